This is an optimization exercise on Yosys and OpenROAD, whose aim is small area, a short achievable clock period and few clock cycles per item, not a production implementation.
Function was checked by simulation only, so behaviour that the tests miss may differ from the original.
The runs stand in the order in which they began. Some may have run side by side, so a run need not build on the results above it, and the first need not be the original design.
Not every run is shown, and edits may drop behaviour that the tests do not exercise.

**flow/design.v**
```verilog
`timescale 1ns / 1ps
`default_nettype none
package wrol_pkg;
   localparam int DEF_SLOTS       = 16;
   localparam int DEF_LENGTH_BITS = 20;
   localparam int IN_LEN_W   = 20;
   localparam int HANDLE_W   = 32;
   localparam int OFFSET_W   = 24;
   localparam int SLOT_IDX_W = 4;
   localparam int OUT_LEN_W  = 20;
   localparam int REQ_DATA_W = 80;
   localparam int RSP_DATA_W = 112;
   localparam logic FUNC_ADD    = 1'b0;
   localparam logic FUNC_LOOKUP = 1'b1;
   typedef struct packed {
      logic                  found;
      logic [SLOT_IDX_W-1:0] slot_index;
      logic [HANDLE_W-1:0]   record_handle;
      logic [OUT_LEN_W-1:0]  byte_in_record;
      logic                  evicted;
      logic [OUT_LEN_W-1:0]  evicted_length;
      logic [HANDLE_W-1:0]   evicted_handle;
   } result_type;
   typedef struct packed {
      logic rd_en;
      logic wr_en;
   } ram_ctl_type;
endpackage
`default_nettype wire
`timescale 1ns / 1ps
`default_nettype none
module wrol_ram #(
   parameter int WIDTH = 52,
   parameter int DEPTH = 16
) (
   input  wire logic                     clock,
   input  wire logic                     rd_en,
   input  wire logic                     wr_en,
   input  wire logic [$clog2(DEPTH)-1:0] addr,
   input  wire logic [WIDTH-1:0]         wr_data,
   output      logic [WIDTH-1:0]         rd_data
);
   logic [WIDTH-1:0] mem_ff [DEPTH];
   logic [WIDTH-1:0] rd_data_ff;
   always_ff @(posedge clock) begin
      if (wr_en) begin
         mem_ff[addr] <= wr_data;
      end
      if (rd_en) begin
         rd_data_ff <= mem_ff[addr];
      end
   end
   assign rd_data = rd_data_ff;
endmodule
`default_nettype wire
`timescale 1ns / 1ps
`default_nettype none
import wrol_pkg::*;
module wrol_ctrl #(
   parameter int SLOTS       = wrol_pkg::DEF_SLOTS,
   parameter int LENGTH_BITS = wrol_pkg::DEF_LENGTH_BITS
) (
   input  wire logic                                       clock,
   input  wire logic                                       reset,
   input  wire logic                                       req_valid,
   input  wire logic                                       req_func,
   input  wire logic [wrol_pkg::IN_LEN_W-1:0]              req_length,
   input  wire logic [wrol_pkg::HANDLE_W-1:0]              req_handle,
   input  wire logic [wrol_pkg::OFFSET_W-1:0]              req_offset,
   output      logic                                       req_ready,
   input  wire logic                                       out_free,
   output      logic                                       emit,
   output      wrol_pkg::result_type                       result,
   output      wrol_pkg::ram_ctl_type                      ram_ctl,
   output      logic [$clog2(SLOTS)-1:0]                   ram_addr,
   output      logic [LENGTH_BITS+wrol_pkg::HANDLE_W-1:0]  ram_wdata,
   input  wire logic [LENGTH_BITS+wrol_pkg::HANDLE_W-1:0]  ram_rdata
);
   localparam int SLOT_W = $clog2(SLOTS);
   localparam int CNT_W  = $clog2(SLOTS + 1);
   localparam int CMP_W  = (LENGTH_BITS > OFFSET_W) ? LENGTH_BITS : OFFSET_W;
   localparam logic [SLOT_W-1:0] LAST_SLOT = SLOT_W'(SLOTS - 1);
   typedef enum logic [1:0] {
      ST_IDLE,
      ST_ADD,
      ST_LOOK,
      ST_EMIT
   } state_type;
   function automatic logic [SLOT_W-1:0] next_slot(input logic [SLOT_W-1:0] s);
      next_slot = (s == LAST_SLOT) ? '0 : s + 1'b1;
   endfunction
   state_type              state_ff, state_in;
   logic [SLOT_W-1:0]      wr_slot_ff, wr_slot_in;
   logic [SLOT_W-1:0]      rd_slot_ff, rd_slot_in;
   logic                   full_ff, full_in;
   logic [SLOT_W-1:0]      idx_ff, idx_in;
   logic [CNT_W-1:0]       rem_ff, rem_in;
   logic [OFFSET_W-1:0]    offs_ff, offs_in;
   logic [IN_LEN_W-1:0]    len_ff, len_in;
   logic [HANDLE_W-1:0]    handle_ff, handle_in;
   wrol_pkg::result_type             res_ff, res_in;
   logic [LENGTH_BITS-1:0] rd_len;
   logic [HANDLE_W-1:0]    rd_handle;
   logic [CNT_W-1:0]       count;
   logic [SLOT_W-1:0]      idx_next;
   logic                   hit;
   logic [CMP_W-1:0]       diff;
   assign rd_len    = ram_rdata[LENGTH_BITS-1:0];
   assign rd_handle = ram_rdata[LENGTH_BITS +: HANDLE_W];
   assign idx_next  = next_slot(idx_ff);
   assign hit       = CMP_W'(offs_ff) < CMP_W'(rd_len);
   assign diff      = CMP_W'(offs_ff) - CMP_W'(rd_len);
   always_comb begin
      if (full_ff) begin
         count = CNT_W'(SLOTS);
      end else if (wr_slot_ff >= rd_slot_ff) begin
         count = CNT_W'(wr_slot_ff) - CNT_W'(rd_slot_ff);
      end else begin
         count = CNT_W'(SLOTS) - CNT_W'(rd_slot_ff) + CNT_W'(wr_slot_ff);
      end
   end
   always_comb begin
      state_in   = state_ff;
      wr_slot_in = wr_slot_ff;
      rd_slot_in = rd_slot_ff;
      full_in    = full_ff;
      idx_in     = idx_ff;
      rem_in     = rem_ff;
      offs_in    = offs_ff;
      len_in     = len_ff;
      handle_in  = handle_ff;
      res_in     = res_ff;
      ram_ctl    = '0;
      ram_addr   = idx_next;
      ram_wdata  = {handle_ff, LENGTH_BITS'(len_ff)};
      case (state_ff)
         ST_IDLE: begin
            if (req_valid) begin
               if (req_func == FUNC_ADD) begin
                  ram_ctl.rd_en = 1'b1;
                  ram_addr      = wr_slot_ff;
                  len_in        = req_length;
                  handle_in     = req_handle;
                  state_in      = ST_ADD;
               end else begin
                  ram_ctl.rd_en = 1'b1;
                  ram_addr      = rd_slot_ff;
                  idx_in        = rd_slot_ff;
                  rem_in        = count;
                  offs_in       = req_offset;
                  if (count == '0) begin
                     res_in   = '0;
                     state_in = ST_EMIT;
                  end else begin
                     state_in = ST_LOOK;
                  end
               end
            end
         end
         ST_ADD: begin
            ram_ctl.wr_en         = 1'b1;
            ram_addr              = wr_slot_ff;
            res_in.found          = 1'b1;
            res_in.slot_index     = SLOT_IDX_W'(wr_slot_ff);
            res_in.record_handle  = handle_ff;
            res_in.byte_in_record = '0;
            res_in.evicted        = full_ff;
            res_in.evicted_length = full_ff ? OUT_LEN_W'(rd_len) : '0;
            res_in.evicted_handle = full_ff ? rd_handle : '0;
            wr_slot_in            = next_slot(wr_slot_ff);
            rd_slot_in            = full_ff ? next_slot(rd_slot_ff) : rd_slot_ff;
            full_in               = (wr_slot_in == rd_slot_in);
            state_in              = ST_EMIT;
         end
         ST_LOOK: begin
            if (hit) begin
               res_in.found          = 1'b1;
               res_in.slot_index     = SLOT_IDX_W'(idx_ff);
               res_in.record_handle  = rd_handle;
               res_in.byte_in_record = OUT_LEN_W'(offs_ff);
               res_in.evicted        = 1'b0;
               res_in.evicted_length = '0;
               res_in.evicted_handle = '0;
               state_in              = ST_EMIT;
            end else begin
               offs_in = diff[OFFSET_W-1:0];
               if (rem_ff == CNT_W'(1)) begin
                  res_in   = '0;
                  state_in = ST_EMIT;
               end else begin
                  rem_in        = rem_ff - 1'b1;
                  idx_in        = idx_next;
                  ram_ctl.rd_en = 1'b1;
                  ram_addr      = idx_next;
               end
            end
         end
         ST_EMIT: begin
            if (out_free) begin
               state_in = ST_IDLE;
            end
         end
         default: begin
            state_in = ST_IDLE;
         end
      endcase
   end
   always_ff @(posedge clock) begin
      if (reset) begin
         state_ff   <= ST_IDLE;
         wr_slot_ff <= '0;
         rd_slot_ff <= '0;
         full_ff    <= 1'b0;
      end else begin
         state_ff   <= state_in;
         wr_slot_ff <= wr_slot_in;
         rd_slot_ff <= rd_slot_in;
         full_ff    <= full_in;
      end
      idx_ff    <= idx_in;
      rem_ff    <= rem_in;
      offs_ff   <= offs_in;
      len_ff    <= len_in;
      handle_ff <= handle_in;
      res_ff    <= res_in;
   end
   assign req_ready = (state_ff == ST_IDLE);
   assign emit      = (state_ff == ST_EMIT) && out_free;
   assign result    = res_ff;
endmodule
`default_nettype wire
`timescale 1ns / 1ps
`default_nettype none
module write_ring_offset_lookup_core #(
   parameter int SLOTS       = wrol_pkg::DEF_SLOTS,
   parameter int LENGTH_BITS = wrol_pkg::DEF_LENGTH_BITS
) (
   input  wire logic                            clock,
   input  wire logic                            reset,
   input  wire logic                            req_tvalid,
   output      logic                            req_tready,
   input  wire logic                            req_tuser,   
   input  wire logic [wrol_pkg::REQ_DATA_W-1:0] req_tdata,
   output      logic                            rsp_tvalid,
   input  wire logic                            rsp_tready,
   output      logic                            rsp_tuser,   
   output      logic [wrol_pkg::RSP_DATA_W-1:0] rsp_tdata
);
   localparam int SLOT_W = $clog2(SLOTS);
   localparam int REC_W  = LENGTH_BITS + HANDLE_W;
   localparam int PAD_W  = RSP_DATA_W - SLOT_IDX_W - 2 * HANDLE_W - 2 * OUT_LEN_W - 1;
   logic [IN_LEN_W-1:0] req_length;
   logic [HANDLE_W-1:0] req_handle;
   logic [OFFSET_W-1:0] req_offset;
   assign req_length = req_tdata[IN_LEN_W-1:0];
   assign req_handle = req_tdata[IN_LEN_W +: HANDLE_W];
   assign req_offset = req_tdata[IN_LEN_W + HANDLE_W +: OFFSET_W];
   wrol_pkg::ram_ctl_type       ram_ctl;
   logic [SLOT_W-1:0] ram_addr;
   logic [REC_W-1:0]  ram_wdata;
   logic [REC_W-1:0]  ram_rdata;
   logic       out_free;
   logic       emit;
   wrol_pkg::result_type result;
   logic       rsp_valid_ff, rsp_valid_in;
   wrol_pkg::result_type rsp_word_ff;
   wrol_ram #(
      .WIDTH (REC_W),
      .DEPTH (SLOTS)
   ) u_record_ram (
      .clock   (clock),
      .rd_en   (ram_ctl.rd_en),
      .wr_en   (ram_ctl.wr_en),
      .addr    (ram_addr),
      .wr_data (ram_wdata),
      .rd_data (ram_rdata)
   );
   wrol_ctrl #(
      .SLOTS       (SLOTS),
      .LENGTH_BITS (LENGTH_BITS)
   ) u_ctrl (
      .clock      (clock),
      .reset      (reset),
      .req_valid  (req_tvalid),
      .req_func   (req_tuser),
      .req_length (req_length),
      .req_handle (req_handle),
      .req_offset (req_offset),
      .req_ready  (req_tready),
      .out_free   (out_free),
      .emit       (emit),
      .result     (result),
      .ram_ctl    (ram_ctl),
      .ram_addr   (ram_addr),
      .ram_wdata  (ram_wdata),
      .ram_rdata  (ram_rdata)
   );
   assign out_free = !rsp_valid_ff || rsp_tready;
   always_comb begin
      rsp_valid_in = rsp_valid_ff;
      if (emit) begin
         rsp_valid_in = 1'b1;
      end else if (rsp_tready) begin
         rsp_valid_in = 1'b0;
      end
   end
   always_ff @(posedge clock) begin
      if (reset) begin
         rsp_valid_ff <= 1'b0;
      end else begin
         rsp_valid_ff <= rsp_valid_in;
      end
      if (emit) begin
         rsp_word_ff <= result;
      end
   end
   assign rsp_tvalid = rsp_valid_ff;
   assign rsp_tuser  = rsp_word_ff.found;
   assign rsp_tdata  = {PAD_W'(0),
                        rsp_word_ff.evicted_handle,
                        rsp_word_ff.evicted_length,
                        rsp_word_ff.evicted,
                        rsp_word_ff.byte_in_record,
                        rsp_word_ff.record_handle,
                        rsp_word_ff.slot_index};
endmodule
`default_nettype wire
```
**flow/run.sh**
```bash
#!/bin/bash
# synth_recipe.tcl (not shown) runs the flow's synth.tcl, then flattens the netlist and writes it again
# the make line also repeats each setting of config.mk as NAME=value (left out here)
make -C /OpenROAD-flow-scripts/flow DESIGN_CONFIG=/design/flow/config.mk WORK_HOME=/design/flow/orfs CLKGATE_MAP_FILE= SYNTH_SCRIPT=/design/flow/synth_recipe.tcl finish
```
**flow/config.mk**
```make
export PLATFORM = sky130hd
export DESIGN_NAME = write_ring_offset_lookup_core
export DESIGN_NICKNAME = write_ring_offset_lookup_core
export VERILOG_FILES = /design/flow/design.v
export SDC_FILE = /design/flow/constraint.sdc
export NUM_CORES = 4
export LEC_CHECK = 0
export CAP_MARGIN = 20
export CORE_MARGIN = 2
export CORE_UTILIZATION = 40
export SLEW_MARGIN = 20
```
**flow/constraint.sdc**
```tcl
create_clock -name core_clock -period 6.0 [get_ports {clock}]
set_input_delay 1.2000 -clock core_clock [delete_from_list [all_inputs] [get_ports {clock}]]
set_output_delay 1.2000 -clock core_clock [all_outputs]
set_load 0.01 [all_outputs]
```
==> run summary, run 1 <==
# TYPE chip_impl_metric gauge
chip_impl_metric{name="regArea",unit="um^2"} 35900
chip_impl_metric{name="critPathMaxFanout",unit=""} 25
chip_impl_metric{name="die_area",unit="um^2"} 119000
chip_impl_metric{name="final_nets",unit=""} 2634
chip_impl_info{name="worst_r2r_src",value="u_record_ram.rd_data_ff[0]"} 1
chip_impl_metric{name="drt-vias-per-instance",unit=""} 5.39
chip_impl_metric{name="synth_sequential_area_ratio",unit="%"} 77.5
chip_impl_metric{name="firstDrtPassIters",unit=""} 5
chip_impl_metric{name="synth.distinct_cells",unit=""} 66
chip_impl_metric{name="ioPinCount",unit=""} 200
chip_impl_metric{name="report.final.hold_viol_count",unit=""} 0
chip_impl_metric{name="via_count",unit=""} 22200
chip_impl_metric{name="final_area",unit="um^2"} 54200
chip_impl_metric{name="synth-simple-area-share",unit="%"} 3.62
chip_impl_metric{name="grt_pass1_wl",unit="mm"} 151
chip_impl_metric{name="whs",unit="ns"} 0.416
chip_impl_info{name="main_combinational_cell_family_by_area_after_synthesis",value="multiplexers"} 1
chip_impl_metric{name="synthesis.area_per_instance",unit="um^2"} 20.4
chip_impl_metric{name="grt_max_degree",unit=""} 153
chip_impl_metric{name="cts-buffers-inserted",unit=""} 117
chip_impl_info{name="holdCritPathClass",value="reg2reg"} 1
chip_impl_metric{name="layout.core_utilization",unit="%"} 47.2
chip_impl_metric{name="gr-usage-all-layers",unit="%"} 17.3
chip_impl_metric{name="syn-instance-count",unit=""} 2271
chip_impl_info{name="worstSetupEndpointType",value="flip-flop"} 1
chip_impl_info{name="cts_tree",value="built"} 1
chip_impl_metric{name="first_global_vias",unit=""} 23100
chip_impl_metric{name="dpl.hpwl",unit="mm"} 55.4
chip_impl_metric{name="antenna_found_initial",unit=""} 3
chip_impl_metric{name="fp-row-count",unit=""} 124
chip_impl_metric{name="period_share",unit="%"} 73.2
chip_impl_metric{name="post_cts_hold_buffer_count",unit=""} 0
chip_impl_metric{name="postCtsResizedCells",unit=""} 0
chip_impl_metric{name="core_area",unit="um^2"} 115000
chip_impl_metric{name="growth_of_design_area_from_synthesis_to_finish",unit="%"} 16.8
chip_impl_metric{name="cts_htree_levels",unit=""} 3
chip_impl_metric{name="post_synth_xor_area_fraction",unit="%"} 0.604
chip_impl_metric{name="worstPathRequired",unit="ns"} 6.31
chip_impl_metric{name="clock_sink_count",unit=""} 1201
chip_impl_info{name="rsz0062_at_grt",value="false"} 1
chip_impl_metric{name="synth_async_sr_flop_share",unit="%"} 0
chip_impl_metric{name="globalplace.congestion",unit=""} 0.827
chip_impl_metric{name="yosys.area_share.adder",unit="%"} 0.977
chip_impl_metric{name="relative_slew_slack",unit="%"} 27.5
chip_impl_metric{name="flop_and_latch_count_out_of_synthesis",unit=""} 1201
chip_impl_metric{name="max-cap-violations",unit=""} 0
chip_impl_metric{name="post_drt_wl_per_cell",unit="um"} 24.8
chip_impl_info{name="setup.worst_path.start_class",value="flip-flop"} 1
chip_impl_metric{name="antenna-diode-count",unit=""} 0
chip_impl_metric{name="synth_compound_gate_area_share",unit="%"} 3.73
chip_impl_metric{name="die_w",unit="um"} 344
chip_impl_metric{name="ys_warn_count",unit=""} 3
chip_impl_metric{name="syn_area",unit="um^2"} 46400
chip_impl_metric{name="buffer_ports.inserted",unit=""} 192
chip_impl_metric{name="initial_core_util",unit="%"} 40.4
chip_impl_metric{name="worst_clock_skew",unit="ns"} 0.0211
chip_impl_metric{name="setup_viol",unit=""} 0
chip_impl_info{name="timing.hold.worst.start",value="u_ctrl.res_ff[7]"} 1
chip_impl_metric{name="timing.setup.tns",unit="ns"} 0
chip_impl_metric{name="drt_wl_total",unit="mm"} 102
chip_impl_metric{name="worst-slew-pin-transition",unit="ns"} 1.08
chip_impl_metric{name="period_needed",unit="ns"} 4.39
chip_impl_metric{name="post_route_cells_drive_above_1_share",unit="%"} 18.4
chip_impl_metric{name="fmax",unit="GHz"} 0.228
chip_impl_info{name="status",value="timing/DRC/antenna clean"} 1
chip_impl_metric{name="crit_arrival",unit="ns"} 4.70
chip_impl_metric{name="synth_edf_count",unit=""} 1189
chip_impl_metric{name="cts-root-to-sink-buffers",unit=""} 3
chip_impl_metric{name="clkSlewWorstSetupHoldPaths",unit="ns"} 0.06
chip_impl_metric{name="fill_cells",unit=""} 9359
chip_impl_info{name="timing.critical_path.from",value="u_record_ram.rd_data_ff[0]"} 1
chip_impl_metric{name="drc",unit=""} 0
chip_impl_metric{name="insertion_delay",unit="ns"} 0.69
chip_impl_metric{name="first_iteration_detailed_routing_drc_count",unit=""} 2003
chip_impl_metric{name="cts_setup_buffers",unit=""} 0
chip_impl_info{name="synth_ff_type",value="edfxtp_1"} 1
chip_impl_metric{name="drtAntennaViolNets",unit=""} 0
chip_impl_metric{name="multi_input_gate_area",unit="um^2"} 9820
chip_impl_metric{name="mux_contribution_to_synthesized_area",unit="%"} 11.8
chip_impl_info{name="worst-setup-path-type",value="reg2reg"} 1
chip_impl_metric{name="die_y",unit="um"} 344
chip_impl_info{name="ctsRootBufferMaster",value="clkbuf_16"} 1
chip_impl_metric{name="final_max_slew_viol_count",unit=""} 0
chip_impl_metric{name="global_route.overflow_total",unit=""} 0
chip_impl_metric{name="placedInstanceArea",unit="um^2"} 50400
[final timing paths]
| kind | depth (start not counted) | to | slack (ns) |
|---|---|---|---|
| max | 11 | u_ctrl.rem_ff[0] | 1.61 |
| min | 0 | rsp_word_ff[7] | 0.42 |
| max reg2reg | 11 | u_ctrl.rem_ff[0] | 1.61 |
| min reg2reg | 0 | rsp_word_ff[7] | 0.42 |
[metal layers]
layer / GRT usage, % / vias to the layer above / share of wire, %
met2: 27.8 / 682 / 48
met4: 4.78 / 0 / 1.9
met3: 3.00 / 130 / 6.0
met1: 24.5 / 11700 / 44
met5: 0 / - / 0
li1: - / 9747 / -
[layout make-up]
| class | count | area share (%) |
|---|---|---|
| flip-flops and latches | 1201 | 66.4 |
| multi-input cells | 916 | 18.1 |
| clock buffers | 136 | 5.58 |
| repair buffers | 243 | 4.76 |
| well taps | 1512 | 3.49 |
| clock inverters | 83 | 1.44 |
| inverters | 35 | 0.243 |
[through the flow]
stage / std cells / setup WS, ns
after floorplan: 2273 / 0.684
after global placement: 3907 / 1.04
after detailed placement: 3907 / 1.05
after CTS: 4126 / 1.58
after global routing: 4126 / 1.40
final: 4126 / 1.61
[synth_stat cells (19+ instances only)]
cell type | count | area [um^2]
edfxtp_1 | 1189 | 35700
mux4_2 | 208 | 4680
nor2b_1 | 96 | 601
a21oi_1 | 82 | 410
mux2i_1 | 62 | 621
clkbuf_1 | 61 | 229
a211oi_1 | 54 | 405
and3_1 | 53 | 332
nor2_1 | 52 | 195
a22oi_1 | 38 | 285
inv_1 | 35 | 131
ha_1 | 33 | 413
buf_2 | 31 | 155
nand2_1 | 31 | 116
o21ai_0 | 27 | 135
xnor2_1 | 21 | 184
and2_1 | 19 | 119
[worst max-delay path, stage by stage, from the launching register on]
cell,delay [ns]
edfxtp_1,0.49
ha_1,0.30
fa_1,0.41
nand2b_1,0.19
a21oi_1,0.26
o2111ai_1,0.25
a31o_2,0.29
a21oi_2,0.34
nor3_2,0.12
a2111oi_4,0.21
buf_4,0.39
a21boi_1,0.73
[cell families after synthesis]
kind of cell	count (synthesis)
AND/OR/NAND/NOR	302
multiplexers	284
adder cells (fa/ha/maj)	35
buffers and inverters	156
flip-flops	1201
XOR/XNOR	32
other	1
AO/OA/AOI/OAI	260
[placed cells by master, fill, tap and decap left out, types with 35 or more instances in the layout]
cell type,synthesis,layout
clkbuf_16,0,118
mux2i_1,62,62
a21oi_1,82,82
inv_1,35,35
a22oi_1,38,38
mux4_2,208,208
nor2b_1,96,95
and3_1,53,53
clkdlybuf4s50_1,0,192
edfxtp_1,1189,1189
a211oi_1,54,54
[sequential cells by signal (all words and copies together) (netlist names), 5 cells and up]
signal	cells
rsp_word_ff	110
u_ctrl.handle_ff	32
u_ctrl.len_ff	20
u_ctrl.offs_ff	24
u_ctrl.rem_ff	5
u_ctrl.res_ff	110
u_record_ram.mem_ff	832
u_record_ram.rd_data_ff	52
Testbench counts, summed over its fixed seeds: cycles 72,824, items 8,000.
Power of run 1 is not shown: the default activity estimate is doubtful for this run.
==> inputs of run 2 (changes only) <==
==> flow/design.v (replaced) <==
`timescale 1ns / 1ps
`default_nettype none
package wrol_pkg;
   localparam int DEF_SLOTS       = 16;
   localparam int DEF_LENGTH_BITS = 20;
   localparam int IN_LEN_W   = 20;
   localparam int HANDLE_W   = 32;
   localparam int OFFSET_W   = 24;
   localparam int SLOT_IDX_W = 4;
   localparam int OUT_LEN_W  = 20;
   localparam int SUM_W      = 25;
   localparam int REQ_DATA_W = 80;
   localparam int RSP_DATA_W = 112;
endpackage
`default_nettype wire
`timescale 1ns / 1ps
`default_nettype none
module wrol_ram #(
   parameter int DEPTH = 16,
   parameter int HW    = 32,
   parameter int SW    = 25
) (
   input  wire logic                   clock,
   input  wire logic                   reset,
   input  wire logic                   shift,
   input  wire logic [HW-1:0]          in_handle,
   input  wire logic [SW-1:0]          in_sum,
   output      logic [DEPTH-1:0]       valid,
   output      logic [DEPTH*HW-1:0]    handles,
   output      logic [DEPTH*SW-1:0]    sums,
   output      logic [SW-1:0]          base
);
   logic [HW-1:0] hdl_ff [DEPTH];
   logic [SW-1:0] sum_ff [DEPTH];
   logic [DEPTH-1:0] valid_ff;
   logic [SW-1:0] base_ff;
   always_ff @(posedge clock) begin
      if (shift) begin
         hdl_ff[0] <= in_handle;
         sum_ff[0] <= in_sum;
         for (int p = 1; p < DEPTH; p++) begin
            hdl_ff[p] <= hdl_ff[p-1];
            sum_ff[p] <= sum_ff[p-1];
         end
      end
      if (reset) begin
         valid_ff  <= '0;
         base_ff   <= '0;
         sum_ff[0] <= '0;
      end else if (shift) begin
         valid_ff <= {valid_ff[DEPTH-2:0], 1'b1};
         if (valid_ff[DEPTH-1]) begin
            base_ff <= sum_ff[DEPTH-1];
         end
      end
   end
   always_comb begin
      for (int p = 0; p < DEPTH; p++) begin
         handles[p*HW +: HW] = hdl_ff[p];
         sums[p*SW +: SW]    = sum_ff[p];
      end
   end
   assign valid = valid_ff;
   assign base  = base_ff;
endmodule
`default_nettype wire
`timescale 1ns / 1ps
`default_nettype none
module wrol_ctrl #(
   parameter int DEPTH = 16,
   parameter int HW    = 32,
   parameter int SW    = 25,
   parameter int LW    = 20
) (
   input  wire logic [SW-1:0]       target,    
   input  wire logic [DEPTH-1:0]    valid,
   input  wire logic [DEPTH*HW-1:0] handles,
   input  wire logic [DEPTH*SW-1:0] sums,
   input  wire logic [SW-1:0]       base,
   output      logic                found,
   output      logic [3:0]          pos,
   output      logic [HW-1:0]       handle,
   output      logic [LW-1:0]       byte_in_record
);
   logic [DEPTH:0]   hv;
   logic [DEPTH-1:0] onehot;
   logic [DEPTH-1:0] prev_sel;
   logic             base_sel;
   logic [SW-1:0]    diff [DEPTH];
   logic [LW-1:0]    prev_sum;
   always_comb begin
      hv[DEPTH] = 1'b0;
      for (int p = 0; p < DEPTH; p++) begin
         diff[p] = sums[p*SW +: SW] + ~target;
         hv[p]   = valid[p] & ~diff[p][SW-1];
      end
      for (int p = 0; p < DEPTH; p++) begin
         onehot[p] = hv[p] & ~hv[p+1];
      end
      prev_sel[0] = 1'b0;
      base_sel    = onehot[DEPTH-1];
      for (int p = 1; p < DEPTH; p++) begin
         prev_sel[p] = onehot[p-1] & valid[p];
         base_sel    = base_sel | (onehot[p-1] & ~valid[p]);
      end
      handle   = '0;
      prev_sum = base_sel ? base[LW-1:0] : '0;
      pos      = '0;
      for (int p = 0; p < DEPTH; p++) begin
         handle   = handle | ({HW{onehot[p]}} & handles[p*HW +: HW]);
         prev_sum = prev_sum | ({LW{prev_sel[p]}} & sums[p*SW +: LW]);
         pos      = pos | ({4{onehot[p]}} & 4'(p));
      end
      found          = hv[0];
      byte_in_record = found ? (target[LW-1:0] - prev_sum) : '0;
   end
endmodule
`default_nettype wire
`timescale 1ns / 1ps
`default_nettype none
module write_ring_offset_lookup_core #(
   parameter int SLOTS       = wrol_pkg::DEF_SLOTS,
   parameter int LENGTH_BITS = wrol_pkg::DEF_LENGTH_BITS
) (
   input  wire logic                            clock,
   input  wire logic                            reset,
   input  wire logic                            req_tvalid,
   output      logic                            req_tready,
   input  wire logic                            req_tuser,
   input  wire logic [wrol_pkg::REQ_DATA_W-1:0] req_tdata,
   output      logic                            rsp_tvalid,
   input  wire logic                            rsp_tready,
   output      logic                            rsp_tuser,
   output      logic [wrol_pkg::RSP_DATA_W-1:0] rsp_tdata
);
   localparam int HW = wrol_pkg::HANDLE_W;
   localparam int SW = wrol_pkg::SUM_W;
   localparam int LW = wrol_pkg::OUT_LEN_W;
   logic                shift;
   logic [SLOTS-1:0]    valid;
   logic [SLOTS*HW-1:0] handles;
   logic [SLOTS*SW-1:0] sums;
   logic [SW-1:0]       base;
   logic          a_valid_ff;
   logic          a_lookup_ff;
   logic [HW-1:0] a_handle_ff;
   logic [SW-1:0] a_sum_ff;      
   logic          a_take;
   logic          b_take;
   logic          rsp_valid_ff;
   logic          rsp_found_ff;
   logic [3:0]    rsp_slot_ff;
   logic [HW-1:0] rsp_handle_ff;
   logic [LW-1:0] rsp_byte_ff;
   logic          rsp_evicted_ff;
   logic [LW-1:0] rsp_ev_len_ff;
   logic [HW-1:0] rsp_ev_handle_ff;
   logic [3:0]    wr_slot_ff;
   logic          lk_found;
   logic [3:0]    lk_pos;
   logic [HW-1:0] lk_handle;
   logic [LW-1:0] lk_byte;
   logic [SW-1:0] base_next;
   logic [SW-1:0] total_next;
   logic [SW-1:0] in_a;
   logic [SW-1:0] in_b;
   wrol_ram #(
      .DEPTH (SLOTS),
      .HW    (HW),
      .SW    (SW)
   ) u_record_ram (
      .clock     (clock),
      .reset     (reset),
      .shift     (shift),
      .in_handle (a_handle_ff),
      .in_sum    (a_sum_ff),
      .valid     (valid),
      .handles   (handles),
      .sums      (sums),
      .base      (base)
   );
   wrol_ctrl #(
      .DEPTH (SLOTS),
      .HW    (HW),
      .SW    (SW),
      .LW    (LW)
   ) u_ctrl (
      .target         (a_sum_ff),
      .valid          (valid),
      .handles        (handles),
      .sums           (sums),
      .base           (base),
      .found          (lk_found),
      .pos            (lk_pos),
      .handle         (lk_handle),
      .byte_in_record (lk_byte)
   );
   assign b_take     = a_valid_ff && (!rsp_valid_ff || rsp_tready);
   assign req_tready = !a_valid_ff || !rsp_valid_ff || rsp_tready;
   assign a_take     = req_tready;
   assign shift      = b_take && !a_lookup_ff;
   always_comb begin
      base_next  = base;
      total_next = sums[SW-1:0];
      if (shift) begin
         total_next = a_sum_ff;
         if (valid[SLOTS-1]) begin
            base_next = sums[(SLOTS-1)*SW +: SW];
         end
      end
      if (req_tuser) begin
         in_a = SW'(req_tdata[75:52]);
         in_b = base_next;
      end else begin
         in_a = SW'(req_tdata[19:0]);
         in_b = total_next;
      end
   end
   always_ff @(posedge clock) begin
      if (reset) begin
         a_valid_ff   <= 1'b0;
         rsp_valid_ff <= 1'b0;
         wr_slot_ff   <= '0;
      end else begin
         if (a_take) begin
            a_valid_ff <= req_tvalid;
         end
         if (b_take) begin
            rsp_valid_ff <= 1'b1;
         end else if (rsp_tready) begin
            rsp_valid_ff <= 1'b0;
         end
         if (shift) begin
            wr_slot_ff <= wr_slot_ff + 1'b1;
         end
      end
      if (a_take) begin
         a_lookup_ff <= req_tuser;
         a_handle_ff <= req_tdata[51:20];
         a_sum_ff    <= in_a + in_b;
      end
      if (b_take) begin
         if (a_lookup_ff) begin
            rsp_found_ff     <= lk_found;
            rsp_slot_ff      <= lk_found ? (wr_slot_ff + ~lk_pos) : '0;
            rsp_handle_ff    <= lk_handle;
            rsp_byte_ff      <= lk_byte;
            rsp_evicted_ff   <= 1'b0;
            rsp_ev_len_ff    <= '0;
            rsp_ev_handle_ff <= '0;
         end else begin
            rsp_found_ff     <= 1'b1;
            rsp_slot_ff      <= wr_slot_ff;
            rsp_handle_ff    <= a_handle_ff;
            rsp_byte_ff      <= '0;
            rsp_evicted_ff   <= valid[SLOTS-1];
            rsp_ev_len_ff    <= valid[SLOTS-1] ?
                                LW'(sums[(SLOTS-1)*SW +: SW] - base) : '0;
            rsp_ev_handle_ff <= valid[SLOTS-1] ? handles[(SLOTS-1)*HW +: HW] : '0;
         end
      end
   end
   assign rsp_tvalid = rsp_valid_ff;
   assign rsp_tuser  = rsp_found_ff;
   assign rsp_tdata  = {3'b000,
                        rsp_ev_handle_ff,
                        rsp_ev_len_ff,
                        rsp_evicted_ff,
                        rsp_byte_ff,
                        rsp_handle_ff,
                        rsp_slot_ff};
endmodule
`default_nettype wire
==> run 2 against run 1 <==
Compared with the run above: the layout now fails its checks (setup timing); sequential share of layout area down 17 points; utilization up 4.8 points; worst setup slack worse by 1.8 ns; largest cell class unchanged; highest routed layer unchanged.
==> run summary, run 2 <==
# TYPE chip_impl_metric gauge
chip_impl_info{name="status",value="complete, but fails checks"} 1
chip_impl_info{name="so.violations",value="setup timing"} 1
chip_impl_metric{name="drt_wl_total",unit="mm"} 155
chip_impl_metric{name="period_needed",unit="ns"} 6.17
chip_impl_metric{name="worst-slew-pin-transition",unit="ns"} 1.05
chip_impl_metric{name="cts-buffers-inserted",unit=""} 119
chip_impl_info{name="netlist_top_cells_count",value="edfxtp_1, ha_1, nand2_1"} 1
chip_impl_metric{name="worstPathRequired",unit="ns"} 6.59
chip_impl_metric{name="synth.distinct_cells",unit=""} 88
chip_impl_metric{name="yosys.area.top_type_share",unit="%"} 61.5
chip_impl_metric{name="firstDrtPassIters",unit=""} 8
chip_impl_metric{name="relative_slew_slack",unit="%"} 29.9
chip_impl_info{name="cp_common_cell",value="buf_4"} 1
chip_impl_metric{name="cts-root-to-sink-buffers",unit=""} 3
chip_impl_metric{name="global_route.overflow_total",unit=""} 0
chip_impl_metric{name="dpl.hpwl",unit="mm"} 108
chip_impl_metric{name="post_route_cells_drive_above_1_share",unit="%"} 25.4
chip_impl_metric{name="crit_arrival",unit="ns"} 6.76
chip_impl_info{name="holdCritPathClass",value="reg2reg"} 1
chip_impl_info{name="most-common-layout-cells",value="edfxtp_1, buf_4, ha_1, nand2_1, a21oi_1"} 1
chip_impl_info{name="yosysTopAreaCell",value="edfxtp_1"} 1
chip_impl_metric{name="report.final.hold_viol_count",unit=""} 0
chip_impl_metric{name="antenna_found_initial",unit=""} 2
chip_impl_metric{name="final_area",unit="um^2"} 66500
chip_impl_metric{name="globalplace.congestion",unit=""} 0.905
chip_impl_metric{name="cp_num_buf_inv",unit=""} 5
chip_impl_metric{name="synth_sequential_area_ratio",unit="%"} 64.3
chip_impl_info{name="mostFrequentLayoutCell",value="edfxtp_1"} 1
chip_impl_metric{name="period_share",unit="%"} 103
chip_impl_metric{name="flop_and_latch_count_out_of_synthesis",unit=""} 1127
chip_impl_info{name="worstSetupEndpointType",value="flip-flop"} 1
chip_impl_info{name="crit_family",value="compound AO/OA/AOI/OAI gates"} 1
chip_impl_info{name="worst-setup-path-type",value="reg2reg"} 1
chip_impl_metric{name="placedInstanceArea",unit="um^2"} 61300
chip_impl_metric{name="critPathMaxFanout",unit=""} 12
chip_impl_metric{name="ys_warn_count",unit=""} 6
chip_impl_metric{name="setup_viol",unit=""} 4
chip_impl_metric{name="worst_slack",unit="ns"} -0.167
chip_impl_metric{name="final_max_slew_viol_count",unit=""} 0
chip_impl_info{name="max_flop_register",value="u_record_ram.hdl_ff"} 1
chip_impl_metric{name="core_area",unit="um^2"} 128000
chip_impl_metric{name="synth_edf_count",unit=""} 1055
chip_impl_metric{name="post_cts_hold_buffer_count",unit=""} 0
chip_impl_metric{name="gr-usage-all-layers",unit="%"} 23.1
chip_impl_metric{name="multi_input_gate_area",unit="um^2"} 18500
chip_impl_metric{name="post_drt_wl_per_cell",unit="um"} 24.1
chip_impl_metric{name="insertion_delay",unit="ns"} 0.79
chip_impl_info{name="synth_ff_type",value="edfxtp_1"} 1
chip_impl_metric{name="synthesis.area_per_instance",unit="um^2"} 14.2
chip_impl_metric{name="drt-vias-per-instance",unit=""} 5.65
chip_impl_info{name="rsz0062_at_grt",value="true"} 1
chip_impl_info{name="cts_tree",value="built"} 1
chip_impl_metric{name="cts_htree_levels",unit=""} 3
chip_impl_metric{name="ioPinCount",unit=""} 200
chip_impl_info{name="most_area_consuming_cells_after_synthesis",value="edfxtp_1, ha_1, dfxtp_1, a21oi_1, a22oi_1"} 1
chip_impl_info{name="crit_path_top_delay_cell",value="a2111o_1"} 1
chip_impl_info{name="top_regs",value="u_record_ram.hdl_ff (512), u_record_ram.sum_ff (400)"} 1
chip_impl_metric{name="syn_area",unit="um^2"} 51500
chip_impl_metric{name="die_w",unit="um"} 363
chip_impl_metric{name="initial_core_util",unit="%"} 40.3
chip_impl_metric{name="worst_clock_skew",unit="ns"} 0.0740
chip_impl_metric{name="timing.critical_path.slowest_cell_delay",unit="ns"} 0.53
chip_impl_info{name="setup.worst_path.start_class",value="flip-flop"} 1
chip_impl_metric{name="syn-instance-count",unit=""} 3635
chip_impl_metric{name="drc",unit=""} 0
chip_impl_metric{name="fmax",unit="GHz"} 0.162
chip_impl_metric{name="synth_async_sr_flop_share",unit="%"} 0
chip_impl_metric{name="clock_sink_count",unit=""} 1127
chip_impl_info{name="ctsRootBufferMaster",value="clkbuf_16"} 1
chip_impl_metric{name="fill_cells",unit=""} 10600
chip_impl_metric{name="largest_register_ff_count",unit=""} 512
chip_impl_metric{name="max-cap-violations",unit=""} 0
chip_impl_metric{name="first_global_vias",unit=""} 35900
chip_impl_metric{name="first_iteration_detailed_routing_drc_count",unit=""} 4308
chip_impl_metric{name="via_count",unit=""} 36300
chip_impl_metric{name="clkSlewWorstSetupHoldPaths",unit="ns"} 0.06
chip_impl_metric{name="final_nets",unit=""} 5173
chip_impl_metric{name="die_y",unit="um"} 363
chip_impl_metric{name="grt_pass1_wl",unit="mm"} 225
chip_impl_metric{name="growth_of_design_area_from_synthesis_to_finish",unit="%"} 29.1
chip_impl_metric{name="drtAntennaViolNets",unit=""} 0
chip_impl_metric{name="grt_max_degree",unit=""} 176
chip_impl_info{name="yosysMostFrequentCell",value="edfxtp_1"} 1
chip_impl_metric{name="buffer_ports.inserted",unit=""} 192
chip_impl_metric{name="fp-row-count",unit=""} 131
chip_impl_metric{name="regArea",unit="um^2"} 33100
chip_impl_metric{name="die_area",unit="um^2"} 132000
-- run 2: per-stage QoR --
stage	hold slack (ns)	worst slack, ns	TNS (ns)	instances	utilization, %
finish	0.412	-0.167	-0.392	6415	52.1
global route	0.421	-0.485	-2.54	6410	52.1
CTS	0.412	-0.161	-0.500	6389	51.6
detailed placement	0.433	-1.17	-73.90	6153	48.0
global placement	0.427	-1.19	-65.43	6153	48.0
floorplan	0.422	0.00605	0	3637	-
-- run 2: path summary, 6_finish.rpt --
check | start | endpoint | slack (ns) | cells past startpoint
setup / recovery | a_sum_ff[2] | rsp_byte_ff[19] | -0.17 | 29
hold / removal | u_record_ram.sum_ff[1][23] | u_record_ram.sum_ff[2][23] | 0.41 | 0
setup reg to reg | a_sum_ff[2] | rsp_byte_ff[19] | -0.17 | 29
hold reg to reg | u_record_ram.sum_ff[1][23] | u_record_ram.sum_ff[2][23] | 0.41 | 0
-- run 2: routing by layer --
layer,track usage [%],share of wire (%),up-vias
li1,-,-,16700
met1,32.2,43,17900
met2,36.2,46,1436
met3,4.18,8.4,197
met4,8.58,3.4,0
met5,0,0,-
-- run 2: final cells by class --
type	instances	share of cell area (%)
diodes	5	0.0188
clock buffers	146	4.75
clock inverters	73	1.23
inverters	80	0.470
multi-input cells	2304	27.9
flip-flops and latches	1127	49.8
well taps	1662	3.13
repair buffers	1018	12.7
-- run 2: cells by family (layout without fill, tap and decap cells) --
family          Yosys count  after routing  synth area share, %
fa+ha+maj               438            438                 10.7
xor+xnor                 74             74                 1.26
mux                      97             97                 1.94
buf+inv                 206           1317                 1.57
simple gates            806            806                 7.74
other cells               1              8              0.00728
compound gates          886            886                 12.5
flops                  1127           1127                 64.3
-- run 2: what timing repair did --
item	4_1_cts	5_1_grt
gates resized for setup	127	82
setup buffers	17	23
gates cloned	0	0
endpoints found under the hold margin	0	0
setup endpoints to repair	13	13
pin swaps	55	48
Testbench counts for the RTL of run 2, summed over its fixed seeds: cycles 8,016, items 8,000.
Power of run 2 is not shown: the default activity estimate is doubtful for this run.
==> inputs of run 3 (changes only) <==
==> flow/design.v (replaced) <==
`timescale 1ns / 1ps
`default_nettype none
package wrol_pkg;
   localparam int DEF_SLOTS       = 16;
   localparam int DEF_LENGTH_BITS = 20;
   localparam int IN_LEN_W   = 20;
   localparam int HANDLE_W   = 32;
   localparam int OFFSET_W   = 24;
   localparam int SLOT_IDX_W = 4;
   localparam int OUT_LEN_W  = 20;
   localparam int SUM_W      = 25;
   localparam int REQ_DATA_W = 80;
   localparam int RSP_DATA_W = 112;
endpackage
`default_nettype wire
`timescale 1ns / 1ps
`default_nettype none
module wrol_ram #(
   parameter int DEPTH = 16,
   parameter int HW    = 32,
   parameter int SW    = 25
) (
   input  wire logic                   clock,
   input  wire logic                   reset,
   input  wire logic                   shift,
   input  wire logic [HW-1:0]          in_handle,
   input  wire logic [SW-1:0]          in_sum,
   output      logic [DEPTH-1:0]       valid,
   output      logic [DEPTH*HW-1:0]    handles,
   output      logic [DEPTH*SW-1:0]    sums,
   output      logic [SW-1:0]          base
);
   logic [HW-1:0] hdl_ff [DEPTH];
   logic [SW-1:0] sum_ff [DEPTH];
   logic [DEPTH-1:0] valid_ff;
   logic [SW-1:0] base_ff;
   always_ff @(posedge clock) begin
      if (shift) begin
         hdl_ff[0] <= in_handle;
         sum_ff[0] <= in_sum;
         for (int p = 1; p < DEPTH; p++) begin
            hdl_ff[p] <= hdl_ff[p-1];
            sum_ff[p] <= sum_ff[p-1];
         end
      end
      if (reset) begin
         valid_ff  <= '0;
         base_ff   <= '0;
         sum_ff[0] <= '0;
      end else if (shift) begin
         valid_ff <= {valid_ff[DEPTH-2:0], 1'b1};
         if (valid_ff[DEPTH-1]) begin
            base_ff <= sum_ff[DEPTH-1];
         end
      end
   end
   always_comb begin
      for (int p = 0; p < DEPTH; p++) begin
         handles[p*HW +: HW] = hdl_ff[p];
         sums[p*SW +: SW]    = sum_ff[p];
      end
   end
   assign valid = valid_ff;
   assign base  = base_ff;
endmodule
`default_nettype wire
`timescale 1ns / 1ps
`default_nettype none
module wrol_ctrl #(
   parameter int DEPTH = 16,
   parameter int SW    = 25
) (
   input  wire logic [SW-1:0]       target,
   input  wire logic [DEPTH-1:0]    valid,
   input  wire logic [DEPTH*SW-1:0] sums,
   output      logic [DEPTH-1:0]    hv
);
   logic [SW-1:0] diff [DEPTH];
   always_comb begin
      for (int p = 0; p < DEPTH; p++) begin
         diff[p] = sums[p*SW +: SW] + ~target;
         hv[p]   = valid[p] & ~diff[p][SW-1];
      end
   end
endmodule
module wrol_select #(
   parameter int DEPTH = 16,
   parameter int HW    = 32,
   parameter int SW    = 25,
   parameter int LW    = 20
) (
   input  wire logic [DEPTH-1:0]    hv,
   input  wire logic [DEPTH-1:0]    valid,
   input  wire logic [DEPTH*HW-1:0] handles,
   input  wire logic [DEPTH*SW-1:0] sums,
   input  wire logic [SW-1:0]       base,
   output      logic [3:0]          pos,
   output      logic [HW-1:0]       handle,
   output      logic [LW-1:0]       prev_sum
);
   logic [DEPTH-1:0] onehot;
   logic [DEPTH-1:0] prev_sel;
   logic             base_sel;
   always_comb begin
      for (int p = 0; p < DEPTH - 1; p++) begin
         onehot[p] = hv[p] & ~hv[p+1];
      end
      onehot[DEPTH-1] = hv[DEPTH-1];
      prev_sel[0] = 1'b0;
      base_sel    = onehot[DEPTH-1];
      for (int p = 1; p < DEPTH; p++) begin
         prev_sel[p] = onehot[p-1] & valid[p];
         base_sel    = base_sel | (onehot[p-1] & ~valid[p]);
      end
      handle   = '0;
      prev_sum = base_sel ? base[LW-1:0] : '0;
      pos      = '0;
      for (int p = 0; p < DEPTH; p++) begin
         handle   = handle | ({HW{onehot[p]}} & handles[p*HW +: HW]);
         prev_sum = prev_sum | ({LW{prev_sel[p]}} & sums[p*SW +: LW]);
         pos      = pos | ({4{onehot[p]}} & 4'(p));
      end
   end
endmodule
`default_nettype wire
`timescale 1ns / 1ps
`default_nettype none
module write_ring_offset_lookup_core #(
   parameter int SLOTS       = wrol_pkg::DEF_SLOTS,
   parameter int LENGTH_BITS = wrol_pkg::DEF_LENGTH_BITS
) (
   input  wire logic                            clock,
   input  wire logic                            reset,
   input  wire logic                            req_tvalid,
   output      logic                            req_tready,
   input  wire logic                            req_tuser,
   input  wire logic [wrol_pkg::REQ_DATA_W-1:0] req_tdata,
   output      logic                            rsp_tvalid,
   input  wire logic                            rsp_tready,
   output      logic                            rsp_tuser,
   output      logic [wrol_pkg::RSP_DATA_W-1:0] rsp_tdata
);
   localparam int HW = wrol_pkg::HANDLE_W;
   localparam int SW = wrol_pkg::SUM_W;
   localparam int LW = wrol_pkg::OUT_LEN_W;
   logic                shift;
   logic [SLOTS-1:0]    valid;
   logic [SLOTS*HW-1:0] handles;
   logic [SLOTS*SW-1:0] sums;
   logic [SW-1:0]       base;
   logic [3:0]          wr_slot_ff;
   logic a_v_ff, b_v_ff, c_v_ff, d_v_ff, o_v_ff;
   logic a_free, b_free, c_free, d_free, o_free;
   logic          a_lookup_ff;
   logic [LW-1:0] a_len_ff;      
   logic [HW-1:0] a_handle_ff;   
   logic          b_lookup_ff;
   logic [SW-1:0] b_sum_ff;
   logic [HW-1:0] b_handle_ff;
   logic             c_lookup_ff;
   logic [SLOTS-1:0] c_hv_ff;       
   logic [LW-1:0]    c_x_ff;        
   logic [HW-1:0]    c_evh_ff;      
   logic             c_ev_ff;       
   logic [3:0]       c_slot_ff;     
   logic          d_lookup_ff;
   logic          d_found_ff;       
   logic [3:0]    d_slot_ff;
   logic [HW-1:0] d_handle_ff;
   logic [LW-1:0] d_x_ff;           
   logic [HW-1:0] d_y_ff;           
   logic          o_found_ff;
   logic [3:0]    o_slot_ff;
   logic [HW-1:0] o_handle_ff;
   logic [LW-1:0] o_byte_ff;
   logic          o_ev_ff;
   logic [LW-1:0] o_evl_ff;
   logic [HW-1:0] o_evh_ff;
   logic [SLOTS-1:0] lk_hv;
   logic [3:0]       lk_pos;
   logic [HW-1:0]    lk_handle;
   logic [LW-1:0]    lk_prev;
   logic [SW-1:0] base_next;
   logic [SW-1:0] total_next;
   logic [SW-1:0] add_a;
   logic [SW-1:0] add_b;
   wrol_ram #(
      .DEPTH (SLOTS),
      .HW    (HW),
      .SW    (SW)
   ) u_record_ram (
      .clock     (clock),
      .reset     (reset),
      .shift     (shift),
      .in_handle (b_handle_ff),
      .in_sum    (b_sum_ff),
      .valid     (valid),
      .handles   (handles),
      .sums      (sums),
      .base      (base)
   );
   wrol_ctrl #(
      .DEPTH (SLOTS),
      .SW    (SW)
   ) u_ctrl (
      .target (b_sum_ff),
      .valid  (valid),
      .sums   (sums),
      .hv     (lk_hv)
   );
   wrol_select #(
      .DEPTH (SLOTS),
      .HW    (HW),
      .SW    (SW),
      .LW    (LW)
   ) u_select (
      .hv       (c_hv_ff),
      .valid    (valid),
      .handles  (handles),
      .sums     (sums),
      .base     (base),
      .pos      (lk_pos),
      .handle   (lk_handle),
      .prev_sum (lk_prev)
   );
   assign o_free     = !o_v_ff || rsp_tready;
   assign d_free     = !d_v_ff || o_free;
   assign c_free     = !c_v_ff || d_free;
   assign b_free     = !b_v_ff || c_free;
   assign a_free     = !a_v_ff || b_free;
   assign req_tready = a_free;
   assign shift      = b_v_ff && !b_lookup_ff && c_free;
   always_comb begin
      base_next  = base;
      total_next = sums[SW-1:0];
      if (b_v_ff && !b_lookup_ff) begin
         total_next = b_sum_ff;
         if (valid[SLOTS-1]) begin
            base_next = sums[(SLOTS-1)*SW +: SW];
         end
      end
      if (a_lookup_ff) begin
         add_a = {1'b0, a_handle_ff[3:0], a_len_ff};
         add_b = base_next;
      end else begin
         add_a = SW'(a_len_ff);
         add_b = total_next;
      end
   end
   always_ff @(posedge clock) begin
      if (reset) begin
         a_v_ff     <= 1'b0;
         b_v_ff     <= 1'b0;
         c_v_ff     <= 1'b0;
         d_v_ff     <= 1'b0;
         o_v_ff     <= 1'b0;
         wr_slot_ff <= '0;
      end else begin
         if (a_free) a_v_ff <= req_tvalid;
         if (b_free) b_v_ff <= a_v_ff;
         if (c_free) c_v_ff <= b_v_ff;
         if (d_free) d_v_ff <= c_v_ff;
         if (o_free) o_v_ff <= d_v_ff;
         if (shift) wr_slot_ff <= wr_slot_ff + 1'b1;
      end
      if (a_free) begin
         a_lookup_ff <= req_tuser;
         if (req_tuser) begin
            a_len_ff    <= req_tdata[71:52];
            a_handle_ff <= HW'(req_tdata[75:72]);
         end else begin
            a_len_ff    <= req_tdata[19:0];
            a_handle_ff <= req_tdata[51:20];
         end
      end
      if (b_free) begin
         b_lookup_ff <= a_lookup_ff;
         b_sum_ff    <= add_a + add_b;
         b_handle_ff <= a_handle_ff;
      end
      if (c_free) begin
         c_lookup_ff <= b_lookup_ff;
         c_hv_ff     <= lk_hv;
         c_slot_ff   <= wr_slot_ff;
         c_ev_ff     <= valid[SLOTS-1];
         if (b_lookup_ff) begin
            c_x_ff <= b_sum_ff[LW-1:0];
         end else begin
            c_x_ff <= valid[SLOTS-1] ? LW'(sums[(SLOTS-1)*SW +: SW] - base) : '0;
         end
         c_evh_ff <= valid[SLOTS-1] ? handles[(SLOTS-1)*HW +: HW] : '0;
      end
      if (d_free) begin
         d_lookup_ff <= c_lookup_ff;
         d_x_ff      <= c_x_ff;
         if (c_lookup_ff) begin
            d_found_ff  <= c_hv_ff[0];
            d_slot_ff   <= wr_slot_ff + ~lk_pos;
            d_handle_ff <= lk_handle;
            d_y_ff      <= HW'(lk_prev);
         end else begin
            d_found_ff  <= c_ev_ff;
            d_slot_ff   <= c_slot_ff;
            d_handle_ff <= handles[HW-1:0];
            d_y_ff      <= c_evh_ff;
         end
      end
      if (o_free) begin
         if (d_lookup_ff) begin
            o_found_ff  <= d_found_ff;
            o_slot_ff   <= d_found_ff ? d_slot_ff : '0;
            o_handle_ff <= d_handle_ff;
            o_byte_ff   <= d_found_ff ? (d_x_ff - d_y_ff[LW-1:0]) : '0;
            o_ev_ff     <= 1'b0;
            o_evl_ff    <= '0;
            o_evh_ff    <= '0;
         end else begin
            o_found_ff  <= 1'b1;
            o_slot_ff   <= d_slot_ff;
            o_handle_ff <= d_handle_ff;
            o_byte_ff   <= '0;
            o_ev_ff     <= d_found_ff;
            o_evl_ff    <= d_x_ff;
            o_evh_ff    <= d_y_ff;
         end
      end
   end
   assign rsp_tvalid = o_v_ff;
   assign rsp_tuser  = o_found_ff;
   assign rsp_tdata  = {3'b000, o_evh_ff, o_evl_ff, o_ev_ff, o_byte_ff, o_handle_ff, o_slot_ff};
endmodule
`default_nettype wire
--- a/flow/config.mk
+++ b/flow/config.mk
@@ -9,3 +9,4 @@
 export CORE_MARGIN = 2
 export CORE_UTILIZATION = 40
+export SETUP_SLACK_MARGIN = 3.2
 export SLEW_MARGIN = 20
==> run 3 against run 2 <==
Compared with the run above: the run now finishes clean; maximum frequency up 82%; non-clock buffer count down 560; die area increased by 16%; final area increased by 9.2%; count of clock-buffer cells in the layout up 42; critical path depth fell by 14; area after synthesis increased by 16%; synthesized cell count is 16% higher; sequential cell count rose by 220; clock skew decreased by 0.044 ns.
==> run summary, run 3 <==
# TYPE chip_impl_metric gauge
chip_impl_metric{name="antenna_found_initial",unit=""} 6
chip_impl_metric{name="period_share",unit="%"} 56.3
chip_impl_metric{name="cts_htree_levels",unit=""} 4
chip_impl_metric{name="fp-row-count",unit=""} 141
chip_impl_metric{name="timing.critical_path.slowest_cell_delay",unit="ns"} 0.44
chip_impl_metric{name="via_count",unit=""} 40100
chip_impl_metric{name="grt_max_degree",unit=""} 135
chip_impl_info{name="yosysTopAreaCell",value="edfxtp_1"} 1
chip_impl_metric{name="setup_viol",unit=""} 0
chip_impl_metric{name="yosys.area.top_type_share",unit="%"} 64.0
chip_impl_info{name="timing.hold.worst.start",value="c_x_ff[9]"} 1
chip_impl_info{name="synth_ff_type",value="edfxtp_1"} 1
chip_impl_metric{name="first_global_vias",unit=""} 38600
chip_impl_metric{name="core_area",unit="um^2"} 148000
chip_impl_info{name="worst_r2r_src",value="b_lookup_ff"} 1
chip_impl_metric{name="max-cap-violations",unit=""} 0
chip_impl_metric{name="placedInstanceArea",unit="um^2"} 64300
chip_impl_metric{name="syn-instance-count",unit=""} 4209
chip_impl_metric{name="die_y",unit="um"} 390
chip_impl_info{name="routed.top_layer",value="met5"} 1
chip_impl_metric{name="die_w",unit="um"} 390
chip_impl_metric{name="flop_and_latch_count_out_of_synthesis",unit=""} 1347
chip_impl_metric{name="drc",unit=""} 0
chip_impl_metric{name="grt_pass1_wl",unit="mm"} 267
chip_impl_metric{name="worst_clock_skew",unit="ns"} 0.0299
chip_impl_metric{name="ys_warn_count",unit=""} 7
chip_impl_metric{name="post_cts_hold_buffer_count",unit=""} 0
chip_impl_info{name="max_flop_register",value="u_record_ram.hdl_ff"} 1
chip_impl_info{name="timing.critical_path.cells",value="buf_6 > nor2b_4 > buf_12 > a211oi_4 > a21oi_2 > ha_2 > inv_2 > fa_2 > nand2b_4 > a21o_1 > a21o_1 > a31oi_4 > a221o_1 > a21oi_2 > xnor2_1"} 1
chip_impl_metric{name="synth_sequential_area_ratio",unit="%"} 66.5
chip_impl_metric{name="ioPinCount",unit=""} 200
chip_impl_info{name="most-common-layout-cells",value="edfxtp_1, ha_1, nand2_1, a22oi_1, buf_4"} 1
chip_impl_metric{name="die_area",unit="um^2"} 152000
chip_impl_metric{name="critPathMaxFanout",unit=""} 7
chip_impl_metric{name="final_area",unit="um^2"} 72600
chip_impl_metric{name="dr_wl_met3",unit="mm"} 18.6
chip_impl_info{name="status",value="timing/DRC/antenna clean"} 1
chip_impl_metric{name="fill_cells",unit=""} 12600
chip_impl_metric{name="timing.reg2reg.setup_slack",unit="ns"} 2.62
chip_impl_info{name="crit_path_top_delay_cell",value="edfxtp_1"} 1
chip_impl_metric{name="synth_edf_count",unit=""} 1272
chip_impl_metric{name="cts-root-to-sink-buffers",unit=""} 3
chip_impl_info{name="timing.critical_path.from",value="b_lookup_ff"} 1
chip_impl_metric{name="post_route_cells_drive_above_1_share",unit="%"} 16.8
chip_impl_metric{name="cts-buffers-inserted",unit=""} 142
chip_impl_metric{name="clock_sink_count",unit=""} 1347
chip_impl_info{name="mostFrequentLayoutCell",value="edfxtp_1"} 1
chip_impl_metric{name="synth.distinct_cells",unit=""} 74
chip_impl_metric{name="globalplace.congestion",unit=""} 0.928
chip_impl_metric{name="buffer_ports.inserted",unit=""} 192
chip_impl_info{name="netlist_top_cells_count",value="edfxtp_1, ha_1, nand2_1"} 1
chip_impl_metric{name="final_max_slew_viol_count",unit=""} 0
chip_impl_metric{name="worst-slew-pin-transition",unit="ns"} 1.09
chip_impl_metric{name="syn_area",unit="um^2"} 59700
chip_impl_metric{name="initial_core_util",unit="%"} 40.3
chip_impl_info{name="cts_tree",value="built"} 1
chip_impl_metric{name="report.final.hold_viol_count",unit=""} 0
chip_impl_metric{name="drt-vias-per-instance",unit=""} 5.99
chip_impl_metric{name="timing.setup.tns",unit="ns"} 0
chip_impl_metric{name="largest_register_ff_count",unit=""} 512
chip_impl_metric{name="firstDrtPassIters",unit=""} 6
chip_impl_info{name="worst-setup-path-type",value="reg2reg"} 1
chip_impl_metric{name="clkSlewWorstSetupHoldPaths",unit="ns"} 0.06
chip_impl_info{name="rsz0062_at_grt",value="true"} 1
chip_impl_metric{name="insertion_delay",unit="ns"} 0.79
chip_impl_metric{name="growth_of_design_area_from_synthesis_to_finish",unit="%"} 21.6
chip_impl_info{name="ctsRootBufferMaster",value="clkbuf_16"} 1
chip_impl_metric{name="global_route.overflow_total",unit=""} 0
chip_impl_metric{name="final_nets",unit=""} 5177
chip_impl_metric{name="crit_arrival",unit="ns"} 3.90
chip_impl_metric{name="drtAntennaViolNets",unit=""} 0
chip_impl_metric{name="routedLengthMet1",unit="mm"} 79.8
chip_impl_metric{name="synth_async_sr_flop_share",unit="%"} 0
chip_impl_info{name="yosysMostFrequentCell",value="edfxtp_1"} 1
chip_impl_metric{name="met2WireLength",unit="mm"} 81.8
chip_impl_metric{name="relative_slew_slack",unit="%"} 27.2
chip_impl_metric{name="gr-usage-all-layers",unit="%"} 23.9
chip_impl_metric{name="fmax",unit="GHz"} 0.296
chip_impl_info{name="worstSetupEndpointType",value="flip-flop"} 1
chip_impl_metric{name="dpl.hpwl",unit="mm"} 115
chip_impl_info{name="top_regs",value="u_record_ram.hdl_ff (512), u_record_ram.sum_ff (400)"} 1
chip_impl_metric{name="post_drt_wl_per_cell",unit="um"} 27.8
chip_impl_metric{name="worstPathRequired",unit="ns"} 6.52
chip_impl_info{name="holdCritPathClass",value="reg2reg"} 1
chip_impl_info{name="setup.worst_path.start_class",value="flip-flop"} 1
chip_impl_metric{name="first_iteration_detailed_routing_drc_count",unit=""} 4971
chip_impl_metric{name="drt_wl_total",unit="mm"} 186
chip_impl_metric{name="period_needed",unit="ns"} 3.38
chip_impl_metric{name="synthesis.area_per_instance",unit="um^2"} 14.2
chip_impl_info{name="most_area_consuming_cells_after_synthesis",value="edfxtp_1, ha_1, a22oi_1, dfxtp_1, a21oi_1"} 1
-- run 3: cell count changes in the layout (fill, tap and decap cells not counted), moves of 47 or more --
cell,change
a21o_1,+73
a222oi_1,-63
a22oi_1,+127
buf_4,-589
clkdlybuf4s50_1,-113
dlygate4sd2_1,+103
edfxtp_1,+217
mux2i_1,-47
nand2_1,+67
nand4_1,+65
nor2_1,-50
nor2b_1,+99
-- run 3: cells by family after synthesis --
group,Yosys count,share of synthesized area [%]
buffers and inverters,274,1.77
muxes,59,1.05
xor gates and xnor gates,65,0.954
DFF,1347,66.5
other,1,0.00628
adders and majority gates,438,9.23
AOI/OAI and AO/OA,1063,12.4
and+or+nand+nor,962,8.07
-- run 3: layer usage --
metal / GRT usage [%] / vias to the layer above
met5: 0 / -
met4: 8.41 / 2
met2: 35.7 / 2134
met3: 4.76 / 330
li1: - / 17500
met1: 34.6 / 20100
-- run 3: layout make-up --
type	count	area [um^2]	area share, %
clock inverter	69	752	1.04
tap	1930	2410	3.33
timing repair inverter	2	32.5	0.0448
inverter	107	473	0.651
timing repair buffer	458	4500	6.20
clock buffer	188	3830	5.27
multi-input combinational	2596	20900	28.8
antenna	2	5.00	0.00689
sequential	1347	39700	54.7
-- run 3: what timing repair did --
| action | in CTS | in global routing |
|---|---|---|
| pin swaps | 136 | 131 |
| gates cloned | 14 | 2 |
| endpoints found under the setup margin | 1194 | 541 |
| resized for setup | 412 | 148 |
| setup buffers | 130 | 46 |
-- run 3: worst max-delay path, delay by kind of cell, from the launching register on --
kind	cells	cell delay [ns]
AO/OA/AOI/OAI	7	1.27
adder cells (fa/ha/maj)	2	0.56
flip-flops	1	0.44
buffers and inverters	3	0.37
AND/OR/NAND/NOR	2	0.35
XOR/XNOR	1	0.13
-- run 3: final timing paths --
path | cells past startpoint | end
min reg2reg | 0 | d_x_ff[9]
max | 15 | b_sum_ff[22]
min | 0 | d_x_ff[9]
max reg2reg | 15 | b_sum_ff[22]
-- run 3: stage by stage --
| stage | instances | hold WS, ns | util [%] | worst slack (ns) |
|---|---|---|---|---|
| floorplan | 4211 | 0.400 | - | 0.874 |
| global placement | 6248 | 0.400 | 43.4 | 0.905 |
| detailed placement | 6248 | 0.405 | 43.4 | 0.857 |
| CTS | 6649 | 0.412 | 48.3 | 2.57 |
| global route | 6698 | 0.421 | 49.1 | 2.52 |
| finish | 6699 | 0.411 | 49.1 | 2.62 |
Testbench counts for the RTL of run 3, summed over its fixed seeds: cycles 8,040, items 8,000.
Power of run 3 is not shown: the default activity estimate is doubtful for this run.
==> inputs of run 4 (changes only) <==
--- a/flow/config.mk
+++ b/flow/config.mk
@@ -9,4 +9,3 @@
 export CORE_MARGIN = 2
 export CORE_UTILIZATION = 40
-export SETUP_SLACK_MARGIN = 3.2
 export SLEW_MARGIN = 20
==> run 4 against run 3 <==
Compared with the run above: synthesized cell count unchanged; sequential share of layout area increased by 3.0 points; die area unchanged; hold slack got worse by 0.0032 ns; highest routed layer is now met4; global-route usage decreased by 1.5 points; utilization decreased by 2.6 points; register-to-register slack got worse by 1.3 ns; via count decreased by 4.1%; routed wire length decreased by 6.9%; critical path type unchanged; final cell count decreased by 2.8%.
==> run summary, run 4 <==
# TYPE chip_impl_metric gauge
chip_impl_metric{name="drtAntennaViolNets",unit=""} 0
chip_impl_metric{name="fill_cells",unit=""} 12800
chip_impl_info{name="setup.worst_path.start_class",value="flip-flop"} 1
chip_impl_metric{name="firstDrtPassIters",unit=""} 7
chip_impl_metric{name="fmax",unit="GHz"} 0.214
chip_impl_metric{name="period_share",unit="%"} 77.8
chip_impl_metric{name="final_nets",unit=""} 4986
chip_impl_metric{name="yosys.area.top_type_share",unit="%"} 64.0
chip_impl_metric{name="cts-buffers-inserted",unit=""} 139
chip_impl_metric{name="drc",unit=""} 0
chip_impl_metric{name="synth.distinct_cells",unit=""} 74
chip_impl_info{name="synth_ff_type",value="edfxtp_1"} 1
chip_impl_metric{name="crit_arrival",unit="ns"} 5.19
chip_impl_metric{name="die_y",unit="um"} 390
chip_impl_metric{name="growth_of_design_area_from_synthesis_to_finish",unit="%"} 15.3
chip_impl_metric{name="worstPathRequired",unit="ns"} 6.53
chip_impl_info{name="worstSetupEndpointType",value="flip-flop"} 1
chip_impl_info{name="netlist_top_cells_count",value="edfxtp_1, ha_1, nand2_1"} 1
chip_impl_metric{name="gr-usage-all-layers",unit="%"} 22.4
chip_impl_info{name="yosysMostFrequentCell",value="edfxtp_1"} 1
chip_impl_info{name="status",value="timing/DRC/antenna clean"} 1
chip_impl_info{name="rsz0062_at_grt",value="false"} 1
chip_impl_metric{name="report.final.hold_viol_count",unit=""} 0
chip_impl_metric{name="final_max_slew_viol_count",unit=""} 0
chip_impl_info{name="cts_tree",value="built"} 1
chip_impl_info{name="worst-setup-path-type",value="reg2reg"} 1
chip_impl_metric{name="max-cap-violations",unit=""} 0
chip_impl_metric{name="cts-root-to-sink-buffers",unit=""} 3
chip_impl_metric{name="critPathMaxFanout",unit=""} 14
chip_impl_metric{name="worst_clock_skew",unit="ns"} 0.0468
chip_impl_metric{name="cts_htree_levels",unit=""} 4
chip_impl_metric{name="timing.setup.tns",unit="ns"} 0
chip_impl_metric{name="first_iteration_detailed_routing_drc_count",unit=""} 4543
chip_impl_metric{name="antenna_found_initial",unit=""} 8
chip_impl_metric{name="period_needed",unit="ns"} 4.67
chip_impl_metric{name="globalplace.congestion",unit=""} 0.908
chip_impl_metric{name="initial_core_util",unit="%"} 40.3
chip_impl_metric{name="worst-slew-pin-transition",unit="ns"} 1.25
chip_impl_metric{name="drt_wl_total",unit="mm"} 173
chip_impl_metric{name="buffer_ports.inserted",unit=""} 192
chip_impl_metric{name="postCtsResizedCells",unit=""} 0
chip_impl_metric{name="fp-row-count",unit=""} 141
chip_impl_metric{name="post_drt_wl_per_cell",unit="um"} 26.6
chip_impl_info{name="top_regs",value="u_record_ram.hdl_ff (512), u_record_ram.sum_ff (400)"} 1
chip_impl_info{name="max_flop_register",value="u_record_ram.hdl_ff"} 1
chip_impl_metric{name="post_route_cells_drive_above_1_share",unit="%"} 8.02
chip_impl_metric{name="syn_area",unit="um^2"} 59700
chip_impl_metric{name="final_area",unit="um^2"} 68800
chip_impl_metric{name="relative_slew_slack",unit="%"} 15.8
chip_impl_metric{name="syn-instance-count",unit=""} 4209
chip_impl_metric{name="global_route.overflow_total",unit=""} 0
chip_impl_info{name="yosysTopAreaCell",value="edfxtp_1"} 1
chip_impl_metric{name="synth_edf_count",unit=""} 1272
chip_impl_metric{name="grt_pass1_wl",unit="mm"} 252
chip_impl_metric{name="ioPinCount",unit=""} 200
chip_impl_info{name="holdCritPathClass",value="reg2reg"} 1
chip_impl_metric{name="core_area",unit="um^2"} 148000
chip_impl_metric{name="ys_warn_count",unit=""} 7
chip_impl_metric{name="post_cts_hold_buffer_count",unit=""} 0
chip_impl_metric{name="via_count",unit=""} 38500
chip_impl_metric{name="die_w",unit="um"} 390
chip_impl_metric{name="setup_viol",unit=""} 0
chip_impl_metric{name="synth_sequential_area_ratio",unit="%"} 66.5
chip_impl_metric{name="drt-vias-per-instance",unit=""} 5.91
chip_impl_metric{name="first_global_vias",unit=""} 37000
chip_impl_metric{name="largest_register_ff_count",unit=""} 512
chip_impl_metric{name="flop_and_latch_count_out_of_synthesis",unit=""} 1347
chip_impl_info{name="most-common-layout-cells",value="edfxtp_1, ha_1, nand2_1, a22oi_1, a21oi_1"} 1
chip_impl_metric{name="die_area",unit="um^2"} 152000
chip_impl_metric{name="synthesis.area_per_instance",unit="um^2"} 14.2
chip_impl_metric{name="placedInstanceArea",unit="um^2"} 64300
chip_impl_info{name="most_area_consuming_cells_after_synthesis",value="edfxtp_1, ha_1, a22oi_1, dfxtp_1, a21oi_1"} 1
chip_impl_metric{name="grt_max_degree",unit=""} 195
chip_impl_metric{name="clkSlewWorstSetupHoldPaths",unit="ns"} 0.07
chip_impl_metric{name="whs",unit="ns"} 0.408
chip_impl_metric{name="cts_setup_buffers",unit=""} 0
chip_impl_info{name="ctsRootBufferMaster",value="clkbuf_16"} 1
chip_impl_metric{name="clock_sink_count",unit=""} 1347
chip_impl_metric{name="dpl.hpwl",unit="mm"} 115
chip_impl_info{name="mostFrequentLayoutCell",value="edfxtp_1"} 1
chip_impl_metric{name="synth_async_sr_flop_share",unit="%"} 0
chip_impl_metric{name="insertion_delay",unit="ns"} 0.80
## run 4: cell counts after synthesis
No cell type changed its count.
## run 4: cell families after synthesis
family / after synthesis / synth area share [%]
adders and majority gates: 438 / 9.23
AOI/OAI and AO/OA: 1063 / 12.4
xor gates and xnor gates: 65 / 0.954
buffers and inverters: 274 / 1.77
and+or+nand+nor: 962 / 8.07
muxes: 59 / 1.05
DFF: 1347 / 66.5
other: 1 / 0.00628
## run 4: through the flow
| step | instances | worst slack (ns) | util (%) |
|---|---|---|---|
| 2_1_floorplan | 4211 | 0.489 | - |
| 3_3_place_gp | 6252 | 1.51 | 43.4 |
| 3_5_place_dp | 6252 | 1.49 | 43.4 |
| 4_1_cts | 6505 | 1.44 | 46.5 |
| 5_1_grt | 6506 | 1.04 | 46.5 |
| 6_report | 6510 | 1.33 | 46.5 |
## run 4: per-layer routing
layer	part of all wire (%)	wire [um]	track usage, %
met5	0	0	0
met4	2.8	4910	7.67
met3	8.5	14700	3.48
met2	44	76400	33.6
met1	45	77400	33.1
## run 4: final timing paths
path / from / end / slack (ns) / depth (start not counted)
min: b_handle_ff[20] / u_record_ram.hdl_ff[0][20] / 0.41 / 0
max reg2reg: b_lookup_ff / b_sum_ff[24] / 1.33 / 16
max: b_lookup_ff / b_sum_ff[24] / 1.33 / 16
min reg2reg: b_handle_ff[20] / u_record_ram.hdl_ff[0][20] / 0.41 / 0
## run 4: worst max-delay path: stages (launching register included)
cell and delay, ns:
edfxtp_1 0.46, nor2b_1 0.14, buf_4 0.17, nand2_1 0.41
buf_4 0.40, mux2i_1 0.15, a21oi_1 0.17, ha_1 0.22
inv_1 0.07, fa_1 0.40, nand2b_1 0.19, a21o_1 0.21
a21o_1 0.21, a31oi_1 0.60, a22oi_1 0.28, o21ai_0 0.22
nand3b_1 0.09
## run 4: cell type report
type                            count  area [um^2]  share of cell area, %
Tap cell                         1930         2410                   3.51
Clock buffer                      170         3670                   5.33
Inverter                          107          415                  0.604
Clock inverter                     83          872                   1.27
Antenna cell                        5         12.5                 0.0182
Multi-Input combinational cell   2590        19100                   27.8
Sequential cell                  1347        39700                   57.7
Timing Repair Buffer              278         2640                   3.83
Power of run 4 is not shown: the default activity estimate is doubtful for this run.
==> inputs of run 5 (changes only) <==
--- a/flow/design.v
+++ b/flow/design.v
@@ -45,7 +45,6 @@
       end
       if (reset) begin
-         valid_ff  <= '0;
-         base_ff   <= '0;
-         sum_ff[0] <= '0;
+         valid_ff <= '0;
+         base_ff  <= '0;
       end else if (shift) begin
          valid_ff <= {valid_ff[DEPTH-2:0], 1'b1};
@@ -150,4 +149,9 @@
    logic [SW-1:0]       base;
    logic [3:0]          wr_slot_ff;
+   logic s_v_ff;
+   logic s_lookup_ff;
+   logic [LW-1:0] s_len_ff;
+   logic [HW-1:0] s_handle_ff;
+   logic take;
    logic a_v_ff, b_v_ff, c_v_ff, d_v_ff, o_v_ff;
    logic a_free, b_free, c_free, d_free, o_free;
@@ -181,8 +185,14 @@
    logic [HW-1:0]    lk_handle;
    logic [LW-1:0]    lk_prev;
-   logic [SW-1:0] base_next;
-   logic [SW-1:0] total_next;
-   logic [SW-1:0] add_a;
-   logic [SW-1:0] add_b;
+   logic [SW-1:0] tot_ff;
+   logic [SW-1:0] bb_ff;
+   logic [SW-1:0] new_tot;
+   logic [SW-1:0] target;
+   logic          a_go;
+   logic          full_b;      
+   logic [SW-1:0] oldest_b;    
+   logic          in_lookup;
+   logic [LW-1:0] in_len;
+   logic [HW-1:0] in_handle;
    wrol_ram #(
       .DEPTH (SLOTS),
@@ -229,26 +239,41 @@
    assign b_free     = !b_v_ff || c_free;
    assign a_free     = !a_v_ff || b_free;
-   assign req_tready = a_free;
+   assign req_tready = !s_v_ff;
+   assign take       = req_tvalid && !s_v_ff;
+   assign a_go       = a_v_ff && b_free;
    assign shift      = b_v_ff && !b_lookup_ff && c_free;
    always_comb begin
-      base_next  = base;
-      total_next = sums[SW-1:0];
       if (b_v_ff && !b_lookup_ff) begin
-         total_next = b_sum_ff;
-         if (valid[SLOTS-1]) begin
-            base_next = sums[(SLOTS-1)*SW +: SW];
-         end
+         full_b   = valid[SLOTS-2];
+         oldest_b = sums[(SLOTS-2)*SW +: SW];
+      end else begin
+         full_b   = valid[SLOTS-1];
+         oldest_b = sums[(SLOTS-1)*SW +: SW];
       end
-      if (a_lookup_ff) begin
-         add_a = {1'b0, a_handle_ff[3:0], a_len_ff};
-         add_b = base_next;
+   end
+   assign new_tot = tot_ff + SW'(a_len_ff);
+   assign target  = {1'b0, a_handle_ff[3:0], a_len_ff} + bb_ff;
+   always_comb begin
+      if (s_v_ff) begin
+         in_lookup = s_lookup_ff;
+         in_len    = s_len_ff;
+         in_handle = s_handle_ff;
       end else begin
-         add_a = SW'(a_len_ff);
-         add_b = total_next;
+         in_lookup = req_tuser;
+         if (req_tuser) begin
+            in_len    = req_tdata[71:52];
+            in_handle = HW'(req_tdata[75:72]);
+         end else begin
+            in_len    = req_tdata[19:0];
+            in_handle = req_tdata[51:20];
+         end
       end
    end
    always_ff @(posedge clock) begin
       if (reset) begin
+         s_v_ff     <= 1'b0;
          a_v_ff     <= 1'b0;
+         tot_ff     <= '0;
+         bb_ff      <= '0;
          b_v_ff     <= 1'b0;
          c_v_ff     <= 1'b0;
@@ -257,5 +282,16 @@
          wr_slot_ff <= '0;
       end else begin
-         if (a_free) a_v_ff <= req_tvalid;
+         if (a_free) begin
+            a_v_ff <= s_v_ff || take;
+            s_v_ff <= 1'b0;
+         end else if (take) begin
+            s_v_ff <= 1'b1;
+         end
+         if (a_go && !a_lookup_ff) begin
+            tot_ff <= new_tot;
+            if (full_b) begin
+               bb_ff <= oldest_b;
+            end
+         end
          if (b_free) b_v_ff <= a_v_ff;
          if (c_free) c_v_ff <= b_v_ff;
@@ -264,17 +300,17 @@
          if (shift) wr_slot_ff <= wr_slot_ff + 1'b1;
       end
+      if (!s_v_ff) begin
+         s_lookup_ff <= in_lookup;
+         s_len_ff    <= in_len;
+         s_handle_ff <= in_handle;
+      end
       if (a_free) begin
-         a_lookup_ff <= req_tuser;
-         if (req_tuser) begin
-            a_len_ff    <= req_tdata[71:52];
-            a_handle_ff <= HW'(req_tdata[75:72]);
-         end else begin
-            a_len_ff    <= req_tdata[19:0];
-            a_handle_ff <= req_tdata[51:20];
-         end
+         a_lookup_ff <= in_lookup;
+         a_len_ff    <= in_len;
+         a_handle_ff <= in_handle;
       end
       if (b_free) begin
          b_lookup_ff <= a_lookup_ff;
-         b_sum_ff    <= add_a + add_b;
+         b_sum_ff    <= a_lookup_ff ? target : new_tot;
          b_handle_ff <= a_handle_ff;
       end
--- a/flow/config.mk
+++ b/flow/config.mk
@@ -9,3 +9,4 @@
 export CORE_MARGIN = 2
 export CORE_UTILIZATION = 40
+export SETUP_SLACK_MARGIN = 3.2
 export SLEW_MARGIN = 20
==> run 5 against run 4 <==
Compared with the run above: synthesized cell count grew 6.6%; critical endpoint is now c_hv_ff[15]; critical path depth shrank 5; worst setup slack gained 1.4 ns; largest cell class unchanged; highest routed layer is now met5; still clean on timing, DRC and antenna.
==> run summary, run 5 <==
# TYPE chip_impl_metric gauge
chip_impl_metric{name="setup_viol",unit=""} 0
chip_impl_metric{name="synth_edf_count",unit=""} 1350
chip_impl_metric{name="synth_async_sr_flop_share",unit="%"} 0
chip_impl_metric{name="hold_path_depth",unit=""} 0
chip_impl_metric{name="globalplace.congestion",unit=""} 0.922
chip_impl_metric{name="fmax",unit="GHz"} 0.307
chip_impl_metric{name="whs",unit="ns"} 0.378
chip_impl_metric{name="largest_register_ff_count",unit=""} 512
chip_impl_metric{name="cts-buffers-inserted",unit=""} 154
chip_impl_info{name="holdCritPathClass",value="reg2reg"} 1
chip_impl_metric{name="drt-vias-per-instance",unit=""} 5.91
chip_impl_info{name="top_regs",value="u_record_ram.hdl_ff (512), u_record_ram.sum_ff (400)"} 1
chip_impl_info{name="most-common-layout-cells",value="edfxtp_1, ha_1, nand2_1, a22oi_1, buf_4"} 1
chip_impl_info{name="worst-setup-path-type",value="reg2reg"} 1
chip_impl_info{name="worstSetupEndpointType",value="flip-flop"} 1
chip_impl_info{name="hold_path_end",value="b_handle_ff[4]"} 1
chip_impl_metric{name="clock_sink_count",unit=""} 1446
chip_impl_metric{name="yosys.area.top_type_share",unit="%"} 63.6
chip_impl_metric{name="via_count",unit=""} 42200
chip_impl_info{name="yosysTopAreaCell",value="edfxtp_1"} 1
chip_impl_metric{name="die_w",unit="um"} 403
chip_impl_metric{name="synthesis.area_per_instance",unit="um^2"} 14.2
chip_impl_metric{name="post_route_cells_drive_above_1_share",unit="%"} 16.1
chip_impl_metric{name="fp-row-count",unit=""} 146
chip_impl_info{name="worst_r2r_src",value="b_sum_ff[10]"} 1
chip_impl_metric{name="period_share",unit="%"} 54.3
chip_impl_metric{name="synth.distinct_cells",unit=""} 84
chip_impl_metric{name="growth_of_design_area_from_synthesis_to_finish",unit="%"} 21.2
chip_impl_info{name="cts_tree",value="built"} 1
chip_impl_metric{name="timing.setup.tns",unit="ns"} 0
chip_impl_metric{name="worstPathRequired",unit="ns"} 6.56
chip_impl_metric{name="relative_slew_slack",unit="%"} 36.6
chip_impl_info{name="timing.critical_path.cells",value="clkinvlp_4 > buf_4 > buf_4 > ha_1 > nand4_1 > nor2_2 > o21ai_0 > a21oi_2 > a2111o_1 > a211o_1 > mux2_4"} 1
chip_impl_metric{name="cts-root-to-sink-buffers",unit=""} 3
chip_impl_metric{name="drt_wl_total",unit="mm"} 196
chip_impl_metric{name="final_nets",unit=""} 5486
chip_impl_metric{name="grt_pass1_wl",unit="mm"} 280
chip_impl_info{name="status",value="timing/DRC/antenna clean"} 1
chip_impl_metric{name="period_needed",unit="ns"} 3.26
chip_impl_metric{name="antenna_found_initial",unit=""} 11
chip_impl_metric{name="syn_area",unit="um^2"} 63700
chip_impl_info{name="r2r-end",value="c_hv_ff[15]"} 1
chip_impl_metric{name="die_area",unit="um^2"} 163000
chip_impl_metric{name="first_global_vias",unit=""} 40800
chip_impl_metric{name="drc",unit=""} 0
chip_impl_metric{name="worst-slew-pin-transition",unit="ns"} 0.951
chip_impl_info{name="netlist_top_cells_count",value="edfxtp_1, ha_1, nand2_1"} 1
chip_impl_metric{name="drtAntennaViolNets",unit=""} 0
chip_impl_metric{name="flop_and_latch_count_out_of_synthesis",unit=""} 1446
chip_impl_metric{name="ioPinCount",unit=""} 200
chip_impl_info{name="setup.worst_path.start_class",value="flip-flop"} 1
chip_impl_metric{name="post_drt_wl_per_cell",unit="um"} 27.5
chip_impl_info{name="synth_ff_type",value="edfxtp_1"} 1
chip_impl_metric{name="fill_cells",unit=""} 13400
chip_impl_info{name="crit_path_top_delay_cell",value="edfxtp_1"} 1
chip_impl_metric{name="core_area",unit="um^2"} 158000
chip_impl_info{name="max_flop_register",value="u_record_ram.hdl_ff"} 1
chip_impl_metric{name="crit_arrival",unit="ns"} 3.82
chip_impl_metric{name="multi_input_gate_area",unit="um^2"} 21900
chip_impl_info{name="rsz0062_at_grt",value="true"} 1
chip_impl_info{name="yosysMostFrequentCell",value="edfxtp_1"} 1
chip_impl_metric{name="timing.reg2reg.setup_slack",unit="ns"} 2.74
chip_impl_metric{name="critPathMaxFanout",unit=""} 3
chip_impl_metric{name="global_route.overflow_total",unit=""} 0
chip_impl_metric{name="worstRegToRegCells",unit=""} 11
chip_impl_metric{name="die_y",unit="um"} 403
chip_impl_metric{name="max-cap-violations",unit=""} 0
chip_impl_metric{name="layout.core_utilization",unit="%"} 48.8
chip_impl_info{name="mostFrequentLayoutCell",value="edfxtp_1"} 1
chip_impl_metric{name="firstDrtPassIters",unit=""} 6
chip_impl_metric{name="first_iteration_detailed_routing_drc_count",unit=""} 5414
chip_impl_info{name="most_area_consuming_cells_after_synthesis",value="edfxtp_1, ha_1, dfxtp_1, a22oi_1, nand2_1"} 1
chip_impl_metric{name="synth_sequential_area_ratio",unit="%"} 66.6
chip_impl_info{name="cp_common_cell",value="buf_4"} 1
chip_impl_metric{name="dpl.hpwl",unit="mm"} 124
chip_impl_metric{name="timing.critical_path.slowest_cell_delay",unit="ns"} 0.59
chip_impl_metric{name="grt_max_degree",unit=""} 144
chip_impl_info{name="ctsRootBufferMaster",value="clkbuf_16"} 1
chip_impl_metric{name="clkSlewWorstSetupHoldPaths",unit="ns"} 0.06
chip_impl_metric{name="gr-usage-all-layers",unit="%"} 23.5
chip_impl_metric{name="report.final.hold_viol_count",unit=""} 0
chip_impl_metric{name="syn-instance-count",unit=""} 4486
chip_impl_metric{name="insertion_delay",unit="ns"} 0.84
chip_impl_metric{name="ys_warn_count",unit=""} 7
chip_impl_metric{name="final_max_slew_viol_count",unit=""} 0
chip_impl_metric{name="worst_clock_skew",unit="ns"} 0.0624
chip_impl_info{name="timing.hold.worst.start",value="a_handle_ff[4]"} 1
chip_impl_metric{name="regArea",unit="um^2"} 42500
chip_impl_metric{name="cts_htree_levels",unit=""} 4
chip_impl_metric{name="buffer_ports.inserted",unit=""} 192
chip_impl_metric{name="initial_core_util",unit="%"} 40.2
## run 5: changes by cell type after synthesis, moves of 21 or more
cell,before,now
o21ai_0,117,165
nand3_1,81,52
a22oi_1,237,209
nor2b_1,132,85
edfxtp_1,1272,1350
mux2i_1,28,54
nand2_1,294,339
xnor2_1,39,61
a22o_1,51,88
nor2_1,155,203
dfxtp_1,75,96
## run 5: logic make-up after synthesis
kind of cell    count (synthesis)  synth area share (%)
xor+xnor                       88                  1.21
other cells                     1               0.00589
mux                            72                  1.17
compound gates               1147                  12.8
fa+ha+maj                     459                  9.07
simple gates                  973                  7.34
flops                        1446                  66.6
buf+inv                       300                  1.80
## run 5: through the flow
| stage | worst slack [ns] | cells | instance area (um^2) |
|---|---|---|---|
| final | 2.74 | 7145 | 77300 |
| after global routing | 2.73 | 7145 | 77300 |
| after CTS | 2.85 | 7096 | 75900 |
| after detailed placement | 1.57 | 6636 | 68300 |
| after global placement | 1.57 | 6635 | 68300 |
| after floorplan | 0.832 | 4488 | 63800 |
## run 5: critical path, delay by kind of cell (launching register included)
family	cells	cell delay [ns]
multiplexers	1	0.30
buffers and inverters	3	0.53
flip-flops	1	0.59
AND/OR/NAND/NOR	2	0.20
AO/OA/AOI/OAI	4	1.05
adder cells (fa/ha/maj)	1	0.30
## run 5: final cells by class
type | count | area share, %
timing repair inverter | 3 | 0.0324
timing repair buffer | 469 | 6.01
clock inverter | 101 | 1.34
clock buffer | 185 | 5.22
sequential | 1446 | 55.0
multi-input combinational | 2747 | 28.4
inverter | 121 | 0.713
tap | 2072 | 3.36
antenna | 1 | 0.00324
## run 5: how the worst max path moves through the flow
stage / from / endpoint / slack [ns]
3_3_place_gp: rsp_tready / tot_ff[23] / 1.57
2_1_floorplan: rsp_tready / u_record_ram.hdl_ff[0][0] / 0.83
6_report: b_sum_ff[10] / c_hv_ff[15] / 2.74
4_1_cts: b_sum_ff[9] / c_hv_ff[3] / 2.85
5_1_grt: b_sum_ff[9] / c_hv_ff[2] / 2.73
3_5_place_dp: rsp_tready / tot_ff[23] / 1.57
## run 5: repair_timing
item	in CTS	in global routing
endpoints found under the setup margin	1097	520
hold buffers	0	0
resized for setup	404	152
pin swaps	126	122
cloned	12	8
setup buffers	162	39
## run 5: per-layer routing
metal	vias up	part of all wire (%)	global-route usage, %	wire, um
met5	-	0.017	0	34
met4	6	3.9	9.52	7680
met3	330	9.6	4.53	18900
met2	2226	44	34.9	85400
met1	21100	43	34.0	84200
li1	18600	-	-	-
Testbench counts for the RTL of run 5, summed over its fixed seeds: cycles 8,040, items 8,000.
Power of run 5 is not shown: the default activity estimate is doubtful for this run.
==> inputs of run 6 (changes only) <==
--- a/flow/config.mk
+++ b/flow/config.mk
@@ -9,4 +9,4 @@
 export CORE_MARGIN = 2
 export CORE_UTILIZATION = 40
-export SETUP_SLACK_MARGIN = 3.2
+export SETUP_SLACK_MARGIN = 3.6
 export SLEW_MARGIN = 20
==> run 6 against run 5 <==
Compared with the run above: still clean; global-route usage grew 1.4 points; register-to-register slack about the same; clock skew down 0.0012 ns.
==> run summary, run 6 <==
# TYPE chip_impl_metric gauge
chip_impl_info{name="status",value="timing/DRC/antenna clean"} 1
chip_impl_metric{name="crit_arrival",unit="ns"} 3.82
chip_impl_metric{name="fmax",unit="GHz"} 0.308
chip_impl_info{name="yosysTopAreaCell",value="edfxtp_1"} 1
chip_impl_metric{name="placedCellCount",unit=""} 6636
chip_impl_metric{name="syn_area",unit="um^2"} 63700
chip_impl_metric{name="dp_worst_setup_slack",unit="ns"} 1.57
chip_impl_metric{name="die_y",unit="um"} 403
chip_impl_metric{name="largest_register_ff_count",unit=""} 512
chip_impl_metric{name="relative_slew_slack",unit="%"} 26.8
chip_impl_info{name="synth_ff_type",value="edfxtp_1"} 1
chip_impl_metric{name="flop_and_latch_count_out_of_synthesis",unit=""} 1446
chip_impl_info{name="worstSetupEndpointType",value="flip-flop"} 1
chip_impl_metric{name="die_w",unit="um"} 403
chip_impl_info{name="ctsRootBufferMaster",value="clkbuf_16"} 1
chip_impl_metric{name="gr-usage-all-layers",unit="%"} 24.9
chip_impl_metric{name="buffer_ports.inserted",unit=""} 192
chip_impl_metric{name="post_route_cells_drive_above_1_share",unit="%"} 25.1
chip_impl_metric{name="first_iteration_detailed_routing_drc_count",unit=""} 5694
chip_impl_metric{name="period_needed",unit="ns"} 3.25
chip_impl_info{name="yosysMostFrequentCell",value="edfxtp_1"} 1
chip_impl_metric{name="report.final.hold_viol_count",unit=""} 0
chip_impl_info{name="holdCritPathClass",value="reg2reg"} 1
chip_impl_info{name="cts_tree",value="built"} 1
chip_impl_info{name="top_regs",value="u_record_ram.hdl_ff (512), u_record_ram.sum_ff (400)"} 1
chip_impl_metric{name="globalplace.congestion",unit=""} 0.922
chip_impl_metric{name="grt_pass1_wl",unit="mm"} 294
chip_impl_metric{name="synthesis.area_per_instance",unit="um^2"} 14.2
chip_impl_metric{name="clock_sink_count",unit=""} 1446
chip_impl_info{name="netlist_top_cells_count",value="edfxtp_1, ha_1, nand2_1"} 1
chip_impl_metric{name="setup_viol",unit=""} 0
chip_impl_metric{name="clkSlewWorstSetupHoldPaths",unit="ns"} 0.06
chip_impl_metric{name="cts-root-to-sink-buffers",unit=""} 3
chip_impl_metric{name="antenna_found_initial",unit=""} 13
chip_impl_metric{name="max-cap-violations",unit=""} 0
chip_impl_metric{name="final_max_slew_viol_count",unit=""} 0
chip_impl_metric{name="insertion_delay",unit="ns"} 0.84
chip_impl_metric{name="fin_cells",unit=""} 7349
chip_impl_info{name="worst-setup-path-type",value="reg2reg"} 1
chip_impl_info{name="most-common-layout-cells",value="edfxtp_1, ha_1, nand2_1, buf_4, a22oi_1"} 1
chip_impl_metric{name="worst_slack",unit="ns"} 2.75
chip_impl_metric{name="growth_of_design_area_from_synthesis_to_finish",unit="%"} 26.8
chip_impl_metric{name="synth_async_sr_flop_share",unit="%"} 0
chip_impl_info{name="rsz0062_at_grt",value="true"} 1
chip_impl_metric{name="drc",unit=""} 0
chip_impl_metric{name="whs",unit="ns"} 0.370
chip_impl_info{name="max_flop_register",value="u_record_ram.hdl_ff"} 1
chip_impl_metric{name="synth_sequential_area_ratio",unit="%"} 66.6
chip_impl_metric{name="period_share",unit="%"} 54.1
chip_impl_metric{name="worst-slew-pin-transition",unit="ns"} 1.10
chip_impl_metric{name="synth_edf_count",unit=""} 1350
chip_impl_metric{name="grt_max_degree",unit=""} 83
chip_impl_metric{name="post_cts_hold_buffer_count",unit=""} 0
chip_impl_metric{name="timing.setup.tns",unit="ns"} 0
chip_impl_metric{name="ioPinCount",unit=""} 200
chip_impl_metric{name="post_drt_wl_per_cell",unit="um"} 28.4
chip_impl_info{name="setup.worst_path.start_class",value="flip-flop"} 1
chip_impl_metric{name="dpl.hpwl",unit="mm"} 124
chip_impl_metric{name="via_count",unit=""} 43800
chip_impl_metric{name="syn-instance-count",unit=""} 4486
chip_impl_metric{name="synth.distinct_cells",unit=""} 84
chip_impl_info{name="most_area_consuming_cells_after_synthesis",value="edfxtp_1, ha_1, dfxtp_1, a22oi_1, nand2_1"} 1
chip_impl_metric{name="drt_wl_total",unit="mm"} 209
chip_impl_metric{name="cts_htree_levels",unit=""} 4
chip_impl_metric{name="initial_core_util",unit="%"} 40.2
chip_impl_metric{name="critPathMaxFanout",unit=""} 3
chip_impl_metric{name="fp-row-count",unit=""} 146
chip_impl_metric{name="ys_warn_count",unit=""} 7
chip_impl_metric{name="worstPathRequired",unit="ns"} 6.57
chip_impl_metric{name="drtAntennaViolNets",unit=""} 0
chip_impl_metric{name="firstDrtPassIters",unit=""} 6
chip_impl_metric{name="cts-buffers-inserted",unit=""} 154
chip_impl_metric{name="drt-vias-per-instance",unit=""} 5.97
chip_impl_info{name="mostFrequentLayoutCell",value="edfxtp_1"} 1
chip_impl_metric{name="worst_clock_skew",unit="ns"} 0.0613
chip_impl_metric{name="final_nets",unit=""} 5687
chip_impl_metric{name="core_area",unit="um^2"} 158000
chip_impl_metric{name="global_route.overflow_total",unit=""} 0
chip_impl_metric{name="yosys.area.top_type_share",unit="%"} 63.6
chip_impl_metric{name="first_global_vias",unit=""} 42000
chip_impl_metric{name="die_area",unit="um^2"} 163000
run 6: cell counts after synthesis:
Identical to the previous run, type by type.
run 6: final cells by class:
type | instances | area, um^2
Inverter | 121 | 558
Timing Repair inverter | 5 | 47.5
Clock buffer | 185 | 4030
Fill cell | 13000 | 77600
Tap cell | 2072 | 2590
Timing Repair Buffer | 660 | 6650
Multi-Input combinational cell | 2755 | 23400
Antenna cell | 4 | 10.0
Sequential cell | 1446 | 42500
Clock inverter | 101 | 1040
run 6: worst max-delay path, stage by stage (launching register included):
cell and delay, ns:
edfxtp_1 0.61, clkinvlp_4 0.24, buf_4 0.17, buf_4 0.13
ha_1 0.29, nand4_1 0.12, nor2_2 0.07, o21ai_0 0.11
a21oi_2 0.10, a2111o_1 0.47, a211o_1 0.35, mux2_4 0.30
run 6: what timing repair did:
item	in CTS	in global routing
gates resized for setup	1030	291
pin swaps	231	215
setup endpoints to repair	1365	1200
setup buffers	271	102
gates cloned	40	10
run 6: logic make-up after synthesis:
logic type | after synthesis | synth area share, %
compound gates | 1147 | 12.8
xor+xnor | 88 | 1.21
fa+ha+maj | 459 | 9.07
buf+inv | 300 | 1.80
mux | 72 | 1.17
flops | 1446 | 66.6
other cells | 1 | 0.00589
simple gates | 973 | 7.34
run 6: path summary, 6_finish.rpt:
| kind | startpoint | end | slack [ns] | depth (start not counted) |
|---|---|---|---|---|
| worst max-delay path | b_sum_ff[10] | c_hv_ff[15] | 2.75 | 11 |
| worst min-delay path | a_handle_ff[4] | b_handle_ff[4] | 0.37 | 0 |
| worst max register to register | b_sum_ff[10] | c_hv_ff[15] | 2.75 | 11 |
| worst min register to register | a_handle_ff[4] | b_handle_ff[4] | 0.37 | 0 |
run 6: layer usage:
metal | global-route usage, % | vias to the layer above | routed length [um]
li1 | - | 19000 | -
met2 | 36.6 | 2545 | 90700
met5 | 0 | - | 26
met4 | 11.3 | 6 | 10300
met1 | 35.3 | 21800 | 86100
met3 | 5.29 | 463 | 21900
run 6: stage by stage:
step                      area, um^2  utilization (%)
after CTS                      78300             49.5
after floorplan                63800                -
after global placement         68300             43.1
after detailed placement       68300             43.1
final                          80800             51.0
after global routing           80800             51.0
Power of run 6 is not shown: the default activity estimate is doubtful for this run.
==> inputs of run 7 (changes only) <==
--- a/flow/config.mk
+++ b/flow/config.mk
@@ -8,5 +8,7 @@
 export CAP_MARGIN = 20
 export CORE_MARGIN = 2
-export CORE_UTILIZATION = 40
-export SETUP_SLACK_MARGIN = 3.6
+export CORE_UTILIZATION = 55
+export CTS_BUF_LIST = sky130_fd_sc_hd__clkbuf_4 sky130_fd_sc_hd__clkbuf_8
+export SETUP_SLACK_MARGIN = 2.9
 export SLEW_MARGIN = 20
+export TNS_END_PERCENT = 20
==> run 7 against run 6 <==
Compared with the run above: hold slack better by 0.014 ns; critical path depth fell by 3; area after synthesis did not move; worst setup slack got worse by 0.025 ns; clock skew fell by 0.0089 ns.
==> run summary, run 7 <==
# TYPE chip_impl_metric gauge
chip_impl_metric{name="regArea",unit="um^2"} 42500
chip_impl_metric{name="post_drt_wl_per_cell",unit="um"} 28.4
chip_impl_info{name="worst-setup-path-type",value="reg2reg"} 1
chip_impl_metric{name="first_global_vias",unit=""} 39900
chip_impl_info{name="cts_tree",value="built"} 1
chip_impl_metric{name="firstDrtPassIters",unit=""} 6
chip_impl_metric{name="period_share",unit="%"} 54.5
chip_impl_metric{name="worstRegToRegCells",unit=""} 8
chip_impl_metric{name="timing.setup.tns",unit="ns"} 0
chip_impl_metric{name="hold_path_depth",unit=""} 0
chip_impl_metric{name="report.final.hold_viol_count",unit=""} 0
chip_impl_info{name="crit_path_top_delay_cell",value="o32a_1"} 1
chip_impl_info{name="timing.critical_path.cells",value="nor2b_4 > buf_4 > and2_1 > buf_4 > a22o_1 > a221oi_1 > nand4_1 > o32a_1"} 1
chip_impl_metric{name="syn_area",unit="um^2"} 63700
chip_impl_metric{name="final_max_slew_viol_count",unit=""} 0
chip_impl_info{name="top_regs",value="u_record_ram.hdl_ff (512), u_record_ram.sum_ff (400)"} 1
chip_impl_metric{name="core_area",unit="um^2"} 115000
chip_impl_metric{name="timing.reg2reg.setup_slack",unit="ns"} 2.73
chip_impl_info{name="setup.worst_path.start_class",value="flip-flop"} 1
chip_impl_metric{name="die_w",unit="um"} 344
chip_impl_metric{name="initial_core_util",unit="%"} 55.6
chip_impl_info{name="timing.hold.worst.start",value="c_x_ff[2]"} 1
chip_impl_metric{name="dpl.hpwl",unit="mm"} 121
chip_impl_info{name="status",value="timing/DRC/antenna clean"} 1
chip_impl_metric{name="fmax",unit="GHz"} 0.306
chip_impl_metric{name="post_route_cells_drive_above_1_share",unit="%"} 13.6
chip_impl_info{name="ctsRootBufferMaster",value="clkbuf_8"} 1
chip_impl_metric{name="globalplace.congestion",unit=""} 0.944
chip_impl_metric{name="clock_sink_count",unit=""} 1446
chip_impl_metric{name="grt_pass1_wl",unit="mm"} 269
chip_impl_metric{name="synth_edf_count",unit=""} 1350
chip_impl_metric{name="ioPinCount",unit=""} 200
chip_impl_info{name="synth_ff_type",value="edfxtp_1"} 1
chip_impl_metric{name="synthesis.area_per_instance",unit="um^2"} 14.2
chip_impl_metric{name="fill_cells",unit=""} 8656
chip_impl_metric{name="final_nets",unit=""} 5438
chip_impl_info{name="most-common-layout-cells",value="edfxtp_1, ha_1, nand2_1, clkbuf_8, a22oi_1"} 1
chip_impl_metric{name="relative_slew_slack",unit="%"} 24.0
chip_impl_metric{name="period_needed",unit="ns"} 3.27
chip_impl_metric{name="fp-row-count",unit=""} 124
chip_impl_info{name="yosysMostFrequentCell",value="edfxtp_1"} 1
chip_impl_metric{name="first_iteration_detailed_routing_drc_count",unit=""} 5161
chip_impl_metric{name="via_count",unit=""} 41800
chip_impl_info{name="most_area_consuming_cells_after_synthesis",value="edfxtp_1, ha_1, dfxtp_1, a22oi_1, nand2_1"} 1
chip_impl_metric{name="syn-instance-count",unit=""} 4486
chip_impl_metric{name="ys_warn_count",unit=""} 7
chip_impl_info{name="netlist_top_cells_count",value="edfxtp_1, ha_1, nand2_1"} 1
chip_impl_metric{name="max-cap-violations",unit=""} 0
chip_impl_metric{name="worstPathRequired",unit="ns"} 6.63
chip_impl_metric{name="worst-slew-pin-transition",unit="ns"} 1.14
chip_impl_metric{name="timing.critical_path.slowest_cell_delay",unit="ns"} 0.53
chip_impl_metric{name="antenna_found_initial",unit=""} 7
chip_impl_metric{name="yosys.area.top_type_share",unit="%"} 63.6
chip_impl_metric{name="cts-buffers-inserted",unit=""} 233
chip_impl_metric{name="die_area",unit="um^2"} 119000
chip_impl_metric{name="critPathMaxFanout",unit=""} 35
chip_impl_metric{name="synth_sequential_area_ratio",unit="%"} 66.6
chip_impl_metric{name="grt_max_degree",unit=""} 149
chip_impl_metric{name="drc",unit=""} 0
chip_impl_metric{name="buffer_ports.inserted",unit=""} 192
chip_impl_info{name="yosysTopAreaCell",value="edfxtp_1"} 1
chip_impl_info{name="worstSetupEndpointType",value="flip-flop"} 1
chip_impl_info{name="max_flop_register",value="u_record_ram.hdl_ff"} 1
chip_impl_metric{name="worst_clock_skew",unit="ns"} 0.0524
chip_impl_metric{name="synth_async_sr_flop_share",unit="%"} 0
chip_impl_metric{name="insertion_delay",unit="ns"} 0.96
chip_impl_metric{name="growth_of_design_area_from_synthesis_to_finish",unit="%"} 16.0
chip_impl_info{name="cp_common_cell",value="buf_4"} 1
chip_impl_info{name="worst_r2r_src",value="c_hv_ff[4]"} 1
chip_impl_info{name="rsz0062_at_grt",value="true"} 1
chip_impl_metric{name="global_route.overflow_total",unit=""} 0
chip_impl_metric{name="multi_input_gate_area",unit="um^2"} 20900
chip_impl_metric{name="setup_viol",unit=""} 0
chip_impl_metric{name="layout.core_utilization",unit="%"} 64.5
chip_impl_metric{name="die_y",unit="um"} 344
chip_impl_metric{name="drtAntennaViolNets",unit=""} 0
chip_impl_metric{name="cts-root-to-sink-buffers",unit=""} 3
chip_impl_metric{name="drt-vias-per-instance",unit=""} 6.33
chip_impl_metric{name="crit_arrival",unit="ns"} 3.91
chip_impl_metric{name="synth.distinct_cells",unit=""} 84
chip_impl_info{name="r2r-end",value="d_y_ff[17]"} 1
chip_impl_info{name="holdCritPathClass",value="reg2reg"} 1
chip_impl_metric{name="cts_htree_levels",unit=""} 4
chip_impl_info{name="hold_path_end",value="d_x_ff[2]"} 1
chip_impl_metric{name="whs",unit="ns"} 0.384
chip_impl_metric{name="clkSlewWorstSetupHoldPaths",unit="ns"} 0.07
chip_impl_metric{name="largest_register_ff_count",unit=""} 512
chip_impl_metric{name="flop_and_latch_count_out_of_synthesis",unit=""} 1446
chip_impl_metric{name="gr-usage-all-layers",unit="%"} 31.5
chip_impl_metric{name="drt_wl_total",unit="mm"} 187
chip_impl_info{name="mostFrequentLayoutCell",value="edfxtp_1"} 1
[run 7: cell count changes in the layout (fill, tap and decap cells not counted), sizes merged, moves of 2 or more]
cell | before | now
nor2 | 206 | 203
buf | 562 | 156
clkdlybuf4s50 | 78 | 189
dlygate4sd2 | 0 | 2
bufinv | 9 | 4
clkbuf | 192 | 322
clkinvlp | 27 | 17
and2 | 71 | 63
bufbuf | 12 | 2
diode | 4 | 2
clkinv | 81 | 95
inv | 110 | 115
nand2 | 341 | 339
[run 7: how the worst max path moves through the flow]
stage	from	to	slack, ns	cells after the start
CTS	b_sum_ff[1]	c_hv_ff[0]	2.70	11
global route	b_sum_ff[1]	c_hv_ff[15]	2.66	13
finish	c_hv_ff[4]	d_y_ff[17]	2.73	8
floorplan	rsp_tready	u_record_ram.hdl_ff[0][0]	0.83	6
detailed placement	rsp_tready	u_record_ram.base_ff[2]	1.67	9
global placement	rsp_tready	u_record_ram.base_ff[11]	1.74	9
[run 7: critical path: cells and delay by family (launching register included)]
family                 cells  cell delay (ns)
AO/OA/AOI/OAI              3             1.13
buffers and inverters      2             0.58
AND/OR/NAND/NOR            3             0.77
flip-flops                 1             0.44
[run 7: logic make-up (layout without fill, tap and decap cells)]
kind of cell,count (synthesis),after routing,share of synthesized area [%]
buffers and inverters,300,902,1.80
multiplexers,72,72,1.17
AND/OR/NAND/NOR,973,973,7.34
adder cells (fa/ha/maj),459,459,9.07
flip-flops,1446,1446,66.6
other,1,5,0.00589
AO/OA/AOI/OAI,1147,1147,12.8
XOR/XNOR,88,88,1.21
[run 7: layer usage]
layer	share of wire (%)	global-route usage [%]	wire length [um]
met1	43	46.6	80400
met2	43	45.7	80500
met3	11	7.64	20100
met4	3.4	10.9	6350
met5	0	0	0
[run 7: what timing repair did]
item                                    4_1_cts  5_1_grt
gates resized for setup                     144       43
pin swaps                                    50       38
endpoints found under the setup margin      755      774
setup buffers                                81       10
hold buffers                                  0        0
gates cloned                                  3        1
[run 7: stage by stage]
step | cell area (um^2) | std cells | worst slack, ns
4_1_cts | 73600 | 6591 | 2.70
5_1_grt | 73900 | 6603 | 2.66
3_3_place_gp | 67600 | 6076 | 1.74
6_report | 73900 | 6604 | 2.73
2_1_floorplan | 63800 | 4488 | 0.832
3_5_place_dp | 67600 | 6076 | 1.67
[run 7: area by class of cell]
cell class	count	share of cell area, %
repair buffers	350	4.73
multi-input cells	2742	28.3
diodes	2	0.00677
clock buffers	321	5.27
clock inverters	110	0.931
inverters	121	0.735
well taps	1512	2.56
flip-flops and latches	1446	57.4
Power of run 7 is not shown: the default activity estimate is doubtful for this run.
==> inputs of run 8 (changes only) <==
--- a/flow/config.mk
+++ b/flow/config.mk
@@ -8,7 +8,6 @@
 export CAP_MARGIN = 20
 export CORE_MARGIN = 2
-export CORE_UTILIZATION = 55
-export CTS_BUF_LIST = sky130_fd_sc_hd__clkbuf_4 sky130_fd_sc_hd__clkbuf_8
+export CORE_UTILIZATION = 40
+export CTS_BUF_LIST = sky130_fd_sc_hd__clkbuf_4
 export SETUP_SLACK_MARGIN = 2.9
 export SLEW_MARGIN = 20
-export TNS_END_PERCENT = 20
==> run 8 against run 7 <==
Compared with the run above: via count is 2.9% higher; area after synthesis stayed put; hold slack worse by 0.020 ns; first-iteration DRC count is 6.9% higher; worst setup slack better by 0.036 ns; largest cell class unchanged.
==> run summary, run 8 <==
# TYPE chip_impl_metric gauge
chip_impl_metric{name="worstPathRequired",unit="ns"} 4.80
chip_impl_metric{name="relative_slew_slack",unit="%"} 17.9
chip_impl_info{name="holdCritPathClass",value="reg2reg"} 1
chip_impl_metric{name="post_cts_hold_buffer_count",unit=""} 0
chip_impl_metric{name="fmax",unit="GHz"} 0.309
chip_impl_metric{name="cts-root-to-sink-buffers",unit=""} 4
chip_impl_metric{name="via_count",unit=""} 43000
chip_impl_metric{name="timing.reg2reg.setup_slack",unit="ns"} 2.77
chip_impl_metric{name="growth_of_design_area_from_synthesis_to_finish",unit="%"} 17.5
chip_impl_metric{name="antenna_found_initial",unit=""} 11
chip_impl_metric{name="mux_contribution_to_synthesized_area",unit="%"} 1.17
chip_impl_metric{name="clkSlewWorstSetupHoldPaths",unit="ns"} 0.07
chip_impl_metric{name="syn_area",unit="um^2"} 63700
chip_impl_metric{name="worst_clock_skew",unit="ns"} 0.148
chip_impl_metric{name="die_area",unit="um^2"} 163000
chip_impl_metric{name="yosys.area_share.adder",unit="%"} 9.07
chip_impl_metric{name="drt-vias-per-instance",unit=""} 5.78
chip_impl_metric{name="drc",unit=""} 0
chip_impl_metric{name="synth_compound_gate_area_share",unit="%"} 12.8
chip_impl_metric{name="timing.setup.tns",unit="ns"} 0
chip_impl_metric{name="grt_max_degree",unit=""} 144
chip_impl_info{name="crit_family",value="flip-flops"} 1
chip_impl_info{name="crit_path_top_delay_cell",value="edfxtp_1"} 1
chip_impl_info{name="yosysMostFrequentCell",value="edfxtp_1"} 1
chip_impl_metric{name="report.final.hold_viol_count",unit=""} 0
chip_impl_metric{name="timing.critical_path.depth",unit=""} 1
chip_impl_info{name="yosysTopAreaCell",value="edfxtp_1"} 1
chip_impl_metric{name="dpl.hpwl",unit="mm"} 124
chip_impl_metric{name="syn-instance-count",unit=""} 4486
chip_impl_metric{name="first_iteration_detailed_routing_drc_count",unit=""} 5516
chip_impl_metric{name="timing.critical_path.slowest_cell_delay",unit="ns"} 0.49
chip_impl_info{name="worst-setup-path-type",value="reg2out"} 1
chip_impl_info{name="setup.worst_path.start_class",value="flip-flop"} 1
chip_impl_metric{name="cts-buffers-inserted",unit=""} 381
chip_impl_info{name="timing.hold.worst.start",value="u_record_ram.hdl_ff[9][3]"} 1
chip_impl_info{name="top_regs",value="u_record_ram.hdl_ff (512), u_record_ram.sum_ff (400)"} 1
chip_impl_metric{name="synth-simple-area-share",unit="%"} 7.34
chip_impl_metric{name="flop_and_latch_count_out_of_synthesis",unit=""} 1446
chip_impl_info{name="hold_path_end",value="u_record_ram.hdl_ff[10][3]"} 1
chip_impl_metric{name="first_global_vias",unit=""} 42200
chip_impl_info{name="most-common-layout-cells",value="edfxtp_1, clkbuf_4, ha_1, nand2_1, a22oi_1"} 1
chip_impl_metric{name="ioPinCount",unit=""} 200
chip_impl_metric{name="core_area",unit="um^2"} 158000
chip_impl_metric{name="critPathMaxFanout",unit=""} 1
chip_impl_info{name="status",value="timing/DRC/antenna clean"} 1
chip_impl_metric{name="gr-usage-all-layers",unit="%"} 23.2
chip_impl_metric{name="synthesis.area_per_instance",unit="um^2"} 14.2
chip_impl_info{name="ctsRootBufferMaster",value="clkbuf_4"} 1
chip_impl_metric{name="layout.core_utilization",unit="%"} 47.3
chip_impl_metric{name="cts_htree_levels",unit=""} 5
chip_impl_info{name="rsz0062_at_grt",value="true"} 1
chip_impl_metric{name="period_needed",unit="ns"} 3.24
chip_impl_metric{name="worst-slew-pin-transition",unit="ns"} 1.23
chip_impl_metric{name="final_max_slew_viol_count",unit=""} 0
chip_impl_metric{name="buffer_ports.inserted",unit=""} 192
chip_impl_metric{name="insertion_delay",unit="ns"} 1.38
chip_impl_info{name="synth_ff_type",value="edfxtp_1"} 1
chip_impl_metric{name="setup_viol",unit=""} 0
chip_impl_metric{name="fp-row-count",unit=""} 146
chip_impl_metric{name="period_share",unit="%"} 53.9
chip_impl_metric{name="synth_edf_count",unit=""} 1350
chip_impl_metric{name="synth_sequential_area_ratio",unit="%"} 66.6
chip_impl_metric{name="largest_register_ff_count",unit=""} 512
chip_impl_info{name="netlist_top_cells_count",value="edfxtp_1, ha_1, nand2_1"} 1
chip_impl_metric{name="globalplace.congestion",unit=""} 0.922
chip_impl_info{name="most_area_consuming_cells_after_synthesis",value="edfxtp_1, ha_1, dfxtp_1, a22oi_1, nand2_1"} 1
chip_impl_metric{name="crit_arrival",unit="ns"} 2.04
chip_impl_metric{name="final_nets",unit=""} 5630
chip_impl_info{name="cts_tree",value="built"} 1
chip_impl_info{name="worst_r2r_src",value="b_sum_ff[9]"} 1
chip_impl_metric{name="synth_async_sr_flop_share",unit="%"} 0
chip_impl_info{name="timing.critical_path.cells",value="buf_2"} 1
chip_impl_info{name="r2r-end",value="c_hv_ff[1]"} 1
chip_impl_metric{name="die_y",unit="um"} 403
chip_impl_metric{name="die_w",unit="um"} 403
chip_impl_info{name="mostFrequentLayoutCell",value="edfxtp_1"} 1
chip_impl_info{name="max_flop_register",value="u_record_ram.hdl_ff"} 1
chip_impl_metric{name="placedInstanceArea",unit="um^2"} 68300
chip_impl_info{name="worstSetupEndpointType",value="output port"} 1
chip_impl_metric{name="drtAntennaViolNets",unit=""} 0
chip_impl_metric{name="yosys.area.top_type_share",unit="%"} 63.6
chip_impl_metric{name="max-cap-violations",unit=""} 0
chip_impl_metric{name="post_route_cells_drive_above_1_share",unit="%"} 20.8
chip_impl_info{name="main_combinational_cell_family_by_area_after_synthesis",value="compound AO/OA/AOI/OAI gates"} 1
chip_impl_metric{name="drt_wl_total",unit="mm"} 194
chip_impl_metric{name="hold_path_depth",unit=""} 0
chip_impl_metric{name="clock_sink_count",unit=""} 1446
chip_impl_metric{name="cp_num_buf_inv",unit=""} 1
chip_impl_metric{name="worstRegToRegCells",unit=""} 13
chip_impl_metric{name="firstDrtPassIters",unit=""} 6
chip_impl_metric{name="global_route.overflow_total",unit=""} 0
chip_impl_metric{name="post_drt_wl_per_cell",unit="um"} 26.1
chip_impl_metric{name="ys_warn_count",unit=""} 7
chip_impl_metric{name="synth.distinct_cells",unit=""} 84
chip_impl_metric{name="initial_core_util",unit="%"} 40.2
chip_impl_metric{name="post_synth_xor_area_fraction",unit="%"} 1.21
chip_impl_metric{name="final_area",unit="um^2"} 74800
chip_impl_metric{name="grt_pass1_wl",unit="mm"} 278
-- run 8: stage by stage --
stage | worst slack (ns) | cells | hold WS [ns]
global route | 2.64 | 7432 | 0.293
finish | 2.76 | 7435 | 0.364
CTS | 2.65 | 7397 | 0.234
floorplan | 0.832 | 4488 | 0.400
global placement | 1.57 | 6635 | 0.402
detailed placement | 1.57 | 6636 | 0.405
-- run 8: timing repair --
action,4_1_cts,5_1_grt
pin swaps,50,72
gates cloned,6,4
setup buffers,105,22
gates resized for setup,601,112
endpoints found under the setup margin,848,550
-- run 8: cell type report --
| type | count | area, um^2 |
|---|---|---|
| Multi-Input combinational cell | 2743 | 21100 |
| Clock inverter | 79 | 410 |
| Clock buffer | 571 | 4290 |
| Antenna cell | 10 | 25.0 |
| Inverter | 121 | 553 |
| Fill cell | 13900 | 83500 |
| Timing Repair inverter | 2 | 13.8 |
| Timing Repair Buffer | 391 | 3440 |
| Tap cell | 2072 | 2590 |
| Sequential cell | 1446 | 42500 |
-- run 8: worst max path at each step --
stage / start / to / slack [ns]
final: o_found_ff / rsp_tuser / 2.76
after global routing: b_sum_ff[9] / c_hv_ff[15] / 2.64
after CTS: o_found_ff / rsp_tuser / 2.65
after detailed placement: rsp_tready / tot_ff[23] / 1.57
after global placement: rsp_tready / tot_ff[23] / 1.57
after floorplan: rsp_tready / u_record_ram.hdl_ff[0][0] / 0.83
-- run 8: per-layer routing --
metal	share of wire [%]	GRT usage, %	vias to the layer above
li1	-	-	19100
met2	43	33.8	2262
met1	43	33.0	21200
met3	10	5.84	399
met4	4.0	9.89	6
met5	0.019	0	-
-- run 8: kinds of logic (layout without fill, tap and decap cells) --
kind of cell,Yosys count,after routing
adder cells (fa/ha/maj),459,459
XOR/XNOR,88,88
flip-flops,1446,1446
other,1,13
buffers and inverters,300,1164
multiplexers,72,72
AO/OA/AOI/OAI,1147,1147
AND/OR/NAND/NOR,973,974
Power of run 8 is not shown: the default activity estimate is doubtful for this run.
==> inputs of run 9 (changes only) <==
--- a/flow/design.v
+++ b/flow/design.v
@@ -149,11 +149,7 @@
    logic [SW-1:0]       base;
    logic [3:0]          wr_slot_ff;
-   logic s_v_ff;
-   logic s_lookup_ff;
-   logic [LW-1:0] s_len_ff;
-   logic [HW-1:0] s_handle_ff;
-   logic take;
    logic a_v_ff, b_v_ff, c_v_ff, d_v_ff, o_v_ff;
    logic a_free, b_free, c_free, d_free, o_free;
+   logic all_full;
    logic          a_lookup_ff;
    logic [LW-1:0] a_len_ff;      
@@ -167,5 +163,4 @@
    logic [HW-1:0]    c_evh_ff;      
    logic             c_ev_ff;       
-   logic [3:0]       c_slot_ff;     
    logic          d_lookup_ff;
    logic          d_found_ff;       
@@ -174,10 +169,10 @@
    logic [LW-1:0] d_x_ff;           
    logic [HW-1:0] d_y_ff;           
+   logic          o_lookup_ff;
    logic          o_found_ff;
    logic [3:0]    o_slot_ff;
    logic [HW-1:0] o_handle_ff;
-   logic [LW-1:0] o_byte_ff;
+   logic [LW-1:0] o_len_ff;
    logic          o_ev_ff;
-   logic [LW-1:0] o_evl_ff;
    logic [HW-1:0] o_evh_ff;
    logic [SLOTS-1:0] lk_hv;
@@ -192,7 +187,4 @@
    logic          full_b;      
    logic [SW-1:0] oldest_b;    
-   logic          in_lookup;
-   logic [LW-1:0] in_len;
-   logic [HW-1:0] in_handle;
    wrol_ram #(
       .DEPTH (SLOTS),
@@ -239,6 +231,6 @@
    assign b_free     = !b_v_ff || c_free;
    assign a_free     = !a_v_ff || b_free;
-   assign req_tready = !s_v_ff;
-   assign take       = req_tvalid && !s_v_ff;
+   assign all_full   = a_v_ff && b_v_ff && c_v_ff && d_v_ff && o_v_ff;
+   assign req_tready = !all_full || rsp_tready;
    assign a_go       = a_v_ff && b_free;
    assign shift      = b_v_ff && !b_lookup_ff && c_free;
@@ -254,38 +246,21 @@
    assign new_tot = tot_ff + SW'(a_len_ff);
    assign target  = {1'b0, a_handle_ff[3:0], a_len_ff} + bb_ff;
-   always_comb begin
-      if (s_v_ff) begin
-         in_lookup = s_lookup_ff;
-         in_len    = s_len_ff;
-         in_handle = s_handle_ff;
-      end else begin
-         in_lookup = req_tuser;
-         if (req_tuser) begin
-            in_len    = req_tdata[71:52];
-            in_handle = HW'(req_tdata[75:72]);
-         end else begin
-            in_len    = req_tdata[19:0];
-            in_handle = req_tdata[51:20];
-         end
-      end
-   end
    always_ff @(posedge clock) begin
       if (reset) begin
-         s_v_ff     <= 1'b0;
          a_v_ff     <= 1'b0;
-         tot_ff     <= '0;
-         bb_ff      <= '0;
          b_v_ff     <= 1'b0;
          c_v_ff     <= 1'b0;
          d_v_ff     <= 1'b0;
          o_v_ff     <= 1'b0;
+         tot_ff     <= '0;
+         bb_ff      <= '0;
          wr_slot_ff <= '0;
       end else begin
-         if (a_free) begin
-            a_v_ff <= s_v_ff || take;
-            s_v_ff <= 1'b0;
-         end else if (take) begin
-            s_v_ff <= 1'b1;
-         end
+         if (a_free) a_v_ff <= req_tvalid;
+         if (b_free) b_v_ff <= a_v_ff;
+         if (c_free) c_v_ff <= b_v_ff;
+         if (d_free) d_v_ff <= c_v_ff;
+         if (o_free) o_v_ff <= d_v_ff;
+         if (shift) wr_slot_ff <= wr_slot_ff + 1'b1;
          if (a_go && !a_lookup_ff) begin
             tot_ff <= new_tot;
@@ -294,19 +269,14 @@
             end
          end
-         if (b_free) b_v_ff <= a_v_ff;
-         if (c_free) c_v_ff <= b_v_ff;
-         if (d_free) d_v_ff <= c_v_ff;
-         if (o_free) o_v_ff <= d_v_ff;
-         if (shift) wr_slot_ff <= wr_slot_ff + 1'b1;
-      end
-      if (!s_v_ff) begin
-         s_lookup_ff <= in_lookup;
-         s_len_ff    <= in_len;
-         s_handle_ff <= in_handle;
       end
       if (a_free) begin
-         a_lookup_ff <= in_lookup;
-         a_len_ff    <= in_len;
-         a_handle_ff <= in_handle;
+         a_lookup_ff <= req_tuser;
+         if (req_tuser) begin
+            a_len_ff    <= req_tdata[71:52];
+            a_handle_ff <= HW'(req_tdata[75:72]);
+         end else begin
+            a_len_ff    <= req_tdata[19:0];
+            a_handle_ff <= req_tdata[51:20];
+         end
       end
       if (b_free) begin
@@ -318,5 +288,4 @@
          c_lookup_ff <= b_lookup_ff;
          c_hv_ff     <= lk_hv;
-         c_slot_ff   <= wr_slot_ff;
          c_ev_ff     <= valid[SLOTS-1];
          if (b_lookup_ff) begin
@@ -337,5 +306,5 @@
          end else begin
             d_found_ff  <= c_ev_ff;
-            d_slot_ff   <= c_slot_ff;
+            d_slot_ff   <= wr_slot_ff - 1'b1;
             d_handle_ff <= handles[HW-1:0];
             d_y_ff      <= c_evh_ff;
@@ -343,11 +312,11 @@
       end
       if (o_free) begin
+         o_lookup_ff <= d_lookup_ff;
          if (d_lookup_ff) begin
             o_found_ff  <= d_found_ff;
             o_slot_ff   <= d_found_ff ? d_slot_ff : '0;
             o_handle_ff <= d_handle_ff;
-            o_byte_ff   <= d_found_ff ? (d_x_ff - d_y_ff[LW-1:0]) : '0;
+            o_len_ff    <= d_found_ff ? (d_x_ff - d_y_ff[LW-1:0]) : '0;
             o_ev_ff     <= 1'b0;
-            o_evl_ff    <= '0;
             o_evh_ff    <= '0;
          end else begin
@@ -355,7 +324,6 @@
             o_slot_ff   <= d_slot_ff;
             o_handle_ff <= d_handle_ff;
-            o_byte_ff   <= '0;
+            o_len_ff    <= d_x_ff;
             o_ev_ff     <= d_found_ff;
-            o_evl_ff    <= d_x_ff;
             o_evh_ff    <= d_y_ff;
          end
@@ -364,5 +332,11 @@
    assign rsp_tvalid = o_v_ff;
    assign rsp_tuser  = o_found_ff;
-   assign rsp_tdata  = {3'b000, o_evh_ff, o_evl_ff, o_ev_ff, o_byte_ff, o_handle_ff, o_slot_ff};
+   assign rsp_tdata  = {3'b000,
+                        o_evh_ff,
+                        o_lookup_ff ? '0 : o_len_ff,
+                        o_ev_ff,
+                        o_lookup_ff ? o_len_ff : '0,
+                        o_handle_ff,
+                        o_slot_ff};
 endmodule
 `default_nettype wire
==> run 9 against run 8 <==
Compared with the run above: still clean; routed wire length shrank 4.2%; area after synthesis is 3.5% lower; first-iteration DRC count down 9.5%.
==> run summary, run 9 <==
# TYPE chip_impl_metric gauge
chip_impl_info{name="status",value="timing/DRC/antenna clean"} 1
chip_impl_info{name="netlist_top_cells_count",value="edfxtp_1, ha_1, nand2_1"} 1
chip_impl_metric{name="drc",unit=""} 0
chip_impl_metric{name="period_needed",unit="ns"} 3.57
chip_impl_metric{name="globalplace.congestion",unit=""} 0.933
chip_impl_metric{name="cts-root-to-sink-buffers",unit=""} 4
chip_impl_metric{name="synth_compound_gate_area_share",unit="%"} 12.5
chip_impl_metric{name="crit_arrival",unit="ns"} 2.37
chip_impl_metric{name="worstPathRequired",unit="ns"} 4.80
chip_impl_metric{name="synthesis.area_per_instance",unit="um^2"} 14.0
chip_impl_metric{name="fp-row-count",unit=""} 143
chip_impl_info{name="ctsRootBufferMaster",value="clkbuf_4"} 1
chip_impl_metric{name="synth_sequential_area_ratio",unit="%"} 65.3
chip_impl_metric{name="drt-vias-per-instance",unit=""} 5.77
chip_impl_metric{name="via_count",unit=""} 41800
chip_impl_metric{name="period_share",unit="%"} 59.5
chip_impl_metric{name="grt_pass1_wl",unit="mm"} 268
chip_impl_metric{name="ioPinCount",unit=""} 200
chip_impl_metric{name="fmax",unit="GHz"} 0.280
chip_impl_info{name="worstSetupEndpointType",value="output port"} 1
chip_impl_info{name="max_flop_register",value="u_record_ram.hdl_ff"} 1
chip_impl_metric{name="clock_sink_count",unit=""} 1369
chip_impl_metric{name="report.final.hold_viol_count",unit=""} 0
chip_impl_metric{name="relative_slew_slack",unit="%"} 17.9
chip_impl_metric{name="synth_async_sr_flop_share",unit="%"} 0
chip_impl_metric{name="synth.distinct_cells",unit=""} 87
chip_impl_metric{name="fill_cells",unit=""} 13400
chip_impl_metric{name="insertion_delay",unit="ns"} 1.35
chip_impl_info{name="yosysMostFrequentCell",value="edfxtp_1"} 1
chip_impl_metric{name="antenna_found_initial",unit=""} 9
chip_impl_metric{name="post_synth_xor_area_fraction",unit="%"} 1.32
chip_impl_info{name="setup.worst_path.start_class",value="flip-flop"} 1
chip_impl_metric{name="yosys.area.top_type_share",unit="%"} 62.2
chip_impl_metric{name="firstDrtPassIters",unit=""} 5
chip_impl_metric{name="buffer_ports.inserted",unit=""} 192
chip_impl_metric{name="timing.setup.tns",unit="ns"} 0
chip_impl_info{name="most_area_consuming_cells_after_synthesis",value="edfxtp_1, ha_1, dfxtp_1, a22oi_1, nand2_1"} 1
chip_impl_info{name="crit_path_top_delay_cell",value="edfxtp_1"} 1
chip_impl_metric{name="max-cap-violations",unit=""} 0
chip_impl_metric{name="core_area",unit="um^2"} 152000
chip_impl_metric{name="die_y",unit="um"} 396
chip_impl_metric{name="worst-slew-pin-transition",unit="ns"} 1.23
chip_impl_metric{name="mux_contribution_to_synthesized_area",unit="%"} 1.21
chip_impl_metric{name="growth_of_design_area_from_synthesis_to_finish",unit="%"} 16.8
chip_impl_metric{name="worst_clock_skew",unit="ns"} 0.160
chip_impl_info{name="cp_common_cell",value="buf_6"} 1
chip_impl_metric{name="timing.critical_path.slowest_cell_delay",unit="ns"} 0.43
chip_impl_metric{name="die_area",unit="um^2"} 157000
chip_impl_metric{name="synth-simple-area-share",unit="%"} 8.34
chip_impl_info{name="most-common-layout-cells",value="edfxtp_1, clkbuf_4, ha_1, nand2_1, a22oi_1"} 1
chip_impl_metric{name="clkSlewWorstSetupHoldPaths",unit="ns"} 0.07
chip_impl_metric{name="final_nets",unit=""} 5507
chip_impl_metric{name="flop_and_latch_count_out_of_synthesis",unit=""} 1369
chip_impl_metric{name="critPathMaxFanout",unit=""} 5
chip_impl_info{name="holdCritPathClass",value="in2reg"} 1
chip_impl_metric{name="syn-instance-count",unit=""} 4395
chip_impl_metric{name="cts_htree_levels",unit=""} 5
chip_impl_metric{name="gr-usage-all-layers",unit="%"} 23.1
chip_impl_metric{name="first_iteration_detailed_routing_drc_count",unit=""} 4992
chip_impl_info{name="synth_ff_type",value="edfxtp_1"} 1
chip_impl_metric{name="post_route_cells_drive_above_1_share",unit="%"} 20.5
chip_impl_info{name="yosysTopAreaCell",value="edfxtp_1"} 1
chip_impl_metric{name="synth_edf_count",unit=""} 1274
chip_impl_metric{name="initial_core_util",unit="%"} 40.4
chip_impl_metric{name="drt_wl_total",unit="mm"} 186
chip_impl_metric{name="post_drt_wl_per_cell",unit="um"} 25.6
chip_impl_info{name="mostFrequentLayoutCell",value="edfxtp_1"} 1
chip_impl_metric{name="setup_viol",unit=""} 0
chip_impl_metric{name="global_route.overflow_total",unit=""} 0
chip_impl_metric{name="drtAntennaViolNets",unit=""} 0
chip_impl_info{name="cts_tree",value="built"} 1
chip_impl_info{name="top_regs",value="u_record_ram.hdl_ff (512), u_record_ram.sum_ff (400)"} 1
chip_impl_metric{name="syn_area",unit="um^2"} 61500
chip_impl_info{name="timing.critical_path.cells",value="buf_6 > buf_6 > buf_6 > and2_4 > buf_6"} 1
chip_impl_metric{name="cts-buffers-inserted",unit=""} 377
chip_impl_metric{name="die_w",unit="um"} 396
chip_impl_metric{name="dpl.hpwl",unit="mm"} 119
chip_impl_info{name="main_combinational_cell_family_by_area_after_synthesis",value="compound AO/OA/AOI/OAI gates"} 1
chip_impl_info{name="rsz0062_at_grt",value="true"} 1
chip_impl_metric{name="yosys.area_share.adder",unit="%"} 9.40
chip_impl_info{name="worst-setup-path-type",value="reg2out"} 1
chip_impl_metric{name="final_max_slew_viol_count",unit=""} 0
chip_impl_metric{name="first_global_vias",unit=""} 40600
chip_impl_metric{name="ys_warn_count",unit=""} 7
chip_impl_metric{name="largest_register_ff_count",unit=""} 512
chip_impl_metric{name="grt_max_degree",unit=""} 135
-- run 9: area by class of cell --
type	instances	area, um^2	area share, %
sequential	1369	40200	55.9
multi-input combinational	2729	20900	29.1
clock buffer	556	4170	5.81
timing repair buffer	364	3160	4.40
tap	2030	2540	3.54
inverter	122	544	0.758
clock inverter	71	359	0.500
antenna	4	10.0	0.0139
-- run 9: stage by stage --
step,hold WS [ns],cell area [um^2],util [%],setup WS [ns],std cells
after global routing,0.257,71800,47.2,2.29,7244
final,0.361,71800,47.2,2.43,7245
after CTS,0.213,71100,46.7,2.05,7194
after global placement,0.401,66000,43.3,1.79,6497
after floorplan,0.400,61600,-,0.776,4397
after detailed placement,0.405,66000,43.3,1.78,6497
-- run 9: critical path, delay by kind of cell, from the launching register on --
family | cells | cell delay (ns)
flops | 1 | 0.43
simple gates | 1 | 0.13
buf+inv | 4 | 0.52
-- run 9: cell families after synthesis --
| kind of cell | count (synthesis) |
|---|---|
| flops | 1369 |
| compound gates | 1082 |
| simple gates | 1021 |
| fa+ha+maj | 459 |
| buf+inv | 300 |
| xor+xnor | 93 |
| mux | 70 |
| other cells | 1 |
-- run 9: what timing repair did --
| action | 4_1_cts | 5_1_grt |
|---|---|---|
| gates resized for setup | 409 | 198 |
| pin swaps | 15 | 34 |
| endpoints found under the hold margin | 0 | 0 |
| cloned | 1 | 5 |
| setup endpoints to repair | 512 | 565 |
| setup buffers | 69 | 41 |
| hold buffers | 0 | 0 |
-- run 9: path summary, 6_finish.rpt --
path / start / endpoint / slack, ns / cells after the start
worst max-delay path: o_lookup_ff / rsp_tdata[41] / 2.43 / 5
worst max register to register: c_hv_ff[11] / d_y_ff[18] / 2.87 / 7
worst min-delay path: reset / b_v_ff / 0.36 / 2
worst min register to register: u_record_ram.sum_ff[1][20] / u_record_ram.sum_ff[2][20] / 0.39 / 0
-- run 9: per-layer routing --
layer / vias to the layer above / global-route usage [%] / wire length, um
li1: 18600 / - / -
met1: 20600 / 33.1 / 80500
met2: 2234 / 34.2 / 81500
met3: 361 / 5.10 / 17500
met4: 6 / 8.56 / 6010
met5: - / 0 / 41
Testbench counts for the RTL of run 9, summed over its fixed seeds: cycles 8,040, items 8,000.
Power of run 9 is not shown: the default activity estimate is doubtful for this run.
==> inputs of run 10 (changes only) <==
--- a/flow/config.mk
+++ b/flow/config.mk
@@ -8,5 +8,5 @@
 export CAP_MARGIN = 20
 export CORE_MARGIN = 2
-export CORE_UTILIZATION = 40
+export CORE_UTILIZATION = 55
 export CTS_BUF_LIST = sky130_fd_sc_hd__clkbuf_4
 export SETUP_SLACK_MARGIN = 2.9
==> run 10 against run 9 <==
Compared with the run above: count of clock-buffer cells in the layout is 9 higher; final cell count is 6.8% lower; critical path type unchanged; die area is 27% lower; synthesized cell count stayed put; global-route usage is 8.4 points higher; sequential share of layout area is 0.15 points higher; critical endpoint is now rsp_tdata[53].
==> run summary, run 10 <==
# TYPE chip_impl_metric gauge
chip_impl_metric{name="first_iteration_detailed_routing_drc_count",unit=""} 5213
chip_impl_metric{name="ys_warn_count",unit=""} 7
chip_impl_metric{name="growth_of_design_area_from_synthesis_to_finish",unit="%"} 16.5
chip_impl_metric{name="relative_slew_slack",unit="%"} 26.4
chip_impl_metric{name="routedLengthMet1",unit="mm"} 79.6
chip_impl_metric{name="post_route_cells_drive_above_1_share",unit="%"} 21.7
chip_impl_info{name="rsz0062_at_grt",value="true"} 1
chip_impl_metric{name="synth_async_sr_flop_share",unit="%"} 0
chip_impl_metric{name="synth_edf_count",unit=""} 1274
chip_impl_info{name="netlist_top_cells_count",value="edfxtp_1, ha_1, nand2_1"} 1
chip_impl_metric{name="globalplace.congestion",unit=""} 0.930
chip_impl_info{name="setup.worst_path.start_class",value="flip-flop"} 1
chip_impl_info{name="synth_ff_type",value="edfxtp_1"} 1
chip_impl_metric{name="dpl.hpwl",unit="mm"} 116
chip_impl_metric{name="grt_max_degree",unit=""} 179
chip_impl_metric{name="cp_num_buf_inv",unit=""} 3
chip_impl_metric{name="core_area",unit="um^2"} 111000
chip_impl_metric{name="fp-row-count",unit=""} 122
chip_impl_metric{name="insertion_delay",unit="ns"} 1.30
chip_impl_metric{name="syn_area",unit="um^2"} 61500
chip_impl_metric{name="die_y",unit="um"} 338
chip_impl_metric{name="timing.setup.tns",unit="ns"} 0
chip_impl_info{name="most_area_consuming_cells_after_synthesis",value="edfxtp_1, ha_1, dfxtp_1, a22oi_1, nand2_1"} 1
chip_impl_metric{name="worst-slew-pin-transition",unit="ns"} 1.09
chip_impl_info{name="routed.top_layer",value="met4"} 1
chip_impl_metric{name="syn-instance-count",unit=""} 4395
chip_impl_metric{name="worstRegToRegCells",unit=""} 10
chip_impl_metric{name="ioPinCount",unit=""} 200
chip_impl_info{name="cp-endpoint",value="rsp_tdata[53]"} 1
chip_impl_metric{name="largest_register_ff_count",unit=""} 512
chip_impl_metric{name="worstPathRequired",unit="ns"} 4.80
chip_impl_info{name="crit_path_top_delay_cell",value="edfxtp_1"} 1
chip_impl_metric{name="buffer_ports.inserted",unit=""} 192
chip_impl_metric{name="setup_viol",unit=""} 0
chip_impl_metric{name="die_w",unit="um"} 338
chip_impl_metric{name="clock_sink_count",unit=""} 1369
chip_impl_metric{name="timing.critical_path.slowest_cell_delay",unit="ns"} 0.47
chip_impl_info{name="max_flop_register",value="u_record_ram.hdl_ff"} 1
chip_impl_metric{name="max-cap-violations",unit=""} 0
chip_impl_metric{name="period_share",unit="%"} 58.5
chip_impl_info{name="worstSetupEndpointType",value="output port"} 1
chip_impl_info{name="ctsRootBufferMaster",value="clkbuf_4"} 1
chip_impl_info{name="r2r-end",value="c_hv_ff[8]"} 1
chip_impl_info{name="top_regs",value="u_record_ram.hdl_ff (512), u_record_ram.sum_ff (400)"} 1
chip_impl_info{name="holdCritPathClass",value="reg2reg"} 1
chip_impl_metric{name="report.final.hold_viol_count",unit=""} 0
chip_impl_metric{name="post_drt_wl_per_cell",unit="um"} 27.1
chip_impl_metric{name="die_area",unit="um^2"} 114000
chip_impl_info{name="worst-setup-path-type",value="reg2out"} 1
chip_impl_metric{name="clkSlewWorstSetupHoldPaths",unit="ns"} 0.07
chip_impl_metric{name="yosys.area.top_type_share",unit="%"} 62.2
chip_impl_metric{name="period_needed",unit="ns"} 3.51
chip_impl_info{name="most-common-layout-cells",value="edfxtp_1, clkbuf_4, ha_1, nand2_1, a22oi_1"} 1
chip_impl_info{name="mostFrequentLayoutCell",value="edfxtp_1"} 1
chip_impl_metric{name="drt_wl_total",unit="mm"} 183
chip_impl_metric{name="drtAntennaViolNets",unit=""} 0
chip_impl_metric{name="met2WireLength",unit="mm"} 79.1
chip_impl_metric{name="cts-root-to-sink-buffers",unit=""} 4
chip_impl_metric{name="cts_htree_levels",unit=""} 5
chip_impl_metric{name="synthesis.area_per_instance",unit="um^2"} 14.0
chip_impl_metric{name="first_global_vias",unit=""} 40500
chip_impl_info{name="yosysTopAreaCell",value="edfxtp_1"} 1
chip_impl_metric{name="timing.critical_path.depth",unit=""} 4
chip_impl_metric{name="critPathMaxFanout",unit=""} 7
chip_impl_info{name="timing.critical_path.cells",value="buf_6 > buf_16 > and2_1 > buf_2"} 1
chip_impl_metric{name="crit_arrival",unit="ns"} 2.31
chip_impl_metric{name="via_count",unit=""} 41900
chip_impl_metric{name="fmax",unit="GHz"} 0.285
chip_impl_metric{name="initial_core_util",unit="%"} 55.5
chip_impl_metric{name="global_route.overflow_total",unit=""} 0
chip_impl_metric{name="gr-usage-all-layers",unit="%"} 31.5
chip_impl_info{name="crit_family",value="flip-flops"} 1
chip_impl_metric{name="antenna_found_initial",unit=""} 6
chip_impl_metric{name="final_nets",unit=""} 5524
chip_impl_metric{name="drt-vias-per-instance",unit=""} 6.21
chip_impl_metric{name="firstDrtPassIters",unit=""} 8
chip_impl_metric{name="worst_clock_skew",unit="ns"} 0.0783
chip_impl_metric{name="cts-buffers-inserted",unit=""} 371
chip_impl_metric{name="final_max_slew_viol_count",unit=""} 0
chip_impl_metric{name="synth.distinct_cells",unit=""} 87
chip_impl_info{name="cts_tree",value="built"} 1
chip_impl_metric{name="timing.reg2reg.setup_slack",unit="ns"} 2.83
chip_impl_info{name="worst_r2r_src",value="b_sum_ff[2]"} 1
chip_impl_info{name="yosysMostFrequentCell",value="edfxtp_1"} 1
chip_impl_metric{name="post_cts_hold_buffer_count",unit=""} 0
chip_impl_metric{name="grt_pass1_wl",unit="mm"} 265
chip_impl_info{name="timing.critical_path.from",value="o_lookup_ff"} 1
chip_impl_info{name="status",value="timing/DRC/antenna clean"} 1
chip_impl_metric{name="drc",unit=""} 0
chip_impl_metric{name="synth_sequential_area_ratio",unit="%"} 65.3
chip_impl_metric{name="dr_wl_met3",unit="mm"} 19.9
chip_impl_metric{name="flop_and_latch_count_out_of_synthesis",unit=""} 1369
## run 10: changes by cell type in the layout (fill, tap and decap cells not counted), moves of 10 or more
cell	change
a21oi_1	-12
a21oi_2	+10
and2_1	-10
buf_4	+24
clkinv_1	+16
ha_1	-12
ha_4	+11
## run 10: routing by layer
layer	vias to the layer above	GRT usage, %
li1	18600	-
met3	301	7.88
met4	0	9.76
met1	20600	47.1
met2	2350	45.3
met5	-	0
## run 10: worst min path at each step
stage | start | endpoint | slack, ns | cells after the start
after floorplan | a_handle_ff[10] | b_handle_ff[10] | 0.40 | 0
after global placement | a_handle_ff[23] | b_handle_ff[23] | 0.40 | 0
after detailed placement | a_handle_ff[26] | b_handle_ff[26] | 0.40 | 0
after CTS | reset | tot_ff[2] | 0.36 | 2
after global routing | c_x_ff[7] | d_x_ff[7] | 0.41 | 0
final | d_handle_ff[3] | o_handle_ff[3] | 0.39 | 0
## run 10: layout make-up
| cell class | count | area [um^2] |
|---|---|---|
| antenna | 9 | 22.5 |
| clock buffer | 565 | 4240 |
| clock inverter | 83 | 345 |
| fill | 8521 | 39200 |
| inverter | 122 | 551 |
| multi-input combinational | 2728 | 21200 |
| sequential | 1369 | 40200 |
| tap | 1488 | 1860 |
| timing repair buffer | 387 | 3290 |
| timing repair inverter | 1 | 5.00 |
## run 10: per-stage QoR
step | hold WS [ns] | worst slack, ns | instance area (um^2) | cells | util, %
after floorplan | 0.400 | 0.776 | 61600 | 4397 | -
after global placement | 0.401 | 1.33 | 65300 | 5958 | 58.9
after detailed placement | 0.405 | 1.29 | 65300 | 5959 | 58.9
after CTS | 0.360 | 2.41 | 70600 | 6698 | 63.7
after global routing | 0.411 | 2.33 | 71600 | 6751 | 64.6
final | 0.393 | 2.49 | 71600 | 6752 | 64.6
## run 10: cells by family (layout without fill, tap and decap cells)
| group | count (synthesis) | after routing | share of synthesized area (%) |
|---|---|---|---|
| XOR/XNOR | 93 | 93 | 1.32 |
| buffers and inverters | 300 | 1158 | 1.90 |
| AND/OR/NAND/NOR | 1021 | 1021 | 8.34 |
| other | 1 | 12 | 0.00610 |
| multiplexers | 70 | 70 | 1.21 |
| adder cells (fa/ha/maj) | 459 | 459 | 9.40 |
| flip-flops | 1369 | 1369 | 65.3 |
| AO/OA/AOI/OAI | 1082 | 1082 | 12.5 |
## run 10: worst reg2reg max path: cells and delay by family, from the launching register on
family | cells | cell delay, ns
compound gates | 6 | 1.46
mux | 1 | 0.33
flops | 1 | 0.49
buf+inv | 2 | 0.42
fa+ha+maj | 1 | 0.26
## run 10: repair_timing
item / CTS / global route
endpoints found under the setup margin: 154 / 809
setup buffers: 88 / 41
endpoints found under the hold margin: 0 / 0
pin swaps: 16 / 64
resized for setup: 580 / 118
gates cloned: 3 / 4
Power of run 10 is not shown: the default activity estimate is doubtful for this run.
==> inputs of run 11 (changes only) <==
--- a/flow/design.v
+++ b/flow/design.v
@@ -149,10 +149,15 @@
    logic [SW-1:0]       base;
    logic [3:0]          wr_slot_ff;
-   logic a_v_ff, b_v_ff, c_v_ff, d_v_ff, o_v_ff;
-   logic a_free, b_free, c_free, d_free, o_free;
-   logic all_full;
-   logic          a_lookup_ff;
-   logic [LW-1:0] a_len_ff;      
-   logic [HW-1:0] a_handle_ff;   
+   logic b_v_ff, c_v_ff, d_v_ff, o_v_ff;
+   logic b_free, c_free, d_free, o_free;
+   logic          s_v_ff;
+   logic          s_lookup_ff;
+   logic [LW-1:0] s_len_ff;
+   logic [HW-1:0] s_handle_ff;
+   logic          take;
+   logic          in_v;
+   logic          in_lookup;
+   logic [LW-1:0] in_len;       
+   logic [HW-1:0] in_handle;    
    logic          b_lookup_ff;
    logic [SW-1:0] b_sum_ff;
@@ -169,10 +174,10 @@
    logic [LW-1:0] d_x_ff;           
    logic [HW-1:0] d_y_ff;           
-   logic          o_lookup_ff;
    logic          o_found_ff;
    logic [3:0]    o_slot_ff;
    logic [HW-1:0] o_handle_ff;
-   logic [LW-1:0] o_len_ff;
+   logic [LW-1:0] o_byte_ff;
    logic          o_ev_ff;
+   logic [LW-1:0] o_evl_ff;
    logic [HW-1:0] o_evh_ff;
    logic [SLOTS-1:0] lk_hv;
@@ -184,5 +189,5 @@
    logic [SW-1:0] new_tot;
    logic [SW-1:0] target;
-   logic          a_go;
+   logic          b_enter;
    logic          full_b;      
    logic [SW-1:0] oldest_b;    
@@ -230,10 +235,26 @@
    assign c_free     = !c_v_ff || d_free;
    assign b_free     = !b_v_ff || c_free;
-   assign a_free     = !a_v_ff || b_free;
-   assign all_full   = a_v_ff && b_v_ff && c_v_ff && d_v_ff && o_v_ff;
-   assign req_tready = !all_full || rsp_tready;
-   assign a_go       = a_v_ff && b_free;
+   assign req_tready = !s_v_ff;
+   assign take       = req_tvalid && !s_v_ff;
+   assign in_v       = s_v_ff || take;
+   assign b_enter    = in_v && b_free;
    assign shift      = b_v_ff && !b_lookup_ff && c_free;
    always_comb begin
+      if (s_v_ff) begin
+         in_lookup = s_lookup_ff;
+         in_len    = s_len_ff;
+         in_handle = s_handle_ff;
+      end else begin
+         in_lookup = req_tuser;
+         if (req_tuser) begin
+            in_len    = req_tdata[71:52];
+            in_handle = HW'(req_tdata[75:72]);
+         end else begin
+            in_len    = req_tdata[19:0];
+            in_handle = req_tdata[51:20];
+         end
+      end
+   end
+   always_comb begin
       if (b_v_ff && !b_lookup_ff) begin
          full_b   = valid[SLOTS-2];
@@ -244,9 +265,9 @@
       end
    end
-   assign new_tot = tot_ff + SW'(a_len_ff);
-   assign target  = {1'b0, a_handle_ff[3:0], a_len_ff} + bb_ff;
+   assign new_tot = tot_ff + SW'(in_len);
+   assign target  = {1'b0, in_handle[3:0], in_len} + bb_ff;
    always_ff @(posedge clock) begin
       if (reset) begin
-         a_v_ff     <= 1'b0;
+         s_v_ff     <= 1'b0;
          b_v_ff     <= 1'b0;
          c_v_ff     <= 1'b0;
@@ -257,11 +278,15 @@
          wr_slot_ff <= '0;
       end else begin
-         if (a_free) a_v_ff <= req_tvalid;
-         if (b_free) b_v_ff <= a_v_ff;
+         if (b_free) begin
+            b_v_ff <= in_v;
+            s_v_ff <= 1'b0;
+         end else if (take) begin
+            s_v_ff <= 1'b1;
+         end
          if (c_free) c_v_ff <= b_v_ff;
          if (d_free) d_v_ff <= c_v_ff;
          if (o_free) o_v_ff <= d_v_ff;
          if (shift) wr_slot_ff <= wr_slot_ff + 1'b1;
-         if (a_go && !a_lookup_ff) begin
+         if (b_enter && !in_lookup) begin
             tot_ff <= new_tot;
             if (full_b) begin
@@ -270,18 +295,13 @@
          end
       end
-      if (a_free) begin
-         a_lookup_ff <= req_tuser;
-         if (req_tuser) begin
-            a_len_ff    <= req_tdata[71:52];
-            a_handle_ff <= HW'(req_tdata[75:72]);
-         end else begin
-            a_len_ff    <= req_tdata[19:0];
-            a_handle_ff <= req_tdata[51:20];
-         end
+      if (!s_v_ff) begin
+         s_lookup_ff <= req_tuser;
+         s_len_ff    <= in_len;
+         s_handle_ff <= in_handle;
       end
       if (b_free) begin
-         b_lookup_ff <= a_lookup_ff;
-         b_sum_ff    <= a_lookup_ff ? target : new_tot;
-         b_handle_ff <= a_handle_ff;
+         b_lookup_ff <= in_lookup;
+         b_sum_ff    <= in_lookup ? target : new_tot;
+         b_handle_ff <= in_handle;
       end
       if (c_free) begin
@@ -312,11 +332,11 @@
       end
       if (o_free) begin
-         o_lookup_ff <= d_lookup_ff;
          if (d_lookup_ff) begin
             o_found_ff  <= d_found_ff;
             o_slot_ff   <= d_found_ff ? d_slot_ff : '0;
             o_handle_ff <= d_handle_ff;
-            o_len_ff    <= d_found_ff ? (d_x_ff - d_y_ff[LW-1:0]) : '0;
+            o_byte_ff   <= d_found_ff ? (d_x_ff - d_y_ff[LW-1:0]) : '0;
             o_ev_ff     <= 1'b0;
+            o_evl_ff    <= '0;
             o_evh_ff    <= '0;
          end else begin
@@ -324,6 +344,7 @@
             o_slot_ff   <= d_slot_ff;
             o_handle_ff <= d_handle_ff;
-            o_len_ff    <= d_x_ff;
+            o_byte_ff   <= '0;
             o_ev_ff     <= d_found_ff;
+            o_evl_ff    <= d_x_ff;
             o_evh_ff    <= d_y_ff;
          end
@@ -332,11 +353,5 @@
    assign rsp_tvalid = o_v_ff;
    assign rsp_tuser  = o_found_ff;
-   assign rsp_tdata  = {3'b000,
-                        o_evh_ff,
-                        o_lookup_ff ? '0 : o_len_ff,
-                        o_ev_ff,
-                        o_lookup_ff ? o_len_ff : '0,
-                        o_handle_ff,
-                        o_slot_ff};
+   assign rsp_tdata  = {3'b000, o_evh_ff, o_evl_ff, o_ev_ff, o_byte_ff, o_handle_ff, o_slot_ff};
 endmodule
 `default_nettype wire
--- a/flow/config.mk
+++ b/flow/config.mk
@@ -8,5 +8,5 @@
 export CAP_MARGIN = 20
 export CORE_MARGIN = 2
-export CORE_UTILIZATION = 55
+export CORE_UTILIZATION = 40
 export CTS_BUF_LIST = sky130_fd_sc_hd__clkbuf_4
 export SETUP_SLACK_MARGIN = 2.9
==> run 11 against run 10 <==
Compared with the run above: still clean; sequential cell count up 19; global-route usage down 7.6 points; die area up 38%; sequential share of layout area down 0.43 points; count of clock-buffer cells in the layout down 8; utilization down 17 points; non-clock buffer count up 19; clock skew up 0.037 ns; via count up 1.4%; routed wire length up 6.0%; critical endpoint is now req_tready.
==> run summary, run 11 <==
# TYPE chip_impl_metric gauge
chip_impl_info{name="yosysMostFrequentCell",value="edfxtp_1"} 1
chip_impl_metric{name="fill_cells",unit=""} 13700
chip_impl_metric{name="clock_sink_count",unit=""} 1388
chip_impl_metric{name="timing.critical_path.slowest_cell_delay",unit="ns"} 0.41
chip_impl_metric{name="antenna_found_initial",unit=""} 10
chip_impl_metric{name="ioPinCount",unit=""} 200
chip_impl_info{name="crit_path_top_delay_cell",value="dfxtp_4"} 1
chip_impl_metric{name="crit_arrival",unit="ns"} 1.98
chip_impl_metric{name="die_area",unit="um^2"} 158000
chip_impl_metric{name="synth.distinct_cells",unit=""} 84
chip_impl_metric{name="syn-instance-count",unit=""} 4401
chip_impl_info{name="ctsRootBufferMaster",value="clkbuf_4"} 1
chip_impl_info{name="top_regs",value="u_record_ram.hdl_ff (512), u_record_ram.sum_ff (400)"} 1
chip_impl_metric{name="global_route.overflow_total",unit=""} 0
chip_impl_metric{name="fmax",unit="GHz"} 0.314
chip_impl_metric{name="dp_worst_setup_slack",unit="ns"} 0.932
chip_impl_metric{name="first_iteration_detailed_routing_drc_count",unit=""} 5094
chip_impl_metric{name="post_drt_wl_per_cell",unit="um"} 26.5
chip_impl_metric{name="groute.layer.met2.usage",unit="%"} 35.6
chip_impl_metric{name="ys_warn_count",unit=""} 7
chip_impl_metric{name="globalplace.congestion",unit=""} 0.949
chip_impl_metric{name="dpl.hpwl",unit="mm"} 124
chip_impl_info{name="timing.critical_path.cells",value="buf_12 > inv_6 > buf_6"} 1
chip_impl_metric{name="cts-root-to-sink-buffers",unit=""} 4
chip_impl_metric{name="worst_slack",unit="ns"} 2.82
chip_impl_metric{name="whs",unit="ns"} 0.362
chip_impl_info{name="max_flop_register",value="u_record_ram.hdl_ff"} 1
chip_impl_metric{name="grt_util_met3",unit="%"} 6.08
chip_impl_metric{name="firstDrtPassIters",unit=""} 6
chip_impl_metric{name="relative_slew_slack",unit="%"} 22.5
chip_impl_metric{name="drc",unit=""} 0
chip_impl_metric{name="clkSlewWorstSetupHoldPaths",unit="ns"} 0.07
chip_impl_metric{name="grt_pass1_wl",unit="mm"} 277
chip_impl_metric{name="flop_and_latch_count_out_of_synthesis",unit=""} 1388
chip_impl_metric{name="drtAntennaViolNets",unit=""} 0
chip_impl_metric{name="grt_max_degree",unit=""} 134
chip_impl_metric{name="groute.layer.met1.usage",unit="%"} 33.4
chip_impl_metric{name="fp-row-count",unit=""} 144
chip_impl_metric{name="synth_edf_count",unit=""} 1292
chip_impl_metric{name="worstPathRequired",unit="ns"} 4.80
chip_impl_info{name="most_area_consuming_cells_after_synthesis",value="edfxtp_1, ha_1, dfxtp_1, a22oi_1, nand2_1"} 1
chip_impl_metric{name="report.final.hold_viol_count",unit=""} 0
chip_impl_info{name="most_used_layer_global_route",value="met2"} 1
chip_impl_metric{name="cp_num_buf_inv",unit=""} 3
chip_impl_metric{name="initial_core_util",unit="%"} 40.2
chip_impl_info{name="holdCritPathClass",value="reg2reg"} 1
chip_impl_metric{name="syn_area",unit="um^2"} 61900
chip_impl_info{name="rsz0062_at_grt",value="true"} 1
chip_impl_metric{name="die_y",unit="um"} 397
chip_impl_metric{name="synth_async_sr_flop_share",unit="%"} 0
chip_impl_metric{name="drt_wl_total",unit="mm"} 194
chip_impl_metric{name="layout.core_utilization",unit="%"} 47.6
chip_impl_metric{name="worst-slew-pin-transition",unit="ns"} 1.13
chip_impl_metric{name="period_share",unit="%"} 53.0
chip_impl_metric{name="largest_register_ff_count",unit=""} 512
chip_impl_metric{name="core_area",unit="um^2"} 154000
chip_impl_metric{name="post_route_cells_drive_above_1_share",unit="%"} 21.5
chip_impl_metric{name="yosys.area.top_type_share",unit="%"} 62.7
chip_impl_metric{name="critPathMaxFanout",unit=""} 4
chip_impl_metric{name="via_count",unit=""} 42500
chip_impl_metric{name="worst_clock_skew",unit="ns"} 0.115
chip_impl_info{name="mostFrequentLayoutCell",value="edfxtp_1"} 1
chip_impl_metric{name="timing.setup.tns",unit="ns"} 0
chip_impl_metric{name="final_max_slew_viol_count",unit=""} 0
chip_impl_metric{name="synth_sequential_area_ratio",unit="%"} 65.8
chip_impl_metric{name="gr-usage-all-layers",unit="%"} 23.9
chip_impl_metric{name="buffer_ports.inserted",unit=""} 192
chip_impl_metric{name="die_w",unit="um"} 397
chip_impl_info{name="netlist_top_cells_count",value="edfxtp_1, ha_1, nand2_1"} 1
chip_impl_metric{name="timing.reg2reg.setup_slack",unit="ns"} 2.83
chip_impl_metric{name="insertion_delay",unit="ns"} 1.31
chip_impl_metric{name="post_cts_hold_buffer_count",unit=""} 0
chip_impl_metric{name="first_global_vias",unit=""} 41400
chip_impl_metric{name="final_nets",unit=""} 5556
chip_impl_metric{name="synthesis.area_per_instance",unit="um^2"} 14.1
chip_impl_metric{name="max-cap-violations",unit=""} 0
chip_impl_info{name="crit_family",value="flip-flops"} 1
chip_impl_info{name="cts_tree",value="built"} 1
chip_impl_metric{name="cts_htree_levels",unit=""} 5
chip_impl_info{name="setup.worst_path.start_class",value="flip-flop"} 1
chip_impl_metric{name="growth_of_design_area_from_synthesis_to_finish",unit="%"} 18.3
chip_impl_metric{name="cts-buffers-inserted",unit=""} 380
chip_impl_metric{name="period_needed",unit="ns"} 3.18
chip_impl_info{name="status",value="timing/DRC/antenna clean"} 1
chip_impl_info{name="yosysTopAreaCell",value="edfxtp_1"} 1
chip_impl_metric{name="setup_viol",unit=""} 0
chip_impl_info{name="worst-setup-path-type",value="reg2out"} 1
chip_impl_info{name="synth_ff_type",value="edfxtp_1"} 1
chip_impl_info{name="most-common-layout-cells",value="edfxtp_1, clkbuf_4, ha_1, nand2_1, nor2_1"} 1
chip_impl_metric{name="drt-vias-per-instance",unit=""} 5.81
chip_impl_info{name="worstSetupEndpointType",value="output port"} 1
## run 11: cell types whose count changed after synthesis, moves of 20 or more
| cell | change |
|---|---|
| a21o_1 | -50 |
| nor2b_1 | -33 |
| mux2_2 | -32 |
| nand4_1 | -31 |
| nor2_1 | +31 |
| a22o_1 | +30 |
| a22oi_1 | -27 |
| mux2i_1 | +26 |
| a2111oi_0 | +20 |
## run 11: worst reg2reg max path: cells and delay by family, from the launching register on
family	cells	cell delay [ns]
xor+xnor	1	0.18
buf+inv	2	0.46
compound gates	4	1.60
fa+ha+maj	1	0.21
flops	1	0.36
simple gates	1	0.16
## run 11: layer usage
layer / vias to the layer above / routed length (um)
li1: 18800 / -
met1: 20900 / 81500
met2: 2434 / 86300
met3: 400 / 20000
met4: 14 / 6250
met5: - / 119
## run 11: cell families (layout without fill, tap and decap cells)
family	Yosys count	after routing	synth area share [%]
compound gates	1123	1123	12.9
xor+xnor	98	98	1.39
fa+ha+maj	459	459	9.34
buf+inv	295	1158	1.83
flops	1388	1388	65.8
mux	66	66	1.08
other cells	1	10	0.00606
simple gates	971	973	7.64
## run 11: metrics by stage
stage / cells / cell area (um^2)
after floorplan: 4403 / 62100
after global placement: 6532 / 66600
after detailed placement: 6533 / 66700
after CTS: 7269 / 72300
after global routing: 7317 / 73200
final: 7319 / 73200
## run 11: final timing paths
path / from / endpoint / cells after the start
max: s_v_ff / req_tready / 3
min reg2reg: c_x_ff[0] / d_x_ff[0] / 0
max reg2reg: b_sum_ff[21] / c_hv_ff[6] / 9
min: c_x_ff[0] / d_x_ff[0] / 0
## run 11: layout make-up
| class | count | area (um^2) | area share (%) |
|---|---|---|---|
| tap | 2044 | 2560 | 3.49 |
| clock buffer | 557 | 4180 | 5.71 |
| timing repair inverter | 1 | 8.76 | 0.0120 |
| inverter | 113 | 520 | 0.711 |
| sequential | 1388 | 40700 | 55.6 |
| clock inverter | 81 | 339 | 0.463 |
| multi-input combinational | 2722 | 21300 | 29.2 |
| timing repair buffer | 406 | 3510 | 4.80 |
| antenna | 7 | 17.5 | 0.0239 |
## run 11: what timing repair did
| item | 4_1_cts | 5_1_grt |
|---|---|---|
| hold endpoints to repair | 0 | 0 |
| endpoints found under the setup margin | 615 | 352 |
| pin swaps | 33 | 61 |
| gates resized for setup | 623 | 115 |
| setup buffers | 94 | 39 |
| gates cloned | 4 | 3 |
Testbench counts for the RTL of run 11, summed over its fixed seeds: cycles 8,032, items 8,000.
Power of run 11 is not shown: the default activity estimate is doubtful for this run.
==> inputs of run 12 (changes only) <==
--- a/flow/config.mk
+++ b/flow/config.mk
@@ -6,4 +6,5 @@
 export NUM_CORES = 4
 export LEC_CHECK = 0
+export ABC_AREA = 1
 export CAP_MARGIN = 20
 export CORE_MARGIN = 2
==> run 12 against run 11 <==
Compared with the run above: highest routed layer unchanged; routed wire length up 2.3%; largest cell class unchanged; global-route usage shrank 0.75 points; critical endpoint unchanged; still clean; utilization fell by 1.4 points.
==> run summary, run 12 <==
# TYPE chip_impl_metric gauge
chip_impl_info{name="holdCritPathClass",value="in2reg"} 1
chip_impl_metric{name="die_w",unit="um"} 410
chip_impl_metric{name="worst_clock_skew",unit="ns"} 0.151
chip_impl_metric{name="post_cts_hold_buffer_count",unit=""} 0
chip_impl_metric{name="fin_cells",unit=""} 9323
chip_impl_info{name="top_regs",value="u_record_ram.hdl_ff (512), u_record_ram.sum_ff (400)"} 1
chip_impl_info{name="netlist_top_cells_count",value="nand2_1, edfxtp_1, inv_1"} 1
chip_impl_metric{name="gr-usage-all-layers",unit="%"} 23.1
chip_impl_info{name="timing.critical_path.from",value="s_v_ff"} 1
chip_impl_metric{name="post_route_cells_drive_above_1_share",unit="%"} 13.3
chip_impl_metric{name="post_drt_wl_per_cell",unit="um"} 21.3
chip_impl_metric{name="first_global_vias",unit=""} 47200
chip_impl_metric{name="core_area",unit="um^2"} 164000
chip_impl_info{name="worstSetupEndpointType",value="output port"} 1
chip_impl_info{name="rsz0062_at_grt",value="true"} 1
chip_impl_metric{name="crit_arrival",unit="ns"} 2.01
chip_impl_metric{name="initial_core_util",unit="%"} 40.1
chip_impl_metric{name="antenna_found_initial",unit=""} 8
chip_impl_metric{name="clock_sink_count",unit=""} 1388
chip_impl_metric{name="drtAntennaViolNets",unit=""} 0
chip_impl_metric{name="clkSlewWorstSetupHoldPaths",unit="ns"} 0.07
chip_impl_metric{name="worst_slack",unit="ns"} 2.79
chip_impl_metric{name="max-cap-violations",unit=""} 0
chip_impl_metric{name="yosys.area.top_type_share",unit="%"} 58.8
chip_impl_metric{name="fp-row-count",unit=""} 149
chip_impl_metric{name="grt_pass1_wl",unit="mm"} 292
chip_impl_metric{name="syn-instance-count",unit=""} 6334
chip_impl_metric{name="report.final.hold_viol_count",unit=""} 0
chip_impl_info{name="mostFrequentLayoutCell",value="nand2_1"} 1
chip_impl_info{name="yosysMostFrequentCell",value="nand2_1"} 1
chip_impl_metric{name="flop_and_latch_count_out_of_synthesis",unit=""} 1388
chip_impl_info{name="synth_ff_type",value="edfxtp_1"} 1
chip_impl_info{name="setup.worst_path.start_class",value="flip-flop"} 1
chip_impl_metric{name="worstPathRequired",unit="ns"} 4.80
chip_impl_metric{name="global_route.overflow_total",unit=""} 0
chip_impl_metric{name="dpl.hpwl",unit="mm"} 138
chip_impl_metric{name="largest_register_ff_count",unit=""} 512
chip_impl_metric{name="buffer_ports.inserted",unit=""} 192
chip_impl_metric{name="firstDrtPassIters",unit=""} 6
chip_impl_metric{name="via_count",unit=""} 49000
chip_impl_metric{name="final_max_slew_viol_count",unit=""} 0
chip_impl_metric{name="cts-buffers-inserted",unit=""} 380
chip_impl_metric{name="drt-vias-per-instance",unit=""} 5.25
chip_impl_metric{name="placedCellCount",unit=""} 8627
chip_impl_metric{name="relative_slew_slack",unit="%"} 30.7
chip_impl_metric{name="globalplace.congestion",unit=""} 0.977
chip_impl_metric{name="period_share",unit="%"} 53.5
chip_impl_metric{name="synthesis.area_per_instance",unit="um^2"} 10.4
chip_impl_metric{name="ys_warn_count",unit=""} 7
chip_impl_metric{name="syn_area",unit="um^2"} 66000
chip_impl_metric{name="dp_worst_setup_slack",unit="ns"} 1.39
chip_impl_info{name="ctsRootBufferMaster",value="clkbuf_4"} 1
chip_impl_metric{name="critPathMaxFanout",unit=""} 4
chip_impl_info{name="most_area_consuming_cells_after_synthesis",value="edfxtp_1, nand2_1, ha_1, inv_1, dfxtp_1"} 1
chip_impl_metric{name="synth_edf_count",unit=""} 1292
chip_impl_metric{name="drt_wl_total",unit="mm"} 199
chip_impl_metric{name="final_nets",unit=""} 7401
chip_impl_metric{name="grt_max_degree",unit=""} 146
chip_impl_metric{name="insertion_delay",unit="ns"} 1.36
chip_impl_info{name="max_flop_register",value="u_record_ram.hdl_ff"} 1
chip_impl_metric{name="die_area",unit="um^2"} 168000
chip_impl_info{name="yosysTopAreaCell",value="edfxtp_1"} 1
chip_impl_metric{name="die_y",unit="um"} 410
chip_impl_metric{name="synth_sequential_area_ratio",unit="%"} 61.7
chip_impl_info{name="worst-setup-path-type",value="reg2out"} 1
chip_impl_metric{name="fmax",unit="GHz"} 0.312
chip_impl_metric{name="cts-root-to-sink-buffers",unit=""} 4
chip_impl_metric{name="synth.distinct_cells",unit=""} 43
chip_impl_info{name="worst_r2r_src",value="s_v_ff"} 1
chip_impl_metric{name="drc",unit=""} 0
chip_impl_info{name="status",value="timing/DRC/antenna clean"} 1
chip_impl_metric{name="cts_htree_levels",unit=""} 5
chip_impl_info{name="timing.hold.worst.start",value="reset"} 1
chip_impl_metric{name="growth_of_design_area_from_synthesis_to_finish",unit="%"} 15.0
chip_impl_metric{name="first_iteration_detailed_routing_drc_count",unit=""} 4707
chip_impl_metric{name="worst-slew-pin-transition",unit="ns"} 1.03
chip_impl_metric{name="timing.setup.tns",unit="ns"} 0
chip_impl_info{name="cts_tree",value="built"} 1
chip_impl_metric{name="ioPinCount",unit=""} 200
chip_impl_metric{name="period_needed",unit="ns"} 3.21
chip_impl_info{name="most-common-layout-cells",value="nand2_1, edfxtp_1, inv_1, clkbuf_4, nor2_1"} 1
chip_impl_metric{name="synth_async_sr_flop_share",unit="%"} 0
chip_impl_metric{name="setup_viol",unit=""} 0
[run 12: cell count changes after synthesis, sizes merged, moves of 88 or more]
cell	change
nor2b	-88
a21oi	+167
nand3	+277
nand2	+1518
nor2	+295
a22oi	-199
inv	+525
[run 12: repair_timing]
action	4_1_cts	5_1_grt
setup endpoints to repair	1079	299
setup buffers	18	14
pin swaps	1	0
gates cloned	4	1
resized for setup	504	63
[run 12: worst paths after layout]
check                 end  slack, ns  cells after the start
min             tot_ff[3]       0.36                      4
max            req_tready       2.79                      3
min reg2reg    d_x_ff[11]       0.40                      0
max reg2reg  b_sum_ff[22]       2.87                     18
[run 12: worst max-delay path, cell delays in order, from the launching register on]
cell     delay [ns]
dfxtp_4        0.36
buf_12         0.14
inv_8          0.06
buf_6          0.09
[run 12: metrics by stage]
step	util [%]	hold WS (ns)	cell area, um^2
3_5_place_dp	43.1	0.405	70900
4_1_cts	45.9	0.184	75400
5_1_grt	46.2	0.292	75900
3_3_place_gp	43.1	0.401	70900
6_report	46.2	0.357	75900
2_1_floorplan	-	0.400	66000
[run 12: logic make-up (layout without fill, tap and decap cells)]
family	Yosys count	in the layout	synth area share [%]
adder cells (fa/ha/maj)	459	459	8.76
flip-flops	1388	1388	61.7
buffers and inverters	814	1600	4.67
other	1	15	0.00568
XOR/XNOR	39	39	0.518
AO/OA/AOI/OAI	761	761	6.56
multiplexers	5	5	0.0853
AND/OR/NAND/NOR	2867	2867	17.7
[run 12: final cells by class]
| cell class | instances | area [um^2] |
|---|---|---|
| Antenna cell | 12 | 30.0 |
| Clock buffer | 566 | 4250 |
| Fill cell | 15600 | 88500 |
| Multi-Input combinational cell | 4134 | 22700 |
| Sequential cell | 1388 | 40700 |
| Timing Repair Buffer | 311 | 2580 |
| Timing Repair inverter | 1 | 7.51 |
| Clock inverter | 81 | 402 |
| Tap cell | 2189 | 2740 |
| Inverter | 641 | 2460 |
[run 12: routing by layer]
| layer | GRT usage (%) | share of wire [%] |
|---|---|---|
| met1 | 32.6 | 44 |
| met2 | 33.4 | 42 |
| met3 | 6.38 | 9.6 |
| met4 | 9.82 | 4.0 |
| met5 | 0 | 0.013 |
Power of run 12 is not shown: the default activity estimate is doubtful for this run.
==> inputs of run 13 (changes only) <==
--- a/flow/design.v
+++ b/flow/design.v
@@ -75,9 +75,22 @@
    output      logic [DEPTH-1:0]    hv
 );
-   logic [SW-1:0] diff [DEPTH];
+   function automatic logic greater(input logic [SW-2:0] s, input logic [SW-2:0] t);
+      logic [SW-2:0] g, p;
+      g = s & ~t;
+      p = s | ~t;
+      for (int w = 1; w < SW - 1; w = w * 2) begin
+         for (int i = SW - 2; i >= 0; i--) begin
+            if ((i % (2 * w)) >= w) begin
+               g[i] = g[i] | (p[i] & g[i - (i % (2 * w)) + w - 1]);
+               p[i] = p[i] & p[i - (i % (2 * w)) + w - 1];
+            end
+         end
+      end
+      greater = g[SW-2];
+   endfunction
    always_comb begin
       for (int p = 0; p < DEPTH; p++) begin
-         diff[p] = sums[p*SW +: SW] + ~target;
-         hv[p]   = valid[p] & ~diff[p][SW-1];
+         hv[p] = valid[p] & (sums[p*SW + SW-1] ^ target[SW-1] ^
+                             greater(sums[p*SW +: SW-1], target[SW-2:0]));
       end
    end
--- a/flow/config.mk
+++ b/flow/config.mk
@@ -6,5 +6,4 @@
 export NUM_CORES = 4
 export LEC_CHECK = 0
-export ABC_AREA = 1
 export CAP_MARGIN = 20
 export CORE_MARGIN = 2
==> run 13 against run 12 <==
Compared with the run above: maximum frequency fell by 15%; sequential share of layout area increased by 3.8 points; die area shrank 10%; critical path depth increased by 11; final cell count is 23% lower; routed wire length fell by 11%; via count down 15%.
==> run summary, run 13 <==
# TYPE chip_impl_metric gauge
chip_impl_info{name="rsz0062_at_grt",value="true"} 1
chip_impl_info{name="mostFrequentLayoutCell",value="edfxtp_1"} 1
chip_impl_metric{name="first_iteration_detailed_routing_drc_count",unit=""} 5315
chip_impl_metric{name="worst-slew-pin-transition",unit="ns"} 1.08
chip_impl_metric{name="max-cap-violations",unit=""} 0
chip_impl_metric{name="syn_area",unit="um^2"} 59300
chip_impl_metric{name="period_share",unit="%"} 62.6
chip_impl_metric{name="post_drt_wl_per_cell",unit="um"} 24.7
chip_impl_metric{name="relative_slew_slack",unit="%"} 28.3
chip_impl_metric{name="cts-buffers-inserted",unit=""} 379
chip_impl_info{name="ctsRootBufferMaster",value="clkbuf_4"} 1
chip_impl_metric{name="cts-root-to-sink-buffers",unit=""} 4
chip_impl_metric{name="first_global_vias",unit=""} 40300
chip_impl_metric{name="crit_arrival",unit="ns"} 4.78
chip_impl_info{name="cts_tree",value="built"} 1
chip_impl_metric{name="ioPinCount",unit=""} 200
chip_impl_metric{name="critPathMaxFanout",unit=""} 3
chip_impl_info{name="top_regs",value="u_record_ram.hdl_ff (512), u_record_ram.sum_ff (400)"} 1
chip_impl_metric{name="firstDrtPassIters",unit=""} 9
chip_impl_metric{name="synthesis.area_per_instance",unit="um^2"} 13.5
chip_impl_metric{name="period_needed",unit="ns"} 3.76
chip_impl_metric{name="drt_wl_total",unit="mm"} 177
chip_impl_info{name="most_area_consuming_cells_after_synthesis",value="edfxtp_1, dfxtp_1, a22oi_1, maj3_1, nand2_1"} 1
chip_impl_info{name="holdCritPathClass",value="in2reg"} 1
chip_impl_metric{name="yosys.area.top_type_share",unit="%"} 65.4
chip_impl_metric{name="drt-vias-per-instance",unit=""} 5.79
chip_impl_metric{name="worst_clock_skew",unit="ns"} 0.131
chip_impl_metric{name="cts_htree_levels",unit=""} 5
chip_impl_metric{name="gr-usage-all-layers",unit="%"} 22.7
chip_impl_metric{name="buffer_ports.inserted",unit=""} 192
chip_impl_metric{name="final_max_slew_viol_count",unit=""} 0
chip_impl_metric{name="drc",unit=""} 0
chip_impl_metric{name="drtAntennaViolNets",unit=""} 0
chip_impl_metric{name="synth_sequential_area_ratio",unit="%"} 68.6
chip_impl_metric{name="synth_async_sr_flop_share",unit="%"} 0
chip_impl_metric{name="ys_warn_count",unit=""} 6
chip_impl_metric{name="synth.distinct_cells",unit=""} 74
chip_impl_metric{name="fp-row-count",unit=""} 141
chip_impl_info{name="worstSetupEndpointType",value="flip-flop"} 1
chip_impl_metric{name="clkSlewWorstSetupHoldPaths",unit="ns"} 0.06
chip_impl_metric{name="antenna_found_initial",unit=""} 5
chip_impl_metric{name="die_area",unit="um^2"} 151000
chip_impl_metric{name="core_area",unit="um^2"} 147000
chip_impl_metric{name="grt_pass1_wl",unit="mm"} 258
chip_impl_metric{name="timing.setup.tns",unit="ns"} 0
chip_impl_metric{name="final_area",unit="um^2"} 70900
chip_impl_metric{name="globalplace.congestion",unit=""} 0.906
chip_impl_metric{name="grt_util_met3",unit="%"} 6.57
chip_impl_metric{name="placedInstanceArea",unit="um^2"} 63900
chip_impl_metric{name="die_y",unit="um"} 389
chip_impl_metric{name="via_count",unit=""} 41400
chip_impl_info{name="most-common-layout-cells",value="edfxtp_1, clkbuf_4, nand2_1, nor2_1, buf_4"} 1
chip_impl_info{name="yosysMostFrequentCell",value="edfxtp_1"} 1
chip_impl_metric{name="setup_viol",unit=""} 0
chip_impl_info{name="status",value="timing/DRC/antenna clean"} 1
chip_impl_info{name="netlist_top_cells_count",value="edfxtp_1, nand2_1, nor2_1"} 1
chip_impl_info{name="setup.worst_path.start_class",value="flip-flop"} 1
chip_impl_metric{name="initial_core_util",unit="%"} 40.2
chip_impl_metric{name="global_route.overflow_total",unit=""} 0
chip_impl_metric{name="growth_of_design_area_from_synthesis_to_finish",unit="%"} 19.4
chip_impl_metric{name="synth_edf_count",unit=""} 1292
chip_impl_info{name="max_flop_register",value="u_record_ram.hdl_ff"} 1
chip_impl_info{name="worst-setup-path-type",value="reg2reg"} 1
chip_impl_metric{name="report.final.hold_viol_count",unit=""} 0
chip_impl_info{name="synth_ff_type",value="edfxtp_1"} 1
chip_impl_metric{name="worstPathRequired",unit="ns"} 7.03
chip_impl_info{name="most_used_layer_global_route",value="met1"} 1
chip_impl_metric{name="dpl.hpwl",unit="mm"} 109
chip_impl_metric{name="syn-instance-count",unit=""} 4380
chip_impl_metric{name="groute.layer.met2.usage",unit="%"} 32.0
chip_impl_metric{name="groute.layer.met1.usage",unit="%"} 33.5
chip_impl_metric{name="fmax",unit="GHz"} 0.266
chip_impl_metric{name="post_route_cells_drive_above_1_share",unit="%"} 24.4
chip_impl_metric{name="flop_and_latch_count_out_of_synthesis",unit=""} 1388
chip_impl_info{name="yosysTopAreaCell",value="edfxtp_1"} 1
chip_impl_metric{name="insertion_delay",unit="ns"} 1.30
chip_impl_metric{name="final_nets",unit=""} 5155
chip_impl_metric{name="die_w",unit="um"} 389
chip_impl_metric{name="grt_max_degree",unit=""} 147
chip_impl_metric{name="largest_register_ff_count",unit=""} 512
chip_impl_metric{name="clock_sink_count",unit=""} 1388
## run 13: area by class of cell
cell class	count	area [um^2]
Sequential cell	1388	40700
Clock inverter	71	355
Clock buffer	545	4090
Antenna cell	6	15.0
Fill cell	13000	76600
Timing Repair inverter	2	13.8
Inverter	201	795
Multi-Input combinational cell	2558	18800
Timing Repair Buffer	449	3670
Tap cell	1930	2410
## run 13: final timing paths
kind              slack (ns)            from  cells past startpoint                        end
hold / removal          0.34           reset                      2                 tot_ff[14]
setup reg to reg        2.24     b_sum_ff[0]                     14                 c_hv_ff[3]
setup / recovery        2.24     b_sum_ff[0]                     14                 c_hv_ff[3]
hold reg to reg         0.37  b_handle_ff[1]                      0  u_record_ram.hdl_ff[0][1]
## run 13: repair_timing
item,CTS,global route
gates resized for setup,743,126
gates cloned,7,2
setup buffers,103,48
endpoints found under the setup margin,305,169
pin swaps,223,121
hold buffers,0,0
## run 13: critical path: stages (launching register included)
cell	delay, ns
edfxtp_1	0.34
buf_6	0.11
buf_6	0.11
nor2b_1	0.05
maj3_2	0.30
maj3_2	0.33
maj3_2	0.31
maj3_2	0.30
maj3_2	0.31
maj3_2	0.31
maj3_2	0.35
a31oi_4	0.22
o31ai_4	0.09
a41oi_2	0.30
mux2i_1	0.12
## run 13: cells by family (layout without fill, tap and decap cells)
logic type               Yosys count  in the layout  synth area share [%]
flip-flops                      1388           1388                  68.6
XOR/XNOR                          97             97                  1.43
multiplexers                      47             47                 0.795
AO/OA/AOI/OAI                   1163           1163                  13.9
adder cells (fa/ha/maj)          219            219                  4.16
AND/OR/NAND/NOR                 1026           1029                  8.32
buffers and inverters            439           1268                  2.83
other                              1              9               0.00632
## run 13: layer usage
metal  routed length, um  vias up
met3               20900      287
met2               75400     2379
met4                3760        0
li1                    -    18400
met5                   0        -
met1               76500    20400
## run 13: stage by stage
stage               setup WS [ns]  hold slack, ns  std cells  utilization (%)
floorplan                   0.872           0.400       4382                -
global placement            0.752           0.402       6368             43.3
detailed placement          0.777           0.405       6368             43.3
CTS                          2.27           0.145       7094             47.4
global route                 2.17           0.182       7150             48.1
finish                       2.24           0.337       7150             48.1
Testbench counts for the RTL of run 13, summed over its fixed seeds: cycles 8,032, items 8,000.
Power of run 13 is not shown: the default activity estimate is doubtful for this run.
==> inputs of run 14 (changes only) <==
--- a/flow/config.mk
+++ b/flow/config.mk
@@ -9,5 +9,6 @@
 export CORE_MARGIN = 2
 export CORE_UTILIZATION = 40
-export CTS_BUF_LIST = sky130_fd_sc_hd__clkbuf_4
+export CTS_BUF_LIST = sky130_fd_sc_hd__clkbuf_8
+export CTS_CLUSTER_SIZE = 30
 export SETUP_SLACK_MARGIN = 2.9
 export SLEW_MARGIN = 20
==> run 14 against run 13 <==
Compared with the run above: still clean on timing, DRC and antenna; area after synthesis stayed put; clock skew shrank 0.063 ns; final area is 0.38% higher; register-to-register slack worse by 0.02 ns; worst setup slack worse by 0.019 ns; sequential share of layout area decreased by 0.22 points; final cell count shrank 3.0%; utilization is 0.18 points higher; synthesized cell count did not move; hold slack improved by 0.058 ns; largest cell class unchanged.
==> run summary, run 14 <==
# TYPE chip_impl_metric gauge
chip_impl_info{name="status",value="timing/DRC/antenna clean"} 1
chip_impl_info{name="mostFrequentLayoutCell",value="edfxtp_1"} 1
chip_impl_metric{name="cts-root-to-sink-buffers",unit=""} 3
chip_impl_metric{name="yosys.area.top_type_share",unit="%"} 65.4
chip_impl_metric{name="timing.setup.tns",unit="ns"} 0
chip_impl_metric{name="largest_register_ff_count",unit=""} 512
chip_impl_metric{name="report.final.hold_viol_count",unit=""} 0
chip_impl_metric{name="die_y",unit="um"} 389
chip_impl_metric{name="flop_and_latch_count_out_of_synthesis",unit=""} 1388
chip_impl_metric{name="growth_of_design_area_from_synthesis_to_finish",unit="%"} 19.9
chip_impl_metric{name="die_area",unit="um^2"} 151000
chip_impl_metric{name="critPathMaxFanout",unit=""} 2
chip_impl_metric{name="via_count",unit=""} 40400
chip_impl_metric{name="worst-slew-pin-transition",unit="ns"} 1.10
chip_impl_metric{name="first_iteration_detailed_routing_drc_count",unit=""} 5321
chip_impl_metric{name="ioPinCount",unit=""} 200
chip_impl_metric{name="synth.distinct_cells",unit=""} 74
chip_impl_metric{name="cts-buffers-inserted",unit=""} 222
chip_impl_info{name="netlist_top_cells_count",value="edfxtp_1, nand2_1, nor2_1"} 1
chip_impl_info{name="setup.worst_path.start_class",value="flip-flop"} 1
chip_impl_metric{name="syn-instance-count",unit=""} 4380
chip_impl_metric{name="fp-row-count",unit=""} 141
chip_impl_metric{name="grt_pass1_wl",unit="mm"} 255
chip_impl_info{name="top_regs",value="u_record_ram.hdl_ff (512), u_record_ram.sum_ff (400)"} 1
chip_impl_metric{name="initial_core_util",unit="%"} 40.2
chip_impl_metric{name="synth_sequential_area_ratio",unit="%"} 68.6
chip_impl_metric{name="fill_cells",unit=""} 12900
chip_impl_info{name="worstSetupEndpointType",value="flip-flop"} 1
chip_impl_metric{name="global_route.overflow_total",unit=""} 0
chip_impl_metric{name="worstRegToRegCells",unit=""} 13
chip_impl_metric{name="cts_htree_levels",unit=""} 4
chip_impl_metric{name="regArea",unit="um^2"} 40700
chip_impl_metric{name="post_route_cells_drive_above_1_share",unit="%"} 17.1
chip_impl_metric{name="grt_max_degree",unit=""} 147
chip_impl_metric{name="fmax",unit="GHz"} 0.265
chip_impl_metric{name="dpl.hpwl",unit="mm"} 109
chip_impl_info{name="ctsRootBufferMaster",value="clkbuf_8"} 1
chip_impl_info{name="yosysMostFrequentCell",value="edfxtp_1"} 1
chip_impl_info{name="most-common-layout-cells",value="edfxtp_1, nand2_1, inv_1, nor2_1, clkbuf_8"} 1
chip_impl_info{name="yosysTopAreaCell",value="edfxtp_1"} 1
chip_impl_info{name="worst-setup-path-type",value="reg2reg"} 1
chip_impl_metric{name="die_w",unit="um"} 389
chip_impl_metric{name="drtAntennaViolNets",unit=""} 0
chip_impl_metric{name="crit_arrival",unit="ns"} 4.51
chip_impl_metric{name="final_nets",unit=""} 4983
chip_impl_metric{name="core_area",unit="um^2"} 147000
chip_impl_metric{name="antenna_found_initial",unit=""} 4
chip_impl_metric{name="ys_warn_count",unit=""} 6
chip_impl_metric{name="multi_input_gate_area",unit="um^2"} 18800
chip_impl_metric{name="final_max_slew_viol_count",unit=""} 0
chip_impl_metric{name="synth_async_sr_flop_share",unit="%"} 0
chip_impl_metric{name="synth_edf_count",unit=""} 1292
chip_impl_metric{name="relative_slew_slack",unit="%"} 26.7
chip_impl_metric{name="drt-vias-per-instance",unit=""} 5.82
chip_impl_metric{name="clkSlewWorstSetupHoldPaths",unit="ns"} 0.06
chip_impl_metric{name="hold_path_depth",unit=""} 0
chip_impl_metric{name="first_global_vias",unit=""} 39100
chip_impl_metric{name="worst_clock_skew",unit="ns"} 0.0682
chip_impl_metric{name="gr-usage-all-layers",unit="%"} 22.5
chip_impl_metric{name="period_needed",unit="ns"} 3.78
chip_impl_metric{name="buffer_ports.inserted",unit=""} 192
chip_impl_metric{name="clock_sink_count",unit=""} 1388
chip_impl_metric{name="firstDrtPassIters",unit=""} 9
chip_impl_metric{name="setup_viol",unit=""} 0
chip_impl_metric{name="drc",unit=""} 0
chip_impl_metric{name="insertion_delay",unit="ns"} 0.99
chip_impl_metric{name="drt_wl_total",unit="mm"} 175
chip_impl_info{name="most_area_consuming_cells_after_synthesis",value="edfxtp_1, dfxtp_1, a22oi_1, maj3_1, nand2_1"} 1
chip_impl_info{name="rsz0062_at_grt",value="true"} 1
chip_impl_metric{name="max-cap-violations",unit=""} 0
chip_impl_info{name="max_flop_register",value="u_record_ram.hdl_ff"} 1
chip_impl_info{name="cts_tree",value="built"} 1
chip_impl_metric{name="worstPathRequired",unit="ns"} 6.73
chip_impl_metric{name="synthesis.area_per_instance",unit="um^2"} 13.5
chip_impl_metric{name="syn_area",unit="um^2"} 59300
chip_impl_metric{name="period_share",unit="%"} 62.9
chip_impl_metric{name="globalplace.congestion",unit=""} 0.906
chip_impl_info{name="synth_ff_type",value="edfxtp_1"} 1
chip_impl_info{name="holdCritPathClass",value="reg2reg"} 1
chip_impl_metric{name="post_drt_wl_per_cell",unit="um"} 25.2
==> run 14: cell count changes in the layout (fill, tap and decap cells not counted), sizes merged, moves of 3 or more <==
cell / delta
bufinv: +10
dlygate4sd2: +104
inv: +83
dlymetal6s2s: +3
clkinv: +24
buf: -125
clkinvlp: +7
clkbuf: -321
==> run 14: final cells by class <==
type,count,share of cell area (%)
Multi-Input combinational cell,2558,26.4
Timing Repair Buffer,434,5.61
Tap cell,1930,3.39
Clock inverter,195,1.81
Sequential cell,1388,57.2
Clock buffer,225,4.35
Timing Repair inverter,2,0.0193
Antenna cell,4,0.0141
Inverter,201,1.14
==> run 14: repair_timing <==
item,4_1_cts,5_1_grt
endpoints found under the setup margin,715,161
hold buffers,0,0
cloned,6,1
setup buffers,97,41
pin swaps,163,170
resized for setup,375,167
==> run 14: worst paths after layout <==
check | from | end | slack, ns
setup / recovery | b_sum_ff[0] | c_hv_ff[3] | 2.22
setup reg to reg | b_sum_ff[0] | c_hv_ff[3] | 2.22
hold reg to reg | d_handle_ff[18] | o_handle_ff[18] | 0.40
hold / removal | d_handle_ff[18] | o_handle_ff[18] | 0.40
==> run 14: worst max-delay path: stages (launching register included) <==
cell and delay (ns):
edfxtp_1 0.43, buf_6 0.14, nor2b_1 0.04, maj3_2 0.30, maj3_2 0.33, maj3_2 0.32, maj3_2 0.30, maj3_2 0.31
maj3_2 0.31, maj3_2 0.34, a31oi_4 0.22, o31ai_4 0.09, a41oi_2 0.29, mux2i_1 0.12
==> run 14: cells by family after synthesis <==
family | share of synthesized area (%)
DFF | 68.6
AOI/OAI and AO/OA | 13.9
and+or+nand+nor | 8.32
buffers and inverters | 2.83
adders and majority gates | 4.16
xor gates and xnor gates | 1.43
muxes | 0.795
other | 0.00632
==> run 14: stage by stage <==
step           utilization (%)  hold WS, ns  cell area, um^2  cells  worst slack (ns)
2_1_floorplan                -        0.400            59600   4382             0.872
3_3_place_gp              43.3        0.402            63900   6368             0.752
3_5_place_dp              43.3        0.405            63900   6368             0.777
4_1_cts                   47.5        0.392            70100   6891              2.24
5_1_grt                   48.2        0.408            71100   6934              2.14
6_report                  48.2        0.395            71100   6937              2.22
==> run 14: metal layers <==
metal	part of all wire [%]	wire length [um]	track usage, %	up-vias
li1	-	-	-	17900
met3	11	18700	5.66	286
met4	2.4	4120	6.88	0
met5	0	0	0	-
met1	44	77600	33.7	20000
met2	43	74600	32.1	2155
Power of run 14 is not shown: the default activity estimate is doubtful for this run.
==> inputs of run 15 (changes only) <==
--- a/flow/design.v
+++ b/flow/design.v
@@ -75,22 +75,9 @@
    output      logic [DEPTH-1:0]    hv
 );
-   function automatic logic greater(input logic [SW-2:0] s, input logic [SW-2:0] t);
-      logic [SW-2:0] g, p;
-      g = s & ~t;
-      p = s | ~t;
-      for (int w = 1; w < SW - 1; w = w * 2) begin
-         for (int i = SW - 2; i >= 0; i--) begin
-            if ((i % (2 * w)) >= w) begin
-               g[i] = g[i] | (p[i] & g[i - (i % (2 * w)) + w - 1]);
-               p[i] = p[i] & p[i - (i % (2 * w)) + w - 1];
-            end
-         end
-      end
-      greater = g[SW-2];
-   endfunction
+   logic [SW-1:0] diff [DEPTH];
    always_comb begin
       for (int p = 0; p < DEPTH; p++) begin
-         hv[p] = valid[p] & (sums[p*SW + SW-1] ^ target[SW-1] ^
-                             greater(sums[p*SW +: SW-1], target[SW-2:0]));
+         diff[p] = sums[p*SW +: SW] + ~target;
+         hv[p]   = valid[p] & ~diff[p][SW-1];
       end
    end
--- a/flow/config.mk
+++ b/flow/config.mk
@@ -9,6 +9,6 @@
 export CORE_MARGIN = 2
 export CORE_UTILIZATION = 40
-export CTS_BUF_LIST = sky130_fd_sc_hd__clkbuf_8
-export CTS_CLUSTER_SIZE = 30
+export CTS_BUF_LIST = sky130_fd_sc_hd__clkbuf_4
 export SETUP_SLACK_MARGIN = 2.9
 export SLEW_MARGIN = 20
+export TNS_END_PERCENT = 10
==> run 15 against run 14 <==
Compared with the run above: die area up 4.3%; worst setup slack improved by 0.43 ns; first-iteration DRC count decreased by 2.7%; via count rose by 5.1%; sequential share of layout area fell by 1.3 points; hold slack lost 0.056 ns; highest routed layer unchanged.
==> run summary, run 15 <==
# TYPE chip_impl_metric gauge
chip_impl_metric{name="grt_pass1_wl",unit="mm"} 274
chip_impl_metric{name="relative_slew_slack",unit="%"} 19.1
chip_impl_metric{name="first_global_vias",unit=""} 41200
chip_impl_metric{name="cts_htree_levels",unit=""} 5
chip_impl_metric{name="syn-instance-count",unit=""} 4401
chip_impl_metric{name="ioPinCount",unit=""} 200
chip_impl_metric{name="timing.setup.tns",unit="ns"} 0
chip_impl_info{name="yosysTopAreaCell",value="edfxtp_1"} 1
chip_impl_metric{name="cts-root-to-sink-buffers",unit=""} 4
chip_impl_metric{name="setup_viol",unit=""} 0
chip_impl_metric{name="syn_area",unit="um^2"} 61900
chip_impl_metric{name="worst-slew-pin-transition",unit="ns"} 1.18
chip_impl_info{name="cts_tree",value="built"} 1
chip_impl_info{name="mostFrequentLayoutCell",value="edfxtp_1"} 1
chip_impl_metric{name="worstPathRequired",unit="ns"} 7.08
chip_impl_metric{name="met2WireLength",unit="mm"} 83.9
chip_impl_metric{name="clock_sink_count",unit=""} 1388
chip_impl_info{name="yosysMostFrequentCell",value="edfxtp_1"} 1
chip_impl_metric{name="first_iteration_detailed_routing_drc_count",unit=""} 5178
chip_impl_info{name="most-common-layout-cells",value="edfxtp_1, clkbuf_4, ha_1, nand2_1, nor2_1"} 1
chip_impl_metric{name="worst_clock_skew",unit="ns"} 0.144
chip_impl_metric{name="die_y",unit="um"} 397
chip_impl_metric{name="post_route_cells_drive_above_1_share",unit="%"} 19.1
chip_impl_info{name="netlist_top_cells_count",value="edfxtp_1, ha_1, nand2_1"} 1
chip_impl_metric{name="dpl.hpwl",unit="mm"} 123
chip_impl_metric{name="synth.distinct_cells",unit=""} 84
chip_impl_metric{name="cts-buffers-inserted",unit=""} 377
chip_impl_metric{name="synth_edf_count",unit=""} 1292
chip_impl_info{name="rsz0062_at_grt",value="true"} 1
chip_impl_metric{name="drc",unit=""} 0
chip_impl_metric{name="layout.core_utilization",unit="%"} 47.3
chip_impl_info{name="worst-setup-path-type",value="reg2reg"} 1
chip_impl_metric{name="report.final.hold_viol_count",unit=""} 0
chip_impl_metric{name="critPathMaxFanout",unit=""} 7
chip_impl_info{name="top_regs",value="u_record_ram.hdl_ff (512), u_record_ram.sum_ff (400)"} 1
chip_impl_metric{name="final_nets",unit=""} 5538
chip_impl_info{name="worstSetupEndpointType",value="flip-flop"} 1
chip_impl_info{name="max_flop_register",value="u_record_ram.hdl_ff"} 1
chip_impl_metric{name="die_area",unit="um^2"} 158000
chip_impl_info{name="holdCritPathClass",value="in2reg"} 1
chip_impl_metric{name="crit_arrival",unit="ns"} 4.42
chip_impl_metric{name="insertion_delay",unit="ns"} 1.38
chip_impl_metric{name="global_route.overflow_total",unit=""} 0
chip_impl_metric{name="ys_warn_count",unit=""} 7
chip_impl_metric{name="grt_max_degree",unit=""} 177
chip_impl_metric{name="period_needed",unit="ns"} 3.34
chip_impl_metric{name="gr-usage-all-layers",unit="%"} 23.6
chip_impl_metric{name="via_count",unit=""} 42400
chip_impl_metric{name="firstDrtPassIters",unit=""} 6
chip_impl_metric{name="antenna_found_initial",unit=""} 6
chip_impl_info{name="status",value="timing/DRC/antenna clean"} 1
chip_impl_metric{name="initial_core_util",unit="%"} 40.2
chip_impl_metric{name="dr_wl_met3",unit="mm"} 18.6
chip_impl_metric{name="die_w",unit="um"} 397
chip_impl_metric{name="final_max_slew_viol_count",unit=""} 0
chip_impl_info{name="setup.worst_path.start_class",value="flip-flop"} 1
chip_impl_metric{name="buffer_ports.inserted",unit=""} 192
chip_impl_metric{name="flop_and_latch_count_out_of_synthesis",unit=""} 1388
chip_impl_metric{name="fill_cells",unit=""} 13700
chip_impl_metric{name="fmax",unit="GHz"} 0.299
chip_impl_metric{name="max-cap-violations",unit=""} 0
chip_impl_info{name="synth_ff_type",value="edfxtp_1"} 1
chip_impl_metric{name="synth_sequential_area_ratio",unit="%"} 65.8
chip_impl_metric{name="synthesis.area_per_instance",unit="um^2"} 14.1
chip_impl_metric{name="largest_register_ff_count",unit=""} 512
chip_impl_metric{name="drt-vias-per-instance",unit=""} 5.82
chip_impl_metric{name="core_area",unit="um^2"} 154000
chip_impl_metric{name="drt_wl_total",unit="mm"} 190
chip_impl_metric{name="growth_of_design_area_from_synthesis_to_finish",unit="%"} 17.7
chip_impl_info{name="most_area_consuming_cells_after_synthesis",value="edfxtp_1, ha_1, dfxtp_1, a22oi_1, nand2_1"} 1
chip_impl_info{name="ctsRootBufferMaster",value="clkbuf_4"} 1
chip_impl_metric{name="clkSlewWorstSetupHoldPaths",unit="ns"} 0.07
chip_impl_info{name="routed.top_layer",value="met4"} 1
chip_impl_metric{name="globalplace.congestion",unit=""} 0.966
chip_impl_metric{name="post_drt_wl_per_cell",unit="um"} 26.1
chip_impl_metric{name="drtAntennaViolNets",unit=""} 0
chip_impl_metric{name="routedLengthMet1",unit="mm"} 80.9
chip_impl_metric{name="synth_async_sr_flop_share",unit="%"} 0
chip_impl_metric{name="fp-row-count",unit=""} 144
chip_impl_metric{name="yosys.area.top_type_share",unit="%"} 62.7
chip_impl_metric{name="period_share",unit="%"} 55.7
-- run 15: cell count changes in the layout (fill, tap and decap cells not counted), moves of 45 or more --
cell      delta
a21o_1      +50
a21oi_1     +45
clkbuf_4   +554
clkbuf_8   -225
ha_1       +374
inv_1      -173
maj3_1      -90
nor2b_1     -49
o22ai_1     -51
-- run 15: repair_timing --
item	4_1_cts	5_1_grt
gates cloned	2	1
hold buffers	0	0
setup buffers	110	15
resized for setup	444	29
endpoints found under the setup margin	695	1015
pin swaps	70	15
-- run 15: routing by layer --
metal	track usage, %	vias up
li1	-	18800
met1	33.3	21000
met2	35.1	2300
met3	5.78	365
met4	9.13	0
met5	0	-
-- run 15: cell families (layout without fill, tap and decap cells) --
| kind of cell | count (synthesis) | after routing | synth area share [%] |
|---|---|---|---|
| AO/OA/AOI/OAI | 1123 | 1123 | 12.9 |
| XOR/XNOR | 98 | 98 | 1.39 |
| adder cells (fa/ha/maj) | 459 | 459 | 9.34 |
| buffers and inverters | 295 | 1128 | 1.83 |
| flip-flops | 1388 | 1388 | 65.8 |
| multiplexers | 66 | 66 | 1.08 |
| other | 1 | 12 | 0.00606 |
| AND/OR/NAND/NOR | 971 | 971 | 7.64 |
-- run 15: cell type report --
class	count	area, um^2	share of cell area, %
diodes	9	22.5	0.0309
repair buffers	394	3550	4.87
clock inverters	68	267	0.366
clock buffers	553	4150	5.70
inverters	113	524	0.720
well taps	2044	2560	3.51
flip-flops and latches	1388	40700	55.9
multi-input cells	2720	21000	28.9
-- run 15: metrics by stage --
step	hold slack [ns]	setup slack (ns)	instances	area [um^2]
global route	0.253	2.66	7285	72800
detailed placement	0.405	1.29	6531	66500
finish	0.339	2.66	7289	72800
CTS	0.209	2.63	7264	72500
floorplan	0.400	0.872	4403	62000
global placement	0.402	1.27	6531	66500
-- run 15: worst paths after layout --
check / startpoint / end / slack (ns) / cells past startpoint
max: b_sum_ff[10] / c_hv_ff[7] / 2.66 / 10
min: reset / wr_slot_ff[3] / 0.34 / 2
max reg2reg: b_sum_ff[10] / c_hv_ff[7] / 2.66 / 10
min reg2reg: u_record_ram.sum_ff[11][23] / u_record_ram.sum_ff[12][23] / 0.40 / 0
-- run 15: worst max-delay path, stage by stage (launching register included) --
cell,delay [ns]
edfxtp_1,0.54
clkinvlp_4,0.26
buf_4,0.19
buf_4,0.17
ha_1,0.30
nand4_1,0.15
nor4_1,0.38
o41ai_2,0.24
a211oi_4,0.57
xnor2_1,0.21
nor2_1,0.07
Testbench counts for the RTL of run 15, summed over its fixed seeds: cycles 8,032, items 8,000.
Power of run 15 is not shown: the default activity estimate is doubtful for this run.
==> inputs of run 16 (changes only) <==
--- a/flow/config.mk
+++ b/flow/config.mk
@@ -8,7 +8,6 @@
 export CAP_MARGIN = 20
 export CORE_MARGIN = 2
-export CORE_UTILIZATION = 40
+export CORE_UTILIZATION = 60
 export CTS_BUF_LIST = sky130_fd_sc_hd__clkbuf_4
 export SETUP_SLACK_MARGIN = 2.9
 export SLEW_MARGIN = 20
-export TNS_END_PERCENT = 10
==> run 16 against run 15 <==
Compared with the run above: count of clock-buffer cells in the layout shrank 24; utilization grew 24 points; die area shrank 33%; synthesized cell count is the same; worst setup slack gained 0.13 ns; area after synthesis is the same; first-iteration DRC count grew 13%; maximum frequency grew 4.1%.
==> run summary, run 16 <==
# TYPE chip_impl_metric gauge
chip_impl_metric{name="insertion_delay",unit="ns"} 1.23
chip_impl_info{name="most-common-layout-cells",value="edfxtp_1, clkbuf_4, ha_1, nand2_1, nor2_1"} 1
chip_impl_metric{name="synth_edf_count",unit=""} 1292
chip_impl_metric{name="syn-instance-count",unit=""} 4401
chip_impl_metric{name="drt-vias-per-instance",unit=""} 6.44
chip_impl_metric{name="period_share",unit="%"} 53.5
chip_impl_info{name="status",value="timing/DRC/antenna clean"} 1
chip_impl_metric{name="grt_pass1_wl",unit="mm"} 264
chip_impl_info{name="worstSetupEndpointType",value="flip-flop"} 1
chip_impl_metric{name="fmax",unit="GHz"} 0.312
chip_impl_metric{name="synth_sequential_area_ratio",unit="%"} 65.8
chip_impl_metric{name="drc",unit=""} 0
chip_impl_metric{name="drt_wl_total",unit="mm"} 180
chip_impl_metric{name="clkSlewWorstSetupHoldPaths",unit="ns"} 0.07
chip_impl_metric{name="gr-usage-all-layers",unit="%"} 33.7
chip_impl_metric{name="max-cap-violations",unit=""} 0
chip_impl_metric{name="synth_async_sr_flop_share",unit="%"} 0
chip_impl_info{name="rsz0062_at_grt",value="true"} 1
chip_impl_metric{name="buffer_ports.inserted",unit=""} 192
chip_impl_metric{name="globalplace.congestion",unit=""} 0.930
chip_impl_info{name="ctsRootBufferMaster",value="clkbuf_4"} 1
chip_impl_metric{name="final_max_slew_viol_count",unit=""} 0
chip_impl_metric{name="antenna_found_initial",unit=""} 5
chip_impl_metric{name="worst_clock_skew",unit="ns"} 0.121
chip_impl_metric{name="die_y",unit="um"} 325
chip_impl_metric{name="post_route_cells_drive_above_1_share",unit="%"} 20.2
chip_impl_metric{name="ys_warn_count",unit=""} 7
chip_impl_metric{name="grt_max_degree",unit=""} 145
chip_impl_metric{name="via_count",unit=""} 42500
chip_impl_info{name="mostFrequentLayoutCell",value="edfxtp_1"} 1
chip_impl_info{name="most_area_consuming_cells_after_synthesis",value="edfxtp_1, ha_1, dfxtp_1, a22oi_1, nand2_1"} 1
chip_impl_metric{name="worst-slew-pin-transition",unit="ns"} 1.18
chip_impl_metric{name="drtAntennaViolNets",unit=""} 0
chip_impl_metric{name="clock_sink_count",unit=""} 1388
chip_impl_info{name="yosysMostFrequentCell",value="edfxtp_1"} 1
chip_impl_metric{name="growth_of_design_area_from_synthesis_to_finish",unit="%"} 17.4
chip_impl_metric{name="final_nets",unit=""} 5529
chip_impl_metric{name="hold_path_depth",unit=""} 2
chip_impl_metric{name="fp-row-count",unit=""} 117
chip_impl_info{name="yosysTopAreaCell",value="edfxtp_1"} 1
chip_impl_metric{name="core_area",unit="um^2"} 102000
chip_impl_metric{name="crit_arrival",unit="ns"} 4.06
chip_impl_metric{name="largest_register_ff_count",unit=""} 512
chip_impl_metric{name="synthesis.area_per_instance",unit="um^2"} 14.1
chip_impl_metric{name="die_area",unit="um^2"} 106000
chip_impl_metric{name="report.final.hold_viol_count",unit=""} 0
chip_impl_info{name="holdCritPathClass",value="in2reg"} 1
chip_impl_metric{name="die_w",unit="um"} 325
chip_impl_metric{name="worstRegToRegCells",unit=""} 15
chip_impl_info{name="synth_ff_type",value="edfxtp_1"} 1
chip_impl_metric{name="flop_and_latch_count_out_of_synthesis",unit=""} 1388
chip_impl_info{name="netlist_top_cells_count",value="edfxtp_1, ha_1, nand2_1"} 1
chip_impl_metric{name="cts_htree_levels",unit=""} 5
chip_impl_metric{name="dpl.hpwl",unit="mm"} 115
chip_impl_metric{name="first_iteration_detailed_routing_drc_count",unit=""} 5864
chip_impl_metric{name="first_global_vias",unit=""} 40900
chip_impl_metric{name="worstPathRequired",unit="ns"} 6.85
chip_impl_metric{name="firstDrtPassIters",unit=""} 10
chip_impl_metric{name="timing.setup.tns",unit="ns"} 0
chip_impl_metric{name="global_route.overflow_total",unit=""} 0
chip_impl_metric{name="yosys.area.top_type_share",unit="%"} 62.7
chip_impl_metric{name="syn_area",unit="um^2"} 61900
chip_impl_info{name="worst-setup-path-type",value="in2reg"} 1
chip_impl_metric{name="critPathMaxFanout",unit=""} 3
chip_impl_info{name="top_regs",value="u_record_ram.hdl_ff (512), u_record_ram.sum_ff (400)"} 1
chip_impl_metric{name="cts-root-to-sink-buffers",unit=""} 4
chip_impl_metric{name="relative_slew_slack",unit="%"} 21.6
chip_impl_metric{name="fill_cells",unit=""} 7094
chip_impl_info{name="cts_tree",value="built"} 1
chip_impl_metric{name="ioPinCount",unit=""} 200
chip_impl_metric{name="cts-buffers-inserted",unit=""} 366
chip_impl_metric{name="period_needed",unit="ns"} 3.21
chip_impl_metric{name="post_drt_wl_per_cell",unit="um"} 27.3
chip_impl_metric{name="initial_core_util",unit="%"} 60.7
chip_impl_metric{name="setup_viol",unit=""} 0
chip_impl_info{name="setup.worst_path.start_class",value="input pin"} 1
chip_impl_metric{name="synth.distinct_cells",unit=""} 84
chip_impl_info{name="max_flop_register",value="u_record_ram.hdl_ff"} 1
chip_impl_metric{name="layout.core_utilization",unit="%"} 71.2
==> run 16: cells by family (layout without fill, tap and decap cells) <==
logic type	Yosys count	count (layout)	synth area share [%]
AOI/OAI and AO/OA	1123	1123	12.9
xor gates and xnor gates	98	98	1.39
adders and majority gates	459	459	9.34
buffers and inverters	295	1121	1.83
DFF	1388	1388	65.8
muxes	66	66	1.08
other	1	10	0.00606
and+or+nand+nor	971	973	7.64
==> run 16: worst max-delay path: stages <==
cell	delay [ns]
clkdlybuf4s50_1	0.53
mux2i_4	0.09
o21ai_4	0.24
ha_4	0.18
inv_2	0.03
fa_2	0.35
nor2b_2	0.14
o31a_2	0.19
o2111ai_4	0.16
a31oi_4	0.26
buf_4	0.16
a31oi_1	0.09
xnor2_1	0.18
nor2_1	0.18
a21oi_1	0.06
==> run 16: final cells by class <==
class	count	area [um^2]	area share, %
repair inverters	1	8.76	0.0121
clock buffers	529	3970	5.47
clock inverters	85	500	0.689
repair buffers	393	3650	5.03
multi-input cells	2722	21600	29.7
well taps	1368	1710	2.36
diodes	7	17.5	0.0241
inverters	113	509	0.701
flip-flops and latches	1388	40700	56.1
==> run 16: stage by stage <==
step           worst slack [ns]  std cells  hold slack (ns)  cell area [um^2]
2_1_floorplan             0.872       4403            0.400             62100
3_3_place_gp              0.878       5853            0.401             65700
3_5_place_dp              0.856       5853            0.405             65700
4_1_cts                    2.70       6576            0.127             71700
5_1_grt                    2.68       6605            0.204             72700
6_report                   2.79       6606            0.246             72700
==> run 16: path summary, 6_finish.rpt <==
| path | from | endpoint | slack (ns) |
|---|---|---|---|
| max | req_tdata[0] | b_sum_ff[14] | 2.79 |
| min | reset | tot_ff[21] | 0.25 |
| max reg2reg | s_v_ff | b_sum_ff[14] | 2.80 |
| min reg2reg | d_handle_ff[6] | o_handle_ff[6] | 0.37 |
==> run 16: what timing repair did <==
| action | 4_1_cts | 5_1_grt |
|---|---|---|
| pin swaps | 54 | 88 |
| setup buffers | 105 | 19 |
| cloned | 4 | 4 |
| gates resized for setup | 466 | 143 |
| hold buffers | 0 | 0 |
| endpoints found under the setup margin | 286 | 58 |
==> run 16: per-layer routing <==
layer	wire, um	up-vias	global-route usage (%)	share of wire, %
li1	-	18700	-	-
met1	75600	20800	50.5	42
met2	79600	2690	49.7	44
met3	20500	322	6.91	11
met4	4490	0	10.5	2.5
met5	0	-	0	0
Power of run 16 is not shown: the default activity estimate is doubtful for this run.
==> inputs of run 17 (changes only) <==
--- a/flow/config.mk
+++ b/flow/config.mk
@@ -6,8 +6,8 @@
 export NUM_CORES = 4
 export LEC_CHECK = 0
-export CAP_MARGIN = 20
+export CAP_MARGIN = 10
 export CORE_MARGIN = 2
-export CORE_UTILIZATION = 60
+export CORE_UTILIZATION = 40
 export CTS_BUF_LIST = sky130_fd_sc_hd__clkbuf_4
 export SETUP_SLACK_MARGIN = 2.9
-export SLEW_MARGIN = 20
+export SLEW_MARGIN = 10
==> run 17 against run 16 <==
Compared with the run above: die area grew 49%; count of clock-buffer cells in the layout grew 17; clock skew grew 0.033 ns; maximum frequency shrank 1.5%; critical path type unchanged; first-iteration DRC count shrank 11%; non-clock buffer count grew 28; area after synthesis is the same; utilization shrank 23 points; final area grew 1.5%; final cell count grew 11%; routed wire length grew 8.2%.
==> run summary, run 17 <==
# TYPE chip_impl_metric gauge
chip_impl_metric{name="post_drt_wl_per_cell",unit="um"} 26.6
chip_impl_metric{name="max-cap-violations",unit=""} 0
chip_impl_metric{name="gr-usage-all-layers",unit="%"} 24.0
chip_impl_metric{name="cp_num_buf_inv",unit=""} 4
chip_impl_metric{name="drtAntennaViolNets",unit=""} 0
chip_impl_metric{name="setup_viol",unit=""} 0
chip_impl_info{name="status",value="timing/DRC/antenna clean"} 1
chip_impl_metric{name="initial_core_util",unit="%"} 40.2
chip_impl_metric{name="synthesis.area_per_instance",unit="um^2"} 14.1
chip_impl_metric{name="period_share",unit="%"} 54.3
chip_impl_metric{name="global_route.overflow_total",unit=""} 0
chip_impl_metric{name="period_needed",unit="ns"} 3.26
chip_impl_metric{name="dpl.hpwl",unit="mm"} 124
chip_impl_metric{name="groute.layer.met1.usage",unit="%"} 33.5
chip_impl_metric{name="synth_async_sr_flop_share",unit="%"} 0
chip_impl_info{name="max_flop_register",value="u_record_ram.hdl_ff"} 1
chip_impl_metric{name="first_global_vias",unit=""} 41500
chip_impl_metric{name="fp-row-count",unit=""} 144
chip_impl_metric{name="clock_sink_count",unit=""} 1388
chip_impl_metric{name="synth_edf_count",unit=""} 1292
chip_impl_metric{name="die_y",unit="um"} 397
chip_impl_metric{name="worst_clock_skew",unit="ns"} 0.154
chip_impl_metric{name="cts_htree_levels",unit=""} 5
chip_impl_info{name="top_regs",value="u_record_ram.hdl_ff (512), u_record_ram.sum_ff (400)"} 1
chip_impl_info{name="synth_ff_type",value="edfxtp_1"} 1
chip_impl_metric{name="timing.critical_path.slowest_cell_delay",unit="ns"} 0.39
chip_impl_metric{name="insertion_delay",unit="ns"} 1.32
chip_impl_metric{name="synth.distinct_cells",unit=""} 84
chip_impl_info{name="cts_tree",value="built"} 1
chip_impl_metric{name="synth_sequential_area_ratio",unit="%"} 65.8
chip_impl_metric{name="layout.core_utilization",unit="%"} 47.9
chip_impl_info{name="crit_family",value="compound AO/OA/AOI/OAI gates"} 1
chip_impl_info{name="setup.worst_path.start_class",value="input pin"} 1
chip_impl_info{name="most-common-layout-cells",value="edfxtp_1, clkbuf_4, ha_1, nand2_1, nor2_1"} 1
chip_impl_metric{name="report.final.hold_viol_count",unit=""} 0
chip_impl_metric{name="worstPathRequired",unit="ns"} 6.98
chip_impl_metric{name="firstDrtPassIters",unit=""} 6
chip_impl_metric{name="ys_warn_count",unit=""} 7
chip_impl_metric{name="globalplace.congestion",unit=""} 0.949
chip_impl_info{name="worstSetupEndpointType",value="flip-flop"} 1
chip_impl_metric{name="ioPinCount",unit=""} 200
chip_impl_metric{name="flop_and_latch_count_out_of_synthesis",unit=""} 1388
chip_impl_metric{name="growth_of_design_area_from_synthesis_to_finish",unit="%"} 19.1
chip_impl_metric{name="critPathMaxFanout",unit=""} 7
chip_impl_metric{name="die_w",unit="um"} 397
chip_impl_metric{name="antenna_found_initial",unit=""} 9
chip_impl_info{name="most_used_layer_global_route",value="met2"} 1
chip_impl_metric{name="worst-slew-pin-transition",unit="ns"} 1.21
chip_impl_metric{name="crit_arrival",unit="ns"} 4.24
chip_impl_info{name="crit_path_top_delay_cell",value="ha_2"} 1
chip_impl_metric{name="largest_register_ff_count",unit=""} 512
chip_impl_info{name="yosysTopAreaCell",value="edfxtp_1"} 1
chip_impl_metric{name="relative_slew_slack",unit="%"} 19.0
chip_impl_metric{name="cts-buffers-inserted",unit=""} 377
chip_impl_metric{name="die_area",unit="um^2"} 158000
chip_impl_metric{name="buffer_ports.inserted",unit=""} 192
chip_impl_metric{name="yosys.area.top_type_share",unit="%"} 62.7
chip_impl_info{name="most_area_consuming_cells_after_synthesis",value="edfxtp_1, ha_1, dfxtp_1, a22oi_1, nand2_1"} 1
chip_impl_metric{name="via_count",unit=""} 42600
chip_impl_metric{name="final_nets",unit=""} 5569
chip_impl_info{name="rsz0062_at_grt",value="true"} 1
chip_impl_metric{name="drt-vias-per-instance",unit=""} 5.81
chip_impl_metric{name="grt_util_met3",unit="%"} 5.95
chip_impl_metric{name="drt_wl_total",unit="mm"} 195
chip_impl_info{name="yosysMostFrequentCell",value="edfxtp_1"} 1
chip_impl_info{name="ctsRootBufferMaster",value="clkbuf_4"} 1
chip_impl_metric{name="grt_max_degree",unit=""} 134
chip_impl_metric{name="syn-instance-count",unit=""} 4401
chip_impl_metric{name="timing.setup.tns",unit="ns"} 0
chip_impl_metric{name="groute.layer.met2.usage",unit="%"} 35.7
chip_impl_metric{name="whs",unit="ns"} 0.372
chip_impl_info{name="timing.critical_path.cells",value="clkdlybuf4s15_2 > buf_12 > buf_4 > buf_4 > mux2i_1 > o21ai_2 > ha_2 > a21o_1 > a21o_1 > a21oi_1 > o21a_1 > o31ai_4 > a211o_1 > and3_1"} 1
chip_impl_metric{name="final_max_slew_viol_count",unit=""} 0
chip_impl_info{name="worst-setup-path-type",value="in2reg"} 1
chip_impl_metric{name="fmax",unit="GHz"} 0.307
chip_impl_metric{name="syn_area",unit="um^2"} 61900
chip_impl_metric{name="core_area",unit="um^2"} 154000
chip_impl_metric{name="clkSlewWorstSetupHoldPaths",unit="ns"} 0.07
chip_impl_metric{name="grt_pass1_wl",unit="mm"} 278
chip_impl_metric{name="worst_slack",unit="ns"} 2.74
chip_impl_metric{name="fill_cells",unit=""} 13600
chip_impl_info{name="netlist_top_cells_count",value="edfxtp_1, ha_1, nand2_1"} 1
chip_impl_metric{name="cts-root-to-sink-buffers",unit=""} 4
chip_impl_metric{name="dp_worst_setup_slack",unit="ns"} 0.946
chip_impl_metric{name="first_iteration_detailed_routing_drc_count",unit=""} 5243
chip_impl_metric{name="post_route_cells_drive_above_1_share",unit="%"} 22.3
chip_impl_info{name="holdCritPathClass",value="in2reg"} 1
chip_impl_info{name="mostFrequentLayoutCell",value="edfxtp_1"} 1
chip_impl_metric{name="drc",unit=""} 0
run 17: cell counts after synthesis:
Identical to the previous run, type by type.
run 17: path summary, 6_finish.rpt:
path | start | to | slack, ns | cells after the start
setup / recovery | req_tuser | b_sum_ff[22] | 2.74 | 14
hold / removal | reset | wr_slot_ff[2] | 0.37 | 2
setup reg to reg | b_sum_ff[1] | c_hv_ff[4] | 2.76 | 13
hold reg to reg | b_handle_ff[17] | u_record_ram.hdl_ff[0][17] | 0.38 | 0
run 17: area by class of cell:
type                    instances  area (um^2)  area share [%]
multi-input cells            2723        21800            29.6
clock inverters                93          382           0.517
inverters                     113          514           0.697
flip-flops and latches       1388        40700            55.2
clock buffers                 546         4100            5.56
well taps                    2044         2560            3.47
repair buffers                421         3620            4.91
repair inverters                1         8.76          0.0119
diodes                         10         25.0          0.0339
run 17: cell families (layout without fill, tap and decap cells):
kind of cell    Yosys count  in the layout  synth area share (%)
flops                  1388           1388                  65.8
compound gates         1123           1123                  12.9
simple gates            971            974                  7.64
fa+ha+maj               459            459                  9.34
buf+inv                 295           1174                  1.83
xor+xnor                 98             98                  1.39
mux                      66             66                  1.08
other cells               1             13               0.00606
run 17: metrics by stage:
step / cell area [um^2] / cells
final: 73700 / 7339
after global routing: 73700 / 7337
after CTS: 72500 / 7283
after detailed placement: 66700 / 6533
after global placement: 66600 / 6532
after floorplan: 62100 / 4403
run 17: routing by layer:
metal	part of all wire, %	up-vias
li1	-	18800
met1	42	21000
met2	44	2344
met3	9.9	402
met4	3.8	2
met5	0.0077	-
run 17: what timing repair did:
action / 4_1_cts / 5_1_grt
setup buffers: 105 / 44
hold buffers: 0 / 0
resized for setup: 658 / 159
pin swaps: 50 / 121
setup endpoints to repair: 622 / 207
gates cloned: 6 / 2
Power of run 17 is not shown: the default activity estimate is doubtful for this run.
==> inputs of run 18 (changes only) <==
--- a/flow/config.mk
+++ b/flow/config.mk
@@ -6,8 +6,8 @@
 export NUM_CORES = 4
 export LEC_CHECK = 0
-export CAP_MARGIN = 10
+export CAP_MARGIN = 20
 export CORE_MARGIN = 2
 export CORE_UTILIZATION = 40
 export CTS_BUF_LIST = sky130_fd_sc_hd__clkbuf_4
-export SETUP_SLACK_MARGIN = 2.9
-export SLEW_MARGIN = 10
+export SETUP_SLACK_MARGIN = 3.1
+export SLEW_MARGIN = 20
==> run 18 against run 17 <==
Compared with the run above: global-route usage increased by 0.31 points; register-to-register slack improved by 0.03 ns; sequential cell count unchanged; sequential share of layout area decreased by 0.88 points; via count increased by 0.92%; count of clock-buffer cells in the layout increased by 11; utilization increased by 0.78 points; synthesized cell count unchanged; worst setup slack improved by 0.033 ns; critical endpoint is now rsp_tdata[87]; final cell count increased by 0.44%; largest cell class unchanged; final area increased by 1.6%.
==> run summary, run 18 <==
# TYPE chip_impl_metric gauge
chip_impl_metric{name="max-cap-violations",unit=""} 0
chip_impl_metric{name="globalplace.congestion",unit=""} 0.949
chip_impl_metric{name="period_needed",unit="ns"} 3.22
chip_impl_metric{name="placedInstanceArea",unit="um^2"} 66700
chip_impl_metric{name="report.final.hold_viol_count",unit=""} 0
chip_impl_metric{name="final_area",unit="um^2"} 74900
chip_impl_metric{name="drt_wl_total",unit="mm"} 198
chip_impl_metric{name="yosys.area.top_type_share",unit="%"} 62.7
chip_impl_info{name="worst-setup-path-type",value="reg2out"} 1
chip_impl_info{name="mostFrequentLayoutCell",value="edfxtp_1"} 1
chip_impl_info{name="ctsRootBufferMaster",value="clkbuf_4"} 1
chip_impl_metric{name="setup_viol",unit=""} 0
chip_impl_metric{name="synth_async_sr_flop_share",unit="%"} 0
chip_impl_metric{name="growth_of_design_area_from_synthesis_to_finish",unit="%"} 21.1
chip_impl_metric{name="cts-buffers-inserted",unit=""} 380
chip_impl_info{name="most_area_consuming_cells_after_synthesis",value="edfxtp_1, ha_1, dfxtp_1, a22oi_1, nand2_1"} 1
chip_impl_info{name="yosysMostFrequentCell",value="edfxtp_1"} 1
chip_impl_metric{name="drc",unit=""} 0
chip_impl_metric{name="post_drt_wl_per_cell",unit="um"} 26.9
chip_impl_info{name="crit_family",value="flip-flops"} 1
chip_impl_metric{name="die_y",unit="um"} 397
chip_impl_metric{name="grt_pass1_wl",unit="mm"} 282
chip_impl_metric{name="ioPinCount",unit=""} 200
chip_impl_metric{name="initial_core_util",unit="%"} 40.2
chip_impl_metric{name="worstPathRequired",unit="ns"} 4.80
chip_impl_info{name="most-common-layout-cells",value="edfxtp_1, clkbuf_4, ha_1, nand2_1, nor2_1"} 1
chip_impl_metric{name="placedCellCount",unit=""} 6533
chip_impl_info{name="synth_ff_type",value="edfxtp_1"} 1
chip_impl_metric{name="worstRegToRegCells",unit=""} 13
chip_impl_metric{name="first_iteration_detailed_routing_drc_count",unit=""} 5233
chip_impl_metric{name="drtAntennaViolNets",unit=""} 0
chip_impl_metric{name="clock_sink_count",unit=""} 1388
chip_impl_metric{name="antenna_found_initial",unit=""} 13
chip_impl_metric{name="final_max_slew_viol_count",unit=""} 0
chip_impl_metric{name="final_nets",unit=""} 5607
chip_impl_metric{name="regArea",unit="um^2"} 40700
chip_impl_metric{name="gr-usage-all-layers",unit="%"} 24.3
chip_impl_metric{name="syn_area",unit="um^2"} 61900
chip_impl_metric{name="fp-row-count",unit=""} 144
chip_impl_metric{name="cts_htree_levels",unit=""} 5
chip_impl_metric{name="die_area",unit="um^2"} 158000
chip_impl_info{name="top_regs",value="u_record_ram.hdl_ff (512), u_record_ram.sum_ff (400)"} 1
chip_impl_metric{name="fmax",unit="GHz"} 0.310
chip_impl_info{name="max_flop_register",value="u_record_ram.hdl_ff"} 1
chip_impl_metric{name="die_w",unit="um"} 397
chip_impl_metric{name="drt-vias-per-instance",unit=""} 5.84
chip_impl_metric{name="dpl.hpwl",unit="mm"} 124
chip_impl_metric{name="synth_edf_count",unit=""} 1292
chip_impl_info{name="yosysTopAreaCell",value="edfxtp_1"} 1
chip_impl_metric{name="dp_worst_setup_slack",unit="ns"} 0.932
chip_impl_metric{name="timing.critical_path.depth",unit=""} 1
chip_impl_metric{name="worst_slack",unit="ns"} 2.78
chip_impl_info{name="crit_path_top_delay_cell",value="edfxtp_1"} 1
chip_impl_metric{name="post_route_cells_drive_above_1_share",unit="%"} 24.6
chip_impl_metric{name="clkSlewWorstSetupHoldPaths",unit="ns"} 0.07
chip_impl_metric{name="synthesis.area_per_instance",unit="um^2"} 14.1
chip_impl_info{name="holdCritPathClass",value="in2reg"} 1
chip_impl_metric{name="global_route.overflow_total",unit=""} 0
chip_impl_info{name="timing.critical_path.cells",value="buf_2"} 1
chip_impl_metric{name="critPathMaxFanout",unit=""} 1
chip_impl_info{name="status",value="timing/DRC/antenna clean"} 1
chip_impl_metric{name="worst-slew-pin-transition",unit="ns"} 1.06
chip_impl_metric{name="timing.setup.tns",unit="ns"} 0
chip_impl_metric{name="firstDrtPassIters",unit=""} 6
chip_impl_metric{name="period_share",unit="%"} 53.7
chip_impl_metric{name="via_count",unit=""} 43000
chip_impl_metric{name="first_global_vias",unit=""} 42000
chip_impl_metric{name="timing.critical_path.slowest_cell_delay",unit="ns"} 0.49
chip_impl_metric{name="flop_and_latch_count_out_of_synthesis",unit=""} 1388
chip_impl_metric{name="relative_slew_slack",unit="%"} 27.0
chip_impl_info{name="cts_tree",value="built"} 1
chip_impl_metric{name="cts-root-to-sink-buffers",unit=""} 4
chip_impl_info{name="netlist_top_cells_count",value="edfxtp_1, ha_1, nand2_1"} 1
chip_impl_metric{name="multi_input_gate_area",unit="um^2"} 22500
chip_impl_metric{name="synth.distinct_cells",unit=""} 84
chip_impl_metric{name="cp_num_buf_inv",unit=""} 1
chip_impl_metric{name="ys_warn_count",unit=""} 7
chip_impl_metric{name="insertion_delay",unit="ns"} 1.34
chip_impl_metric{name="grt_max_degree",unit=""} 134
chip_impl_metric{name="fill_cells",unit=""} 13500
chip_impl_metric{name="hold_path_depth",unit=""} 2
chip_impl_info{name="setup.worst_path.start_class",value="flip-flop"} 1
chip_impl_metric{name="syn-instance-count",unit=""} 4401
chip_impl_metric{name="worst_clock_skew",unit="ns"} 0.122
chip_impl_metric{name="buffer_ports.inserted",unit=""} 192
chip_impl_info{name="rsz0062_at_grt",value="true"} 1
chip_impl_metric{name="largest_register_ff_count",unit=""} 512
chip_impl_metric{name="core_area",unit="um^2"} 154000
chip_impl_metric{name="synth_sequential_area_ratio",unit="%"} 65.8
chip_impl_metric{name="fin_cells",unit=""} 7371
chip_impl_metric{name="crit_arrival",unit="ns"} 2.02
chip_impl_info{name="worstSetupEndpointType",value="output port"} 1
-- run 18: cell types whose count changed in the layout (fill, tap and decap cells not counted), moves of 5 or more --
cell	delta
o21ai_1	-6
buf_8	+8
a21oi_1	-14
ha_2	+5
ha_1	-23
buf_4	+8
clkinv_1	-8
o21ai_0	-8
ha_4	+18
buf_6	+6
nor2_4	+5
clkbuf_4	+11
a21oi_2	+11
o21ai_2	+10
-- run 18: what timing repair did --
action                     in CTS  in global routing
gates resized for setup       773                198
setup buffers                 135                 43
hold buffers                    0                  0
pin swaps                     124                130
setup endpoints to repair     971                456
gates cloned                    8                  6
-- run 18: worst paths after layout --
kind              endpoint  slack, ns          from
min reg2reg      d_x_ff[0]       0.35     c_x_ff[0]
max reg2reg    c_hv_ff[14]       2.79   b_sum_ff[1]
max          rsp_tdata[87]       2.78  o_evh_ff[10]
min                 d_v_ff       0.35         reset
-- run 18: layout make-up --
type | count | area share (%)
clock buffer | 557 | 5.58
sequential | 1388 | 54.3
antenna | 8 | 0.0267
multi-input combinational | 2726 | 30.1
timing repair inverter | 1 | 0.0117
inverter | 113 | 0.703
timing repair buffer | 453 | 5.40
clock inverter | 81 | 0.452
tap | 2044 | 3.41
-- run 18: layer usage --
metal	wire length, um	vias to the layer above	track usage (%)
li1	-	18900	-
met1	82100	21100	33.7
met2	87800	2502	36.4
met3	21100	433	6.42
met4	7340	12	9.59
met5	96	-	0.151
-- run 18: logic make-up (layout without fill, tap and decap cells) --
| group | after synthesis | in the layout | share of synthesized area (%) |
|---|---|---|---|
| DFF | 1388 | 1388 | 65.8 |
| AOI/OAI and AO/OA | 1123 | 1123 | 12.9 |
| and+or+nand+nor | 971 | 977 | 7.64 |
| adders and majority gates | 459 | 459 | 9.34 |
| buffers and inverters | 295 | 1205 | 1.83 |
| xor gates and xnor gates | 98 | 98 | 1.39 |
| muxes | 66 | 66 | 1.08 |
| other | 1 | 11 | 0.00606 |
-- run 18: per-stage QoR --
| step | hold WS [ns] | util (%) |
|---|---|---|
| 6_report | 0.349 | 48.7 |
| 2_1_floorplan | 0.400 | - |
| 3_5_place_dp | 0.405 | 43.3 |
| 5_1_grt | 0.259 | 48.7 |
| 3_3_place_gp | 0.402 | 43.3 |
| 4_1_cts | 0.207 | 47.7 |
-- run 18: worst register-to-register path, cell delays in order, from the launching register on --
cell,delay [ns]
edfxtp_1,0.37
buf_12,0.15
clkinvlp_4,0.14
buf_12,0.15
buf_16,0.13
buf_8,0.13
ha_4,0.25
a31o_4,0.13
a21oi_2,0.04
o21bai_1,0.16
a21oi_1,0.12
o31a_1,0.43
and4_1,0.25
or4_1,0.50
Power of run 18 is not shown: the default activity estimate is doubtful for this run.
==> inputs of run 19 (changes only) <==
--- a/flow/config.mk
+++ b/flow/config.mk
@@ -6,8 +6,9 @@
 export NUM_CORES = 4
 export LEC_CHECK = 0
+export ABC_CLOCK_PERIOD_IN_PS = 3200
 export CAP_MARGIN = 20
 export CORE_MARGIN = 2
 export CORE_UTILIZATION = 40
 export CTS_BUF_LIST = sky130_fd_sc_hd__clkbuf_4
-export SETUP_SLACK_MARGIN = 3.1
+export SETUP_SLACK_MARGIN = 2.9
 export SLEW_MARGIN = 20
==> run 19 against run 18 <==
Compared with the run above: hold slack better by 0.013 ns; final cell count down 0.71%; non-clock buffer count down 47; first-iteration DRC count down 2.7%; largest cell class unchanged; clock skew down 0.0066 ns; sequential share of layout area up 1.3 points; still clean; global-route usage down 0.42 points; sequential cell count unchanged; utilization down 1.1 points; synthesized cell count unchanged.
==> run summary, run 19 <==
# TYPE chip_impl_metric gauge
chip_impl_info{name="status",value="timing/DRC/antenna clean"} 1
chip_impl_info{name="top_regs",value="u_record_ram.hdl_ff (512), u_record_ram.sum_ff (400)"} 1
chip_impl_metric{name="synth_sequential_area_ratio",unit="%"} 65.8
chip_impl_metric{name="die_area",unit="um^2"} 158000
chip_impl_metric{name="syn-instance-count",unit=""} 4401
chip_impl_metric{name="final_max_slew_viol_count",unit=""} 0
chip_impl_metric{name="via_count",unit=""} 42500
chip_impl_info{name="synth_ff_type",value="edfxtp_1"} 1
chip_impl_metric{name="drt-vias-per-instance",unit=""} 5.81
chip_impl_metric{name="grt_max_degree",unit=""} 134
chip_impl_metric{name="period_needed",unit="ns"} 3.18
chip_impl_metric{name="initial_core_util",unit="%"} 40.2
chip_impl_metric{name="critPathMaxFanout",unit=""} 4
chip_impl_metric{name="crit_arrival",unit="ns"} 1.98
chip_impl_metric{name="dpl.hpwl",unit="mm"} 124
chip_impl_metric{name="post_drt_wl_per_cell",unit="um"} 26.5
chip_impl_info{name="rsz0062_at_grt",value="true"} 1
chip_impl_metric{name="die_y",unit="um"} 397
chip_impl_info{name="yosysMostFrequentCell",value="edfxtp_1"} 1
chip_impl_metric{name="fp-row-count",unit=""} 144
chip_impl_info{name="most_area_consuming_cells_after_synthesis",value="edfxtp_1, ha_1, dfxtp_1, a22oi_1, nand2_1"} 1
chip_impl_metric{name="gr-usage-all-layers",unit="%"} 23.9
chip_impl_metric{name="cts-buffers-inserted",unit=""} 380
chip_impl_info{name="cp-endpoint",value="req_tready"} 1
chip_impl_info{name="timing.hold.worst.start",value="c_x_ff[0]"} 1
chip_impl_metric{name="insertion_delay",unit="ns"} 1.31
chip_impl_metric{name="worstRegToRegCells",unit=""} 9
chip_impl_metric{name="max-cap-violations",unit=""} 0
chip_impl_info{name="most-common-layout-cells",value="edfxtp_1, clkbuf_4, ha_1, nand2_1, nor2_1"} 1
chip_impl_metric{name="synth_edf_count",unit=""} 1292
chip_impl_metric{name="drtAntennaViolNets",unit=""} 0
chip_impl_metric{name="firstDrtPassIters",unit=""} 6
chip_impl_metric{name="worst-slew-pin-transition",unit="ns"} 1.13
chip_impl_metric{name="flop_and_latch_count_out_of_synthesis",unit=""} 1388
chip_impl_metric{name="growth_of_design_area_from_synthesis_to_finish",unit="%"} 18.3
chip_impl_metric{name="yosys.area.top_type_share",unit="%"} 62.7
chip_impl_metric{name="synth.distinct_cells",unit=""} 84
chip_impl_metric{name="global_route.overflow_total",unit=""} 0
chip_impl_metric{name="relative_slew_slack",unit="%"} 22.5
chip_impl_info{name="mostFrequentLayoutCell",value="edfxtp_1"} 1
chip_impl_metric{name="timing.reg2reg.setup_slack",unit="ns"} 2.83
chip_impl_metric{name="setup_viol",unit=""} 0
chip_impl_metric{name="post_route_cells_drive_above_1_share",unit="%"} 21.5
chip_impl_metric{name="first_global_vias",unit=""} 41400
chip_impl_info{name="setup.worst_path.start_class",value="flip-flop"} 1
chip_impl_metric{name="drt_wl_total",unit="mm"} 194
chip_impl_info{name="cts_tree",value="built"} 1
chip_impl_info{name="max_flop_register",value="u_record_ram.hdl_ff"} 1
chip_impl_metric{name="ioPinCount",unit=""} 200
chip_impl_metric{name="worst_clock_skew",unit="ns"} 0.115
chip_impl_info{name="yosysTopAreaCell",value="edfxtp_1"} 1
chip_impl_metric{name="antenna_found_initial",unit=""} 10
chip_impl_metric{name="cts-root-to-sink-buffers",unit=""} 4
chip_impl_metric{name="clkSlewWorstSetupHoldPaths",unit="ns"} 0.07
chip_impl_info{name="timing.critical_path.from",value="s_v_ff"} 1
chip_impl_metric{name="largest_register_ff_count",unit=""} 512
chip_impl_metric{name="first_iteration_detailed_routing_drc_count",unit=""} 5094
chip_impl_info{name="worst_r2r_src",value="b_sum_ff[21]"} 1
chip_impl_metric{name="synthesis.area_per_instance",unit="um^2"} 14.1
chip_impl_metric{name="clock_sink_count",unit=""} 1388
chip_impl_metric{name="core_area",unit="um^2"} 154000
chip_impl_metric{name="drc",unit=""} 0
chip_impl_info{name="netlist_top_cells_count",value="edfxtp_1, ha_1, nand2_1"} 1
chip_impl_metric{name="buffer_ports.inserted",unit=""} 192
chip_impl_info{name="ctsRootBufferMaster",value="clkbuf_4"} 1
chip_impl_metric{name="ys_warn_count",unit=""} 7
chip_impl_metric{name="period_share",unit="%"} 53.0
chip_impl_metric{name="report.final.hold_viol_count",unit=""} 0
chip_impl_info{name="r2r-end",value="c_hv_ff[6]"} 1
chip_impl_metric{name="syn_area",unit="um^2"} 61900
chip_impl_metric{name="final_nets",unit=""} 5556
chip_impl_metric{name="timing.setup.tns",unit="ns"} 0
chip_impl_metric{name="grt_pass1_wl",unit="mm"} 277
chip_impl_metric{name="fmax",unit="GHz"} 0.314
chip_impl_metric{name="globalplace.congestion",unit=""} 0.949
chip_impl_info{name="holdCritPathClass",value="reg2reg"} 1
chip_impl_metric{name="die_w",unit="um"} 397
chip_impl_metric{name="worstPathRequired",unit="ns"} 4.80
chip_impl_info{name="worst-setup-path-type",value="reg2out"} 1
chip_impl_info{name="worstSetupEndpointType",value="output port"} 1
chip_impl_metric{name="cts_htree_levels",unit=""} 5
chip_impl_metric{name="synth_async_sr_flop_share",unit="%"} 0
-- run 19: cell counts after synthesis --
No cell type changed its count.
-- run 19: through the flow --
step / setup WS (ns) / cell area (um^2) / hold slack (ns) / std cells / util (%)
2_1_floorplan: 0.872 / 62100 / 0.400 / 4403 / -
3_3_place_gp: 0.974 / 66600 / 0.402 / 6532 / 43.3
3_5_place_dp: 0.932 / 66700 / 0.405 / 6533 / 43.3
4_1_cts: 2.60 / 72300 / 0.207 / 7269 / 47.0
5_1_grt: 2.66 / 73200 / 0.250 / 7317 / 47.6
6_report: 2.82 / 73200 / 0.362 / 7319 / 47.6
-- run 19: layout make-up --
cell class                 instances  area (um^2)
antenna                            7         17.5
clock buffer                     557         4180
clock inverter                    81          339
fill                           13700        80700
inverter                         113          520
multi-input combinational       2722        21300
sequential                      1388        40700
tap                             2044         2560
timing repair buffer             406         3510
timing repair inverter             1         8.76
-- run 19: how the worst min path moves through the flow --
stage / slack [ns] / depth (start not counted) / to
after global routing: 0.25 / 2 / wr_slot_ff[0]
after global placement: 0.40 / 0 / u_record_ram.hdl_ff[0][11]
final: 0.36 / 0 / d_x_ff[0]
after CTS: 0.21 / 2 / wr_slot_ff[2]
after floorplan: 0.40 / 0 / d_x_ff[0]
after detailed placement: 0.40 / 0 / d_x_ff[10]
-- run 19: layer usage --
| layer | part of all wire (%) | up-vias | track usage, % | routed length (um) |
|---|---|---|---|---|
| li1 | - | 18800 | - | - |
| met1 | 42 | 20900 | 33.4 | 81500 |
| met2 | 44 | 2434 | 35.6 | 86300 |
| met3 | 10 | 400 | 6.08 | 20000 |
| met4 | 3.2 | 14 | 9.20 | 6250 |
| met5 | 0.061 | - | 0.151 | 119 |
-- run 19: kinds of logic after synthesis --
group,Yosys count,synth area share (%)
multiplexers,66,1.08
other,1,0.00606
buffers and inverters,295,1.83
AND/OR/NAND/NOR,971,7.64
XOR/XNOR,98,1.39
AO/OA/AOI/OAI,1123,12.9
adder cells (fa/ha/maj),459,9.34
flip-flops,1388,65.8
-- run 19: critical path, cell delays in order, from the launching register on --
cell and delay [ns]:
dfxtp_4 0.41, buf_12 0.15, inv_6 0.03, buf_6 0.11
-- run 19: what timing repair did --
action / CTS / global route
setup buffers: 94 / 39
endpoints found under the setup margin: 615 / 352
gates resized for setup: 623 / 115
hold buffers: 0 / 0
gates cloned: 4 / 3
pin swaps: 33 / 61
Power of run 19 is not shown: the default activity estimate is doubtful for this run.
==> inputs of run 20 (changes only) <==
--- a/flow/config.mk
+++ b/flow/config.mk
@@ -6,5 +6,5 @@
 export NUM_CORES = 4
 export LEC_CHECK = 0
-export ABC_CLOCK_PERIOD_IN_PS = 3200
+export ABC_CLOCK_PERIOD_IN_PS = 2000
 export CAP_MARGIN = 20
 export CORE_MARGIN = 2
==> run 20 against run 19 <==
Compared with the run above: critical endpoint unchanged; global-route usage did not move; register-to-register slack barely moved; highest routed layer unchanged; critical path depth did not move; synthesized cell count did not move; area after synthesis did not move; largest cell class unchanged; die area did not move; utilization did not move; final cell count did not move; clock skew did not move; hold slack did not move.
==> run summary, run 20 <==
# TYPE chip_impl_metric gauge
chip_impl_info{name="status",value="timing/DRC/antenna clean"} 1
chip_impl_metric{name="ys_warn_count",unit=""} 7
chip_impl_metric{name="grt_pass1_wl",unit="mm"} 277
chip_impl_info{name="timing.critical_path.cells",value="buf_12 > inv_6 > buf_6"} 1
chip_impl_metric{name="worstRegToRegCells",unit=""} 9
chip_impl_metric{name="global_route.overflow_total",unit=""} 0
chip_impl_metric{name="growth_of_design_area_from_synthesis_to_finish",unit="%"} 18.3
chip_impl_info{name="yosysMostFrequentCell",value="edfxtp_1"} 1
chip_impl_metric{name="drtAntennaViolNets",unit=""} 0
chip_impl_metric{name="globalplace.congestion",unit=""} 0.949
chip_impl_metric{name="crit_arrival",unit="ns"} 1.98
chip_impl_info{name="synth_ff_type",value="edfxtp_1"} 1
chip_impl_info{name="most_area_consuming_cells_after_synthesis",value="edfxtp_1, ha_1, dfxtp_1, a22oi_1, nand2_1"} 1
chip_impl_info{name="yosysTopAreaCell",value="edfxtp_1"} 1
chip_impl_metric{name="flop_and_latch_count_out_of_synthesis",unit=""} 1388
chip_impl_metric{name="fmax",unit="GHz"} 0.314
chip_impl_metric{name="gr-usage-all-layers",unit="%"} 23.9
chip_impl_metric{name="dpl.hpwl",unit="mm"} 124
chip_impl_metric{name="post_synth_xor_area_fraction",unit="%"} 1.39
chip_impl_metric{name="synth-simple-area-share",unit="%"} 7.64
chip_impl_metric{name="synth_compound_gate_area_share",unit="%"} 12.9
chip_impl_info{name="setup.worst_path.start_class",value="flip-flop"} 1
chip_impl_metric{name="timing.reg2reg.setup_slack",unit="ns"} 2.83
chip_impl_metric{name="setup_viol",unit=""} 0
chip_impl_metric{name="cts-buffers-inserted",unit=""} 380
chip_impl_info{name="worstSetupEndpointType",value="output port"} 1
chip_impl_metric{name="drt-vias-per-instance",unit=""} 5.81
chip_impl_metric{name="initial_core_util",unit="%"} 40.2
chip_impl_metric{name="period_share",unit="%"} 53.0
chip_impl_metric{name="yosys.area_share.adder",unit="%"} 9.34
chip_impl_info{name="netlist_top_cells_count",value="edfxtp_1, ha_1, nand2_1"} 1
chip_impl_metric{name="die_y",unit="um"} 397
chip_impl_metric{name="post_drt_wl_per_cell",unit="um"} 26.5
chip_impl_metric{name="firstDrtPassIters",unit=""} 6
chip_impl_info{name="mostFrequentLayoutCell",value="edfxtp_1"} 1
chip_impl_metric{name="timing.critical_path.slowest_cell_delay",unit="ns"} 0.41
chip_impl_metric{name="first_global_vias",unit=""} 41400
chip_impl_metric{name="insertion_delay",unit="ns"} 1.31
chip_impl_info{name="cts_tree",value="built"} 1
chip_impl_metric{name="cts-root-to-sink-buffers",unit=""} 4
chip_impl_metric{name="synth_sequential_area_ratio",unit="%"} 65.8
chip_impl_metric{name="relative_slew_slack",unit="%"} 22.5
chip_impl_info{name="r2r-end",value="c_hv_ff[6]"} 1
chip_impl_metric{name="worst_clock_skew",unit="ns"} 0.115
chip_impl_info{name="rsz0062_at_grt",value="true"} 1
chip_impl_info{name="most-common-layout-cells",value="edfxtp_1, clkbuf_4, ha_1, nand2_1, nor2_1"} 1
chip_impl_metric{name="core_area",unit="um^2"} 154000
chip_impl_metric{name="max-cap-violations",unit=""} 0
chip_impl_metric{name="final_nets",unit=""} 5556
chip_impl_metric{name="critPathMaxFanout",unit=""} 4
chip_impl_info{name="top_regs",value="u_record_ram.hdl_ff (512), u_record_ram.sum_ff (400)"} 1
chip_impl_metric{name="cts_htree_levels",unit=""} 5
chip_impl_metric{name="yosys.area.top_type_share",unit="%"} 62.7
chip_impl_metric{name="ioPinCount",unit=""} 200
chip_impl_info{name="main_combinational_cell_family_by_area_after_synthesis",value="compound AO/OA/AOI/OAI gates"} 1
chip_impl_info{name="worst-setup-path-type",value="reg2out"} 1
chip_impl_metric{name="die_area",unit="um^2"} 158000
chip_impl_metric{name="worst-slew-pin-transition",unit="ns"} 1.13
chip_impl_info{name="timing.critical_path.from",value="s_v_ff"} 1
chip_impl_metric{name="mux_contribution_to_synthesized_area",unit="%"} 1.08
chip_impl_metric{name="antenna_found_initial",unit=""} 10
chip_impl_metric{name="grt_max_degree",unit=""} 134
chip_impl_metric{name="die_w",unit="um"} 397
chip_impl_info{name="ctsRootBufferMaster",value="clkbuf_4"} 1
chip_impl_metric{name="clock_sink_count",unit=""} 1388
chip_impl_metric{name="syn_area",unit="um^2"} 61900
chip_impl_metric{name="synth_edf_count",unit=""} 1292
chip_impl_metric{name="first_iteration_detailed_routing_drc_count",unit=""} 5094
chip_impl_metric{name="clkSlewWorstSetupHoldPaths",unit="ns"} 0.07
chip_impl_metric{name="largest_register_ff_count",unit=""} 512
chip_impl_metric{name="final_max_slew_viol_count",unit=""} 0
chip_impl_metric{name="synth_async_sr_flop_share",unit="%"} 0
chip_impl_metric{name="post_route_cells_drive_above_1_share",unit="%"} 21.5
chip_impl_info{name="holdCritPathClass",value="reg2reg"} 1
chip_impl_metric{name="drt_wl_total",unit="mm"} 194
chip_impl_metric{name="fp-row-count",unit=""} 144
chip_impl_info{name="max_flop_register",value="u_record_ram.hdl_ff"} 1
chip_impl_info{name="cp-endpoint",value="req_tready"} 1
chip_impl_metric{name="syn-instance-count",unit=""} 4401
chip_impl_metric{name="period_needed",unit="ns"} 3.18
chip_impl_metric{name="timing.setup.tns",unit="ns"} 0
chip_impl_metric{name="buffer_ports.inserted",unit=""} 192
chip_impl_metric{name="worstPathRequired",unit="ns"} 4.80
chip_impl_metric{name="synthesis.area_per_instance",unit="um^2"} 14.1
chip_impl_info{name="crit_path_top_delay_cell",value="dfxtp_4"} 1
chip_impl_info{name="worst_r2r_src",value="b_sum_ff[21]"} 1
chip_impl_metric{name="via_count",unit=""} 42500
chip_impl_metric{name="drc",unit=""} 0
chip_impl_metric{name="synth.distinct_cells",unit=""} 84
chip_impl_metric{name="report.final.hold_viol_count",unit=""} 0
chip_impl_metric{name="layout.core_utilization",unit="%"} 47.6
-- run 20: worst min path at each step --
stage	start	end	slack, ns	depth (start not counted)
2_1_floorplan	c_x_ff[0]	d_x_ff[0]	0.40	0
3_5_place_dp	c_x_ff[10]	d_x_ff[10]	0.40	0
3_3_place_gp	b_handle_ff[11]	u_record_ram.hdl_ff[0][11]	0.40	0
6_report	c_x_ff[0]	d_x_ff[0]	0.36	0
4_1_cts	reset	wr_slot_ff[2]	0.21	2
5_1_grt	reset	wr_slot_ff[0]	0.25	2
-- run 20: worst max-delay path, delay by kind of cell, from the launching register on --
family | cells | cell delay (ns)
buffers and inverters | 3 | 0.29
flip-flops | 1 | 0.41
-- run 20: cell type report --
type / count / area (um^2)
Fill cell: 13700 / 80700
Sequential cell: 1388 / 40700
Multi-Input combinational cell: 2722 / 21300
Clock buffer: 557 / 4180
Timing Repair Buffer: 406 / 3510
Tap cell: 2044 / 2560
Inverter: 113 / 520
Clock inverter: 81 / 339
Antenna cell: 7 / 17.5
Timing Repair inverter: 1 / 8.76
-- run 20: kinds of logic (layout without fill, tap and decap cells) --
logic type	after synthesis	after routing
and+or+nand+nor	971	973
muxes	66	66
other	1	10
buffers and inverters	295	1158
DFF	1388	1388
xor gates and xnor gates	98	98
AOI/OAI and AO/OA	1123	1123
adders and majority gates	459	459
-- run 20: what timing repair did --
item                       4_1_cts  5_1_grt
gates cloned                     4        3
setup buffers                   94       39
setup endpoints to repair      615      352
hold buffers                     0        0
pin swaps                       33       61
resized for setup              623      115
-- run 20: per-layer routing --
layer	vias up	wire length (um)	GRT usage, %
met5	-	119	0.151
li1	18800	-	-
met3	400	20000	6.08
met1	20900	81500	33.4
met4	14	6250	9.20
met2	2434	86300	35.6
-- run 20: metrics by stage --
stage               area (um^2)  std cells  worst slack, ns  hold slack [ns]
floorplan                 62100       4403            0.872            0.400
global placement          66600       6532            0.974            0.402
detailed placement        66700       6533            0.932            0.405
CTS                       72300       7269             2.60            0.207
global route              73200       7317             2.66            0.250
finish                    73200       7319             2.82            0.362
Power of run 20 is not shown: the default activity estimate is doubtful for this run.
==> inputs of run 21 (changes only) <==
--- a/flow/config.mk
+++ b/flow/config.mk
@@ -6,9 +6,8 @@
 export NUM_CORES = 4
 export LEC_CHECK = 0
-export ABC_CLOCK_PERIOD_IN_PS = 2000
 export CAP_MARGIN = 20
 export CORE_MARGIN = 2
 export CORE_UTILIZATION = 40
 export CTS_BUF_LIST = sky130_fd_sc_hd__clkbuf_4
-export SETUP_SLACK_MARGIN = 2.9
+export SETUP_SLACK_MARGIN = 3.0
 export SLEW_MARGIN = 20
==> run 21 against run 20 <==
Compared with the run above: routed wire length rose by 0.94%; critical path depth increased by 10; hold slack gained 0.0019 ns; sequential cell count stayed put; maximum frequency decreased by 0.30%; area after synthesis unchanged; critical endpoint is now c_hv_ff[4]; non-clock buffer count increased by 25; synthesized cell count is the same; utilization grew 0.62 points.
==> run summary, run 21 <==
# TYPE chip_impl_metric gauge
chip_impl_info{name="status",value="timing/DRC/antenna clean"} 1
chip_impl_info{name="hold_path_end",value="d_x_ff[0]"} 1
chip_impl_metric{name="worst_clock_skew",unit="ns"} 0.104
chip_impl_metric{name="dpl.hpwl",unit="mm"} 124
chip_impl_metric{name="die_area",unit="um^2"} 158000
chip_impl_metric{name="final_nets",unit=""} 5583
chip_impl_metric{name="firstDrtPassIters",unit=""} 8
chip_impl_metric{name="cts_htree_levels",unit=""} 5
chip_impl_metric{name="drtAntennaViolNets",unit=""} 0
chip_impl_metric{name="fmax",unit="GHz"} 0.314
chip_impl_metric{name="via_count",unit=""} 42800
chip_impl_metric{name="timing.setup.tns",unit="ns"} 0
chip_impl_metric{name="final_max_slew_viol_count",unit=""} 0
chip_impl_info{name="worst-setup-path-type",value="reg2reg"} 1
chip_impl_metric{name="flop_and_latch_count_out_of_synthesis",unit=""} 1388
chip_impl_info{name="rsz0062_at_grt",value="true"} 1
chip_impl_info{name="holdCritPathClass",value="reg2reg"} 1
chip_impl_info{name="r2r-end",value="c_hv_ff[4]"} 1
chip_impl_metric{name="post_cts_hold_buffer_count",unit=""} 0
chip_impl_info{name="mostFrequentLayoutCell",value="edfxtp_1"} 1
chip_impl_info{name="yosysMostFrequentCell",value="edfxtp_1"} 1
chip_impl_metric{name="global_route.overflow_total",unit=""} 0
chip_impl_info{name="yosysTopAreaCell",value="edfxtp_1"} 1
chip_impl_metric{name="gr-usage-all-layers",unit="%"} 24.0
chip_impl_metric{name="worstRegToRegCells",unit=""} 13
chip_impl_metric{name="grt_pass1_wl",unit="mm"} 279
chip_impl_metric{name="synth_sequential_area_ratio",unit="%"} 65.8
chip_impl_info{name="worst_r2r_src",value="b_sum_ff[1]"} 1
chip_impl_metric{name="drt-vias-per-instance",unit=""} 5.83
chip_impl_info{name="max_flop_register",value="u_record_ram.hdl_ff"} 1
chip_impl_info{name="setup.worst_path.start_class",value="flip-flop"} 1
chip_impl_metric{name="cts-root-to-sink-buffers",unit=""} 4
chip_impl_metric{name="buffer_ports.inserted",unit=""} 192
chip_impl_metric{name="synth.distinct_cells",unit=""} 84
chip_impl_metric{name="report.final.hold_viol_count",unit=""} 0
chip_impl_metric{name="insertion_delay",unit="ns"} 1.30
chip_impl_metric{name="first_iteration_detailed_routing_drc_count",unit=""} 5071
chip_impl_metric{name="fp-row-count",unit=""} 144
chip_impl_metric{name="core_area",unit="um^2"} 154000
chip_impl_metric{name="setup_viol",unit=""} 0
chip_impl_info{name="top_regs",value="u_record_ram.hdl_ff (512), u_record_ram.sum_ff (400)"} 1
chip_impl_info{name="netlist_top_cells_count",value="edfxtp_1, ha_1, nand2_1"} 1
chip_impl_metric{name="drt_wl_total",unit="mm"} 196
chip_impl_metric{name="worst-slew-pin-transition",unit="ns"} 1.12
chip_impl_metric{name="cts-buffers-inserted",unit=""} 380
chip_impl_metric{name="synthesis.area_per_instance",unit="um^2"} 14.1
chip_impl_metric{name="growth_of_design_area_from_synthesis_to_finish",unit="%"} 19.8
chip_impl_info{name="worstSetupEndpointType",value="flip-flop"} 1
chip_impl_metric{name="grt_max_degree",unit=""} 134
chip_impl_metric{name="largest_register_ff_count",unit=""} 512
chip_impl_metric{name="globalplace.congestion",unit=""} 0.949
chip_impl_info{name="synth_ff_type",value="edfxtp_1"} 1
chip_impl_metric{name="first_global_vias",unit=""} 41600
chip_impl_metric{name="period_share",unit="%"} 53.2
chip_impl_metric{name="synth_edf_count",unit=""} 1292
chip_impl_metric{name="worstPathRequired",unit="ns"} 7.05
chip_impl_metric{name="die_y",unit="um"} 397
chip_impl_metric{name="syn-instance-count",unit=""} 4401
chip_impl_info{name="ctsRootBufferMaster",value="clkbuf_4"} 1
chip_impl_metric{name="ys_warn_count",unit=""} 7
chip_impl_metric{name="initial_core_util",unit="%"} 40.2
chip_impl_metric{name="crit_arrival",unit="ns"} 4.24
chip_impl_metric{name="hold_path_depth",unit=""} 0
chip_impl_metric{name="post_drt_wl_per_cell",unit="um"} 26.7
chip_impl_metric{name="antenna_found_initial",unit=""} 10
chip_impl_metric{name="period_needed",unit="ns"} 3.19
chip_impl_info{name="timing.hold.worst.start",value="c_x_ff[0]"} 1
chip_impl_metric{name="synth_async_sr_flop_share",unit="%"} 0
chip_impl_info{name="most_area_consuming_cells_after_synthesis",value="edfxtp_1, ha_1, dfxtp_1, a22oi_1, nand2_1"} 1
chip_impl_metric{name="clkSlewWorstSetupHoldPaths",unit="ns"} 0.07
chip_impl_metric{name="max-cap-violations",unit=""} 0
chip_impl_metric{name="syn_area",unit="um^2"} 61900
chip_impl_metric{name="drc",unit=""} 0
chip_impl_info{name="most-common-layout-cells",value="edfxtp_1, clkbuf_4, ha_1, nand2_1, nor2_1"} 1
chip_impl_metric{name="relative_slew_slack",unit="%"} 23.0
chip_impl_metric{name="critPathMaxFanout",unit=""} 4
chip_impl_info{name="cts_tree",value="built"} 1
chip_impl_metric{name="yosys.area.top_type_share",unit="%"} 62.7
chip_impl_metric{name="timing.reg2reg.setup_slack",unit="ns"} 2.81
chip_impl_metric{name="ioPinCount",unit=""} 200
chip_impl_metric{name="die_w",unit="um"} 397
chip_impl_metric{name="post_route_cells_drive_above_1_share",unit="%"} 23.1
chip_impl_metric{name="clock_sink_count",unit=""} 1388
run 21: cell types whose count changed in the layout (fill, tap and decap cells not counted), moves of 5 or more:
cell | before | now
buf_4 | 169 | 182
a31oi_1 | 18 | 13
ha_1 | 441 | 427
a21oi_1 | 185 | 171
buf_8 | 3 | 9
o21ai_4 | 8 | 15
ha_4 | 12 | 23
a21oi_2 | 20 | 29
a21oi_4 | 3 | 8
o21ai_0 | 108 | 100
run 21: area by class of cell:
class / count / area, um^2
Sequential cell: 1388 / 40700
Timing Repair inverter: 1 / 8.76
Multi-Input combinational cell: 2724 / 22000
Fill cell: 13600 / 79700
Timing Repair Buffer: 431 / 3800
Clock inverter: 81 / 339
Tap cell: 2044 / 2560
Antenna cell: 6 / 15.0
Clock buffer: 557 / 4180
Inverter: 113 / 517
run 21: worst max-delay path: stages (launching register included):
cell,delay [ns]
edfxtp_1,0.37
buf_12,0.15
clkinvlp_4,0.13
buf_12,0.14
buf_16,0.13
buf_8,0.12
ha_4,0.25
a31o_4,0.17
a21oi_4,0.06
o21ai_4,0.20
a31oi_4,0.12
o211ai_1,0.76
xnor2_1,0.15
and2_1,0.19
run 21: timing repair:
action / CTS / global route
pin swaps: 94 / 106
gates cloned: 6 / 4
endpoints found under the setup margin: 858 / 456
setup buffers: 112 / 46
gates resized for setup: 697 / 172
run 21: kinds of logic after synthesis:
family          count (synthesis)  share of synthesized area (%)
flops                        1388                           65.8
fa+ha+maj                     459                           9.34
other cells                     1                        0.00606
xor+xnor                       98                           1.39
simple gates                  971                           7.64
mux                            66                           1.08
compound gates               1123                           12.9
buf+inv                       295                           1.83
run 21: routing by layer:
metal | global-route usage (%) | up-vias | share of wire, %
met5 | 0.151 | - | 0.052
met3 | 6.27 | 399 | 10
met4 | 9.07 | 12 | 3.3
met1 | 33.5 | 21100 | 42
met2 | 36.0 | 2420 | 44
li1 | - | 18900 | -
run 21: how the worst max path moves through the flow:
stage,startpoint,to,slack (ns),depth (start not counted)
after floorplan,rsp_tready,u_record_ram.hdl_ff[0][0],0.87,6
after global placement,req_tuser,b_sum_ff[22],0.97,13
after detailed placement,req_tuser,b_sum_ff[24],0.93,13
after CTS,o_evh_ff[10],rsp_tdata[87],2.60,1
after global routing,o_evh_ff[10],rsp_tdata[87],2.67,1
final,b_sum_ff[1],c_hv_ff[4],2.81,13
run 21: stage by stage:
step | hold WS, ns | instance area [um^2] | instances | setup slack, ns | utilization [%]
CTS | 0.207 | 72800 | 7289 | 2.60 | 47.3
floorplan | 0.400 | 62100 | 4403 | 0.872 | -
detailed placement | 0.405 | 66700 | 6533 | 0.932 | 43.3
finish | 0.364 | 74200 | 7345 | 2.81 | 48.2
global placement | 0.402 | 66600 | 6532 | 0.974 | 43.3
global route | 0.256 | 74200 | 7344 | 2.67 | 48.2
Power of run 21 is not shown: the default activity estimate is doubtful for this run.
==> inputs of run 22 (changes only) <==
--- a/flow/config.mk
+++ b/flow/config.mk
@@ -10,4 +10,6 @@
 export CORE_UTILIZATION = 40
 export CTS_BUF_LIST = sky130_fd_sc_hd__clkbuf_4
-export SETUP_SLACK_MARGIN = 3.0
+export GPL_ROUTABILITY_DRIVEN = 0
+export GPL_TIMING_DRIVEN = 0
+export SETUP_SLACK_MARGIN = 2.9
 export SLEW_MARGIN = 20
==> run 22 against run 21 <==
Compared with the run above: hold slack lost 0.039 ns; register-to-register slack lost 0.22 ns; sequential cell count is the same; first-iteration DRC count grew 17%; critical endpoint is now req_tready; sequential share of layout area shrank 0.35 points.
==> run summary, run 22 <==
# TYPE chip_impl_metric gauge
chip_impl_info{name="netlist_top_cells_count",value="edfxtp_1, ha_1, nand2_1"} 1
chip_impl_metric{name="cts-root-to-sink-buffers",unit=""} 4
chip_impl_metric{name="final_max_slew_viol_count",unit=""} 0
chip_impl_info{name="yosysTopAreaCell",value="edfxtp_1"} 1
chip_impl_metric{name="synth_edf_count",unit=""} 1292
chip_impl_info{name="crit_family",value="buffers and inverters"} 1
chip_impl_metric{name="critPathMaxFanout",unit=""} 4
chip_impl_metric{name="ys_warn_count",unit=""} 7
chip_impl_metric{name="die_y",unit="um"} 397
chip_impl_metric{name="drc",unit=""} 0
chip_impl_metric{name="dp_worst_setup_slack",unit="ns"} 0.834
chip_impl_metric{name="die_w",unit="um"} 397
chip_impl_metric{name="growth_of_design_area_from_synthesis_to_finish",unit="%"} 20.5
chip_impl_info{name="cts_tree",value="built"} 1
chip_impl_metric{name="report.final.hold_viol_count",unit=""} 0
chip_impl_metric{name="synthesis.area_per_instance",unit="um^2"} 14.1
chip_impl_metric{name="global_route.overflow_total",unit=""} 0
chip_impl_metric{name="first_iteration_detailed_routing_drc_count",unit=""} 5917
chip_impl_metric{name="final_nets",unit=""} 5729
chip_impl_info{name="holdCritPathClass",value="reg2reg"} 1
chip_impl_metric{name="crit_arrival",unit="ns"} 2.22
chip_impl_metric{name="insertion_delay",unit="ns"} 1.39
chip_impl_info{name="status",value="timing/DRC/antenna clean"} 1
chip_impl_metric{name="first_global_vias",unit=""} 42100
chip_impl_metric{name="fill_cells",unit=""} 13600
chip_impl_metric{name="syn-instance-count",unit=""} 4401
chip_impl_info{name="rsz0062_at_grt",value="true"} 1
chip_impl_info{name="max_flop_register",value="u_record_ram.hdl_ff"} 1
chip_impl_metric{name="via_count",unit=""} 44300
chip_impl_info{name="timing.critical_path.cells",value="buf_8 > clkbuf_16 > clkbuf_16 > inv_16 > buf_6"} 1
chip_impl_metric{name="die_area",unit="um^2"} 158000
chip_impl_metric{name="timing.setup.tns",unit="ns"} 0
chip_impl_metric{name="setup_viol",unit=""} 0
chip_impl_metric{name="placedCellCount",unit=""} 6650
chip_impl_metric{name="worstPathRequired",unit="ns"} 4.80
chip_impl_info{name="synth_ff_type",value="edfxtp_1"} 1
chip_impl_info{name="yosysMostFrequentCell",value="edfxtp_1"} 1
chip_impl_info{name="setup.worst_path.start_class",value="flip-flop"} 1
chip_impl_metric{name="fmax",unit="GHz"} 0.292
chip_impl_metric{name="period_needed",unit="ns"} 3.42
chip_impl_info{name="worstSetupEndpointType",value="output port"} 1
chip_impl_metric{name="drtAntennaViolNets",unit=""} 0
chip_impl_metric{name="buffer_ports.inserted",unit=""} 190
chip_impl_metric{name="post_drt_wl_per_cell",unit="um"} 27.2
chip_impl_info{name="ctsRootBufferMaster",value="clkbuf_4"} 1
chip_impl_metric{name="firstDrtPassIters",unit=""} 6
chip_impl_metric{name="layout.core_utilization",unit="%"} 48.5
chip_impl_metric{name="post_route_cells_drive_above_1_share",unit="%"} 22.5
chip_impl_metric{name="initial_core_util",unit="%"} 40.2
chip_impl_metric{name="fin_cells",unit=""} 7508
chip_impl_metric{name="clock_sink_count",unit=""} 1388
chip_impl_metric{name="fp-row-count",unit=""} 144
chip_impl_metric{name="worst_clock_skew",unit="ns"} 0.168
chip_impl_info{name="worst-setup-path-type",value="reg2out"} 1
chip_impl_metric{name="largest_register_ff_count",unit=""} 512
chip_impl_metric{name="drt_wl_total",unit="mm"} 205
chip_impl_metric{name="gr-usage-all-layers",unit="%"} 25.1
chip_impl_metric{name="grt_max_degree",unit=""} 113
chip_impl_metric{name="grt_pass1_wl",unit="mm"} 289
chip_impl_metric{name="syn_area",unit="um^2"} 61900
chip_impl_metric{name="synth_sequential_area_ratio",unit="%"} 65.8
chip_impl_metric{name="cp_num_buf_inv",unit=""} 5
chip_impl_metric{name="ioPinCount",unit=""} 200
chip_impl_metric{name="yosys.area.top_type_share",unit="%"} 62.7
chip_impl_metric{name="synth_async_sr_flop_share",unit="%"} 0
chip_impl_metric{name="max-cap-violations",unit=""} 0
chip_impl_metric{name="core_area",unit="um^2"} 154000
chip_impl_metric{name="flop_and_latch_count_out_of_synthesis",unit=""} 1388
chip_impl_metric{name="worst_slack",unit="ns"} 2.58
chip_impl_metric{name="cts_htree_levels",unit=""} 5
chip_impl_info{name="most-common-layout-cells",value="edfxtp_1, clkbuf_4, ha_1, nand2_1, nor2_1"} 1
chip_impl_info{name="crit_path_top_delay_cell",value="dfxtp_2"} 1
chip_impl_info{name="cp_common_cell",value="clkbuf_16"} 1
chip_impl_metric{name="period_share",unit="%"} 57.0
chip_impl_metric{name="clkSlewWorstSetupHoldPaths",unit="ns"} 0.07
chip_impl_info{name="most_area_consuming_cells_after_synthesis",value="edfxtp_1, ha_1, dfxtp_1, a22oi_1, nand2_1"} 1
chip_impl_metric{name="timing.critical_path.slowest_cell_delay",unit="ns"} 0.32
chip_impl_info{name="mostFrequentLayoutCell",value="edfxtp_1"} 1
chip_impl_metric{name="relative_slew_slack",unit="%"} 17.2
chip_impl_metric{name="cts-buffers-inserted",unit=""} 379
chip_impl_metric{name="worst-slew-pin-transition",unit="ns"} 1.24
chip_impl_metric{name="drt-vias-per-instance",unit=""} 5.90
chip_impl_metric{name="antenna_found_initial",unit=""} 8
chip_impl_info{name="top_regs",value="u_record_ram.hdl_ff (512), u_record_ram.sum_ff (400)"} 1
chip_impl_metric{name="dpl.hpwl",unit="mm"} 138
chip_impl_metric{name="synth.distinct_cells",unit=""} 84
## run 22: worst paths after layout
kind              depth (start not counted)  slack (ns)            start                    endpoint
setup reg to reg                         16        2.59           s_v_ff                b_sum_ff[22]
hold / removal                            0        0.32  b_handle_ff[21]  u_record_ram.hdl_ff[0][21]
setup / recovery                          5        2.58           s_v_ff                  req_tready
hold reg to reg                           0        0.32  b_handle_ff[21]  u_record_ram.hdl_ff[0][21]
## run 22: kinds of logic after synthesis
group,count (synthesis),share of synthesized area (%)
compound gates,1123,12.9
xor+xnor,98,1.39
fa+ha+maj,459,9.34
buf+inv,295,1.83
flops,1388,65.8
mux,66,1.08
other cells,1,0.00606
simple gates,971,7.64
## run 22: cell type report
| class | instances | area (um^2) | share of cell area (%) |
|---|---|---|---|
| antenna | 10 | 25.0 | 0.0335 |
| buffer | 182 | 980 | 1.31 |
| clock buffer | 541 | 4060 | 5.44 |
| clock inverter | 109 | 588 | 0.788 |
| inverter | 113 | 543 | 0.728 |
| multi-input combinational | 2720 | 21600 | 28.9 |
| sequential | 1388 | 40700 | 54.6 |
| tap | 2044 | 2560 | 3.43 |
| timing repair buffer | 398 | 3550 | 4.76 |
| timing repair inverter | 3 | 22.5 | 0.0302 |
## run 22: metal layers
layer  up-vias  part of all wire [%]  track usage, %
met5         -                0.0064               0
met4         2                   4.1            10.6
met3       489                    11            6.11
met2      2734                    43            36.6
met1     21900                    42            35.7
li1      19200                     -               -
## run 22: timing repair
item	CTS	global route
gates cloned	11	0
pin swaps	55	96
resized for setup	713	189
hold buffers	0	0
setup buffers	150	37
endpoints found under the hold margin	0	0
setup endpoints to repair	812	387
## run 22: per-stage QoR
| step | hold WS [ns] | instance area (um^2) |
|---|---|---|
| after floorplan | 0.400 | 62100 |
| after global placement | 0.403 | 66600 |
| after detailed placement | 0.405 | 67000 |
| after CTS | 0.303 | 73500 |
| after global routing | 0.344 | 74600 |
| final | 0.325 | 74600 |
Power of run 22 is not shown: the default activity estimate is doubtful for this run.

-- port drivers added, routing unchanged --
In the flow no input, the clock included, has a driving cell. The finished layouts below were timed again as built, in two steps.
Step 1: set_driving_cell puts a clkbuf_16 on clock and a buf_2 on each other input, an assumption about the parent block.
Step 2 times the ports against the registers' clock, not the clock port: input delays grow and output delays shrink by t, the midpoint of the rising clock arrivals with the driver on.
Slacks: ideal / step 1 / step 2; pairs: ideal / step 1.
run | t (ns) | slack for setup (ns) | worst hold slack (ns) | worst setup path after step 2 | worst slew at a driven data input, ns
run 1 | 0.752 | 1.611 / 1.611 / 1.043 | 0.416 / 0.416 / 0.416 | input to register | 0.04
run 2 | 0.830 | -0.167 / -0.167 / -0.596 | 0.412 / 0.412 / 0.412 | input to register | 0.07
run 3 | 0.853 | 2.620 / 2.620 / 2.413 | 0.411 / 0.411 / 0.411 | input to register | 0.04
run 4 | 0.849 | 1.331 / 1.331 / 1.331 | 0.408 / 0.408 / 0.408 | register to register | 0.05
run 5 | 0.893 | 2.745 / 2.744 / 2.327 | 0.378 / 0.378 / 0.378 | input to register | 0.08
run 6 | 0.901 | 2.753 / 2.753 / 2.753 | 0.370 / 0.370 / 0.370 | register to register | 0.08
run 7 | 1.008 | 2.728 / 2.728 / 2.036 | 0.384 / 0.384 / 0.384 | input to register | 0.05
run 8 | 1.393 | 2.764 / 2.683 / 2.044 | 0.364 / 0.352 / 0.364 | input to register | 0.08
run 9 | 1.341 | 2.432 / 2.365 / 1.886 | 0.361 / 0.341 / 0.394 | input to register | 0.06
run 10 | 1.331 | 2.492 / 2.423 / 1.706 | 0.393 / 0.393 / 0.393 | input to register | 0.05
run 11 | 1.332 | 2.820 / 2.743 / 1.621 | 0.362 / 0.329 / 0.362 | input to register | 0.09
run 12 | 1.365 | 2.791 / 2.714 / 1.670 | 0.357 / 0.310 / 0.403 | input to register | 0.07
run 13 | 1.308 | 2.242 / 2.242 / 1.106 | 0.337 / 0.292 / 0.367 | input to register | 0.07
run 14 | 1.034 | 2.223 / 2.223 / 1.219 | 0.395 / 0.395 / 0.395 | input to register | 0.12
run 15 | 1.371 | 2.658 / 2.658 / 1.525 | 0.339 / 0.293 / 0.399 | input to register | 0.08
run 16 | 1.240 | 2.790 / 2.801 / 1.596 | 0.246 / 0.199 / 0.372 | input to register | 0.06
run 17 | 1.323 | 2.743 / 2.756 / 1.470 | 0.372 / 0.321 / 0.377 | input to register | 0.09
run 18 | 1.362 | 2.776 / 2.700 / 1.616 | 0.349 / 0.304 / 0.352 | input to register | 0.10
run 19 | 1.332 | 2.820 / 2.743 / 1.621 | 0.362 / 0.329 / 0.362 | input to register | 0.09
run 20 | 1.332 | 2.820 / 2.743 / 1.621 | 0.362 / 0.329 / 0.362 | input to register | 0.09
run 21 | 1.333 | 2.810 / 2.744 / 1.605 | 0.364 / 0.339 / 0.364 | input to register | 0.09
run 22 | 1.380 | 2.578 / 2.501 / 1.393 | 0.325 / 0.325 / 0.325 | input to register | 0.06
For run 17, which loses most, drivers alone change the setup slack by +0.013 ns; drivers and shift together by -1.273 ns.
